This is an optimization exercise on Yosys and OpenROAD, whose aim is small area, a short achievable clock period and few clock cycles per item, not a production implementation. RTL that was checked went through simulation tests only; none was proved equivalent to the original. Order is by start time. A run may have started before the one above it ended, and the first run may already hold edits. Some runs may be left out. An edit can pass the tests and still lose a function that they never use. Function not checked in runs 3 and 4: the RTL went through the layout flow alone.

===== design/flow/design.v =====
`default_nettype none
package gffp_pkg;
  localparam int MAX_COLS = 16;
  localparam int MAX_ROWS = 16;
  localparam int COL_W  = $clog2(MAX_COLS);
  localparam int ROW_W  = $clog2(MAX_ROWS);
  localparam int COLS_W = $clog2(MAX_COLS + 1);
  localparam int ROWS_W = $clog2(MAX_ROWS + 1);
  localparam int FUNC_W    = 2;
  localparam int XY_W      = 4;
  localparam int DIM_W     = 5;
  localparam int CFG_W     = 5;
  localparam int CFG_IDX_W = 1;
  localparam int SUM_W     = 8;
  localparam logic [CFG_IDX_W-1:0] REG_GRID_WIDTH  = 1'd0;
  localparam logic [CFG_IDX_W-1:0] REG_GRID_HEIGHT = 1'd1;
  localparam logic [CFG_W-1:0] GRID_WIDTH_RST  = 5'd16;
  localparam logic [CFG_W-1:0] GRID_HEIGHT_RST = 5'd16;
  localparam logic [FUNC_W-1:0] FUNC_PLACE = 2'd0;
  localparam logic [FUNC_W-1:0] FUNC_MARK  = 2'd1;
  localparam logic [FUNC_W-1:0] FUNC_CLEAR = 2'd2;
  localparam logic [FUNC_W-1:0] FUNC_NONE  = 2'd3;
  typedef struct packed {
    logic [FUNC_W-1:0]   op;
    logic [XY_W-1:0]     pos_x;
    logic [XY_W-1:0]     pos_y;
    logic [DIM_W-1:0]    rect_w;
    logic [DIM_W-1:0]    rect_h;
    logic [COLS_W-1:0]   gw;
    logic [ROWS_W-1:0]   gh;
    logic                dims_ok;
    logic                can_rot;
    logic                mark_ok;
    logic [MAX_COLS-1:0] mark_mask;
    logic [ROWS_W-1:0]   mark_end;
  } cmd_t;
  typedef struct packed {
    logic             found;
    logic [XY_W-1:0]  place_x;
    logic [XY_W-1:0]  place_y;
    logic             rotated;
    logic [DIM_W-1:0] placed_width;
    logic [DIM_W-1:0] placed_height;
  } res_t;
  function automatic logic [MAX_COLS-1:0] low_ones(input logic [SUM_W-1:0] n);
    logic [MAX_COLS-1:0] m;
    m = '0;
    for (int i = 0; i < MAX_COLS; i++) begin
      m[i] = (SUM_W'(i) < n);
    end
    low_ones = m;
  endfunction
  function automatic logic [SUM_W-1:0] min_sum(input logic [SUM_W-1:0] a,
                                               input logic [SUM_W-1:0] b);
    min_sum = (a < b) ? a : b;
  endfunction
endpackage
`default_nettype wire
`default_nettype none
module gffp_front (
  input  wire logic                           clk,
  input  wire logic                           rst_n,
  input  wire logic                           push,
  output logic                                full,
  input  wire logic [gffp_pkg::FUNC_W-1:0]    in_func,
  input  wire logic [gffp_pkg::XY_W-1:0]      in_pos_x,
  input  wire logic [gffp_pkg::XY_W-1:0]      in_pos_y,
  input  wire logic [gffp_pkg::DIM_W-1:0]     in_rect_width,
  input  wire logic [gffp_pkg::DIM_W-1:0]     in_rect_height,
  input  wire logic                           cfg_valid,
  output logic                                cfg_ready,
  input  wire logic [gffp_pkg::CFG_IDX_W-1:0] cfg_index,
  input  wire logic [gffp_pkg::CFG_W-1:0]     cfg_data,
  output logic                                cmd_vld,
  output gffp_pkg::cmd_t                      cmd,
  input  wire logic                           cmd_pop
);
  logic [gffp_pkg::CFG_W-1:0] gw_reg_r;
  logic [gffp_pkg::CFG_W-1:0] gh_reg_r;
  gffp_pkg::cmd_t slot0_r;
  gffp_pkg::cmd_t slot1_r;
  logic           wr_ptr_r;
  logic           rd_ptr_r;
  logic [1:0]     cnt_r;
  gffp_pkg::cmd_t             cmd_new;
  logic [gffp_pkg::SUM_W-1:0] gw_s;
  logic [gffp_pkg::SUM_W-1:0] gh_s;
  logic [gffp_pkg::SUM_W-1:0] px_s;
  logic [gffp_pkg::SUM_W-1:0] py_s;
  logic [gffp_pkg::SUM_W-1:0] rw_s;
  logic [gffp_pkg::SUM_W-1:0] rh_s;
  logic [gffp_pkg::SUM_W-1:0] col_cnt;
  logic [gffp_pkg::SUM_W-1:0] row_end;
  logic                       do_push;
  logic                       do_pop;
  assign cfg_ready = 1'b1;
  always_ff @(posedge clk) begin
    if (!rst_n) begin
      gw_reg_r <= gffp_pkg::GRID_WIDTH_RST;
      gh_reg_r <= gffp_pkg::GRID_HEIGHT_RST;
    end else if (cfg_valid) begin
      case (cfg_index)
        gffp_pkg::REG_GRID_WIDTH:  gw_reg_r <= cfg_data;
        gffp_pkg::REG_GRID_HEIGHT: gh_reg_r <= cfg_data;
        default: ;
      endcase
    end
  end
  always_comb begin
    gw_s = gffp_pkg::min_sum(gffp_pkg::SUM_W'(gw_reg_r), gffp_pkg::SUM_W'(gffp_pkg::MAX_COLS));
    gh_s = gffp_pkg::min_sum(gffp_pkg::SUM_W'(gh_reg_r), gffp_pkg::SUM_W'(gffp_pkg::MAX_ROWS));
    px_s = gffp_pkg::SUM_W'(in_pos_x);
    py_s = gffp_pkg::SUM_W'(in_pos_y);
    rw_s = gffp_pkg::SUM_W'(in_rect_width);
    rh_s = gffp_pkg::SUM_W'(in_rect_height);
    col_cnt = gffp_pkg::min_sum(rw_s, gw_s - px_s);
    row_end = gffp_pkg::min_sum(gh_s, py_s + rh_s);
    cmd_new.op        = in_func;
    cmd_new.pos_x     = in_pos_x;
    cmd_new.pos_y     = in_pos_y;
    cmd_new.rect_w    = in_rect_width;
    cmd_new.rect_h    = in_rect_height;
    cmd_new.gw        = gffp_pkg::COLS_W'(gw_s);
    cmd_new.gh        = gffp_pkg::ROWS_W'(gh_s);
    cmd_new.dims_ok   = (in_rect_width != '0) && (in_rect_height != '0);
    cmd_new.can_rot   = (in_rect_width != in_rect_height);
    cmd_new.mark_ok   = cmd_new.dims_ok && (px_s < gw_s) && (py_s < gh_s);
    cmd_new.mark_mask = gffp_pkg::low_ones(col_cnt) << in_pos_x;
    cmd_new.mark_end  = gffp_pkg::ROWS_W'(row_end);
  end
  assign full    = (cnt_r == 2'd2);
  assign cmd_vld = (cnt_r != 2'd0);
  assign cmd     = rd_ptr_r ? slot1_r : slot0_r;
  assign do_push = push && !full;
  assign do_pop  = cmd_pop && cmd_vld;
  always_ff @(posedge clk) begin
    if (do_push) begin
      if (wr_ptr_r) begin
        slot1_r <= cmd_new;
      end else begin
        slot0_r <= cmd_new;
      end
    end
  end
  always_ff @(posedge clk) begin
    if (!rst_n) begin
      wr_ptr_r <= 1'b0;
      rd_ptr_r <= 1'b0;
      cnt_r    <= 2'd0;
    end else begin
      if (do_push) begin
        wr_ptr_r <= !wr_ptr_r;
      end
      if (do_pop) begin
        rd_ptr_r <= !rd_ptr_r;
      end
      case ({do_push, do_pop})
        2'b10:   cnt_r <= cnt_r + 2'd1;
        2'b01:   cnt_r <= cnt_r - 2'd1;
        default: cnt_r <= cnt_r;
      endcase
    end
  end
endmodule
`default_nettype wire
`default_nettype none
module gffp_engine (
  input  wire logic           clk,
  input  wire logic           rst_n,
  input  wire logic           cmd_vld,
  input  wire gffp_pkg::cmd_t cmd,
  output logic                cmd_pop,
  output logic                res_push,
  output gffp_pkg::res_t      res,
  input  wire logic           res_full
);
  localparam logic [1:0] ST_IDLE = 2'd0;
  localparam logic [1:0] ST_SCAN = 2'd1;
  localparam logic [1:0] ST_FILL = 2'd2;
  localparam logic [1:0] ST_RESP = 2'd3;
  localparam int DR_W = gffp_pkg::ROWS_W;
  logic [1:0]                    state_r, state_nxt;
  gffp_pkg::cmd_t                cmd_r, cmd_nxt;
  logic [gffp_pkg::ROW_W-1:0]    row_r, row_nxt;
  logic                          scan_left_r, scan_left_nxt;
  logic                          eval_vld_r, eval_vld_nxt;
  logic [gffp_pkg::ROW_W-1:0]    eval_row_r, eval_row_nxt;
  logic [gffp_pkg::MAX_COLS-1:0][DR_W-1:0] dr_r;
  logic [gffp_pkg::MAX_COLS-1:0][DR_W-1:0] dr_nxt;
  logic                          best_vld_r, best_vld_nxt;
  logic [gffp_pkg::COL_W-1:0]    best_x_r, best_x_nxt;
  logic [gffp_pkg::ROW_W-1:0]    best_y_r, best_y_nxt;
  logic                          best_rot_r, best_rot_nxt;
  logic [gffp_pkg::ROWS_W-1:0]   fill_row_r, fill_row_nxt;
  logic [gffp_pkg::ROWS_W-1:0]   fill_end_r, fill_end_nxt;
  logic [gffp_pkg::MAX_COLS-1:0] fill_mask_r, fill_mask_nxt;
  gffp_pkg::res_t                res_r, res_nxt;
  logic [gffp_pkg::MAX_ROWS-1:0][gffp_pkg::MAX_COLS-1:0] occ_r;
  logic [gffp_pkg::MAX_ROWS-1:0][gffp_pkg::MAX_COLS-1:0] occ_nxt;
  logic [gffp_pkg::MAX_COLS-1:0] row_bits;
  logic [gffp_pkg::MAX_COLS-1:0][DR_W-1:0] dr_row;
  logic [gffp_pkg::MAX_COLS-1:0] g_u, g_r, m_u, m_r, ok_u, ok_r;
  logic                          hit;
  logic [gffp_pkg::COL_W-1:0]    hit_x;
  logic [gffp_pkg::DIM_W-1:0]    best_w, best_h;
  logic [gffp_pkg::SUM_W-1:0]    bx_s, by_s;
  always_comb begin
    row_bits = occ_r[row_r];
    m_u = gffp_pkg::low_ones(gffp_pkg::SUM_W'(cmd_r.rect_w));
    m_r = gffp_pkg::low_ones(gffp_pkg::SUM_W'(cmd_r.rect_h));
    for (int x = 0; x < gffp_pkg::MAX_COLS; x++) begin
      if ((gffp_pkg::SUM_W'(x) < gffp_pkg::SUM_W'(cmd_r.gw)) && !row_bits[x]) begin
        dr_row[x] = dr_r[x] + 1'b1;
      end else begin
        dr_row[x] = '0;
      end
      g_u[x] = gffp_pkg::SUM_W'(dr_r[x]) >= gffp_pkg::SUM_W'(cmd_r.rect_h);
      g_r[x] = gffp_pkg::SUM_W'(dr_r[x]) >= gffp_pkg::SUM_W'(cmd_r.rect_w);
    end
    for (int x = 0; x < gffp_pkg::MAX_COLS; x++) begin
      ok_u[x] = cmd_r.dims_ok
             && (gffp_pkg::SUM_W'(x) + gffp_pkg::SUM_W'(cmd_r.rect_w)
                 <= gffp_pkg::SUM_W'(cmd_r.gw))
             && (((g_u >> x) & m_u) == m_u);
      ok_r[x] = cmd_r.dims_ok && cmd_r.can_rot
             && (gffp_pkg::SUM_W'(x) + gffp_pkg::SUM_W'(cmd_r.rect_h)
                 <= gffp_pkg::SUM_W'(cmd_r.gw))
             && (((g_r >> x) & m_r) == m_r);
    end
    hit   = |(ok_u | ok_r);
    hit_x = '0;
    for (int x = gffp_pkg::MAX_COLS - 1; x >= 0; x--) begin
      if (ok_u[x] || ok_r[x]) begin
        hit_x = gffp_pkg::COL_W'(x);
      end
    end
  end
  always_comb begin
    best_w = best_rot_r ? cmd_r.rect_h : cmd_r.rect_w;
    best_h = best_rot_r ? cmd_r.rect_w : cmd_r.rect_h;
    bx_s   = gffp_pkg::SUM_W'(best_x_r);
    by_s   = gffp_pkg::SUM_W'(best_y_r);
  end
  always_comb begin
    state_nxt     = state_r;
    cmd_nxt       = cmd_r;
    row_nxt       = row_r;
    scan_left_nxt = scan_left_r;
    eval_vld_nxt  = eval_vld_r;
    eval_row_nxt  = eval_row_r;
    dr_nxt        = dr_r;
    best_vld_nxt  = best_vld_r;
    best_x_nxt    = best_x_r;
    best_y_nxt    = best_y_r;
    best_rot_nxt  = best_rot_r;
    fill_row_nxt  = fill_row_r;
    fill_end_nxt  = fill_end_r;
    fill_mask_nxt = fill_mask_r;
    res_nxt       = res_r;
    occ_nxt       = occ_r;
    cmd_pop       = 1'b0;
    res_push      = 1'b0;
    case (state_r)
      ST_IDLE: begin
        if (cmd_vld) begin
          cmd_pop = 1'b1;
          cmd_nxt = cmd;
          res_nxt = '0;
          case (cmd.op)
            gffp_pkg::FUNC_PLACE: begin
              if (cmd.dims_ok && (cmd.gh != '0)) begin
                row_nxt       = gffp_pkg::ROW_W'(cmd.gh - 1'b1);
                scan_left_nxt = 1'b1;
                eval_vld_nxt  = 1'b0;
                best_vld_nxt  = 1'b0;
                for (int x = 0; x < gffp_pkg::MAX_COLS; x++) begin
                  dr_nxt[x] = '0;
                end
                state_nxt = ST_SCAN;
              end else begin
                state_nxt = ST_RESP;
              end
            end
            gffp_pkg::FUNC_MARK: begin
              res_nxt.found         = 1'b1;
              res_nxt.place_x       = cmd.pos_x;
              res_nxt.place_y       = cmd.pos_y;
              res_nxt.placed_width  = cmd.rect_w;
              res_nxt.placed_height = cmd.rect_h;
              fill_row_nxt  = gffp_pkg::ROWS_W'(cmd.pos_y);
              fill_end_nxt  = cmd.mark_end;
              fill_mask_nxt = cmd.mark_mask;
              state_nxt     = cmd.mark_ok ? ST_FILL : ST_RESP;
            end
            gffp_pkg::FUNC_CLEAR: begin
              for (int r = 0; r < gffp_pkg::MAX_ROWS; r++) begin
                occ_nxt[r] = '0;
              end
              state_nxt = ST_RESP;
            end
            default: begin
              state_nxt = ST_RESP;
            end
          endcase
        end
      end
      ST_SCAN: begin
        if (scan_left_r) begin
          dr_nxt        = dr_row;
          eval_vld_nxt  = 1'b1;
          eval_row_nxt  = row_r;
          scan_left_nxt = (row_r != '0);
          row_nxt       = row_r - 1'b1;
        end else begin
          eval_vld_nxt = 1'b0;
        end
        if (eval_vld_r && hit) begin
          best_vld_nxt = 1'b1;
          best_x_nxt   = hit_x;
          best_y_nxt   = eval_row_r;
          best_rot_nxt = !ok_u[hit_x];
        end
        if (!scan_left_r && !eval_vld_r) begin
          if (best_vld_r) begin
            res_nxt.found         = 1'b1;
            res_nxt.place_x       = bx_s[gffp_pkg::XY_W-1:0];
            res_nxt.place_y       = by_s[gffp_pkg::XY_W-1:0];
            res_nxt.rotated       = best_rot_r;
            res_nxt.placed_width  = best_w;
            res_nxt.placed_height = best_h;
            fill_row_nxt  = gffp_pkg::ROWS_W'(best_y_r);
            fill_end_nxt  = gffp_pkg::ROWS_W'(by_s + gffp_pkg::SUM_W'(best_h));
            fill_mask_nxt = gffp_pkg::low_ones(gffp_pkg::SUM_W'(best_w)) << best_x_r;
            state_nxt     = ST_FILL;
          end else begin
            state_nxt = ST_RESP;
          end
        end
      end
      ST_FILL: begin
        occ_nxt[fill_row_r[gffp_pkg::ROW_W-1:0]] =
          occ_r[fill_row_r[gffp_pkg::ROW_W-1:0]] | fill_mask_r;
        fill_row_nxt = fill_row_r + 1'b1;
        if (fill_row_nxt == fill_end_r) begin
          state_nxt = ST_RESP;
        end
      end
      ST_RESP: begin
        res_push = 1'b1;
        if (!res_full) begin
          state_nxt = ST_IDLE;
        end
      end
      default: begin
        state_nxt = ST_IDLE;
      end
    endcase
  end
  assign res = res_r;
  always_ff @(posedge clk) begin
    cmd_r       <= cmd_nxt;
    row_r       <= row_nxt;
    eval_row_r  <= eval_row_nxt;
    dr_r        <= dr_nxt;
    best_x_r    <= best_x_nxt;
    best_y_r    <= best_y_nxt;
    best_rot_r  <= best_rot_nxt;
    fill_row_r  <= fill_row_nxt;
    fill_end_r  <= fill_end_nxt;
    fill_mask_r <= fill_mask_nxt;
    res_r       <= res_nxt;
  end
  always_ff @(posedge clk) begin
    if (!rst_n) begin
      state_r     <= ST_IDLE;
      scan_left_r <= 1'b0;
      eval_vld_r  <= 1'b0;
      best_vld_r  <= 1'b0;
      for (int r = 0; r < gffp_pkg::MAX_ROWS; r++) begin
        occ_r[r] <= '0;
      end
    end else begin
      state_r     <= state_nxt;
      scan_left_r <= scan_left_nxt;
      eval_vld_r  <= eval_vld_nxt;
      best_vld_r  <= best_vld_nxt;
      occ_r       <= occ_nxt;
    end
  end
endmodule
`default_nettype wire
`default_nettype none
module gffp_outq (
  input  wire logic                        clk,
  input  wire logic                        rst_n,
  input  wire logic                        res_push,
  input  wire gffp_pkg::res_t              res,
  output logic                             res_full,
  output logic                             empty,
  input  wire logic                        pop,
  output logic                             out_found,
  output logic [gffp_pkg::XY_W-1:0]        out_place_x,
  output logic [gffp_pkg::XY_W-1:0]        out_place_y,
  output logic                             out_rotated,
  output logic [gffp_pkg::DIM_W-1:0]       out_placed_width,
  output logic [gffp_pkg::DIM_W-1:0]       out_placed_height
);
  gffp_pkg::res_t slot0_r;
  gffp_pkg::res_t slot1_r;
  gffp_pkg::res_t head;
  logic           wr_ptr_r;
  logic           rd_ptr_r;
  logic [1:0]     cnt_r;
  logic           do_push;
  logic           do_pop;
  assign res_full = (cnt_r == 2'd2);
  assign empty    = (cnt_r == 2'd0);
  assign do_push  = res_push && !res_full;
  assign do_pop   = pop && !empty;
  assign head     = rd_ptr_r ? slot1_r : slot0_r;
  assign out_found         = head.found;
  assign out_place_x       = head.place_x;
  assign out_place_y       = head.place_y;
  assign out_rotated       = head.rotated;
  assign out_placed_width  = head.placed_width;
  assign out_placed_height = head.placed_height;
  always_ff @(posedge clk) begin
    if (do_push) begin
      if (wr_ptr_r) begin
        slot1_r <= res;
      end else begin
        slot0_r <= res;
      end
    end
  end
  always_ff @(posedge clk) begin
    if (!rst_n) begin
      wr_ptr_r <= 1'b0;
      rd_ptr_r <= 1'b0;
      cnt_r    <= 2'd0;
    end else begin
      if (do_push) begin
        wr_ptr_r <= !wr_ptr_r;
      end
      if (do_pop) begin
        rd_ptr_r <= !rd_ptr_r;
      end
      case ({do_push, do_pop})
        2'b10:   cnt_r <= cnt_r + 2'd1;
        2'b01:   cnt_r <= cnt_r - 2'd1;
        default: cnt_r <= cnt_r;
      endcase
    end
  end
endmodule
`default_nettype wire
`default_nettype none
module grid_first_fit_placer (
  input  wire logic                           clk,
  input  wire logic                           rst_n,
  input  wire logic                           push,
  output logic                                full,
  input  wire logic [gffp_pkg::FUNC_W-1:0]    in_func,
  input  wire logic [gffp_pkg::XY_W-1:0]      in_pos_x,
  input  wire logic [gffp_pkg::XY_W-1:0]      in_pos_y,
  input  wire logic [gffp_pkg::DIM_W-1:0]     in_rect_width,
  input  wire logic [gffp_pkg::DIM_W-1:0]     in_rect_height,
  output logic                                empty,
  input  wire logic                           pop,
  output logic                                out_found,
  output logic [gffp_pkg::XY_W-1:0]           out_place_x,
  output logic [gffp_pkg::XY_W-1:0]           out_place_y,
  output logic                                out_rotated,
  output logic [gffp_pkg::DIM_W-1:0]          out_placed_width,
  output logic [gffp_pkg::DIM_W-1:0]          out_placed_height,
  input  wire logic                           cfg_valid,
  output logic                                cfg_ready,
  input  wire logic [gffp_pkg::CFG_IDX_W-1:0] cfg_index,
  input  wire logic [gffp_pkg::CFG_W-1:0]     cfg_data
);
  logic           cmd_vld;
  gffp_pkg::cmd_t cmd;
  logic           cmd_pop;
  logic           res_push;
  gffp_pkg::res_t res;
  logic           res_full;
  gffp_front u_front (
    .clk            (clk),
    .rst_n          (rst_n),
    .push           (push),
    .full           (full),
    .in_func        (in_func),
    .in_pos_x       (in_pos_x),
    .in_pos_y       (in_pos_y),
    .in_rect_width  (in_rect_width),
    .in_rect_height (in_rect_height),
    .cfg_valid      (cfg_valid),
    .cfg_ready      (cfg_ready),
    .cfg_index      (cfg_index),
    .cfg_data       (cfg_data),
    .cmd_vld        (cmd_vld),
    .cmd            (cmd),
    .cmd_pop        (cmd_pop)
  );
  gffp_engine u_engine (
    .clk      (clk),
    .rst_n    (rst_n),
    .cmd_vld  (cmd_vld),
    .cmd      (cmd),
    .cmd_pop  (cmd_pop),
    .res_push (res_push),
    .res      (res),
    .res_full (res_full)
  );
  gffp_outq u_outq (
    .clk               (clk),
    .rst_n             (rst_n),
    .res_push          (res_push),
    .res               (res),
    .res_full          (res_full),
    .empty             (empty),
    .pop               (pop),
    .out_found         (out_found),
    .out_place_x       (out_place_x),
    .out_place_y       (out_place_y),
    .out_rotated       (out_rotated),
    .out_placed_width  (out_placed_width),
    .out_placed_height (out_placed_height)
  );
endmodule
`default_nettype wire

===== design/flow/run.sh =====
#!/bin/bash
# synth_recipe.tcl (not shown) runs the flow's synth.tcl, then flattens the netlist and writes it again
# the make line also repeats each setting of config.mk as NAME=value (left out here)
make -C /OpenROAD-flow-scripts/flow DESIGN_CONFIG=/design/flow/config.mk WORK_HOME=/design/flow/orfs CLKGATE_MAP_FILE= SYNTH_SCRIPT=/design/flow/synth_recipe.tcl finish

===== design/flow/config.mk =====
export PLATFORM = sky130hd
export DESIGN_NAME = grid_first_fit_placer
export DESIGN_NICKNAME = grid_first_fit_placer
export VERILOG_FILES = /design/flow/design.v
export SDC_FILE = /design/flow/constraint.sdc
export NUM_CORES = 4
export LEC_CHECK = 0
export CAP_MARGIN = 20
export CORE_MARGIN = 2
export CORE_UTILIZATION = 40
export SLEW_MARGIN = 20

===== design/flow/constraint.sdc =====
create_clock -name core_clock -period 7.0 [get_ports {clk}]
set_input_delay 1.4000 -clock core_clock [delete_from_list [all_inputs] [get_ports {clk}]]
set_output_delay 1.4000 -clock core_clock [all_outputs]
set_load 0.01 [all_outputs]

==> results of run 1 <==
## metrics by stage
step           utilization (%)  instances  cell area (um2)  hold slack, ns  setup WS [ns]
2_1_floorplan                -       3895            38730          0.4003         0.7225
3_3_place_gp             42.35       5114            40780          0.4171         0.7528
3_5_place_dp             42.36       5114            40780          0.4327         0.8376
4_1_cts                  44.59       5236            42930          0.4434          1.089
5_1_grt                  44.60       5236            42940          0.4490         0.7797
6_report                 44.60       5237            42940          0.4442          1.072
## registers in the layout, indices dropped and copies added, names as in the netlist, 2 cells and up
signal                cells
u_outq.slot0_r           20
u_front.slot1_r          54
u_front.gh_reg_r          5
u_engine.fill_mask_r     16
u_engine.occ_r          256
u_engine.best_y_r         4
u_front.gw_reg_r          5
u_outq.slot1_r           20
u_engine.dr_r            80
u_front.cnt_r             2
u_engine.fill_end_r       5
u_engine.state_r          2
u_front.slot0_r          54
u_outq.cnt_r              2
u_engine.fill_row_r       5
u_engine.eval_row_r       4
u_engine.res_r           20
u_engine.cmd_r           17
u_engine.best_x_r         4
u_engine.row_r            4
## worst min path at each step
stage | end | slack [ns] | depth (start not counted)
2_1_floorplan | u_engine.best_y_r[0]$_DFFE_PP_ | 0.40 | 0
3_3_place_gp | u_engine.best_y_r[3]$_DFFE_PP_ | 0.42 | 0
3_5_place_dp | u_outq.slot0_r[0]$_DFFE_PP_ | 0.43 | 0
4_1_cts | u_engine.best_y_r[3]$_DFFE_PP_ | 0.44 | 0
5_1_grt | u_engine.best_y_r[3]$_DFFE_PP_ | 0.45 | 0
6_report | u_outq.slot0_r[0]$_DFFE_PP_ | 0.44 | 0
## layout make-up
class,instances,area (um2)
timing repair buffer,136,1152
tap,1276,1597
sequential,587,14840
clock inverter,28,240.2
multi-input combinational,2976,22680
inverter,139,523.0
fill,9252,53340
clock buffer,94,1912
antenna,1,2.502
## routing by layer
metal / vias to the layer above / track usage (%)
li1: 14540 / -
met1: 15220 / 33.31
met2: 1197 / 41.53
met3: 288 / 3.736
met4: 0 / 10.47
met5: - / 0
## cells in the final DEF, fill, tap and decap left out, drive strengths merged, types with 44 or more instances in the layout
cell,n
nand2,416
clkbuf,94
inv,137
xnor2,71
ha,334
o21ai,309
edfxtp,308
a21oi,180
nor2,223
nand3,69
o22ai,64
a21o,46
dfxtp,279
and2,186
clkdlybuf4s50,51
mux2,44
nor2b,149
buf,85
mux2i,50
mux4,155
a22oi,106
xor2,50
## cells by family after synthesis
logic type | count (synthesis) | synth area share [%]
AOI/OAI and AO/OA | 1005 | 16.73
xor gates and xnor gates | 121 | 2.736
adders and majority gates | 340 | 11.07
buffers and inverters | 332 | 3.305
DFF | 587 | 38.30
muxes | 249 | 11.58
other | 1 | 0.009682
and+or+nand+nor | 1260 | 16.26
## critical path, cell delays in order (launching register included)
cell       delay, ns
edfxtp_1        0.32
buf_4           0.25
clkinv_1        0.52
buf_4           0.45
ha_1            0.34
a21o_1          0.11
a31oi_1         0.05
o21ai_1         0.54
o22ai_1         0.18
a221o_1         0.29
a2111oi_0       0.96
a22oi_1         0.23
nand2_1         0.17
or3b_1          0.25
o21ai_0         0.38
a21boi_0        0.28
buf_4           0.26
## cell usage after synthesis (all sizes together) (47+ instances only)
cell type  count  area [um2]
a21oi        180       904.6
clkbuf       146       548.0
o21ai        309        1546
and2         186        1164
mux4         155        3491
dfxtp        279        5585
mux2i         50       500.5
a22oi        106       795.8
nor2         223       837.1
xor2          50       437.9
nor2b        149       939.7
nand3         69       345.3
edfxtp       308        9249
inv          132       495.5
buf           47       209.0
o22ai         64       400.4
ha           334        4179
xnor2         71       621.9
nand2        416        1564
==> impl_metrics.tcl, run 1 <==
set metrics [dict create \
    cts_root_buffer "clkbuf_16" \
    ys_seq_area_share_pct 38.30 \
    routedLengthMet1_um 54340 \
    status "no timing/DRC/antenna violations" \
    cts_buffers 69 \
    synth_edf_count 308 \
    slew_headroom_pct 20.54 \
    chipWidth_um 315.2 \
    worstSetupStartpointType "flop" \
    synth_cells 3895 \
    h-tree-depth 3 \
    critPathArrivalTime_ns 6.22 \
    cp-endpoint "u_engine.best_x_r[3]$_DFFE_PP_" \
    crit_type "flop to flop" \
    wl_um 126800 \
    initial_core_util_pct 40.23 \
    cts_resized 0 \
    setup_tns_ns 0 \
    wl_met3_um 7938 \
    ctsHoldBuffers 0 \
    rr_startpoint "u_engine.cmd_r[41]$_DFFE_PP_" \
    hold_violations 0 \
    hp-start "u_engine.res_r[0]$_DFFE_PP_" \
    ys_ff_latch 587 \
    ys_warn_count 3 \
    ys.flop_type "edfxtp_1" \
    drt_iter0_markers 2829 \
    syn_to_final_growth_pct 10.87 \
    place_hpwl_um 87340 \
    r2r_end "u_engine.best_x_r[3]$_DFFE_PP_" \
    period_needed_ns 5.928 \
    reg2reg_slack_ns 1.07 \
    grt_pass1_vias 30200 \
    cts.path.max_buffers 3 \
    worstSetupStartpoint "u_engine.cmd_r[41]$_DFFE_PP_" \
    dr_total_vias 31240 \
    rows 114 \
    nets 4279 \
    dr.pass1.iters 6 \
    drv_cap 0 \
    worst_pin_slew_ns 1.189 \
    synth_area_per_cell_um2 9.944 \
    via_per_inst 5.966 \
    insertion_delay_ns 0.64 \
    port_buffers 52 \
    post_drt_wl_per_cell_um 24.21 \
    wl_met2_um 59320 \
    grt_max_degree 109 \
    cts.reportedPaths.clkPinSlew_ns 0.06 \
    rsz0062_at_grt "false" \
    critPathCaptureType "flop" \
    async_reset_ff_share_pct 0 \
    gp_congestion 1.002 \
    clock-sinks 587 \
    postSynthNetCount 4265 \
    synth_area_mm2 0.03873 \
    fmax_mhz 168.7 \
    grt_overflow 0 \
    worstRegToRegCells 16 \
    ys_types 99 \
    ios 54 \
    clock_skew_ns 0.04253 \
    worstPathMaxFanout 18 \
    die_y_um 315.2 \
    die_area_mm2 0.09934 \
    grt_use_total_pct 25.29 \
    antenna_found_initial 3 \
    ant_nets 0 \
    grt_pass1_wl_um 190700 \
    hold_path_class "flop to flop" \
    fin_crit_sh_pct 84.68 \
    setup_viol_count_final 0 \
    post_cts_buffers 0 \
    final_layout_size_suffix_gt1_share_pct 11.41 \
    core_mm2 0.09628 \
    cts_tree "done" \
    top_layer "met4" \
    drc 0 \
    final_max_slew_viol_count 0 \
    cp.required_ns 7.30 \
]
Testbench counts, summed over its fixed seeds: cycles 46,864, items 2,400.
Power of run 1 is not shown: the default activity estimate is doubtful for this run.
==> run 2, diff against run 1 <==
==> design/flow/design.v (replaced) <==
`default_nettype none
package gffp_pkg;
  localparam int FUNC_W    = 2;
  localparam int XY_W      = 4;
  localparam int DIM_W     = 5;
  localparam int CFG_W     = 5;
  localparam int CFG_IDX_W = 1;
  localparam logic [FUNC_W-1:0] FUNC_PLACE = 2'd0;
  localparam logic [FUNC_W-1:0] FUNC_MARK  = 2'd1;
  localparam logic [FUNC_W-1:0] FUNC_CLEAR = 2'd2;
  localparam logic [FUNC_W-1:0] FUNC_NONE  = 2'd3;
  localparam logic [CFG_W-1:0] GRID_RST = 5'd16;
  typedef struct packed {
    logic             found;
    logic [XY_W-1:0]  place_x;
    logic [XY_W-1:0]  place_y;
    logic             rotated;
    logic [DIM_W-1:0] placed_width;
    logic [DIM_W-1:0] placed_height;
  } res_t;
  function automatic logic [15:0] pfx_or(input logic [15:0] v);
    logic [15:0] t;
    t = v;
    t = t | (t << 1);
    t = t | (t << 2);
    t = t | (t << 4);
    t = t | (t << 8);
    pfx_or = t;
  endfunction
  function automatic logic [15:0] win_and(input logic [15:0] v, input logic [3:0] n);
    logic [15:0] b1, b2, b4, b8, x;
    b1 = v;
    b2 = b1 & (b1 >> 1);
    b4 = b2 & (b2 >> 2);
    b8 = b4 & (b4 >> 4);
    x = v;
    if (n[0]) x = b1 & (x >> 1);
    if (n[1]) x = b2 & (x >> 2);
    if (n[2]) x = b4 & (x >> 4);
    if (n[3]) x = b8 & (x >> 8);
    win_and = x;
  endfunction
  function automatic logic [15:0] span(input logic [15:0] t, input logic [DIM_W-1:0] len);
    span = t & ~(t << len);
  endfunction
  function automatic logic [15:0] below(input logic [CFG_W-1:0] n);
    logic [15:0] t;
    for (int i = 0; i < 16; i++) t[i] = (CFG_W'(i) < n);
    below = t;
  endfunction
  function automatic logic [15:0] from(input logic [XY_W-1:0] n);
    logic [15:0] t;
    for (int i = 0; i < 16; i++) t[i] = (XY_W'(i) >= n);
    from = t;
  endfunction
  function automatic logic [XY_W-1:0] enc(input logic [15:0] oh);
    logic [XY_W-1:0] e;
    e = '0;
    for (int i = 0; i < 16; i++) if (oh[i]) e = e | XY_W'(i);
    enc = e;
  endfunction
endpackage
`default_nettype wire
`default_nettype none
module gffp_front (
  input  wire logic                           clk,
  input  wire logic                           rst_n,
  input  wire logic                           push,
  output logic                                full,
  input  wire logic [gffp_pkg::FUNC_W-1:0]    in_func,
  input  wire logic [gffp_pkg::XY_W-1:0]      in_pos_x,
  input  wire logic [gffp_pkg::XY_W-1:0]      in_pos_y,
  input  wire logic [gffp_pkg::DIM_W-1:0]     in_rect_width,
  input  wire logic [gffp_pkg::DIM_W-1:0]     in_rect_height,
  input  wire logic                           cfg_valid,
  output logic                                cfg_ready,
  input  wire logic [gffp_pkg::CFG_IDX_W-1:0] cfg_index,
  input  wire logic [gffp_pkg::CFG_W-1:0]     cfg_data,
  input  wire logic [15:0][15:0]              occ,
  input  wire logic                           zero_occ,
  input  wire logic                           acc_ok,
  input  wire logic                           take,
  output logic                                s_valid,
  output logic [gffp_pkg::FUNC_W-1:0]         s_op,
  output logic [gffp_pkg::XY_W-1:0]           s_px,
  output logic [gffp_pkg::XY_W-1:0]           s_py,
  output logic [gffp_pkg::DIM_W-1:0]          s_w,
  output logic [gffp_pkg::DIM_W-1:0]          s_h,
  output logic [gffp_pkg::CFG_W-1:0]          s_gw,
  output logic [gffp_pkg::CFG_W-1:0]          s_gh,
  output logic [15:0]                         s_rows
);
  logic [gffp_pkg::CFG_W-1:0]  gw_reg_r, gh_reg_r;
  logic [gffp_pkg::CFG_W-1:0]  gw_now, gh_now;
  logic [15:0]                 colin, rowin;
  logic [15:0]                 ok1, ok2, ok;
  logic [gffp_pkg::DIM_W-1:0]  m;
  logic                        dims_ok;
  logic [15:0]                 rows_new;
  logic                        do_push;
  assign cfg_ready = 1'b1;
  always_ff @(posedge clk) begin
    if (!rst_n) begin
      gw_reg_r <= gffp_pkg::GRID_RST;
      gh_reg_r <= gffp_pkg::GRID_RST;
    end else if (cfg_valid) begin
      if (cfg_index == 1'b0) begin
        gw_reg_r <= cfg_data;
      end else begin
        gh_reg_r <= cfg_data;
      end
    end
  end
  always_comb begin
    logic [15:0] fr;
    gw_now  = (gw_reg_r > 5'd16) ? 5'd16 : gw_reg_r;
    gh_now  = (gh_reg_r > 5'd16) ? 5'd16 : gh_reg_r;
    colin   = gffp_pkg::below(gw_now);
    rowin   = gffp_pkg::below(gh_now);
    for (int r = 0; r < 16; r++) begin
      fr     = zero_occ ? colin : (~occ[r] & colin);
      ok1[r] = |fr;
      ok2[r] = |(fr & (fr >> 1));
    end
    m       = (in_rect_width < in_rect_height) ? in_rect_width : in_rect_height;
    dims_ok = (in_rect_width != '0) && (in_rect_height != '0)
           && (in_rect_width <= 5'd16) && (in_rect_height <= 5'd16);
    ok      = ((m >= 5'd2) ? ok2 : ok1) & rowin;
    rows_new = gffp_pkg::win_and(ok, 4'(m - 5'd1));
    if (!dims_ok || in_func != gffp_pkg::FUNC_PLACE) begin
      rows_new = '0;
    end
  end
  assign full    = s_valid && !acc_ok;
  assign do_push = push && !full;
  always_ff @(posedge clk) begin
    if (do_push) begin
      s_op   <= in_func;
      s_px   <= in_pos_x;
      s_py   <= in_pos_y;
      s_w    <= in_rect_width;
      s_h    <= in_rect_height;
      s_gw   <= gw_now;
      s_gh   <= gh_now;
      s_rows <= rows_new;
    end
  end
  always_ff @(posedge clk) begin
    if (!rst_n) begin
      s_valid <= 1'b0;
    end else if (do_push) begin
      s_valid <= 1'b1;
    end else if (take) begin
      s_valid <= 1'b0;
    end
  end
endmodule
`default_nettype wire
`default_nettype none
module gffp_engine (
  input  wire logic                        clk,
  input  wire logic                        rst_n,
  input  wire logic                        s_valid,
  input  wire logic [gffp_pkg::FUNC_W-1:0] s_op,
  input  wire logic [gffp_pkg::XY_W-1:0]   s_px,
  input  wire logic [gffp_pkg::XY_W-1:0]   s_py,
  input  wire logic [gffp_pkg::DIM_W-1:0]  s_w,
  input  wire logic [gffp_pkg::DIM_W-1:0]  s_h,
  input  wire logic [gffp_pkg::CFG_W-1:0]  s_gw,
  input  wire logic [gffp_pkg::CFG_W-1:0]  s_gh,
  input  wire logic [15:0]                 s_rows,
  output logic                             take,
  output logic                             acc_ok,
  output logic [15:0][15:0]                occ,
  output logic                             zero_occ,
  output logic                             res_push,
  output gffp_pkg::res_t                   res,
  input  wire logic                        res_free
);
  logic                        c_valid;
  logic [gffp_pkg::FUNC_W-1:0] c_op;
  logic [gffp_pkg::XY_W-1:0]   c_px, c_py;
  logic [gffp_pkg::DIM_W-1:0]  c_w, c_h;
  logic [gffp_pkg::CFG_W-1:0]  c_gw, c_gh;
  logic                        c_has;    
  logic [15:0]                 c_rest;   
  logic [15:0]                 c_mu;     
  logic [15:0]                 c_mr;     
  logic [gffp_pkg::XY_W-1:0]   c_y;
  logic                        c_vu, c_vr;
  logic [15:0][15:0] occ_r;
  logic [15:0]       pr_r, pc_r;
  assign occ      = occ_r;
  assign zero_occ = c_valid && (c_op == gffp_pkg::FUNC_CLEAR);
  logic [15:0] colin, bu, br, cfu, cfr, fu, fr, hitv, t, oh, pcu, pcr;
  logic        pu, prr, hit, rot;
  logic [gffp_pkg::XY_W-1:0] hit_x;
  always_comb begin
    colin = gffp_pkg::below(c_gw);
    for (int x = 0; x < 16; x++) begin
      logic [15:0] col;
      for (int r = 0; r < 16; r++) col[r] = occ_r[r][x];
      bu[x] = |(col & c_mu);
      br[x] = |(col & c_mr);
    end
    pu  = |(pr_r & c_mu);
    prr = |(pr_r & c_mr);
    cfu = ~(bu | (pc_r & {16{pu}})) & colin;
    cfr = ~(br | (pc_r & {16{prr}})) & colin;
    fu  = gffp_pkg::win_and(cfu, 4'(c_w - 5'd1)) & {16{c_vu}};
    fr  = gffp_pkg::win_and(cfr, 4'(c_h - 5'd1)) & {16{c_vr}};
    hitv = fu | fr;
    hit  = c_has && (hitv != '0);
    t    = gffp_pkg::pfx_or(hitv);
    oh   = t & ~(t << 1);
    rot  = !(|(oh & fu));
    pcu  = gffp_pkg::span(t, c_w);
    pcr  = gffp_pkg::span(t, c_h);
    hit_x = gffp_pkg::enc(oh);
  end
  logic is_place, last, done, def_done, adv, cont;
  assign is_place = (c_op == gffp_pkg::FUNC_PLACE);
  assign last     = !c_has || (c_rest == '0);
  assign done     = c_valid && (!is_place || last || hit);
  assign def_done = c_valid && (!is_place || last);
  assign adv      = done && res_free;
  assign cont     = c_valid && is_place && !last && !hit;
  assign take     = !c_valid || adv;
  assign acc_ok   = !c_valid || (def_done && res_free);
  assign res_push = adv;
  always_comb begin
    res = '0;
    if (c_op == gffp_pkg::FUNC_MARK) begin
      res.found         = 1'b1;
      res.place_x       = c_px;
      res.place_y       = c_py;
      res.placed_width  = c_w;
      res.placed_height = c_h;
    end else if (is_place && hit) begin
      res.found         = 1'b1;
      res.place_x       = hit_x;
      res.place_y       = c_y;
      res.rotated       = rot;
      res.placed_width  = rot ? c_h : c_w;
      res.placed_height = rot ? c_w : c_h;
    end
  end
  logic [15:0] n_t, n_oh, n_rest, n_mu, n_mr;
  logic [gffp_pkg::XY_W-1:0] n_y;
  logic        n_vu, n_vr;
  always_comb begin
    n_t    = gffp_pkg::pfx_or(c_rest);
    n_oh   = c_rest & ~(n_t << 1);
    n_rest = c_rest & (n_t << 1);
    n_y    = gffp_pkg::enc(n_oh);
    n_mu   = gffp_pkg::span(n_t, c_h);
    n_mr   = gffp_pkg::span(n_t, c_w);
    n_vu   = (6'(n_y) + 6'(c_h)) <= 6'(c_gh);
    n_vr   = (c_w != c_h) && ((6'(n_y) + 6'(c_w)) <= 6'(c_gh));
  end
  logic [15:0] l_rows, l_t, l_oh, l_rest, l_bu, l_br, l_mu, l_mr;
  logic [gffp_pkg::XY_W-1:0] l_y;
  logic        l_vu, l_vr, l_mark, l_dims_ok;
  always_comb begin
    l_mark    = (s_op == gffp_pkg::FUNC_MARK);
    l_dims_ok = (s_w != '0) && (s_h != '0) && (s_w <= 5'd16) && (s_h <= 5'd16);
    l_rows = (zero_occ && l_dims_ok) ? 16'hffff : s_rows;
    if (s_op != gffp_pkg::FUNC_PLACE) l_rows = '0;
    l_t    = gffp_pkg::pfx_or(l_rows);
    l_oh   = l_rows & ~(l_t << 1);
    l_rest = l_rows & (l_t << 1);
    l_y    = gffp_pkg::enc(l_oh);
    l_bu   = l_mark ? gffp_pkg::from(s_py) : l_t;
    l_br   = l_mark ? gffp_pkg::from(s_px) : l_t;
    l_mu   = gffp_pkg::span(l_bu, s_h);
    l_mr   = gffp_pkg::span(l_br, s_w);
    if (l_mark) begin
      l_mu = l_mu & gffp_pkg::below(s_gh);
      l_mr = l_mr & gffp_pkg::below(s_gw);
    end
    l_vu   = (6'(l_y) + 6'(s_h)) <= 6'(s_gh);
    l_vr   = (s_w != s_h) && ((6'(l_y) + 6'(s_w)) <= 6'(s_gh));
  end
  always_ff @(posedge clk) begin
    if (take) begin
      c_op   <= s_op;
      c_px   <= s_px;
      c_py   <= s_py;
      c_w    <= s_w;
      c_h    <= s_h;
      c_gw   <= s_gw;
      c_gh   <= s_gh;
      c_has  <= (l_rows != '0);
      c_rest <= l_rest;
      c_mu   <= l_mu;
      c_mr   <= l_mr;
      c_y    <= l_y;
      c_vu   <= l_vu;
      c_vr   <= l_vr;
    end else if (cont) begin
      c_rest <= n_rest;
      c_mu   <= n_mu;
      c_mr   <= n_mr;
      c_y    <= n_y;
      c_vu   <= n_vu;
      c_vr   <= n_vr;
    end
  end
  always_ff @(posedge clk) begin
    if (!rst_n) begin
      c_valid <= 1'b0;
      pr_r    <= '0;
      pc_r    <= '0;
      occ_r   <= '0;
    end else begin
      if (take) begin
        c_valid <= s_valid;
      end
      pr_r <= '0;
      pc_r <= '0;
      if (adv && c_op == gffp_pkg::FUNC_MARK) begin
        pr_r <= c_mu;
        pc_r <= c_mr;
      end else if (adv && is_place && hit) begin
        pr_r <= rot ? c_mr : c_mu;
        pc_r <= rot ? pcr : pcu;
      end
      if (adv && c_op == gffp_pkg::FUNC_CLEAR) begin
        occ_r <= '0;
      end else begin
        for (int r = 0; r < 16; r++) begin
          occ_r[r] <= occ_r[r] | (pc_r & {16{pr_r[r]}});
        end
      end
    end
  end
endmodule
`default_nettype wire
`default_nettype none
module gffp_outq (
  input  wire logic                        clk,
  input  wire logic                        rst_n,
  input  wire logic                        res_push,
  input  wire gffp_pkg::res_t              res,
  output logic                             res_free,
  output logic                             empty,
  input  wire logic                        pop,
  output logic                             out_found,
  output logic [gffp_pkg::XY_W-1:0]        out_place_x,
  output logic [gffp_pkg::XY_W-1:0]        out_place_y,
  output logic                             out_rotated,
  output logic [gffp_pkg::DIM_W-1:0]       out_placed_width,
  output logic [gffp_pkg::DIM_W-1:0]       out_placed_height
);
  logic           valid_r;
  gffp_pkg::res_t res_r;
  assign res_free = !valid_r || pop;
  assign empty    = !valid_r;
  assign out_found         = res_r.found;
  assign out_place_x       = res_r.place_x;
  assign out_place_y       = res_r.place_y;
  assign out_rotated       = res_r.rotated;
  assign out_placed_width  = res_r.placed_width;
  assign out_placed_height = res_r.placed_height;
  always_ff @(posedge clk) begin
    if (res_push) begin
      res_r <= res;
    end
  end
  always_ff @(posedge clk) begin
    if (!rst_n) begin
      valid_r <= 1'b0;
    end else if (res_push) begin
      valid_r <= 1'b1;
    end else if (pop) begin
      valid_r <= 1'b0;
    end
  end
endmodule
`default_nettype wire
`default_nettype none
module grid_first_fit_placer (
  input  wire logic                           clk,
  input  wire logic                           rst_n,
  input  wire logic                           push,
  output logic                                full,
  input  wire logic [gffp_pkg::FUNC_W-1:0]    in_func,
  input  wire logic [gffp_pkg::XY_W-1:0]      in_pos_x,
  input  wire logic [gffp_pkg::XY_W-1:0]      in_pos_y,
  input  wire logic [gffp_pkg::DIM_W-1:0]     in_rect_width,
  input  wire logic [gffp_pkg::DIM_W-1:0]     in_rect_height,
  output logic                                empty,
  input  wire logic                           pop,
  output logic                                out_found,
  output logic [gffp_pkg::XY_W-1:0]           out_place_x,
  output logic [gffp_pkg::XY_W-1:0]           out_place_y,
  output logic                                out_rotated,
  output logic [gffp_pkg::DIM_W-1:0]          out_placed_width,
  output logic [gffp_pkg::DIM_W-1:0]          out_placed_height,
  input  wire logic                           cfg_valid,
  output logic                                cfg_ready,
  input  wire logic [gffp_pkg::CFG_IDX_W-1:0] cfg_index,
  input  wire logic [gffp_pkg::CFG_W-1:0]     cfg_data
);
  logic                          s_valid;
  logic [gffp_pkg::FUNC_W-1:0]   s_op;
  logic [gffp_pkg::XY_W-1:0]     s_px, s_py;
  logic [gffp_pkg::DIM_W-1:0]    s_w, s_h;
  logic [gffp_pkg::CFG_W-1:0]    s_gw, s_gh;
  logic [15:0]                   s_rows;
  logic [15:0][15:0]             occ;
  logic                          zero_occ;
  logic                          acc_ok;
  logic                          take;
  logic                          res_push;
  gffp_pkg::res_t                res;
  logic                          res_free;
  gffp_front u_front (
    .clk            (clk),
    .rst_n          (rst_n),
    .push           (push),
    .full           (full),
    .in_func        (in_func),
    .in_pos_x       (in_pos_x),
    .in_pos_y       (in_pos_y),
    .in_rect_width  (in_rect_width),
    .in_rect_height (in_rect_height),
    .cfg_valid      (cfg_valid),
    .cfg_ready      (cfg_ready),
    .cfg_index      (cfg_index),
    .cfg_data       (cfg_data),
    .occ            (occ),
    .zero_occ       (zero_occ),
    .acc_ok         (acc_ok),
    .take           (take),
    .s_valid        (s_valid),
    .s_op           (s_op),
    .s_px           (s_px),
    .s_py           (s_py),
    .s_w            (s_w),
    .s_h            (s_h),
    .s_gw           (s_gw),
    .s_gh           (s_gh),
    .s_rows         (s_rows)
  );
  gffp_engine u_engine (
    .clk      (clk),
    .rst_n    (rst_n),
    .s_valid  (s_valid),
    .s_op     (s_op),
    .s_px     (s_px),
    .s_py     (s_py),
    .s_w      (s_w),
    .s_h      (s_h),
    .s_gw     (s_gw),
    .s_gh     (s_gh),
    .s_rows   (s_rows),
    .take     (take),
    .acc_ok   (acc_ok),
    .occ      (occ),
    .zero_occ (zero_occ),
    .res_push (res_push),
    .res      (res),
    .res_free (res_free)
  );
  gffp_outq u_outq (
    .clk               (clk),
    .rst_n             (rst_n),
    .res_push          (res_push),
    .res               (res),
    .res_free          (res_free),
    .empty             (empty),
    .pop               (pop),
    .out_found         (out_found),
    .out_place_x       (out_place_x),
    .out_place_y       (out_place_y),
    .out_rotated       (out_rotated),
    .out_placed_width  (out_placed_width),
    .out_placed_height (out_placed_height)
  );
endmodule
`default_nettype wire
==> impl_metrics.tcl, run 2 <==
set metrics [dict create \
    status "no timing/DRC/antenna violations" \
    h-tree-depth 2 \
    port_buffers 52 \
    initial_core_util_pct 40.59 \
    synth_area_per_cell_um2 7.614 \
    syn_to_final_growth_pct 12.40 \
    ff_latch_area_mm2 0.01053 \
    drc 0 \
    post_cts_buffers 0 \
    grt_use_total_pct 44.82 \
    cts_resized 0 \
    layout_commonest_cell "a21oi_1" \
    finish.utilization_pct 45.62 \
    die_y_um 284.8 \
    final_layout_size_suffix_gt1_share_pct 9.561 \
    postSynthNetCount 4224 \
    antenna_found_initial 7 \
    synth_area_leaders "dfxtp_1 (19%), edfxtp_1 (14%), a21oi_1 (9.4%)" \
    reg.largest.list "u_engine.occ_r: 256 flops, u_outq.res_r: 20 flops" \
    synth_area_mm2 0.03154 \
    rows 102 \
    via_per_inst 7.348 \
    grt_overflow 0 \
    fin_crit_sh_pct 94.18 \
    stdcell_count 5167 \
    grt_pass1_vias 34150 \
    cts.path.max_buffers 3 \
    reg2reg_slack_ns 0.41 \
    rr_startpoint "u_engine.pr_r[3]$_SDFF_PN0_" \
    hp-start "u_front.s_gw[4]$_DFFE_PP_" \
    cp.required_ns 7.32 \
    critPathCaptureType "flop" \
    worstPathMaxFanout 32 \
    final_max_slew_viol_count 0 \
    ys_types 92 \
    n_fill_cell 7920 \
    critPathArrivalTime_ns 6.91 \
    crit_type "flop to flop" \
    grt_pass1_wl_um 264200 \
    cts_root_buffer "clkbuf_16" \
    cts.reportedPaths.clkPinSlew_ns 0.06 \
    async_reset_ff_share_pct 0 \
    mostFrequentLayoutCells "a21oi_1 (588), nor2_1 (573), nand2_1 (306), dfxtp_1 (301), o21ai_0 (242)" \
    worstSetupStartpointType "flop" \
    wl_um 189800 \
    dr.pass1.iters 9 \
    period_needed_ns 6.592 \
    ys_seq_area_share_pct 33.38 \
    synth_top_cell_area_share_pct 19.10 \
    nets 4157 \
    ys.flop_type "dfxtp_1" \
    r2r_end "u_engine.c_mr[0]$_SDFFCE_PP0P_" \
    max_flop_register "u_engine.occ_r" \
    fmax_mhz 151.7 \
    insertion_delay_ns 0.64 \
    clock_skew_ns 0.01723 \
    setup_viol_count_final 0 \
    dr_total_vias 37970 \
    gp_congestion 1.147 \
    rsz0062_at_grt "false" \
    grt_max_degree 153 \
    ys_warn_count 3 \
    ios 54 \
    cts_tree "done" \
    cts_buffers 53 \
    dp_cells 5061 \
    largest_reg_flops 256 \
    core_mm2 0.07772 \
    ctsHoldBuffers 0 \
    synth_cells 4143 \
    synth_edf_count 150 \
    post_drt_wl_per_cell_um 36.73 \
    clock-sinks 451 \
    ys_ff_latch 451 \
    multi_input_area_mm2 0.01930 \
    worst_pin_slew_ns 1.210 \
    setup_tns_ns 0 \
    slew_headroom_pct 18.56 \
    hold_path_class "flop to flop" \
    ant_nets 0 \
    synth_commonest_cells "a21oi_1 (590), nor2_1 (575), nand2_1 (307)" \
    die_area_mm2 0.08112 \
    place_hpwl_um 134400 \
    synth_top_area_cell "dfxtp_1" \
    yosysMostFrequentCell "a21oi_1" \
    min_delay_path_depth 0 \
    worstRegToRegCells 14 \
    chipWidth_um 284.8 \
    hold_violations 0 \
    hold_end "u_engine.c_gw[4]$_DFFE_PN_" \
    drt_iter0_markers 7351 \
    drv_cap 0 \
]
[run 2: changes by cell type after synthesis, sizes merged, moves of 113 or more]
cell / delta
a21oi: +411
nor2: +352
ha: -288
and2: -170
clkbuf: +160
edfxtp: -158
mux4: -154
a22oi: +113
[run 2: worst max-delay path by stage]
stage,start,endpoint,slack (ns)
6_report,u_engine.pr_r[3]$_SDFF_PN0_,u_engine.c_mr[0]$_SDFFCE_PP0P_,0.41
5_1_grt,u_front.s_h[1]$_DFFE_PP_,u_engine.c_vr$_DFFE_PP_,0.26
4_1_cts,u_engine.pr_r[3]$_SDFF_PN0_,u_engine.c_mu[9]$_DFFE_PP_,0.87
3_5_place_dp,in_rect_height[1],u_front.s_rows[0]$_SDFFCE_PP0P_,0.52
3_3_place_gp,in_rect_height[1],u_front.s_rows[0]$_SDFFCE_PP0P_,0.57
2_1_floorplan,in_rect_height[1],u_front.s_rows[0]$_SDFFCE_PP0P_,1.07
[run 2: final cells by class]
class	count	share of cell area, %
Clock buffer	69	4.280
Tap cell	1040	3.670
Antenna cell	6	0.04235
Timing Repair Buffer	252	5.914
Multi-Input combinational cell	3223	54.44
Clock inverter	31	0.9457
Sequential cell	451	29.70
Inverter	95	1.006
[run 2: cells by family (layout without fill, tap and decap cells)]
group	count (synthesis)	in the layout	synth area share (%)
buf+inv	469	447	5.747
compound gates	1689	1689	35.39
fa+ha+maj	50	50	2.078
other cells	1	7	0.01189
simple gates	1369	1369	19.82
xor+xnor	36	36	0.9996
mux	78	78	2.578
flops	451	451	33.38
[run 2: routing by layer]
metal	vias to the layer above	GRT usage, %	share of wire (%)
met5	-	0.4070	0.055
met4	10	23.91	7.1
met3	874	17.38	15
met2	3468	62.74	39
met1	18080	58.97	39
li1	15530	-	-
[run 2: worst max-delay path: stages (launching register included)]
cell and delay (ns):
dfxtp_1 0.64, a221oi_2 0.46, nand4_4 0.51, a2111oi_4 1.24, nand4_1 0.23, nor4_1 0.54
a31oi_1 0.24, o22ai_1 0.27, nor3_1 0.15, nand4_4 0.12, nand2b_1 0.28, o21a_1 0.27
nor2b_4 0.16, buf_4 0.29, a2111oi_0 0.81
[run 2: per-stage QoR]
stage / instance area (um2) / setup slack [ns] / hold slack, ns
3_5_place_dp: 33580 / 0.5201 / 0.4697
5_1_grt: 35440 / 0.2602 / 0.4944
2_1_floorplan: 31540 / 1.072 / 0.4244
3_3_place_gp: 33580 / 0.5748 / 0.4702
6_report: 35460 / 0.4077 / 0.4792
4_1_cts: 35440 / 0.8703 / 0.4647
Testbench counts for the RTL of run 2, summed over its fixed seeds: cycles 5,585, items 2,400.
Power of run 2 is not shown: the default activity estimate is doubtful for this run.
==> run 3, diff against run 2 <==
--- a/design/flow/design.v
+++ b/design/flow/design.v
@@ -92,7 +92,6 @@
 );
   logic [gffp_pkg::CFG_W-1:0]  gw_reg_r, gh_reg_r;
   logic [gffp_pkg::CFG_W-1:0]  gw_now, gh_now;
-  logic [15:0]                 colin, rowin;
   logic [15:0]                 ok1, ok2, ok;
   logic [gffp_pkg::DIM_W-1:0]  m;
   logic                        dims_ok;
@@ -112,20 +111,16 @@
     end
   end
   always_comb begin
-    logic [15:0] fr;
     gw_now  = (gw_reg_r > 5'd16) ? 5'd16 : gw_reg_r;
     gh_now  = (gh_reg_r > 5'd16) ? 5'd16 : gh_reg_r;
-    colin   = gffp_pkg::below(gw_now);
-    rowin   = gffp_pkg::below(gh_now);
     for (int r = 0; r < 16; r++) begin
-      fr     = zero_occ ? colin : (~occ[r] & colin);
-      ok1[r] = |fr;
-      ok2[r] = |(fr & (fr >> 1));
+      ok1[r] = !(&occ[r]);
+      ok2[r] = !(&(occ[r][14:0] | occ[r][15:1]));
     end
     m       = (in_rect_width < in_rect_height) ? in_rect_width : in_rect_height;
     dims_ok = (in_rect_width != '0) && (in_rect_height != '0)
            && (in_rect_width <= 5'd16) && (in_rect_height <= 5'd16);
-    ok      = ((m >= 5'd2) ? ok2 : ok1) & rowin;
+    ok      = (((m >= 5'd2) ? ok2 : ok1) | {16{zero_occ}}) & gffp_pkg::below(gh_now);
     rows_new = gffp_pkg::win_and(ok, 4'(m - 5'd1));
     if (!dims_ok || in_func != gffp_pkg::FUNC_PLACE) begin
       rows_new = '0;
--- a/design/flow/config.mk
+++ b/design/flow/config.mk
@@ -8,4 +8,5 @@
 export CAP_MARGIN = 20
 export CORE_MARGIN = 2
 export CORE_UTILIZATION = 40
+export SETUP_SLACK_MARGIN = 2.0
 export SLEW_MARGIN = 20
==> impl_metrics.tcl, run 3 <==
set metrics [dict create \
    crit_family "compound AO/OA/AOI/OAI gates" \
    h-tree-depth 2 \
    ys_warn_count 3 \
    setup_viol_count_final 0 \
    synth_edf_count 150 \
    status "no timing/DRC/antenna violations" \
    reg2reg_slack_ns 1.65 \
    cts_root_buffer "clkbuf_16" \
    postSynthNetCount 3894 \
    wl_um 172400 \
    max_flop_register "u_engine.occ_r" \
    via_per_inst 7.175 \
    crit_type "flop to flop" \
    critPathCaptureType "flop" \
    n_fill_cell 7097 \
    synth_top_area_cell "dfxtp_1" \
    slew_headroom_pct 8.018 \
    worstPathMaxFanout 18 \
    gp_congestion 1.162 \
    post_drt_wl_per_cell_um 34.18 \
    grt_pass1_vias 32500 \
    async_reset_ff_share_pct 0 \
    dr.pass1.iters 9 \
    mostFrequentLayoutCells "a21oi_1 (505), nor2_1 (492), buf_4 (319), dfxtp_1 (282), nand2_1 (233)" \
    synth_area_leaders "dfxtp_1 (20%), edfxtp_1 (15%), a21oi_1 (8.7%)" \
    yosysMostFrequentCell "a21oi_1" \
    cts_tree "done" \
    fin_crit_sh_pct 76.45 \
    place_hpwl_um 119300 \
    crit_buf_inv 2 \
    nets 4104 \
    synth_top_cell_area_share_pct 19.85 \
    cts.path.max_buffers 3 \
    die_area_mm2 0.07812 \
    critPathMostFrequentCell "nand4_1" \
    slowest_delay_ns 0.64 \
    ys_seq_area_share_pct 34.69 \
    path_cells "buf_12, a22oi_1, nand4_1, a2111oi_4, buf_4, nand4_1, nor3_2, o21ai_1, a211oi_2, nor3b_2, a221oi_4, a2111o_2, a211o_4, mux2i_1, nor2_1" \
    hold_violations 0 \
    insertion_delay_ns 0.64 \
    cp.required_ns 7.51 \
    largest_reg_flops 256 \
    grt_use_total_pct 41.48 \
    initial_core_util_pct 40.17 \
    hold_path_class "flop to flop" \
    ios 54 \
    ys_types 104 \
    chipWidth_um 279.5 \
    layout_commonest_cell "a21oi_1" \
    grt_max_degree 123 \
    drv_cap 0 \
    synth_area_per_cell_um2 7.962 \
    drc 0 \
    period_needed_ns 5.352 \
    synth_cells 3813 \
    rsz0062_at_grt "true" \
    final_max_slew_viol_count 0 \
    cts.reportedPaths.clkPinSlew_ns 0.06 \
    port_buffers 52 \
    rows 101 \
    synth_area_mm2 0.03036 \
    worstSetupStartpointType "flop" \
    ys_ff_latch 451 \
    grt_pass1_wl_um 236800 \
    clock-sinks 451 \
    clock_skew_ns 0.02245 \
    ys.flop_type "dfxtp_1" \
    die_y_um 279.5 \
    critPathArrivalTime_ns 5.86 \
    grt_overflow 0 \
    synth_commonest_cells "a21oi_1 (528), nor2_1 (512), dfxtp_1 (301)" \
    worst_pin_slew_ns 1.367 \
    final_layout_size_suffix_gt1_share_pct 22.14 \
    antenna_found_initial 7 \
    dr_total_vias 36200 \
    syn_to_final_growth_pct 27.83 \
    core_mm2 0.07557 \
    fmax_mhz 186.9 \
    ctsHoldBuffers 0 \
    setup_tns_ns 0 \
    ant_nets 0 \
    cp_slowest_cell "nand4_1" \
    reg.largest.list "u_engine.occ_r: 256 flops, u_outq.res_r: 20 flops" \
    cts_buffers 52 \
    drt_iter0_markers 6352 \
]
## run 3: changes by cell type after synthesis, sizes merged, moves of 15 or more
cell	change
nand2	-54
o21ai	-78
a21oi	-63
mux2i	+23
clkbuf	-71
nor2	-62
nor4	+22
nor3	-28
o221ai	-15
nand4	+62
inv	-26
## run 3: cell families (layout without fill, tap and decap cells)
family	Yosys count	in the layout	synth area share, %
xor gates and xnor gates	37	37	1.067
adders and majority gates	50	50	2.160
AOI/OAI and AO/OA	1466	1468	32.71
buffers and inverters	386	632	5.267
other	1	3	0.01235
and+or+nand+nor	1330	1334	21.00
muxes	92	92	3.103
DFF	451	451	34.69
## run 3: final cells by class
cell class | count | area [um2] | share of cell area (%)
tap | 978 | 1224 | 3.153
inverter | 69 | 284.0 | 0.7319
sequential | 451 | 10560 | 27.22
clock inverter | 26 | 252.7 | 0.6513
timing repair buffer | 467 | 4521 | 11.65
multi-input combinational | 2982 | 20460 | 52.71
clock buffer | 70 | 1503 | 3.872
antenna | 2 | 5.005 | 0.01290
## run 3: path summary, 6_finish.rpt
check,startpoint,endpoint,cells past startpoint
hold reg to reg,u_front.s_valid$_SDFFE_PN0P_,u_engine.c_valid$_SDFFE_PN0N_,1
setup reg to reg,u_engine.c_mr[14]$_DFFE_PP_,u_engine.pr_r[9]$_SDFF_PN0_,15
hold / removal,u_front.s_valid$_SDFFE_PN0P_,u_engine.c_valid$_SDFFE_PN0N_,1
setup / recovery,u_engine.c_mr[14]$_DFFE_PP_,u_engine.pr_r[9]$_SDFF_PN0_,15
## run 3: through the flow
stage / instance area (um2) / instances / utilization (%) / worst slack (ns) / hold WS [ns]
floorplan: 30550 / 3813 / - / 1.978 / 0.4244
global placement: 32280 / 4689 / 42.71 / 0.4461 / 0.4833
detailed placement: 32280 / 4689 / 42.71 / 0.4444 / 0.4782
CTS: 35610 / 4880 / 47.12 / 1.923 / 0.5000
global route: 38800 / 5043 / 51.35 / 1.637 / 0.5203
finish: 38810 / 5045 / 51.35 / 1.648 / 0.5125
## run 3: metal layers
metal / vias up / global-route usage [%] / share of wire (%) / wire [um]
li1: 15020 / - / - / -
met1: 17250 / 51.54 / 37 / 63270
met2: 2999 / 60.30 / 41 / 69960
met3: 924 / 14.10 / 13 / 22870
met4: 8 / 28.79 / 9.4 / 16260
met5: - / 0 / 0.035 / 60
## run 3: repair_timing
item / CTS / global route
setup buffers: 89 / 149
resized for setup: 187 / 379
endpoints found under the hold margin: 0 / 0
pin swaps: 61 / 104
setup endpoints to repair: 224 / 189
cloned: 6 / 14
## run 3: worst reg2reg max path: cells and delay by family, from the launching register on
kind	cells	cell delay [ns]
AOI/OAI and AO/OA	7	2.52
DFF	1	0.48
and+or+nand+nor	5	1.56
muxes	1	0.25
buffers and inverters	2	0.42
Power of run 3 is not shown: the default activity estimate is doubtful for this run.
==> run 4, diff against run 3 <==
--- a/design/flow/design.v
+++ b/design/flow/design.v
@@ -48,11 +48,21 @@
     for (int i = 0; i < 16; i++) t[i] = (CFG_W'(i) < n);
     below = t;
   endfunction
+  function automatic logic [15:0] below6(input logic [5:0] n);
+    logic [15:0] t;
+    for (int i = 0; i < 16; i++) t[i] = (6'(i) < n);
+    below6 = t;
+  endfunction
   function automatic logic [15:0] from(input logic [XY_W-1:0] n);
     logic [15:0] t;
     for (int i = 0; i < 16; i++) t[i] = (XY_W'(i) >= n);
     from = t;
   endfunction
+  function automatic logic [15:0] rev16(input logic [15:0] v);
+    logic [15:0] r;
+    for (int i = 0; i < 16; i++) r[i] = v[15 - i];
+    rev16 = r;
+  endfunction
   function automatic logic [XY_W-1:0] enc(input logic [15:0] oh);
     logic [XY_W-1:0] e;
     e = '0;
@@ -92,10 +102,6 @@
 );
   logic [gffp_pkg::CFG_W-1:0]  gw_reg_r, gh_reg_r;
   logic [gffp_pkg::CFG_W-1:0]  gw_now, gh_now;
-  logic [15:0]                 ok1, ok2, ok;
-  logic [gffp_pkg::DIM_W-1:0]  m;
-  logic                        dims_ok;
-  logic [15:0]                 rows_new;
   logic                        do_push;
   assign cfg_ready = 1'b1;
   always_ff @(posedge clk) begin
@@ -110,43 +116,78 @@
       end
     end
   end
+  logic [15:0]                 ok1, ok2, ok, wm, rows_new;
+  logic [31:0]                 okz;
+  logic                        dims_ok;
   always_comb begin
-    gw_now  = (gw_reg_r > 5'd16) ? 5'd16 : gw_reg_r;
-    gh_now  = (gh_reg_r > 5'd16) ? 5'd16 : gh_reg_r;
+    gw_now = (gw_reg_r > 5'd16) ? 5'd16 : gw_reg_r;
+    gh_now = (gh_reg_r > 5'd16) ? 5'd16 : gh_reg_r;
     for (int r = 0; r < 16; r++) begin
       ok1[r] = !(&occ[r]);
       ok2[r] = !(&(occ[r][14:0] | occ[r][15:1]));
     end
-    m       = (in_rect_width < in_rect_height) ? in_rect_width : in_rect_height;
     dims_ok = (in_rect_width != '0) && (in_rect_height != '0)
            && (in_rect_width <= 5'd16) && (in_rect_height <= 5'd16);
-    ok      = (((m >= 5'd2) ? ok2 : ok1) | {16{zero_occ}}) & gffp_pkg::below(gh_now);
-    rows_new = gffp_pkg::win_and(ok, 4'(m - 5'd1));
-    if (!dims_ok || in_func != gffp_pkg::FUNC_PLACE) begin
-      rows_new = '0;
-    end
+    ok      = ((((in_rect_width >= 5'd2) && (in_rect_height >= 5'd2)) ? ok2 : ok1)
+               | {16{zero_occ}}) & gffp_pkg::below(gh_now);
+    okz     = {16'h0, ok};
+    wm      = gffp_pkg::below(in_rect_width) & gffp_pkg::below(in_rect_height);
+    for (int y = 0; y < 16; y++) rows_new[y] = !(|(~okz[y +: 16] & wm));
+    if (!dims_ok || in_func != gffp_pkg::FUNC_PLACE) rows_new = '0;
+  end
+  typedef struct packed {
+    logic [gffp_pkg::FUNC_W-1:0] op;
+    logic [gffp_pkg::XY_W-1:0]   px;
+    logic [gffp_pkg::XY_W-1:0]   py;
+    logic [gffp_pkg::DIM_W-1:0]  w;
+    logic [gffp_pkg::DIM_W-1:0]  h;
+    logic [gffp_pkg::CFG_W-1:0]  gw;
+    logic [gffp_pkg::CFG_W-1:0]  gh;
+    logic [15:0]                 rows;
+  } ent_t;
+  ent_t q0_r, q1_r, ent_new;
+  logic v0_r, v1_r, pop_q;
+  always_comb begin
+    ent_new.op   = in_func;
+    ent_new.px   = in_pos_x;
+    ent_new.py   = in_pos_y;
+    ent_new.w    = in_rect_width;
+    ent_new.h    = in_rect_height;
+    ent_new.gw   = gw_now;
+    ent_new.gh   = gh_now;
+    ent_new.rows = rows_new;
   end
-  assign full    = s_valid && !acc_ok;
+  assign full    = v0_r && v1_r;
   assign do_push = push && !full;
+  assign pop_q   = take && v0_r;
+  assign s_valid = v0_r;
+  assign s_op    = q0_r.op;
+  assign s_px    = q0_r.px;
+  assign s_py    = q0_r.py;
+  assign s_w     = q0_r.w;
+  assign s_h     = q0_r.h;
+  assign s_gw    = q0_r.gw;
+  assign s_gh    = q0_r.gh;
+  assign s_rows  = q0_r.rows;
   always_ff @(posedge clk) begin
+    if (pop_q || !v0_r) begin
+      q0_r <= v1_r ? q1_r : ent_new;
+    end
     if (do_push) begin
-      s_op   <= in_func;
-      s_px   <= in_pos_x;
-      s_py   <= in_pos_y;
-      s_w    <= in_rect_width;
-      s_h    <= in_rect_height;
-      s_gw   <= gw_now;
-      s_gh   <= gh_now;
-      s_rows <= rows_new;
+      q1_r <= ent_new;
     end
   end
   always_ff @(posedge clk) begin
     if (!rst_n) begin
-      s_valid <= 1'b0;
-    end else if (do_push) begin
-      s_valid <= 1'b1;
-    end else if (take) begin
-      s_valid <= 1'b0;
+      v0_r <= 1'b0;
+      v1_r <= 1'b0;
+    end else begin
+      if (pop_q || !v0_r) begin
+        v0_r <= v1_r || do_push;
+        v1_r <= v1_r && do_push;
+      end else if (do_push) begin
+        v1_r <= 1'b1;
+      end
     end
   end
 endmodule
@@ -164,53 +205,74 @@
   input  wire logic [gffp_pkg::CFG_W-1:0]  s_gw,
   input  wire logic [gffp_pkg::CFG_W-1:0]  s_gh,
   input  wire logic [15:0]                 s_rows,
-  output logic                             take,
-  output logic                             acc_ok,
   output logic [15:0][15:0]                occ,
   output logic                             zero_occ,
+  output logic                             take,
+  output logic                             acc_ok,
   output logic                             res_push,
   output gffp_pkg::res_t                   res,
   input  wire logic                        res_free
 );
   logic                        c_valid;
   logic [gffp_pkg::FUNC_W-1:0] c_op;
-  logic [gffp_pkg::XY_W-1:0]   c_px, c_py;
+  logic [gffp_pkg::XY_W-1:0]   c_px;
+  logic [gffp_pkg::XY_W-1:0]   c_py;     
   logic [gffp_pkg::DIM_W-1:0]  c_w, c_h;
   logic [gffp_pkg::CFG_W-1:0]  c_gw, c_gh;
   logic                        c_has;    
   logic [15:0]                 c_rest;   
   logic [15:0]                 c_mu;     
   logic [15:0]                 c_mr;     
-  logic [gffp_pkg::XY_W-1:0]   c_y;
-  logic                        c_vu, c_vr;
+  logic [1:0]                  c_vu, c_vr;   
   logic [15:0][15:0] occ_r;
-  logic [15:0]       pr_r, pc_r;
   assign occ      = occ_r;
   assign zero_occ = c_valid && (c_op == gffp_pkg::FUNC_CLEAR);
-  logic [15:0] colin, bu, br, cfu, cfr, fu, fr, hitv, t, oh, pcu, pcr;
-  logic        pu, prr, hit, rot;
+  function automatic logic [15:0] down(input logic [15:0] oh, input logic [15:0] wm);
+    logic [31:0] z;
+    logic [15:0] m;
+    z = {oh, 16'h0};
+    for (int i = 0; i < 16; i++) m[i] = |(gffp_pkg::rev16(z[i + 1 +: 16]) & wm);
+    down = m;
+  endfunction
+  logic [15:0] colin, wmu, wmr;
+  logic [1:0][15:0] mu, mr, fu, fr, ohk;
+  logic [1:0]  hitk;
+  logic [15:0] oh, fus, pcol;
+  logic        hit, sel1, rot;
   logic [gffp_pkg::XY_W-1:0] hit_x;
   always_comb begin
     colin = gffp_pkg::below(c_gw);
-    for (int x = 0; x < 16; x++) begin
-      logic [15:0] col;
-      for (int r = 0; r < 16; r++) col[r] = occ_r[r][x];
-      bu[x] = |(col & c_mu);
-      br[x] = |(col & c_mr);
-    end
-    pu  = |(pr_r & c_mu);
-    prr = |(pr_r & c_mr);
-    cfu = ~(bu | (pc_r & {16{pu}})) & colin;
-    cfr = ~(br | (pc_r & {16{prr}})) & colin;
-    fu  = gffp_pkg::win_and(cfu, 4'(c_w - 5'd1)) & {16{c_vu}};
-    fr  = gffp_pkg::win_and(cfr, 4'(c_h - 5'd1)) & {16{c_vr}};
-    hitv = fu | fr;
-    hit  = c_has && (hitv != '0);
-    t    = gffp_pkg::pfx_or(hitv);
-    oh   = t & ~(t << 1);
-    rot  = !(|(oh & fu));
-    pcu  = gffp_pkg::span(t, c_w);
-    pcr  = gffp_pkg::span(t, c_h);
+    wmu   = gffp_pkg::below(c_w);
+    wmr   = gffp_pkg::below(c_h);
+    mu[0] = c_mu;
+    mr[0] = c_mr;
+    mu[1] = c_mu << 1;
+    mr[1] = c_mr << 1;
+    for (int k = 0; k < 2; k++) begin
+      logic [15:0] bu, br, t;
+      logic [31:0] bzu, bzr;
+      for (int x = 0; x < 16; x++) begin
+        logic [15:0] col;
+        for (int r = 0; r < 16; r++) col[r] = occ_r[r][x];
+        bu[x] = |(col & mu[k]);
+        br[x] = |(col & mr[k]);
+      end
+      bzu = {16'hffff, bu | ~colin};
+      bzr = {16'hffff, br | ~colin};
+      for (int x = 0; x < 16; x++) begin
+        fu[k][x] = c_vu[k] && !(|(bzu[x +: 16] & wmu));
+        fr[k][x] = c_vr[k] && !(|(bzr[x +: 16] & wmr));
+      end
+      hitk[k] = c_has && ((fu[k] | fr[k]) != '0);
+      t       = gffp_pkg::pfx_or(fu[k] | fr[k]);
+      ohk[k]  = t & ~(t << 1);
+    end
+    hit   = hitk[0] || hitk[1];
+    sel1  = !hitk[0];
+    oh    = sel1 ? ohk[1] : ohk[0];
+    fus   = sel1 ? fu[1] : fu[0];
+    rot   = !(|(oh & fus));
+    pcol  = down(oh, rot ? wmr : wmu);
     hit_x = gffp_pkg::enc(oh);
   end
   logic is_place, last, done, def_done, adv, cont;
@@ -234,97 +296,111 @@
     end else if (is_place && hit) begin
       res.found         = 1'b1;
       res.place_x       = hit_x;
-      res.place_y       = c_y;
+      res.place_y       = c_py + gffp_pkg::XY_W'(sel1);
       res.rotated       = rot;
       res.placed_width  = rot ? c_h : c_w;
       res.placed_height = rot ? c_w : c_h;
     end
   end
-  logic [15:0] n_t, n_oh, n_rest, n_mu, n_mr;
-  logic [gffp_pkg::XY_W-1:0] n_y;
-  logic        n_vu, n_vr;
-  always_comb begin
-    n_t    = gffp_pkg::pfx_or(c_rest);
-    n_oh   = c_rest & ~(n_t << 1);
-    n_rest = c_rest & (n_t << 1);
-    n_y    = gffp_pkg::enc(n_oh);
-    n_mu   = gffp_pkg::span(n_t, c_h);
-    n_mr   = gffp_pkg::span(n_t, c_w);
-    n_vu   = (6'(n_y) + 6'(c_h)) <= 6'(c_gh);
-    n_vr   = (c_w != c_h) && ((6'(n_y) + 6'(c_w)) <= 6'(c_gh));
-  end
-  logic [15:0] l_rows, l_t, l_oh, l_rest, l_bu, l_br, l_mu, l_mr;
-  logic [gffp_pkg::XY_W-1:0] l_y;
-  logic        l_vu, l_vr, l_mark, l_dims_ok;
+  function automatic logic [15:0] fit_rows(input logic [gffp_pkg::DIM_W-1:0] n,
+                                           input logic [gffp_pkg::CFG_W-1:0] gh);
+    logic [5:0] d;
+    d = 6'(gh) + 6'd1 - 6'(n);
+    fit_rows = (6'(n) > 6'(gh)) ? 16'h0 : gffp_pkg::below6(d);
+  endfunction
+  function automatic void pick_s(input logic [15:0] rows, input logic [gffp_pkg::DIM_W-1:0] w,
+                                 input logic [gffp_pkg::DIM_W-1:0] h,
+                                 input logic [gffp_pkg::CFG_W-1:0] gh,
+                                 input logic mark, input logic [gffp_pkg::XY_W-1:0] px,
+                                 output logic has, output logic [15:0] rest,
+                                 output logic [15:0] mu, output logic [15:0] mr,
+                                 output logic [gffp_pkg::XY_W-1:0] y,
+                                 output logic [1:0] vu, output logic [1:0] vr);
+    logic [15:0] t;
+    logic [5:0]  eu, er;
+    has   = (rows != '0);
+    t     = gffp_pkg::pfx_or(rows);
+    y     = gffp_pkg::enc(rows & ~(t << 1));
+    rest  = rows & (t << 2);
+    eu    = 6'(y) + 6'(h);
+    er    = 6'(mark ? px : y) + 6'(w);
+    mu    = t & gffp_pkg::below6(eu);
+    mr    = (mark ? gffp_pkg::from(px) : t) & gffp_pkg::below6(er);
+    vu[0] = eu <= 6'(gh);
+    vr[0] = (w != h) && (er <= 6'(gh));
+    vu[1] = eu < 6'(gh);
+    vr[1] = (w != h) && (er < 6'(gh));
+  endfunction
+  logic        n_has, l_has;
+  logic [15:0] n_rest, l_rest, l_rows, n_mu, n_mr, l_mu, l_mr;
+  logic [gffp_pkg::XY_W-1:0] n_y, l_y;
+  logic [1:0]  n_vu, n_vr, l_vu, l_vr;
+  logic        l_mark, l_dims_ok;
   always_comb begin
+    pick_s(c_rest, c_w, c_h, c_gh, 1'b0, c_px, n_has, n_rest, n_mu, n_mr, n_y, n_vu, n_vr);
     l_mark    = (s_op == gffp_pkg::FUNC_MARK);
     l_dims_ok = (s_w != '0) && (s_h != '0) && (s_w <= 5'd16) && (s_h <= 5'd16);
     l_rows = (zero_occ && l_dims_ok) ? 16'hffff : s_rows;
     if (s_op != gffp_pkg::FUNC_PLACE) l_rows = '0;
-    l_t    = gffp_pkg::pfx_or(l_rows);
-    l_oh   = l_rows & ~(l_t << 1);
-    l_rest = l_rows & (l_t << 1);
-    l_y    = gffp_pkg::enc(l_oh);
-    l_bu   = l_mark ? gffp_pkg::from(s_py) : l_t;
-    l_br   = l_mark ? gffp_pkg::from(s_px) : l_t;
-    l_mu   = gffp_pkg::span(l_bu, s_h);
-    l_mr   = gffp_pkg::span(l_br, s_w);
+    if (l_mark) l_rows = 16'h1 << s_py;
+    pick_s(l_rows, s_w, s_h, s_gh, l_mark, s_px, l_has, l_rest, l_mu, l_mr, l_y, l_vu, l_vr);
     if (l_mark) begin
       l_mu = l_mu & gffp_pkg::below(s_gh);
       l_mr = l_mr & gffp_pkg::below(s_gw);
     end
-    l_vu   = (6'(l_y) + 6'(s_h)) <= 6'(s_gh);
-    l_vr   = (s_w != s_h) && ((6'(l_y) + 6'(s_w)) <= 6'(s_gh));
   end
   always_ff @(posedge clk) begin
     if (take) begin
       c_op   <= s_op;
       c_px   <= s_px;
-      c_py   <= s_py;
+      c_py   <= l_mark ? s_py : l_y;
       c_w    <= s_w;
       c_h    <= s_h;
       c_gw   <= s_gw;
       c_gh   <= s_gh;
-      c_has  <= (l_rows != '0);
+      c_has  <= l_has;
       c_rest <= l_rest;
       c_mu   <= l_mu;
       c_mr   <= l_mr;
-      c_y    <= l_y;
       c_vu   <= l_vu;
       c_vr   <= l_vr;
     end else if (cont) begin
       c_rest <= n_rest;
       c_mu   <= n_mu;
       c_mr   <= n_mr;
-      c_y    <= n_y;
+      c_py   <= n_y;
       c_vu   <= n_vu;
       c_vr   <= n_vr;
     end
   end
+  logic [15:0] f_row, f_col;
+  always_comb begin
+    f_row = '0;
+    f_col = '0;
+    if (c_op == gffp_pkg::FUNC_MARK) begin
+      f_row = c_mu;
+      f_col = c_mr;
+    end else if (is_place && hit) begin
+      f_row = rot ? mr[sel1] : mu[sel1];
+      f_col = pcol;
+    end
+    if (!adv) begin
+      f_row = '0;
+    end
+  end
   always_ff @(posedge clk) begin
     if (!rst_n) begin
       c_valid <= 1'b0;
-      pr_r    <= '0;
-      pc_r    <= '0;
       occ_r   <= '0;
     end else begin
       if (take) begin
         c_valid <= s_valid;
       end
-      pr_r <= '0;
-      pc_r <= '0;
-      if (adv && c_op == gffp_pkg::FUNC_MARK) begin
-        pr_r <= c_mu;
-        pc_r <= c_mr;
-      end else if (adv && is_place && hit) begin
-        pr_r <= rot ? c_mr : c_mu;
-        pc_r <= rot ? pcr : pcu;
-      end
       if (adv && c_op == gffp_pkg::FUNC_CLEAR) begin
         occ_r <= '0;
       end else begin
         for (int r = 0; r < 16; r++) begin
-          occ_r[r] <= occ_r[r] | (pc_r & {16{pr_r[r]}});
+          occ_r[r] <= occ_r[r] | (f_col & {16{f_row[r]}});
         end
       end
     end
@@ -402,10 +478,10 @@
   logic [gffp_pkg::XY_W-1:0]     s_px, s_py;
   logic [gffp_pkg::DIM_W-1:0]    s_w, s_h;
   logic [gffp_pkg::CFG_W-1:0]    s_gw, s_gh;
+  logic                          acc_ok;
   logic [15:0]                   s_rows;
   logic [15:0][15:0]             occ;
   logic                          zero_occ;
-  logic                          acc_ok;
   logic                          take;
   logic                          res_push;
   gffp_pkg::res_t                res;
@@ -450,10 +526,10 @@
     .s_gw     (s_gw),
     .s_gh     (s_gh),
     .s_rows   (s_rows),
-    .take     (take),
-    .acc_ok   (acc_ok),
     .occ      (occ),
     .zero_occ (zero_occ),
+    .take     (take),
+    .acc_ok   (acc_ok),
     .res_push (res_push),
     .res      (res),
     .res_free (res_free)
--- a/design/flow/config.mk
+++ b/design/flow/config.mk
@@ -8,5 +8,5 @@
 export CAP_MARGIN = 20
 export CORE_MARGIN = 2
 export CORE_UTILIZATION = 40
-export SETUP_SLACK_MARGIN = 2.0
+export SETUP_SLACK_MARGIN = 1.5
 export SLEW_MARGIN = 20
==> impl_metrics.tcl, run 4 <==
set metrics [dict create \
    status "no timing/DRC/antenna violations" \
    clock-sinks 463 \
    stdcell_area_mm2 0.04916 \
    slew_headroom_pct 7.805 \
    postSynthNetCount 4543 \
    ios 54 \
    rows 109 \
    nets 5014 \
    worstSetupStartpoint "u_engine.c_gw[2]$_DFFE_PN_" \
    place_hpwl_um 177000 \
    hold_path_class "flop to flop" \
    synth_top_cell_area_share_pct 16.22 \
    worstSetupStartpointType "flop" \
    rsz0062_at_grt "true" \
    ctsHoldBuffers 0 \
    max_flop_register "u_engine.occ_r" \
    drv_cap 0 \
    cts.path.max_buffers 3 \
    dr_total_vias 46850 \
    grt_use_total_pct 49.86 \
    h-tree-depth 2 \
    ant_nets 0 \
    setup_viol_count_final 0 \
    grt_pass1_vias 41240 \
    final_max_slew_viol_count 0 \
    yosysMostFrequentCell "nand2_1" \
    cts.reportedPaths.clkPinSlew_ns 0.06 \
    final_layout_size_suffix_gt1_share_pct 30.37 \
    gp_congestion 1.153 \
    port_buffers 52 \
    die_y_um 302.9 \
    cts_buffers 55 \
    dr.pass1.iters 13 \
    core_mm2 0.08851 \
    mostFrequentLayoutCells "buf_4 (556), nand2_1 (463), a22oi_1 (312), a21oi_1 (296), dfxtp_1 (266)" \
    synth_top_area_cell "edfxtp_1" \
    syn_to_final_growth_pct 37.58 \
    period_needed_ns 6.284 \
    synth_area_per_cell_um2 7.994 \
    fmax_mhz 159.1 \
    hold_violations 0 \
    worstPathMaxFanout 12 \
    ys_types 119 \
    post_drt_wl_per_cell_um 40.17 \
    synth_area_leaders "edfxtp_1 (16%), dfxtp_1 (15%), a22oi_1 (7.1%)" \
    r2r_end "u_engine.occ_r[236]$_SDFF_PP0_" \
    synth_cells 4470 \
    grt_max_degree 58 \
    ys.flop_type "dfxtp_1" \
    reg.largest.list "u_engine.occ_r: 256 flops, u_front.q0_r: 46 flops, u_front.q1_r: 46 flops" \
    worstRegToRegCells 23 \
    grt_pass1_wl_um 326200 \
    critPathCaptureType "flop" \
    cp.required_ns 7.57 \
    drc 0 \
    fin_crit_sh_pct 89.77 \
    hp-start "u_front.gw_reg_r[2]$_SDFFE_PN0P_" \
    insertion_delay_ns 0.73 \
    ys_seq_area_share_pct 31.34 \
    critPathArrivalTime_ns 6.85 \
    synth_commonest_cells "nand2_1 (499), a22oi_1 (337), a21oi_1 (335)" \
    worst_pin_slew_ns 1.370 \
    rr_startpoint "u_engine.c_gw[2]$_DFFE_PN_" \
    synth_area_mm2 0.03573 \
    cts_tree "done" \
    async_reset_ff_share_pct 0 \
    via_per_inst 7.611 \
    crit_type "flop to flop" \
    setup_tns_ns 0 \
    reg2reg_slack_ns 0.72 \
    die_area_mm2 0.09174 \
    layout_commonest_cell "buf_4" \
    grt_overflow 0 \
    antenna_found_initial 8 \
    drt_iter0_markers 9672 \
    cts_root_buffer "clkbuf_16" \
    ys_ff_latch 463 \
    place_area_mm2 0.04059 \
    clock_skew_ns 0.09980 \
    wl_um 247300 \
    initial_core_util_pct 40.37 \
    finish.utilization_pct 55.55 \
    largest_reg_flops 256 \
    ys_warn_count 3 \
    min_delay_path_depth 2 \
    hold_end "u_front.gw_reg_r[2]$_SDFFE_PN0P_" \
    synth_edf_count 193 \
    n_fill_cell 8114 \
    chipWidth_um 302.9 \
]
## run 4: cell types whose count changed after synthesis, sizes merged, moves of 42 or more
| cell | delta |
|---|---|
| o21ai | +182 |
| nand3 | +63 |
| nor2 | -243 |
| a22oi | +107 |
| a222oi | +42 |
| edfxtp | +43 |
| o22ai | +52 |
| a21oi | -181 |
| nand2 | +254 |
| mux2i | -66 |
| a22o | +86 |
| buf | +158 |
| a221oi | +84 |
## run 4: per-layer routing
| metal | wire length, um | track usage [%] |
|---|---|---|
| met1 | 87520 | 61.67 |
| met2 | 95270 | 69.39 |
| met3 | 39890 | 22.75 |
| met4 | 24490 | 32.40 |
| met5 | 119 | 0 |
## run 4: cell families after synthesis
kind of cell               synth area share (%)
buffers and inverters                     7.647
muxes                                     2.027
and+or+nand+nor                           19.84
DFF                                       31.34
adders and majority gates                 1.583
AOI/OAI and AO/OA                         36.94
xor gates and xnor gates                 0.6127
other                                   0.01049
## run 4: worst max-delay path by stage
stage / end / slack [ns] / cells after the start
after floorplan: u_engine.c_mr[2]$_DFFE_PP_ / 1.54 / 28
after global placement: u_engine.c_mu[9]$_DFFE_PP_ / -1.25 / 25
after detailed placement: u_engine.c_mr[1]$_SDFFCE_PP0P_ / -0.71 / 27
after CTS: u_engine.occ_r[188]$_SDFF_PP0_ / 1.06 / 27
after global routing: u_engine.occ_r[236]$_SDFF_PP0_ / 0.72 / 27
final: u_engine.occ_r[236]$_SDFF_PP0_ / 0.72 / 23
## run 4: worst max-delay path, stage by stage, from the launching register on
cell	delay [ns]
edfxtp_1	0.59
buf_4	0.19
a41o_2	0.50
nand4_1	0.23
nor3_4	0.53
buf_4	0.31
o22ai_1	0.11
or4_1	0.49
o31ai_4	0.40
inv_1	0.13
nand3b_1	0.16
o211ai_1	0.19
a211oi_4	0.29
o22a_4	0.27
nand2_8	0.06
buf_4	0.15
a311oi_1	0.32
o2111ai_2	0.22
nor3_4	0.29
buf_6	0.15
a2bb2oi_4	0.20
buf_12	0.16
buf_16	0.14
o21ai_2	0.05
## run 4: area by class of cell
cell class / instances / area [um2] / area share [%]
antenna: 6 / 15.01 / 0.03054
tap: 1165 / 1458 / 2.965
clock inverter: 29 / 409.1 / 0.8322
inverter: 84 / 347.8 / 0.7075
multi-input combinational: 3449 / 24560 / 49.95
sequential: 463 / 11210 / 22.79
timing repair buffer: 888 / 9662 / 19.65
clock buffer: 72 / 1510 / 3.072
## run 4: what timing repair did
item	CTS	global route
setup buffers	110	129
resized for setup	280	540
setup endpoints to repair	478	474
gates cloned	7	46
pin swaps	62	172
## run 4: metrics by stage
stage	hold slack, ns	cells	worst slack, ns
floorplan	0.4264	4470	1.544
global placement	0.4624	5756	-1.248
detailed placement	0.4831	5757	-0.7118
CTS	0.4957	5975	1.058
global route	0.5156	6151	0.7182
finish	0.5128	6156	0.7158
Power of run 4 is not shown: the default activity estimate is doubtful for this run.
==> run 5, diff against run 4 <==
--- a/design/flow/design.v
+++ b/design/flow/design.v
@@ -86,8 +86,6 @@
   output logic                                cfg_ready,
   input  wire logic [gffp_pkg::CFG_IDX_W-1:0] cfg_index,
   input  wire logic [gffp_pkg::CFG_W-1:0]     cfg_data,
-  input  wire logic [15:0][15:0]              occ,
-  input  wire logic                           zero_occ,
   input  wire logic                           acc_ok,
   input  wire logic                           take,
   output logic                                s_valid,
@@ -97,8 +95,7 @@
   output logic [gffp_pkg::DIM_W-1:0]          s_w,
   output logic [gffp_pkg::DIM_W-1:0]          s_h,
   output logic [gffp_pkg::CFG_W-1:0]          s_gw,
-  output logic [gffp_pkg::CFG_W-1:0]          s_gh,
-  output logic [15:0]                         s_rows
+  output logic [gffp_pkg::CFG_W-1:0]          s_gh
 );
   logic [gffp_pkg::CFG_W-1:0]  gw_reg_r, gh_reg_r;
   logic [gffp_pkg::CFG_W-1:0]  gw_now, gh_now;
@@ -116,78 +113,30 @@
       end
     end
   end
-  logic [15:0]                 ok1, ok2, ok, wm, rows_new;
-  logic [31:0]                 okz;
-  logic                        dims_ok;
   always_comb begin
     gw_now = (gw_reg_r > 5'd16) ? 5'd16 : gw_reg_r;
     gh_now = (gh_reg_r > 5'd16) ? 5'd16 : gh_reg_r;
-    for (int r = 0; r < 16; r++) begin
-      ok1[r] = !(&occ[r]);
-      ok2[r] = !(&(occ[r][14:0] | occ[r][15:1]));
-    end
-    dims_ok = (in_rect_width != '0) && (in_rect_height != '0)
-           && (in_rect_width <= 5'd16) && (in_rect_height <= 5'd16);
-    ok      = ((((in_rect_width >= 5'd2) && (in_rect_height >= 5'd2)) ? ok2 : ok1)
-               | {16{zero_occ}}) & gffp_pkg::below(gh_now);
-    okz     = {16'h0, ok};
-    wm      = gffp_pkg::below(in_rect_width) & gffp_pkg::below(in_rect_height);
-    for (int y = 0; y < 16; y++) rows_new[y] = !(|(~okz[y +: 16] & wm));
-    if (!dims_ok || in_func != gffp_pkg::FUNC_PLACE) rows_new = '0;
-  end
-  typedef struct packed {
-    logic [gffp_pkg::FUNC_W-1:0] op;
-    logic [gffp_pkg::XY_W-1:0]   px;
-    logic [gffp_pkg::XY_W-1:0]   py;
-    logic [gffp_pkg::DIM_W-1:0]  w;
-    logic [gffp_pkg::DIM_W-1:0]  h;
-    logic [gffp_pkg::CFG_W-1:0]  gw;
-    logic [gffp_pkg::CFG_W-1:0]  gh;
-    logic [15:0]                 rows;
-  } ent_t;
-  ent_t q0_r, q1_r, ent_new;
-  logic v0_r, v1_r, pop_q;
-  always_comb begin
-    ent_new.op   = in_func;
-    ent_new.px   = in_pos_x;
-    ent_new.py   = in_pos_y;
-    ent_new.w    = in_rect_width;
-    ent_new.h    = in_rect_height;
-    ent_new.gw   = gw_now;
-    ent_new.gh   = gh_now;
-    ent_new.rows = rows_new;
   end
-  assign full    = v0_r && v1_r;
+  assign full    = s_valid && !take;
   assign do_push = push && !full;
-  assign pop_q   = take && v0_r;
-  assign s_valid = v0_r;
-  assign s_op    = q0_r.op;
-  assign s_px    = q0_r.px;
-  assign s_py    = q0_r.py;
-  assign s_w     = q0_r.w;
-  assign s_h     = q0_r.h;
-  assign s_gw    = q0_r.gw;
-  assign s_gh    = q0_r.gh;
-  assign s_rows  = q0_r.rows;
   always_ff @(posedge clk) begin
-    if (pop_q || !v0_r) begin
-      q0_r <= v1_r ? q1_r : ent_new;
-    end
     if (do_push) begin
-      q1_r <= ent_new;
+      s_op   <= in_func;
+      s_px   <= in_pos_x;
+      s_py   <= in_pos_y;
+      s_w    <= in_rect_width;
+      s_h    <= in_rect_height;
+      s_gw   <= gw_now;
+      s_gh   <= gh_now;
     end
   end
   always_ff @(posedge clk) begin
     if (!rst_n) begin
-      v0_r <= 1'b0;
-      v1_r <= 1'b0;
-    end else begin
-      if (pop_q || !v0_r) begin
-        v0_r <= v1_r || do_push;
-        v1_r <= v1_r && do_push;
-      end else if (do_push) begin
-        v1_r <= 1'b1;
-      end
+      s_valid <= 1'b0;
+    end else if (do_push) begin
+      s_valid <= 1'b1;
+    end else if (take) begin
+      s_valid <= 1'b0;
     end
   end
 endmodule
@@ -204,9 +153,6 @@
   input  wire logic [gffp_pkg::DIM_W-1:0]  s_h,
   input  wire logic [gffp_pkg::CFG_W-1:0]  s_gw,
   input  wire logic [gffp_pkg::CFG_W-1:0]  s_gh,
-  input  wire logic [15:0]                 s_rows,
-  output logic [15:0][15:0]                occ,
-  output logic                             zero_occ,
   output logic                             take,
   output logic                             acc_ok,
   output logic                             res_push,
@@ -223,56 +169,39 @@
   logic [15:0]                 c_rest;   
   logic [15:0]                 c_mu;     
   logic [15:0]                 c_mr;     
-  logic [1:0]                  c_vu, c_vr;   
+  logic                        c_vu, c_vr;
   logic [15:0][15:0] occ_r;
-  assign occ      = occ_r;
+  logic              zero_occ;
   assign zero_occ = c_valid && (c_op == gffp_pkg::FUNC_CLEAR);
-  function automatic logic [15:0] down(input logic [15:0] oh, input logic [15:0] wm);
-    logic [31:0] z;
-    logic [15:0] m;
-    z = {oh, 16'h0};
-    for (int i = 0; i < 16; i++) m[i] = |(gffp_pkg::rev16(z[i + 1 +: 16]) & wm);
-    down = m;
-  endfunction
-  logic [15:0] colin, wmu, wmr;
-  logic [1:0][15:0] mu, mr, fu, fr, ohk;
-  logic [1:0]  hitk;
-  logic [15:0] oh, fus, pcol;
-  logic        hit, sel1, rot;
+  logic [15:0] colin, bu, br, cfu, cfr, fu, fr, hitv, t, oh, pcu, pcr, wmu, wmr;
+  logic [31:0] bzu, bzr;
+  logic        hit, rot;
   logic [gffp_pkg::XY_W-1:0] hit_x;
   always_comb begin
     colin = gffp_pkg::below(c_gw);
-    wmu   = gffp_pkg::below(c_w);
-    wmr   = gffp_pkg::below(c_h);
-    mu[0] = c_mu;
-    mr[0] = c_mr;
-    mu[1] = c_mu << 1;
-    mr[1] = c_mr << 1;
-    for (int k = 0; k < 2; k++) begin
-      logic [15:0] bu, br, t;
-      logic [31:0] bzu, bzr;
-      for (int x = 0; x < 16; x++) begin
-        logic [15:0] col;
-        for (int r = 0; r < 16; r++) col[r] = occ_r[r][x];
-        bu[x] = |(col & mu[k]);
-        br[x] = |(col & mr[k]);
-      end
-      bzu = {16'hffff, bu | ~colin};
-      bzr = {16'hffff, br | ~colin};
-      for (int x = 0; x < 16; x++) begin
-        fu[k][x] = c_vu[k] && !(|(bzu[x +: 16] & wmu));
-        fr[k][x] = c_vr[k] && !(|(bzr[x +: 16] & wmr));
-      end
-      hitk[k] = c_has && ((fu[k] | fr[k]) != '0);
-      t       = gffp_pkg::pfx_or(fu[k] | fr[k]);
-      ohk[k]  = t & ~(t << 1);
-    end
-    hit   = hitk[0] || hitk[1];
-    sel1  = !hitk[0];
-    oh    = sel1 ? ohk[1] : ohk[0];
-    fus   = sel1 ? fu[1] : fu[0];
-    rot   = !(|(oh & fus));
-    pcol  = down(oh, rot ? wmr : wmu);
+    for (int x = 0; x < 16; x++) begin
+      logic [15:0] col;
+      for (int r = 0; r < 16; r++) col[r] = occ_r[r][x];
+      bu[x] = |(col & c_mu);
+      br[x] = |(col & c_mr);
+    end
+    cfu = ~bu & colin;
+    cfr = ~br & colin;
+    wmu = gffp_pkg::below(c_w);
+    wmr = gffp_pkg::below(c_h);
+    bzu = {16'hffff, ~cfu};
+    bzr = {16'hffff, ~cfr};
+    for (int x = 0; x < 16; x++) begin
+      fu[x] = c_vu && !(|(bzu[x +: 16] & wmu));
+      fr[x] = c_vr && !(|(bzr[x +: 16] & wmr));
+    end
+    hitv = fu | fr;
+    hit  = c_has && (hitv != '0);
+    t    = gffp_pkg::pfx_or(hitv);
+    oh   = t & ~(t << 1);
+    rot  = !(|(oh & fu));
+    pcu  = down(oh, wmu);
+    pcr  = down(oh, wmr);
     hit_x = gffp_pkg::enc(oh);
   end
   logic is_place, last, done, def_done, adv, cont;
@@ -296,12 +225,19 @@
     end else if (is_place && hit) begin
       res.found         = 1'b1;
       res.place_x       = hit_x;
-      res.place_y       = c_py + gffp_pkg::XY_W'(sel1);
+      res.place_y       = c_py;
       res.rotated       = rot;
       res.placed_width  = rot ? c_h : c_w;
       res.placed_height = rot ? c_w : c_h;
     end
   end
+  function automatic logic [15:0] down(input logic [15:0] oh, input logic [15:0] wm);
+    logic [31:0] z;
+    logic [15:0] m;
+    z = {oh, 16'h0};
+    for (int i = 0; i < 16; i++) m[i] = |(gffp_pkg::rev16(z[i + 1 +: 16]) & wm);
+    down = m;
+  endfunction
   function automatic logic [15:0] fit_rows(input logic [gffp_pkg::DIM_W-1:0] n,
                                            input logic [gffp_pkg::CFG_W-1:0] gh);
     logic [5:0] d;
@@ -311,42 +247,65 @@
   function automatic void pick_s(input logic [15:0] rows, input logic [gffp_pkg::DIM_W-1:0] w,
                                  input logic [gffp_pkg::DIM_W-1:0] h,
                                  input logic [gffp_pkg::CFG_W-1:0] gh,
-                                 input logic mark, input logic [gffp_pkg::XY_W-1:0] px,
                                  output logic has, output logic [15:0] rest,
                                  output logic [15:0] mu, output logic [15:0] mr,
                                  output logic [gffp_pkg::XY_W-1:0] y,
-                                 output logic [1:0] vu, output logic [1:0] vr);
+                                 output logic vu, output logic vr);
     logic [15:0] t;
     logic [5:0]  eu, er;
-    has   = (rows != '0);
-    t     = gffp_pkg::pfx_or(rows);
-    y     = gffp_pkg::enc(rows & ~(t << 1));
-    rest  = rows & (t << 2);
-    eu    = 6'(y) + 6'(h);
-    er    = 6'(mark ? px : y) + 6'(w);
-    mu    = t & gffp_pkg::below6(eu);
-    mr    = (mark ? gffp_pkg::from(px) : t) & gffp_pkg::below6(er);
-    vu[0] = eu <= 6'(gh);
-    vr[0] = (w != h) && (er <= 6'(gh));
-    vu[1] = eu < 6'(gh);
-    vr[1] = (w != h) && (er < 6'(gh));
+    has  = (rows != '0);
+    t    = gffp_pkg::pfx_or(rows);
+    y    = gffp_pkg::enc(rows & ~(t << 1));
+    rest = rows & (t << 1);
+    eu   = 6'(y) + 6'(h);
+    er   = 6'(y) + 6'(w);
+    mu   = t & gffp_pkg::below6(eu);
+    mr   = t & gffp_pkg::below6(er);
+    vu   = eu <= 6'(gh);
+    vr   = (w != h) && (er <= 6'(gh));
+  endfunction
+  function automatic void pick(input logic [15:0] rows, input logic [gffp_pkg::DIM_W-1:0] w,
+                               input logic [gffp_pkg::DIM_W-1:0] h,
+                               input logic [gffp_pkg::CFG_W-1:0] gh,
+                               output logic has, output logic [15:0] rest,
+                               output logic [15:0] mu, output logic [15:0] mr,
+                               output logic [gffp_pkg::XY_W-1:0] y,
+                               output logic vu, output logic vr);
+    logic [15:0] t, oh;
+    has  = (rows != '0);
+    t    = gffp_pkg::pfx_or(rows);
+    oh   = rows & ~(t << 1);
+    rest = rows & (t << 1);
+    y    = gffp_pkg::enc(oh);
+    mu   = down(oh, gffp_pkg::below(h));
+    mr   = down(oh, gffp_pkg::below(w));
+    vu   = |(oh & fit_rows(h, gh));
+    vr   = (w != h) && (|(oh & fit_rows(w, gh)));
   endfunction
   logic        n_has, l_has;
   logic [15:0] n_rest, l_rest, l_rows, n_mu, n_mr, l_mu, l_mr;
   logic [gffp_pkg::XY_W-1:0] n_y, l_y;
-  logic [1:0]  n_vu, n_vr, l_vu, l_vr;
-  logic        l_mark, l_dims_ok;
+  logic        n_vu, n_vr, l_vu, l_vr, l_mark, l_dims_ok;
+  logic [15:0] ok1, ok2, ok, wm;
+  logic [31:0] okz;
   always_comb begin
-    pick_s(c_rest, c_w, c_h, c_gh, 1'b0, c_px, n_has, n_rest, n_mu, n_mr, n_y, n_vu, n_vr);
+    pick_s(c_rest, c_w, c_h, c_gh, n_has, n_rest, n_mu, n_mr, n_y, n_vu, n_vr);
     l_mark    = (s_op == gffp_pkg::FUNC_MARK);
     l_dims_ok = (s_w != '0) && (s_h != '0) && (s_w <= 5'd16) && (s_h <= 5'd16);
-    l_rows = (zero_occ && l_dims_ok) ? 16'hffff : s_rows;
-    if (s_op != gffp_pkg::FUNC_PLACE) l_rows = '0;
-    if (l_mark) l_rows = 16'h1 << s_py;
-    pick_s(l_rows, s_w, s_h, s_gh, l_mark, s_px, l_has, l_rest, l_mu, l_mr, l_y, l_vu, l_vr);
+    for (int r = 0; r < 16; r++) begin
+      ok1[r] = !(&occ_r[r]);
+      ok2[r] = !(&(occ_r[r][14:0] | occ_r[r][15:1]));
+    end
+    ok     = ((((s_w >= 5'd2) && (s_h >= 5'd2)) ? ok2 : ok1) | {16{zero_occ}})
+           & gffp_pkg::below(s_gh);
+    okz    = {16'h0, ok};
+    wm     = gffp_pkg::below(s_w) & gffp_pkg::below(s_h);
+    for (int y = 0; y < 16; y++) l_rows[y] = !(|(~okz[y +: 16] & wm));
+    if (!l_dims_ok || s_op != gffp_pkg::FUNC_PLACE) l_rows = '0;
+    pick(l_rows, s_w, s_h, s_gh, l_has, l_rest, l_mu, l_mr, l_y, l_vu, l_vr);
     if (l_mark) begin
-      l_mu = l_mu & gffp_pkg::below(s_gh);
-      l_mr = l_mr & gffp_pkg::below(s_gw);
+      l_mu = gffp_pkg::from(s_py) & gffp_pkg::below6(6'(s_py) + 6'(s_h)) & gffp_pkg::below(s_gh);
+      l_mr = gffp_pkg::from(s_px) & gffp_pkg::below6(6'(s_px) + 6'(s_w)) & gffp_pkg::below(s_gw);
     end
   end
   always_ff @(posedge clk) begin
@@ -381,8 +340,8 @@
       f_row = c_mu;
       f_col = c_mr;
     end else if (is_place && hit) begin
-      f_row = rot ? mr[sel1] : mu[sel1];
-      f_col = pcol;
+      f_row = rot ? c_mr : c_mu;
+      f_col = rot ? pcr : pcu;
     end
     if (!adv) begin
       f_row = '0;
@@ -479,9 +438,6 @@
   logic [gffp_pkg::DIM_W-1:0]    s_w, s_h;
   logic [gffp_pkg::CFG_W-1:0]    s_gw, s_gh;
   logic                          acc_ok;
-  logic [15:0]                   s_rows;
-  logic [15:0][15:0]             occ;
-  logic                          zero_occ;
   logic                          take;
   logic                          res_push;
   gffp_pkg::res_t                res;
@@ -500,8 +456,6 @@
     .cfg_ready      (cfg_ready),
     .cfg_index      (cfg_index),
     .cfg_data       (cfg_data),
-    .occ            (occ),
-    .zero_occ       (zero_occ),
     .acc_ok         (acc_ok),
     .take           (take),
     .s_valid        (s_valid),
@@ -511,8 +465,7 @@
     .s_w            (s_w),
     .s_h            (s_h),
     .s_gw           (s_gw),
-    .s_gh           (s_gh),
-    .s_rows         (s_rows)
+    .s_gh           (s_gh)
   );
   gffp_engine u_engine (
     .clk      (clk),
@@ -525,9 +478,6 @@
     .s_h      (s_h),
     .s_gw     (s_gw),
     .s_gh     (s_gh),
-    .s_rows   (s_rows),
-    .occ      (occ),
-    .zero_occ (zero_occ),
     .take     (take),
     .acc_ok   (acc_ok),
     .res_push (res_push),
--- a/design/flow/config.mk
+++ b/design/flow/config.mk
@@ -8,5 +8,5 @@
 export CAP_MARGIN = 20
 export CORE_MARGIN = 2
 export CORE_UTILIZATION = 40
-export SETUP_SLACK_MARGIN = 1.5
+export SETUP_SLACK_MARGIN = 2.5
 export SLEW_MARGIN = 20
==> impl_metrics.tcl, run 5 <==
set metrics [dict create \
    status "no timing/DRC/antenna violations" \
    chipWidth_um 281.5 \
    core_mm2 0.07608 \
    grt_pass1_wl_um 289400 \
    grt_use_total_pct 51.19 \
    crit_family "simple AND/OR/NAND/NOR gates" \
    drc 0 \
    synth_top_area_cell "dfxtp_1" \
    synth_area_mm2 0.03080 \
    cts_buffers 48 \
    syn_to_final_growth_pct 32.91 \
    synth_cells 3918 \
    max_flop_register "u_engine.occ_r" \
    worstPathMaxFanout 22 \
    place_hpwl_um 145700 \
    worstSetupStartpoint "u_engine.c_h[4]$_DFFE_PN_" \
    grt_pass1_vias 37150 \
    gp_congestion 1.170 \
    cts.reportedPaths.clkPinSlew_ns 0.06 \
    crit_type "flop to primary output" \
    multi_input_area_mm2 0.02165 \
    fmax_mhz 170.4 \
    ys_types 113 \
    slew_headroom_pct 18.12 \
    cp_slowest_cell "nor2_1" \
    synth_area_leaders "dfxtp_1 (17%), edfxtp_1 (13%), a21oi_1 (6.0%)" \
    wl_um 210900 \
    grt_overflow 0 \
    synth_top_cell_area_share_pct 17.48 \
    h-tree-depth 2 \
    grtUsageMet2_pct 71.21 \
    worstSetupStartpointType "flop" \
    postSynthNetCount 4003 \
    critPathCaptureType "primary output" \
    critPathArrivalTime_ns 4.47 \
    die_area_mm2 0.07925 \
    fin_crit_sh_pct 83.83 \
    antenna_found_initial 9 \
    slowest_delay_ns 1.00 \
    synth_area_per_cell_um2 7.862 \
    dr.pass1.iters 14 \
    place_area_mm2 0.03321 \
    hold_violations 0 \
    insertion_delay_ns 0.67 \
    period_needed_ns 5.868 \
    ys.flop_type "dfxtp_1" \
    rsz0062_at_grt "true" \
    path_cells "buf_6, nand2b_1, nor2_1, o211ai_1, nor4_1, buf_4, a21oi_1, nand2_1, nor4_4, nand4_4, o311ai_4, and3_4, buf_6" \
    async_reset_ff_share_pct 0 \
    clock_skew_ns 0.05937 \
    yosysMostFrequentCell "nand2_1" \
    ff_latch_area_mm2 0.009293 \
    final_layout_size_suffix_gt1_share_pct 27.16 \
    use_met1_pct 60.33 \
    n_fill_cell 7197 \
    worst_pin_slew_ns 1.224 \
    rows 101 \
    use_met3_pct 23.35 \
    post_drt_wl_per_cell_um 38.81 \
    dr_total_vias 41040 \
    cts.path.max_buffers 3 \
    ant_nets 0 \
    ios 54 \
    ys_ff_latch 399 \
    reg.largest.list "u_engine.occ_r: 256 flops, u_outq.res_r: 20 flops" \
    hp-start "u_front.gh_reg_r[1]$_SDFFE_PN0P_" \
    synth_edf_count 130 \
    cts_root_buffer "clkbuf_16" \
    ys_warn_count 3 \
    drt_iter0_markers 7337 \
    nets 4441 \
    grt_max_degree 65 \
    hold_path_class "flop to flop" \
    busiest_layer "met2" \
    die_y_um 281.5 \
    cp.required_ns 5.60 \
    cts_tree "done" \
    initial_core_util_pct 40.49 \
    final_max_slew_viol_count 0 \
    rr_startpoint "u_engine.c_h[4]$_DFFE_PN_" \
    via_per_inst 7.553 \
    ys_seq_area_share_pct 30.15 \
    layout_commonest_cell "buf_4" \
    synth_commonest_cells "nand2_1 (384), a21oi_1 (371), nor2_1 (350)" \
    crit_buf_inv 3 \
    critPathMostFrequentCell "buf_6" \
    clock-sinks 399 \
    stdcell_area_mm2 0.04094 \
    largest_reg_flops 256 \
    setup_viol_count_final 0 \
    drv_cap 0 \
    mostFrequentLayoutCells "buf_4 (480), nand2_1 (360), a21oi_1 (360), nor2_1 (320), dfxtp_1 (266)" \
    setup_tns_ns 0 \
    port_buffers 52 \
]
run 5: changes by cell type after synthesis, sizes merged, moves of 24 or more:
cell | before | now
a22oi | 340 | 132
clkbuf | 234 | 96
nand2 | 507 | 401
nor2 | 270 | 355
edfxtp | 193 | 130
a21oi | 347 | 406
nand3 | 138 | 84
mux2 | 48 | 3
a222oi | 46 | 6
o31ai | 58 | 23
o221ai | 25 | 58
buf | 240 | 213
a31oi | 25 | 49
o22ai | 110 | 86
run 5: routing by layer:
metal  up-vias  routed length [um]
li1      16240                   -
met1     19330               73380
met2      4075               81350
met3      1402               32570
met4         6               23450
met5         -                 166
run 5: area by class of cell:
cell class,count,share of cell area (%)
multi-input cells,3139,52.87
flip-flops and latches,399,22.70
repair buffers,692,16.37
clock buffers,59,3.310
well taps,1030,3.148
clock inverters,27,0.8068
inverters,76,0.7273
diodes,12,0.07334
run 5: final timing paths:
check             cells past startpoint                                to  slack, ns
hold reg to reg                       2  u_front.gh_reg_r[1]$_SDFFE_PN0P_       0.46
setup reg to reg                     18       u_engine.c_mr[11]$_DFFE_PP_       1.30
setup / recovery                     13                              full       1.13
hold / removal                        2  u_front.gh_reg_r[1]$_SDFFE_PN0P_       0.46
run 5: worst min-delay path: stages, from the launching register on:
cell and delay [ns]:
dfxtp_1 0.31, nand2_1 0.04, a21boi_0 0.06
run 5: cell families (layout without fill, tap and decap cells):
group | count (synthesis) | after routing | share of synthesized area, %
AOI/OAI and AO/OA | 1673 | 1677 | 37.50
xor gates and xnor gates | 28 | 28 | 0.7961
adders and majority gates | 55 | 55 | 2.372
buffers and inverters | 385 | 854 | 6.503
DFF | 399 | 399 | 30.15
muxes | 16 | 16 | 0.5321
other | 1 | 13 | 0.01217
and+or+nand+nor | 1361 | 1362 | 22.13
run 5: repair_timing:
action | in CTS | in global routing
pin swaps | 173 | 31
gates cloned | 16 | 3
hold buffers | 0 | 0
endpoints found under the setup margin | 462 | 457
setup buffers | 304 | 45
gates resized for setup | 533 | 89
run 5: stage by stage:
stage,hold slack (ns),setup slack [ns],util (%),instances
final,0.4614,1.132,53.82,5434
after global routing,0.5043,1.200,53.79,5425
after CTS,0.4650,1.627,52.73,5374
after detailed placement,0.4566,1.003,43.65,4968
after global placement,0.4526,0.5767,43.64,4968
after floorplan,0.4244,2.334,-,3918
Testbench counts for the RTL of run 5, summed over its fixed seeds: cycles 4,458, items 2,400.
Power of run 5 is not shown: the default activity estimate is doubtful for this run.
==> run 6, diff against run 5 <==
--- a/design/flow/design.v
+++ b/design/flow/design.v
@@ -117,26 +117,56 @@
     gw_now = (gw_reg_r > 5'd16) ? 5'd16 : gw_reg_r;
     gh_now = (gh_reg_r > 5'd16) ? 5'd16 : gh_reg_r;
   end
-  assign full    = s_valid && !take;
+  typedef struct packed {
+    logic [gffp_pkg::FUNC_W-1:0] op;
+    logic [gffp_pkg::XY_W-1:0]   px;
+    logic [gffp_pkg::XY_W-1:0]   py;
+    logic [gffp_pkg::DIM_W-1:0]  w;
+    logic [gffp_pkg::DIM_W-1:0]  h;
+    logic [gffp_pkg::CFG_W-1:0]  gw;
+    logic [gffp_pkg::CFG_W-1:0]  gh;
+  } ent_t;
+  ent_t q0_r, q1_r, ent_new;
+  logic v0_r, v1_r, load0;
+  always_comb begin
+    ent_new.op = in_func;
+    ent_new.px = in_pos_x;
+    ent_new.py = in_pos_y;
+    ent_new.w  = in_rect_width;
+    ent_new.h  = in_rect_height;
+    ent_new.gw = gw_now;
+    ent_new.gh = gh_now;
+  end
+  assign full    = v0_r && v1_r;
   assign do_push = push && !full;
+  assign load0   = take || !v0_r;
+  assign s_valid = v0_r;
+  assign s_op    = q0_r.op;
+  assign s_px    = q0_r.px;
+  assign s_py    = q0_r.py;
+  assign s_w     = q0_r.w;
+  assign s_h     = q0_r.h;
+  assign s_gw    = q0_r.gw;
+  assign s_gh    = q0_r.gh;
   always_ff @(posedge clk) begin
+    if (load0) begin
+      q0_r <= v1_r ? q1_r : ent_new;
+    end
     if (do_push) begin
-      s_op   <= in_func;
-      s_px   <= in_pos_x;
-      s_py   <= in_pos_y;
-      s_w    <= in_rect_width;
-      s_h    <= in_rect_height;
-      s_gw   <= gw_now;
-      s_gh   <= gh_now;
+      q1_r <= ent_new;
     end
   end
   always_ff @(posedge clk) begin
     if (!rst_n) begin
-      s_valid <= 1'b0;
-    end else if (do_push) begin
-      s_valid <= 1'b1;
-    end else if (take) begin
-      s_valid <= 1'b0;
+      v0_r <= 1'b0;
+      v1_r <= 1'b0;
+    end else begin
+      if (load0) begin
+        v0_r <= v1_r || do_push;
+        v1_r <= v1_r && do_push;
+      end else if (do_push) begin
+        v1_r <= 1'b1;
+      end
     end
   end
 endmodule
@@ -164,7 +194,9 @@
   logic [gffp_pkg::XY_W-1:0]   c_px;
   logic [gffp_pkg::XY_W-1:0]   c_py;     
   logic [gffp_pkg::DIM_W-1:0]  c_w, c_h;
-  logic [gffp_pkg::CFG_W-1:0]  c_gw, c_gh;
+  logic [gffp_pkg::CFG_W-1:0]  c_gh;
+  logic [15:0]                 c_colin;   
+  logic [15:0]                 c_wmw, c_wmh;   
   logic                        c_has;    
   logic [15:0]                 c_rest;   
   logic [15:0]                 c_mu;     
@@ -173,22 +205,21 @@
   logic [15:0][15:0] occ_r;
   logic              zero_occ;
   assign zero_occ = c_valid && (c_op == gffp_pkg::FUNC_CLEAR);
-  logic [15:0] colin, bu, br, cfu, cfr, fu, fr, hitv, t, oh, pcu, pcr, wmu, wmr;
+  logic [15:0] bu, br, cfu, cfr, fu, fr, hitv, t, oh, pcu, pcr, wmu, wmr;
   logic [31:0] bzu, bzr;
   logic        hit, rot;
   logic [gffp_pkg::XY_W-1:0] hit_x;
   always_comb begin
-    colin = gffp_pkg::below(c_gw);
     for (int x = 0; x < 16; x++) begin
       logic [15:0] col;
       for (int r = 0; r < 16; r++) col[r] = occ_r[r][x];
       bu[x] = |(col & c_mu);
       br[x] = |(col & c_mr);
     end
-    cfu = ~bu & colin;
-    cfr = ~br & colin;
-    wmu = gffp_pkg::below(c_w);
-    wmr = gffp_pkg::below(c_h);
+    cfu = ~bu & c_colin;
+    cfr = ~br & c_colin;
+    wmu = c_wmw;
+    wmr = c_wmh;
     bzu = {16'hffff, ~cfu};
     bzr = {16'hffff, ~cfr};
     for (int x = 0; x < 16; x++) begin
@@ -252,17 +283,14 @@
                                  output logic [gffp_pkg::XY_W-1:0] y,
                                  output logic vu, output logic vr);
     logic [15:0] t;
-    logic [5:0]  eu, er;
     has  = (rows != '0);
     t    = gffp_pkg::pfx_or(rows);
     y    = gffp_pkg::enc(rows & ~(t << 1));
     rest = rows & (t << 1);
-    eu   = 6'(y) + 6'(h);
-    er   = 6'(y) + 6'(w);
-    mu   = t & gffp_pkg::below6(eu);
-    mr   = t & gffp_pkg::below6(er);
-    vu   = eu <= 6'(gh);
-    vr   = (w != h) && (er <= 6'(gh));
+    mu   = gffp_pkg::span(t, h);
+    mr   = gffp_pkg::span(t, w);
+    vu   = |(rows & ~(t << 1) & fit_rows(h, gh));
+    vr   = (w != h) && (|(rows & ~(t << 1) & fit_rows(w, gh)));
   endfunction
   function automatic void pick(input logic [15:0] rows, input logic [gffp_pkg::DIM_W-1:0] w,
                                input logic [gffp_pkg::DIM_W-1:0] h,
@@ -315,7 +343,9 @@
       c_py   <= l_mark ? s_py : l_y;
       c_w    <= s_w;
       c_h    <= s_h;
-      c_gw   <= s_gw;
+      c_colin <= gffp_pkg::below(s_gw);
+      c_wmw  <= gffp_pkg::below(s_w);
+      c_wmh  <= gffp_pkg::below(s_h);
       c_gh   <= s_gh;
       c_has  <= l_has;
       c_rest <= l_rest;
==> impl_metrics.tcl, run 6 <==
set metrics [dict create \
    post_drt_wl_per_cell_um 38.91 \
    rows 108 \
    fmax_mhz 184.3 \
    port_buffers 52 \
    wl_um 233200 \
    cts.reportedPaths.clkPinSlew_ns 0.06 \
    hp-start "u_front.gh_reg_r[2]$_SDFFE_PN0P_" \
    initial_core_util_pct 40.19 \
    grt_pass1_vias 40370 \
    async_reset_ff_share_pct 0 \
    cts.path.max_buffers 3 \
    die_area_mm2 0.08912 \
    cts_tree "done" \
    cts_buffers 52 \
    drt_iter0_markers 8220 \
    largest_reg_flops 256 \
    insertion_delay_ns 0.67 \
    worst_pin_slew_ns 1.370 \
    rsz0062_at_grt "true" \
    pre_cts_ws_ns 0.6993 \
    status "no timing/DRC/antenna violations" \
    crit_family "compound AO/OA/AOI/OAI gates" \
    reg.largest.list "u_engine.occ_r: 256 flops, u_front.q0_r: 30 flops, u_front.q1_r: 30 flops" \
    critPathArrivalTime_ns 5.96 \
    dr.pass1.iters 12 \
    synth_edf_count 201 \
    synth_area_per_cell_um2 8.070 \
    ys_warn_count 3 \
    synth_area_mm2 0.03470 \
    drv_cap 0 \
    fin_ws_ns 1.575 \
    chipWidth_um 298.5 \
    setup_viol_count_final 0 \
    yosysMostFrequentCell "a21oi_1" \
    ys_ff_latch 471 \
    cts_root_buffer "clkbuf_16" \
    clock_skew_ns 0.04975 \
    ys_types 115 \
    grt_use_total_pct 48.69 \
    ant_nets 0 \
    slowest_delay_ns 0.83 \
    hold_path_class "flop to flop" \
    min_delay_path_depth 2 \
    worstPathMaxFanout 6 \
    hold_violations 0 \
    ios 54 \
    synth_area_leaders "edfxtp_1 (17%), dfxtp_1 (16%), a21oi_1 (7.4%)" \
    period_needed_ns 5.425 \
    worstRegToRegCells 18 \
    synth_top_cell_area_share_pct 17.39 \
    ys_seq_area_share_pct 32.97 \
    setup_tns_ns 0 \
    crit_type "flop to flop" \
    r2r_end "u_engine.occ_r[79]$_SDFF_PP0_" \
    crit_buf_inv 4 \
    final_max_slew_viol_count 0 \
    path_cells "buf_6, a222oi_1, nand3_1, buf_6, o31ai_4, o2111ai_2, or4_4, a21oi_2, o21ai_1, a221oi_2, o211ai_1, a221o_4, buf_12, or4_4, nand3_4, buf_12, nor2b_1, o21a_1" \
    final_layout_size_suffix_gt1_share_pct 29.94 \
    hold_end "u_front.gh_reg_r[2]$_SDFFE_PN0P_" \
    postSynthNetCount 4388 \
    die_y_um 298.5 \
    place_hpwl_um 160400 \
    cp_slowest_cell "a222oi_1" \
    fin_crit_sh_pct 77.50 \
    worstSetupStartpointType "flop" \
    core_mm2 0.08635 \
    grt_overflow 0 \
    nets 4874 \
    h-tree-depth 2 \
    mostFrequentLayoutCells "buf_4 (486), nor2_1 (430), a21oi_1 (385), nand2_1 (312), dfxtp_1 (269)" \
    critPathCaptureType "flop" \
    grt_max_degree 140 \
    max_flop_register "u_engine.occ_r" \
    gp_congestion 1.099 \
    layout_commonest_cell "buf_4" \
    antenna_found_initial 10 \
    cp.required_ns 7.53 \
    syn_to_final_growth_pct 37.74 \
    dr_total_vias 44340 \
    drc 0 \
    grt_pass1_wl_um 312600 \
    clock-sinks 471 \
    synth_top_area_cell "edfxtp_1" \
    reg2reg_slack_ns 1.58 \
    ys.flop_type "dfxtp_1" \
    synth_commonest_cells "a21oi_1 (510), nor2_1 (457), nand2_1 (325)" \
    ctsHoldBuffers 0 \
    via_per_inst 7.397 \
    synth_cells 4300 \
    slew_headroom_pct 8.500 \
    rr_startpoint "u_engine.c_mr[7]$_DFFE_PP_" \
]
-- run 6: cell types whose count changed in the layout (fill, tap and decap cells not counted), moves of 48 or more --
cell      delta
o21ai_0     -52
a22oi_1    +106
nand2_1     -48
a221oi_1    -64
nor2_1     +110
a21oi_2     +99
edfxtp_1    +71
a22o_1      -56
o21ai_1     -69
-- run 6: per-stage QoR --
stage | hold slack [ns] | utilization, % | cells | cell area (um2)
floorplan | 0.4244 | - | 4300 | 34720
global placement | 0.4598 | 43.25 | 5436 | 37340
detailed placement | 0.4606 | 43.26 | 5436 | 37350
CTS | 0.4781 | 52.02 | 5872 | 44920
global route | 0.4964 | 55.33 | 5985 | 47770
finish | 0.4752 | 55.35 | 5994 | 47790
-- run 6: worst register-to-register path: stages (launching register included) --
cell and delay [ns]:
edfxtp_1 0.50, buf_6 0.18, a222oi_1 0.83, nand3_1 0.27, buf_6 0.21, o31ai_4 0.25, o2111ai_2 0.17, or4_4 0.54
a21oi_2 0.15, o21ai_1 0.12, a221oi_2 0.28, o211ai_1 0.15, a221o_4 0.41, buf_12 0.15, or4_4 0.46, nand3_4 0.21
buf_12 0.19, nor2b_1 0.06, o21a_1 0.17
-- run 6: layout make-up --
type	count	area, um2
diodes	12	30.03
flip-flops and latches	471	11440
repair buffers	774	8262
inverters	115	480.5
clock buffers	72	1468
repair inverters	8	130.1
well taps	1155	1445
clock inverters	23	274.0
multi-input cells	3364	24260
fillers	7873	38550
-- run 6: worst max-delay path by stage --
stage	startpoint	to	depth (start not counted)
finish	u_engine.c_mr[7]$_DFFE_PP_	u_engine.occ_r[79]$_SDFF_PP0_	18
global route	u_engine.c_mu[7]$_DFFE_PP_	u_engine.occ_r[139]$_SDFF_PP0_	22
CTS	u_engine.c_mr[6]$_DFFE_PP_	u_engine.occ_r[79]$_SDFF_PP0_	18
detailed placement	u_engine.c_mu[8]$_DFFE_PP_	u_outq.res_r[0]$_DFFE_PP_	14
global placement	u_engine.c_mu[8]$_DFFE_PP_	u_outq.res_r[0]$_DFFE_PP_	14
floorplan	u_engine.c_wmw[13]$_DFFE_PN_	u_engine.c_mr[10]$_DFFE_PP_	15
-- run 6: logic make-up after synthesis --
group / share of synthesized area [%]
adder cells (fa/ha/maj): 2.301
buffers and inverters: 6.097
multiplexers: 2.358
flip-flops: 32.97
AO/OA/AOI/OAI: 33.95
XOR/XNOR: 0.7067
AND/OR/NAND/NOR: 21.61
other: 0.01081
-- run 6: per-layer routing --
metal / routed length, um / global-route usage [%]
met1: 81580 / 59.11
met2: 95460 / 71.61
met3: 32800 / 16.72
met4: 23340 / 35.36
met5: 34 / 0
-- run 6: what timing repair did --
item                                    in CTS  in global routing
resized for setup                          536                340
pin swaps                                  119                106
cloned                                      31                 29
setup buffers                              310                 81
endpoints found under the setup margin     505                500
Testbench counts for the RTL of run 6, summed over its fixed seeds: cycles 4,458, items 2,400.
Power of run 6 is not shown: the default activity estimate is doubtful for this run.
==> run 7, diff against run 6 <==
==> design/flow/design.v: back to that of run 5 <==
--- a/design/flow/config.mk
+++ b/design/flow/config.mk
@@ -8,5 +8,5 @@
 export CAP_MARGIN = 20
 export CORE_MARGIN = 2
 export CORE_UTILIZATION = 40
-export SETUP_SLACK_MARGIN = 2.5
+export SETUP_SLACK_MARGIN = 1.5
 export SLEW_MARGIN = 20
==> impl_metrics.tcl, run 7 <==
set metrics [dict create \
    dr_total_vias 39030 \
    critPathArrivalTime_ns 4.37 \
    slew_headroom_pct 14.57 \
    pre_cts_ws_ns 0.6654 \
    worstRegToRegCells 18 \
    ys.flop_type "dfxtp_1" \
    cts.reportedPaths.clkPinSlew_ns 0.06 \
    drt_iter0_markers 6952 \
    synth_edf_count 130 \
    hold_end "u_front.gh_reg_r[0]$_SDFFE_PN0P_" \
    ys_ff_latch 399 \
    synth_area_leaders "dfxtp_1 (17%), edfxtp_1 (13%), a21oi_1 (6.0%)" \
    synth_top_cell_area_share_pct 17.48 \
    rsz0062_at_grt "true" \
    hold_path_class "flop to flop" \
    cp.required_ns 5.60 \
    initial_core_util_pct 40.49 \
    crit_type "flop to primary output" \
    gp_congestion 1.132 \
    status "no timing/DRC/antenna violations" \
    synth_commonest_cells "nand2_1 (384), a21oi_1 (371), nor2_1 (350)" \
    whs_ns 0.4746 \
    clock_skew_ns 0.02851 \
    synth_top_area_cell "dfxtp_1" \
    critPathCaptureType "primary output" \
    via_per_inst 7.418 \
    largest_reg_flops 256 \
    r2r_end "u_engine.c_mu[15]$_DFFE_PP_" \
    multi_input_area_mm2 0.02008 \
    insertion_delay_ns 0.65 \
    grt_pass1_wl_um 283000 \
    drv_cap 0 \
    rr_startpoint "u_engine.occ_r[117]$_SDFF_PP0_" \
    synth_cells 3918 \
    synth_area_mm2 0.03080 \
    ctsHoldBuffers 0 \
    fin_crit_sh_pct 82.37 \
    grt_overflow 0 \
    ys_warn_count 3 \
    ant_nets 0 \
    hold_violations 0 \
    cts_buffers 48 \
    cts_tree "done" \
    n_fill_cell 7598 \
    cts.path.max_buffers 3 \
    fin_ws_ns 1.234 \
    final_max_slew_viol_count 0 \
    hp-start "u_front.gh_reg_r[0]$_SDFFE_PN0P_" \
    setup_tns_ns 0 \
    ys_types 113 \
    max_flop_register "u_engine.occ_r" \
    mostFrequentLayoutCells "buf_4 (438), nand2_1 (375), a21oi_1 (365), nor2_1 (337), dfxtp_1 (269)" \
    port_buffers 52 \
    antenna_found_initial 6 \
    ff_latch_area_mm2 0.009289 \
    fmax_mhz 173.4 \
    drc 0 \
    async_reset_ff_share_pct 0 \
    postSynthNetCount 4003 \
    core_mm2 0.07608 \
    ys_seq_area_share_pct 30.15 \
    worst_pin_slew_ns 1.270 \
    grt_max_degree 77 \
    dr.pass1.iters 9 \
    clock-sinks 399 \
    layout_commonest_cell "buf_4" \
    finish.utilization_pct 48.92 \
    yosysMostFrequentCell "nand2_1" \
    wl_um 206000 \
    grt_use_total_pct 50.31 \
    worstSetupStartpointType "flop" \
    worstPathMaxFanout 9 \
    h-tree-depth 2 \
    chipWidth_um 281.5 \
    period_needed_ns 5.766 \
    min_delay_path_depth 2 \
    post_drt_wl_per_cell_um 39.15 \
    cts_root_buffer "clkbuf_16" \
    die_area_mm2 0.07925 \
    nets 4276 \
    grt_pass1_vias 35860 \
    place_hpwl_um 152500 \
    rows 101 \
    final_layout_size_suffix_gt1_share_pct 19.55 \
    setup_viol_count_final 0 \
    reg.largest.list "u_engine.occ_r: 256 flops, u_outq.res_r: 20 flops" \
    die_y_um 281.5 \
    ios 54 \
    reg2reg_slack_ns 1.49 \
    syn_to_final_growth_pct 20.82 \
    synth_area_per_cell_um2 7.862 \
]
## run 7: cell count changes in the layout (fill, tap and decap cells not counted), moves of 63 or more
| cell | delta |
|---|---|
| a21oi_2 | -92 |
| a221oi_1 | +79 |
| a22oi_1 | -101 |
| buf_6 | -87 |
| edfxtp_1 | -71 |
| nand2_1 | +63 |
| nor2_1 | -93 |
| o21ai_0 | +91 |
## run 7: worst max path at each step
stage	startpoint	to	slack [ns]	cells after the start
3_5_place_dp	u_engine.c_w[3]$_DFFE_PN_	full	0.67	11
3_3_place_gp	u_engine.c_w[3]$_DFFE_PN_	full	0.74	11
6_report	u_engine.occ_r[111]$_SDFF_PP0_	full	1.23	11
5_1_grt	u_engine.occ_r[111]$_SDFF_PP0_	full	1.15	11
2_1_floorplan	u_engine.c_mr[0]$_SDFFCE_PP0P_	u_front.s_gh[0]$_SDFFCE_PN0P_	1.91	16
4_1_cts	u_engine.c_mr[10]$_DFFE_PP_	full	1.42	17
## run 7: through the flow
stage	instance area [um2]	cells
3_5_place_dp	33560	5003
2_1_floorplan	30800	3918
4_1_cts	36750	5239
6_report	37220	5262
3_3_place_gp	33560	5003
5_1_grt	37220	5261
## run 7: what timing repair did
action | CTS | global route
setup endpoints to repair | 384 | 279
gates cloned | 0 | 1
gates resized for setup | 67 | 60
setup buffers | 146 | 21
pin swaps | 24 | 12
## run 7: final cells by class
| class | instances | share of cell area [%] |
|---|---|---|
| Tap cell | 1030 | 3.463 |
| Sequential cell | 399 | 24.96 |
| Inverter | 76 | 0.7665 |
| Clock inverter | 20 | 0.6891 |
| Antenna cell | 1 | 0.006723 |
| Multi-Input combinational cell | 3134 | 53.94 |
| Timing Repair Buffer | 532 | 12.29 |
| Clock buffer | 70 | 3.893 |
## run 7: cells by family (layout without fill, tap and decap cells)
group / count (synthesis) / in the layout / synth area share, %
compound gates: 1673 / 1673 / 37.50
xor+xnor: 28 / 28 / 0.7961
fa+ha+maj: 55 / 55 / 2.372
buf+inv: 385 / 698 / 6.503
flops: 399 / 399 / 30.15
mux: 16 / 16 / 0.5321
other cells: 1 / 2 / 0.01217
simple gates: 1361 / 1361 / 22.13
## run 7: metal layers
layer	vias up	part of all wire [%]	track usage, %
li1	15850	-	-
met1	18500	35	61.00
met2	3620	40	73.46
met3	1057	14	17.38
met4	8	10	37.42
met5	-	0.092	0
## run 7: worst max-delay path, stage by stage, from the launching register on
cell	delay [ns]
dfxtp_1	0.68
a22oi_1	0.18
nand4_1	0.24
or3_1	0.51
a211oi_1	0.20
a22oi_2	0.36
nand3_1	0.28
nor4_4	0.34
nand4_4	0.20
o311ai_4	0.34
and3_4	0.23
buf_2	0.13
Testbench counts for the RTL of run 7, summed over its fixed seeds: cycles 4,458, items 2,400.
Power of run 7 is not shown: the default activity estimate is doubtful for this run.
==> run 8, diff against run 7 <==
--- a/design/flow/config.mk
+++ b/design/flow/config.mk
@@ -8,5 +8,5 @@
 export CAP_MARGIN = 20
 export CORE_MARGIN = 2
 export CORE_UTILIZATION = 40
-export SETUP_SLACK_MARGIN = 1.5
+export SETUP_SLACK_MARGIN = 1.0
 export SLEW_MARGIN = 20
==> impl_metrics.tcl, run 8 <==
set metrics [dict create \
    cts.path.max_buffers 3 \
    cts_tree "done" \
    grt_use_total_pct 50.10 \
    period_needed_ns 6.117 \
    wl_um 203900 \
    clock_skew_ns 0.03696 \
    ios 54 \
    hp-start "u_front.gh_reg_r[0]$_SDFFE_PN0P_" \
    synth_area_per_cell_um2 7.862 \
    rr_startpoint "u_front.s_h[1]$_DFFE_PP_" \
    ys_ff_latch 399 \
    grt_overflow 0 \
    fmax_mhz 163.5 \
    synth_mux_area_share_pct 0.5321 \
    multi_input_area_mm2 0.01974 \
    drv_cap 0 \
    synth_area_leaders "dfxtp_1 (17%), edfxtp_1 (13%), a21oi_1 (6.0%)" \
    via_per_inst 7.425 \
    yosysMostFrequentCell "nand2_1" \
    nets 4237 \
    reg.largest.list "u_engine.occ_r: 256 flops, u_outq.res_r: 20 flops" \
    worst_pin_slew_ns 1.287 \
    slew_headroom_pct 13.43 \
    stdcell_count 5226 \
    status "no timing/DRC/antenna violations" \
    synth_area_mm2 0.03080 \
    ff_latch_area_mm2 0.009289 \
    synth_top_cell_area_share_pct 17.48 \
    hold_violations 0 \
    final_max_slew_viol_count 0 \
    synth_commonest_cells "nand2_1 (384), a21oi_1 (371), nor2_1 (350)" \
    setup_tns_ns 0 \
    max_flop_register "u_engine.occ_r" \
    ant_nets 0 \
    chipWidth_um 281.5 \
    cts_buffers 48 \
    ys.flop_type "dfxtp_1" \
    grt_pass1_wl_um 281800 \
    drt_iter0_markers 6970 \
    critPathArrivalTime_ns 4.72 \
    setup_viol_count_final 0 \
    dp_cells 5003 \
    synth_cells 3918 \
    async_reset_ff_share_pct 0 \
    ys_seq_area_share_pct 30.15 \
    cts_root_buffer "clkbuf_16" \
    mostFrequentLayoutCells "buf_4 (409), nand2_1 (381), a21oi_1 (370), nor2_1 (343), dfxtp_1 (269)" \
    cp.required_ns 5.60 \
    layout_commonest_cell "buf_4" \
    synth_comb_area_leader "compound AO/OA/AOI/OAI gates" \
    postSynthNetCount 4003 \
    drc 0 \
    place_hpwl_um 152500 \
    synth_edf_count 130 \
    crit_type "flop to primary output" \
    critPathCaptureType "primary output" \
    insertion_delay_ns 0.65 \
    rows 101 \
    grt_pass1_vias 35680 \
    rsz0062_at_grt "true" \
    n_fill_cell 7658 \
    final_layout_size_suffix_gt1_share_pct 17.70 \
    synthXorXnorAreaFrac_pct 0.7961 \
    h-tree-depth 2 \
    core_mm2 0.07608 \
    dr_total_vias 38810 \
    ys_types 113 \
    antenna_found_initial 5 \
    pre_cts_ws_ns 0.6654 \
    port_buffers 52 \
    die_y_um 281.5 \
    dr.pass1.iters 8 \
    synth-simple-area-share_pct 22.13 \
    post_drt_wl_per_cell_um 39.02 \
    worstSetupStartpoint "u_engine.c_w[1]$_DFFE_PN_" \
    cts.reportedPaths.clkPinSlew_ns 0.06 \
    gp_congestion 1.132 \
    fin_crit_sh_pct 87.39 \
    die_area_mm2 0.07925 \
    synth_compound_area_share_pct 37.50 \
    synth_top_area_cell "dfxtp_1" \
    syn_to_final_growth_pct 18.63 \
    worstPathMaxFanout 12 \
    fin_ws_ns 0.8829 \
    worstSetupStartpointType "flop" \
    synth_fa_ha_area_share_pct 2.372 \
    hold_path_class "flop to flop" \
    largest_reg_flops 256 \
    clock-sinks 399 \
    grt_max_degree 77 \
    initial_core_util_pct 40.49 \
    whs_ns 0.4760 \
    ys_warn_count 3 \
]
-- run 8: routing by layer --
layer	global-route usage [%]	wire length, um
met4	37.70	19520
met1	60.83	73640
met3	17.46	27910
met2	72.74	82820
met5	0	37
-- run 8: cells by family after synthesis --
family | count (synthesis)
flops | 399
xor+xnor | 28
mux | 16
fa+ha+maj | 55
buf+inv | 385
other cells | 1
compound gates | 1673
simple gates | 1361
-- run 8: worst max-delay path, cell delays in order (launching register included) --
cell           delay, ns
edfxtp_1            0.63
or2_1               0.37
nor2_1              0.56
buf_4               0.33
a21oi_1             0.11
a2111oi_1           0.48
nand4_1             0.40
nand4_1             0.29
nor4_2              0.08
nand4_2             0.17
o311ai_4            0.13
and3_4              0.23
dlygate4sd2_1       0.28
-- run 8: worst paths after layout --
check        slack [ns]  cells past startpoint                          endpoint
max reg2reg        0.96                     16       u_engine.c_mr[13]$_DFFE_PP_
min reg2reg        0.48                      2  u_front.gh_reg_r[0]$_SDFFE_PN0P_
min                0.48                      2  u_front.gh_reg_r[0]$_SDFFE_PN0P_
max                0.88                     12                              full
-- run 8: layout make-up --
| type | count | area share [%] |
|---|---|---|
| inverter | 76 | 0.7807 |
| antenna | 4 | 0.02739 |
| clock inverter | 20 | 0.7019 |
| tap | 1030 | 3.527 |
| sequential | 399 | 25.42 |
| multi-input combinational | 3134 | 54.03 |
| timing repair buffer | 493 | 11.55 |
| clock buffer | 70 | 3.965 |
-- run 8: through the flow --
| step | cell area (um2) | util, % |
|---|---|---|
| global placement | 33560 | 44.12 |
| CTS | 36410 | 47.86 |
| floorplan | 30800 | - |
| finish | 36540 | 48.03 |
| detailed placement | 33560 | 44.12 |
| global route | 36530 | 48.02 |
-- run 8: timing repair --
item                                   4_1_cts  5_1_grt
gates resized for setup                     27       13
pin swaps                                   14        5
endpoints found under the hold margin        0        0
setup endpoints to repair                    3       19
hold buffers                                 0        0
setup buffers                              120        9
Power of run 8 is not shown: the default activity estimate is doubtful for this run.
==> run 9, diff against run 8 <==
--- a/design/flow/config.mk
+++ b/design/flow/config.mk
@@ -8,5 +8,6 @@
 export CAP_MARGIN = 20
 export CORE_MARGIN = 2
 export CORE_UTILIZATION = 40
-export SETUP_SLACK_MARGIN = 1.0
+export PLACE_DENSITY = 0.7
+export SETUP_SLACK_MARGIN = 1.5
 export SLEW_MARGIN = 20
==> impl_metrics.tcl, run 9 <==
set metrics [dict create \
    status "no timing/DRC/antenna violations" \
    async_reset_ff_share_pct 0 \
    via_per_inst 7.360 \
    h-tree-depth 2 \
    yosysMostFrequentCell "nand2_1" \
    antenna_found_initial 7 \
    crit_type "flop to primary output" \
    worstPathMaxFanout 8 \
    finish.utilization_pct 49.34 \
    cp.required_ns 5.60 \
    stdcell_area_mm2 0.03753 \
    fmax_mhz 176.7 \
    post_drt_wl_per_cell_um 37.47 \
    r2r_end "u_engine.c_vr$_DFFE_PP_" \
    insertion_delay_ns 0.64 \
    nets 4310 \
    fin_crit_sh_pct 80.83 \
    ys_warn_count 3 \
    largest_reg_flops 256 \
    ys_ff_latch 399 \
    grt_pass1_wl_um 272900 \
    final_max_slew_viol_count 0 \
    clock-sinks 399 \
    grt_max_degree 77 \
    synth_area_per_cell_um2 7.862 \
    mostFrequentLayoutCells "buf_4 (469), nand2_1 (376), a21oi_1 (363), nor2_1 (342), dfxtp_1 (267)" \
    die_area_mm2 0.07925 \
    wl_um 198700 \
    cts_tree "done" \
    dr.pass1.iters 8 \
    final_layout_size_suffix_gt1_share_pct 20.46 \
    cts_root_buffer "clkbuf_16" \
    synth_top_cell_area_share_pct 17.48 \
    cts.reportedPaths.clkPinSlew_ns 0.06 \
    cts_buffers 47 \
    ys_types 113 \
    place_area_mm2 0.03353 \
    core_mm2 0.07608 \
    rsz0062_at_grt "true" \
    reg.largest.list "u_engine.occ_r: 256 flops, u_outq.res_r: 20 flops" \
    synth_area_leaders "dfxtp_1 (17%), edfxtp_1 (13%), a21oi_1 (6.0%)" \
    grt_use_total_pct 48.20 \
    drc 0 \
    hold_violations 0 \
    dp_cells 4998 \
    syn_to_final_growth_pct 21.85 \
    place_hpwl_um 146800 \
    critPathCaptureType "primary output" \
    rr_startpoint "u_engine.occ_r[233]$_SDFF_PP0_" \
    rows 101 \
    ios 54 \
    stdcell_count 5302 \
    layout_commonest_cell "buf_4" \
    synth_edf_count 130 \
    drv_cap 0 \
    reg2reg_slack_ns 1.48 \
    worstSetupStartpoint "u_engine.c_mr[12]$_DFFE_PP_" \
    slew_headroom_pct 20.38 \
    worst_pin_slew_ns 1.183 \
    gp_congestion 1.161 \
    ant_nets 0 \
    grt_overflow 0 \
    synth_area_mm2 0.03080 \
    port_buffers 52 \
    worstRegToRegCells 18 \
    initial_core_util_pct 40.49 \
    ys.flop_type "dfxtp_1" \
    dr_total_vias 39030 \
    setup_tns_ns 0 \
    max_flop_register "u_engine.occ_r" \
    critPathArrivalTime_ns 4.26 \
    die_y_um 281.5 \
    n_fill_cell 7569 \
    synth_commonest_cells "nand2_1 (384), a21oi_1 (371), nor2_1 (350)" \
    synth_cells 3918 \
    cts.path.max_buffers 3 \
    postSynthNetCount 4003 \
    setup_viol_count_final 0 \
    chipWidth_um 281.5 \
    clock_skew_ns 0.05113 \
    drt_iter0_markers 6726 \
    worstSetupStartpointType "flop" \
    cp-endpoint "full" \
    hold_path_class "flop to flop" \
    ctsHoldBuffers 0 \
    grt_pass1_vias 35250 \
    period_needed_ns 5.658 \
    synth_top_area_cell "dfxtp_1" \
    ys_seq_area_share_pct 30.15 \
]
-- run 9: area by class of cell --
cell class | count | area (um2) | share of cell area [%]
inverters | 76 | 289.0 | 0.7700
multi-input cells | 3135 | 20190 | 53.80
well taps | 1030 | 1289 | 3.433
flip-flops and latches | 399 | 9291 | 24.75
clock inverters | 25 | 221.5 | 0.5900
repair buffers | 566 | 4871 | 12.98
diodes | 9 | 22.52 | 0.06000
clock buffers | 62 | 1358 | 3.617
-- run 9: per-layer routing --
| metal | routed length, um | GRT usage [%] | share of wire [%] |
|---|---|---|---|
| met3 | 28850 | 17.29 | 15 |
| met1 | 72130 | 59.88 | 36 |
| met5 | 11 | 0 | 0.0055 |
| met2 | 79170 | 68.92 | 40 |
| met4 | 18520 | 34.21 | 9.3 |
-- run 9: cell families (layout without fill, tap and decap cells) --
group / after synthesis / count (layout) / synth area share, %
AOI/OAI and AO/OA: 1673 / 1674 / 37.50
xor gates and xnor gates: 28 / 28 / 0.7961
adders and majority gates: 55 / 55 / 2.372
buffers and inverters: 385 / 729 / 6.503
DFF: 399 / 399 / 30.15
muxes: 16 / 16 / 0.5321
other: 1 / 10 / 0.01217
and+or+nand+nor: 1361 / 1361 / 22.13
-- run 9: worst min path at each step --
stage	start	end	slack [ns]	cells past startpoint
final	u_front.gh_reg_r[2]$_SDFFE_PN0P_	u_front.gh_reg_r[2]$_SDFFE_PN0P_	0.48	2
after global routing	u_front.s_valid$_SDFFE_PN0P_	u_engine.c_valid$_SDFFE_PN0N_	0.50	1
after CTS	u_front.s_valid$_SDFFE_PN0P_	u_engine.c_valid$_SDFFE_PN0N_	0.47	1
after detailed placement	u_front.gh_reg_r[1]$_SDFFE_PN0P_	u_front.gh_reg_r[1]$_SDFFE_PN0P_	0.47	2
after global placement	u_front.s_valid$_SDFFE_PN0P_	u_engine.c_valid$_SDFFE_PN0N_	0.44	1
after floorplan	u_front.s_gh[2]$_SDFFCE_PN0P_	u_engine.c_gh[2]$_DFFE_PN_	0.42	0
-- run 9: critical path: stages, from the launching register on --
cell and delay, ns:
edfxtp_1 0.36, buf_4 0.19, buf_12 0.15, a222oi_1 0.44
nand3_1 0.15, buf_4 0.19, or3_1 0.42, buf_4 0.23
a22oi_1 0.29, a41oi_1 0.21, buf_4 0.21, nand2_1 0.13
nor4_4 0.08, nand4_4 0.12, o311ai_4 0.12, and3_4 0.21
buf_6 0.11
-- run 9: through the flow --
stage	setup WS (ns)	hold WS, ns
after floorplan	1.908	0.4244
after global placement	0.8895	0.4412
after global routing	1.208	0.5028
final	1.342	0.4755
after CTS	1.352	0.4697
after detailed placement	0.8320	0.4661
-- run 9: repair_timing --
item / in CTS / in global routing
pin swaps: 36 / 31
resized for setup: 66 / 82
setup buffers: 169 / 38
cloned: 0 / 1
endpoints found under the setup margin: 305 / 282
Power of run 9 is not shown: the default activity estimate is doubtful for this run.
==> run 10, diff against run 9 <==
--- a/design/flow/config.mk
+++ b/design/flow/config.mk
@@ -9,5 +9,5 @@
 export CORE_MARGIN = 2
 export CORE_UTILIZATION = 40
 export PLACE_DENSITY = 0.7
-export SETUP_SLACK_MARGIN = 1.5
+export SETUP_SLACK_MARGIN = 1.8
 export SLEW_MARGIN = 20
==> impl_metrics.tcl, run 10 <==
set metrics [dict create \
    status "no timing/DRC/antenna violations" \
    period_needed_ns 5.518 \
    h-tree-depth 2 \
    cts_tree "done" \
    reg.largest.list "u_engine.occ_r: 256 flops, u_outq.res_r: 20 flops" \
    die_y_um 281.5 \
    cts.reportedPaths.clkPinSlew_ns 0.06 \
    hold_path_class "flop to flop" \
    final_max_slew_viol_count 0 \
    synth_edf_count 130 \
    ctsHoldBuffers 0 \
    die_area_mm2 0.07925 \
    grt_max_degree 77 \
    final_layout_size_suffix_gt1_share_pct 21.96 \
    ant_nets 0 \
    max_flop_register "u_engine.occ_r" \
    dp_cells 4998 \
    worstSetupStartpointType "flop" \
    synth_area_per_cell_um2 7.862 \
    fin_crit_sh_pct 78.82 \
    initial_core_util_pct 40.49 \
    async_reset_ff_share_pct 0 \
    slew_headroom_pct 21.94 \
    port_buffers 52 \
    finish.utilization_pct 50.22 \
    mostFrequentLayoutCells "buf_4 (485), nand2_1 (374), a21oi_1 (362), nor2_1 (335), dfxtp_1 (268)" \
    drt_iter0_markers 6949 \
    crit_type "flop to primary output" \
    routedLengthMet1_um 71850 \
    synth_top_cell_area_share_pct 17.48 \
    grt_use_total_pct 48.43 \
    grt_pass1_wl_um 274300 \
    grt_pass1_vias 35290 \
    chipWidth_um 281.5 \
    postSynthNetCount 4003 \
    synth_cells 3918 \
    synth_area_mm2 0.03080 \
    fin_ws_ns 1.482 \
    antenna_found_initial 3 \
    ys.flop_type "dfxtp_1" \
    via_per_inst 7.382 \
    cp.required_ns 5.60 \
    synth_top_area_cell "dfxtp_1" \
    synth_area_leaders "dfxtp_1 (17%), edfxtp_1 (13%), a21oi_1 (6.0%)" \
    cts_buffers 47 \
    fmax_mhz 181.2 \
    largest_reg_flops 256 \
    insertion_delay_ns 0.64 \
    grt_overflow 0 \
    worstPathMaxFanout 11 \
    path_cells "buf_4, nor2_4, nand2_1, buf_4, a21oi_4, buf_4, buf_4, o211ai_1, a221oi_2, buf_4, a41oi_2, buf_4, nand2_1, nor4_4, nand4_4, o311ai_4, and3_4, buf_2" \
    clock-sinks 399 \
    worst_pin_slew_ns 1.160 \
    layout_commonest_cell "buf_4" \
    critPathCaptureType "primary output" \
    ys_types 113 \
    drv_cap 0 \
    hold_violations 0 \
    rsz0062_at_grt "true" \
    slowest_delay_ns 0.45 \
    ys_seq_area_share_pct 30.15 \
    ys_ff_latch 399 \
    clock_skew_ns 0.05369 \
    drc 0 \
    synth_commonest_cells "nand2_1 (384), a21oi_1 (371), nor2_1 (350)" \
    n_fill_cell 7532 \
    core_mm2 0.07608 \
    place_hpwl_um 146800 \
    syn_to_final_growth_pct 24.01 \
    wl_met2_um 79350 \
    stdcell_count 5331 \
    wl_um 200300 \
    setup_tns_ns 0 \
    cts.path.max_buffers 3 \
    cts_root_buffer "clkbuf_16" \
    setup_viol_count_final 0 \
    critPathMostFrequentCell "buf_4" \
    yosysMostFrequentCell "nand2_1" \
    rows 101 \
    cp_slowest_cell "edfxtp_1" \
    ios 54 \
    top_layer "met4" \
    ys_warn_count 3 \
    dr_total_vias 39350 \
    post_drt_wl_per_cell_um 37.57 \
    critPathArrivalTime_ns 4.12 \
    nets 4345 \
    wl_met3_um 29860 \
    gp_congestion 1.161 \
    dr.pass1.iters 7 \
    pre_cts_ws_ns 0.8320 \
]
run 10: cell counts after synthesis:
No cell type changed its count.
run 10: path summary, 6_finish.rpt:
check / from / end / slack [ns] / cells after the start
worst max-delay path: u_engine.c_w[3]$_DFFE_PN_ / full / 1.48 / 18
worst min register to register: u_front.gh_reg_r[1]$_SDFFE_PN0P_ / u_front.gh_reg_r[1]$_SDFFE_PN0P_ / 0.47 / 2
worst min-delay path: u_front.gh_reg_r[1]$_SDFFE_PN0P_ / u_front.gh_reg_r[1]$_SDFFE_PN0P_ / 0.47 / 2
worst max register to register: u_engine.c_mr[9]$_DFFE_PP_ / u_engine.occ_r[71]$_SDFF_PP0_ / 1.70 / 22
run 10: cell families (layout without fill, tap and decap cells):
family / after synthesis / in the layout / share of synthesized area, %
buffers and inverters: 385 / 763 / 6.503
multiplexers: 16 / 16 / 0.5321
AND/OR/NAND/NOR: 1361 / 1361 / 22.13
XOR/XNOR: 28 / 28 / 0.7961
flip-flops: 399 / 399 / 30.15
AO/OA/AOI/OAI: 1673 / 1675 / 37.50
other: 1 / 4 / 0.01217
adder cells (fa/ha/maj): 55 / 55 / 2.372
run 10: through the flow:
stage          cell area (um2)  hold slack [ns]
2_1_floorplan            30800           0.4244
3_3_place_gp             33510           0.4412
3_5_place_dp             33530           0.4661
4_1_cts                  37300           0.4697
5_1_grt                  38190           0.5034
6_report                 38200           0.4741
run 10: critical path: cells and delay by family (launching register included):
family | cells | cell delay [ns]
AND/OR/NAND/NOR | 6 | 0.98
AO/OA/AOI/OAI | 5 | 0.79
buffers and inverters | 7 | 1.25
flip-flops | 1 | 0.45
run 10: repair_timing:
| action | 4_1_cts | 5_1_grt |
|---|---|---|
| gates resized for setup | 125 | 96 |
| setup buffers | 188 | 51 |
| pin swaps | 50 | 43 |
| setup endpoints to repair | 400 | 294 |
| cloned | 0 | 4 |
run 10: routing by layer:
metal  track usage, %  vias up
li1                 -    16000
met1            60.27    18730
met2            69.09     3633
met3            17.18      997
met4            34.75        0
met5                0        -
run 10: cell type report:
class	count	area, um2	area share, %
diodes	3	7.507	0.01965
clock buffers	62	1358	3.554
clock inverters	25	221.5	0.5797
inverters	76	289.0	0.7566
multi-input cells	3136	20460	53.55
flip-flops and latches	399	9290	24.32
well taps	1030	1289	3.374
repair buffers	600	5289	13.84
Power of run 10 is not shown: the default activity estimate is doubtful for this run.
==> run 11, diff against run 10 <==
--- a/design/flow/config.mk
+++ b/design/flow/config.mk
@@ -8,6 +8,6 @@
 export CAP_MARGIN = 20
 export CORE_MARGIN = 2
 export CORE_UTILIZATION = 40
-export PLACE_DENSITY = 0.7
-export SETUP_SLACK_MARGIN = 1.8
+export PLACE_DENSITY = 0.65
+export SETUP_SLACK_MARGIN = 1.5
 export SLEW_MARGIN = 20
==> impl_metrics.tcl, run 11 <==
set metrics [dict create \
    status "no timing/DRC/antenna violations" \
    crit_type "flop to primary output" \
    slowest_delay_ns 0.64 \
    die_area_mm2 0.07925 \
    hold_path_class "flop to flop" \
    dr_total_vias 39010 \
    reg.largest.list "u_engine.occ_r: 256 flops, u_outq.res_r: 20 flops" \
    layout_commonest_cell "buf_4" \
    grt_overflow 0 \
    critPathArrivalTime_ns 4.33 \
    antenna_found_initial 8 \
    largest_reg_flops 256 \
    cts_tree "done" \
    drt_iter0_markers 7882 \
    max_flop_register "u_engine.occ_r" \
    clock_skew_ns 0.04202 \
    mostFrequentLayoutCells "buf_4 (383), nand2_1 (381), a21oi_1 (361), nor2_1 (336), dfxtp_1 (269)" \
    ys.flop_type "dfxtp_1" \
    critPathMostFrequentCell "buf_6" \
    ys_ff_latch 399 \
    synth_area_leaders "dfxtp_1 (17%), edfxtp_1 (13%), a21oi_1 (6.0%)" \
    grt_pass1_wl_um 266700 \
    rr_startpoint "u_engine.c_mu[4]$_DFFE_PP_" \
    synth_area_per_cell_um2 7.862 \
    synth_area_mm2 0.03080 \
    drc 0 \
    async_reset_ff_share_pct 0 \
    multi_input_area_mm2 0.02028 \
    synth_top_area_cell "dfxtp_1" \
    cp_slowest_cell "nor4_1" \
    ant_nets 0 \
    synth_edf_count 130 \
    synth_cells 3918 \
    ctsHoldBuffers 0 \
    chipWidth_um 281.5 \
    synth_commonest_cells "nand2_1 (384), a21oi_1 (371), nor2_1 (350)" \
    gp_congestion 1.206 \
    ys_types 113 \
    clock-sinks 399 \
    worstSetupStartpoint "u_engine.c_gw[1]$_DFFE_PN_" \
    cts.path.max_buffers 3 \
    via_per_inst 7.490 \
    syn_to_final_growth_pct 19.97 \
    insertion_delay_ns 0.64 \
    slew_headroom_pct 10.75 \
    ys_warn_count 3 \
    hp-start "u_front.gh_reg_r[0]$_SDFFE_PN0P_" \
    rows 101 \
    rsz0062_at_grt "true" \
    cp.required_ns 5.60 \
    postSynthNetCount 4003 \
    grt_max_degree 77 \
    synth_top_cell_area_share_pct 17.48 \
    worstSetupStartpointType "flop" \
    critPathCaptureType "primary output" \
    die_y_um 281.5 \
    final_layout_size_suffix_gt1_share_pct 18.98 \
    worstPathMaxFanout 16 \
    worst_pin_slew_ns 1.327 \
    cts_root_buffer "clkbuf_16" \
    grt_pass1_vias 35160 \
    initial_core_util_pct 40.49 \
    yosysMostFrequentCell "nand2_1" \
    place_hpwl_um 139300 \
    dr.pass1.iters 11 \
    n_fill_cell 7555 \
    grt_use_total_pct 46.57 \
    final_max_slew_viol_count 0 \
    cts_buffers 48 \
    ys_seq_area_share_pct 30.15 \
    ios 54 \
    setup_tns_ns 0 \
    setup_viol_count_final 0 \
    post_drt_wl_per_cell_um 36.66 \
    ff_latch_area_mm2 0.009289 \
    drv_cap 0 \
    fin_crit_sh_pct 81.88 \
    fmax_mhz 174.5 \
    nets 4224 \
    wl_um 191000 \
    core_mm2 0.07608 \
    port_buffers 52 \
    period_needed_ns 5.732 \
    h-tree-depth 2 \
    path_cells "buf_6, buf_6, a31o_4, o21ai_2, nor3_2, a21oi_1, nor4_1, a21oi_1, nand2_1, nor4_4, nand4_4, o311ai_4, and3_4, buf_6" \
    hold_violations 0 \
    cts.reportedPaths.clkPinSlew_ns 0.07 \
]
-- run 11: final timing paths --
path	end	slack, ns	cells after the start
worst min register to register	u_front.gh_reg_r[0]$_SDFFE_PN0P_	0.47	2
worst min-delay path	u_front.gh_reg_r[0]$_SDFFE_PN0P_	0.47	2
worst max-delay path	full	1.27	14
worst max register to register	u_engine.occ_r[110]$_SDFF_PP0_	1.30	17
-- run 11: cells by family after synthesis --
group / Yosys count / synth area share, %
adders and majority gates: 55 / 2.372
AOI/OAI and AO/OA: 1673 / 37.50
muxes: 16 / 0.5321
other: 1 / 0.01217
and+or+nand+nor: 1361 / 22.13
buffers and inverters: 385 / 6.503
DFF: 399 / 30.15
xor gates and xnor gates: 28 / 0.7961
-- run 11: layer usage --
layer	GRT usage, %	wire length (um)	vias up
met2	65.20	74220	3751
li1	-	-	15760
met3	17.49	29060	1099
met5	0.2442	191	-
met4	31.89	17800	14
met1	58.92	69700	18390
-- run 11: repair_timing --
item	4_1_cts	5_1_grt
endpoints found under the setup margin	270	283
resized for setup	94	77
pin swaps	29	36
cloned	1	0
setup buffers	150	27
-- run 11: through the flow --
stage                     instance area (um2)  cells  utilization [%]  worst slack [ns]  hold WS, ns
after floorplan                         30800   3918                -             1.908       0.4244
after global routing                    36950   5208            48.58             1.264       0.5112
final                                   36960   5209            48.58             1.269       0.4704
after detailed placement                33050   4941            43.44            0.7409       0.4678
after global placement                  33050   4941            43.44            0.7511       0.4546
after CTS                               36390   5181            47.84             1.387       0.4763
-- run 11: critical path: cells and delay by family (launching register included) --
kind                   cells  cell delay, ns
buffers and inverters      3            0.36
AOI/OAI and AO/OA          5            0.99
DFF                        1            0.54
and+or+nand+nor            6            1.79
-- run 11: layout make-up --
class / count / share of cell area [%]
multi-input combinational: 3134 / 54.87
sequential: 399 / 25.13
timing repair buffer: 480 / 11.30
clock buffer: 62 / 3.616
tap: 1030 / 3.487
clock inverter: 27 / 0.8024
inverter: 76 / 0.7821
antenna: 1 / 0.006771
Power of run 11 is not shown: the default activity estimate is doubtful for this run.

-- what the ideal ports hide --
Ports are ideal in the flow. The routed layouts listed here were re-timed in OpenROAD. Step 1 sets driving cells, clkbuf_16 on the clock port and buf_2 on the other inputs (assumed; they add their load-dependent delay and slew). Step 2 also shifts input and output timing later by t, the mid clock arrival at the registers, as if the neighbouring blocks saw the same clock. Three values: ideal ports, drivers, drivers and shift; two values: the first two.
| run | t (ns) | slack for setup (ns) | hold WS [ns] | worst data-port slew with drivers (ns) |
|---|---|---|---|---|
| run 1 | 0.688 | 1.072 / 1.072 / 0.831 | 0.444 / 0.444 / 0.444 | 0.04 |
| run 2 | 0.705 | 0.408 / 0.408 / 0.408 | 0.479 / 0.479 / 0.479 | 0.05 |
| run 3 | 0.697 | 1.648 / 1.648 / 1.506 | 0.513 / 0.513 / 0.513 | 0.04 |
| run 4 | 0.752 | 0.716 / 0.716 / 0.716 | 0.513 / 0.513 / 0.513 | 0.05 |
| run 5 | 0.708 | 1.132 / 1.063 / 1.299 | 0.461 / 0.461 / 0.461 | 0.06 |
| run 6 | 0.720 | 1.575 / 1.575 / 1.575 | 0.475 / 0.475 / 0.475 | 0.05 |
| run 7 | 0.710 | 1.234 / 1.164 / 1.494 | 0.475 / 0.475 / 0.475 | 0.05 |
| run 8 | 0.697 | 0.883 / 0.814 / 0.961 | 0.476 / 0.476 / 0.476 | 0.04 |
| run 9 | 0.676 | 1.342 / 1.276 / 1.480 | 0.475 / 0.475 / 0.475 | 0.06 |
| run 10 | 0.679 | 1.482 / 1.414 / 1.704 | 0.474 / 0.474 / 0.474 | 0.06 |
| run 11 | 0.689 | 1.268 / 1.196 / 1.301 | 0.470 / 0.470 / 0.470 | 0.04 |
After both steps every run listed still meets setup and hold. The setup slack of run 1, which loses most, moves by 0.000 ns with the drivers and by -0.241 ns with both steps.
